This is an optimization exercise on Yosys and OpenROAD, whose aim is small area, not a production implementation. The RTL was checked by simulation tests, not by an equivalence proof against the original design. Runs are listed by start time; runs that overlapped did not see each other's results, and the first one shown may already differ from the original design. The series may have gaps, and a smaller design here may also do less where the tests do not look. No activity file was given, so power comes from the tool's default toggle rates.

--- flow/config.mk ---
export PLATFORM = sky130hd
export DESIGN_NAME = bridge_chip
export DESIGN_NICKNAME = bridge_chip
export VERILOG_FILES = /design/flow/design.v
export SDC_FILE = /design/flow/constraint.sdc
export NUM_CORES = 4
export LEC_CHECK = 0
export CAP_MARGIN = 20
export CORE_MARGIN = 2
export CORE_UTILIZATION = 40
export SLEW_MARGIN = 20
--- flow/constraint.sdc ---
create_clock -name core_clock -period 5.0 [get_ports {osc_o}]
set_input_delay 1.0000 -clock core_clock [delete_from_list [all_inputs] [get_ports {osc_o}]]
set_output_delay 1.0000 -clock core_clock [all_outputs]
set_load 0.01 [all_outputs]
--- flow/design.v ---
module bridge_chip (
	input  logic        osc_o,
	input  logic        rst_n,
	input  logic        psel,
	input  logic        penable,
	input  logic        pwrite,
	input  logic [19:0] paddr,
	input  logic [31:0] pwdata,
	output logic        pready,
	output logic [31:0] prdata,
	input  logic        rx_cmd_valid,
	input  logic [15:0] rx_word_count,
	input  logic [1:0]  rx_vc,
	input  logic [5:0]  rx_data_type,
	output logic        tx_cmd_req,
	output logic [15:0] tx_word_count,
	output logic [1:0]  tx_vc,
	output logic [5:0]  tx_data_type,
	input  logic        tx_cmd_ack,
	input  logic        lcd_reset,
	input  logic        dphy_rdy,
	output logic        panel_rst,
	output logic        pstart,
	output logic        link_rst_n
);
	logic [54:0] apb_req_w;
	logic [32:0] apb_rsp_w;
	logic [23:0] rx_cmd_w;
	logic [23:0] tx_cmd_w;
	assign apb_req_w = {psel, penable, pwrite, paddr, pwdata};
	assign pready    = apb_rsp_w[32];
	assign prdata    = apb_rsp_w[31:0];
	assign rx_cmd_w  = {rx_word_count, rx_vc, rx_data_type};
	assign tx_word_count = tx_cmd_w[23:8];
	assign tx_vc         = tx_cmd_w[7:6];
	assign tx_data_type  = tx_cmd_w[5:0];
	bridge_top u_bridge (
		.osc_o        (osc_o),
		.rst_n        (rst_n),
		.apb_req      (apb_req_w),
		.apb_rsp      (apb_rsp_w),
		.rx_cmd_valid (rx_cmd_valid),
		.rx_cmd       (rx_cmd_w),
		.tx_cmd_req   (tx_cmd_req),
		.tx_cmd       (tx_cmd_w),
		.tx_cmd_ack   (tx_cmd_ack),
		.lcd_reset    (lcd_reset),
		.dphy_rdy     (dphy_rdy),
		.panel_rst    (panel_rst),
		.pstart       (pstart),
		.link_rst_n   (link_rst_n)
	);
endmodule

package bridge_pkg;
	typedef logic [31:0] word_t;
	typedef logic [19:0] apb_addr_t;
	typedef logic [1:0]  vc_t;
	typedef logic [5:0]  data_type_t;
	typedef logic [15:0] byte_count_t;
	typedef logic [2:0]  reg_index_t;
	typedef struct packed {
		logic      sel;
		logic      enable;
		logic      write;
		apb_addr_t addr;
		word_t     wdata;
	} apb_req_t;
	typedef struct packed {
		logic  ready;
		word_t rdata;
	} apb_rsp_t;
	typedef struct packed {
		logic       write;
		reg_index_t index;
		word_t      wdata;
	} bank_req_t;
	typedef struct packed {
		byte_count_t word_count;
		vc_t         vc;
		data_type_t  data_type;
	} rx_cmd_t;
	typedef struct packed {
		byte_count_t word_count;
		vc_t         vc;
		data_type_t  data_type;
	} tx_cmd_t;
	typedef enum logic [1:0] {APB_IDLE, APB_WAIT, APB_READY} apb_state_t;
	typedef enum logic {RB_IDLE, RB_REQ} rb_state_t;
	localparam int LINK_WIN_BIT     = 17;
	localparam int LINK_OFFSET_BITS = 10;
	localparam logic [3:0] LOC_FUNC   = 4'h0;
	localparam logic [3:0] LOC_PORT   = 4'h4;
	localparam logic [3:0] LOC_SEL    = 4'h8;
	localparam logic [3:0] LOC_STATUS = 4'hC;
	localparam data_type_t DT_DCS_READ  = 6'h06;
	localparam data_type_t DT_READ_RESP = 6'h21;
	localparam int PORT_START_BIT     = 1;
	localparam int PORT_LINK_RST_BIT  = 2;
	localparam int PORT_PANEL_RST_BIT = 7;
	localparam int STAT_LCD_RESET_BIT = 5;
	localparam int STAT_DPHY_RDY_BIT  = 4;
	localparam int STAT_DROP_BIT      = 3;
endpackage
module apb_port (
	input  logic                  osc_o,
	input  logic                  rst_n,
	input  bridge_pkg::apb_req_t  apb_req,
	output bridge_pkg::apb_rsp_t  apb_rsp,
	input  logic                  link_sel,
	output bridge_pkg::bank_req_t bank_req,
	output logic                  loc_stb,
	output logic                  tx_stb,
	output logic                  rx_stb,
	input  bridge_pkg::word_t     loc_rdata,
	input  bridge_pkg::word_t     tx_rdata,
	input  bridge_pkg::word_t     rx_rdata,
	output logic [3:0]            loc_offset,
	output logic                  link_offset_ok
);
	bridge_pkg::apb_state_t state;
	logic       start;
	logic       link_win;
	logic       loc_hit;
	logic [2:0] rd_pick;
	bridge_pkg::word_t      rd_mux;
	assign start    = (state == bridge_pkg::APB_IDLE) && apb_req.sel && !apb_req.enable;
	assign link_win = apb_req.addr[bridge_pkg::LINK_WIN_BIT];
	assign loc_hit  = (apb_req.addr[$bits(apb_req.addr)-1:4] == '0);
	always_ff @(posedge osc_o) begin
		if (!rst_n) begin
			state <= bridge_pkg::APB_IDLE;
		end else begin
			case (state)
				bridge_pkg::APB_IDLE:  state <= start ? bridge_pkg::APB_WAIT : bridge_pkg::APB_IDLE;
				bridge_pkg::APB_WAIT:  state <= bridge_pkg::APB_READY;
				default:   state <= bridge_pkg::APB_IDLE;
			endcase
		end
	end
	always_ff @(posedge osc_o) begin
		if (!rst_n) begin
			loc_stb <= 1'b0;
			tx_stb  <= 1'b0;
			rx_stb  <= 1'b0;
			rd_pick <= '0;
		end else begin
			loc_stb <= start && loc_hit;
			tx_stb  <= start && link_win && !link_sel;
			rx_stb  <= start && link_win && link_sel;
			if (state == bridge_pkg::APB_WAIT)
				rd_pick <= {rx_stb, tx_stb, loc_stb};
		end
	end
	always_ff @(posedge osc_o) begin
		if (start) begin
			bank_req.write <= apb_req.write;
			bank_req.index <= apb_req.addr[4:2];
			bank_req.wdata <= apb_req.wdata;
			loc_offset     <= apb_req.addr[3:0];
			link_offset_ok <= (apb_req.addr[bridge_pkg::LINK_OFFSET_BITS-1:5] == '0);
		end
	end
	always_comb begin
		case (rd_pick)
			3'b001:  rd_mux = loc_rdata;
			3'b010:  rd_mux = tx_rdata;
			3'b100:  rd_mux = rx_rdata;
			default: rd_mux = '0;
		endcase
	end
	assign apb_rsp.ready = (state == bridge_pkg::APB_READY);
	assign apb_rsp.rdata = apb_rsp.ready ? rd_mux : '0;
endmodule
module ctrl_regs (
	input  logic                  osc_o,
	input  logic                  rst_n,
	input  logic                  loc_stb,
	input  bridge_pkg::bank_req_t bank_req,
	input  logic [3:0]            loc_offset,
	output bridge_pkg::word_t     rdata,
	input  logic                  lcd_reset,
	input  logic                  dphy_rdy,
	input  logic                  drop_flag,
	output logic                  link_sel,
	output logic                  panel_rst,
	output logic                  pstart,
	output logic                  link_rst_n
);
	logic [7:0] func_q;
	logic [7:0] port_q;
	logic       drop_q;
	logic       wr_en;
	bridge_pkg::word_t      status;
	bridge_pkg::word_t      rd_word;
	assign wr_en = loc_stb && bank_req.write;
	always_comb begin
		status                     = '0;
		status[bridge_pkg::STAT_LCD_RESET_BIT] = lcd_reset;
		status[bridge_pkg::STAT_DPHY_RDY_BIT]  = dphy_rdy;
		status[bridge_pkg::STAT_DROP_BIT]      = drop_q;
	end
	always_comb begin
		case (loc_offset)
			bridge_pkg::LOC_FUNC:   rd_word = {24'h0, func_q};
			bridge_pkg::LOC_PORT:   rd_word = {24'h0, port_q};
			bridge_pkg::LOC_SEL:    rd_word = {31'h0, link_sel};
			bridge_pkg::LOC_STATUS: rd_word = status;
			default:    rd_word = '0;
		endcase
	end
	always_ff @(posedge osc_o) begin
		if (!rst_n) begin
			func_q     <= '0;
			port_q     <= '0;
			link_sel   <= 1'b0;
			drop_q     <= 1'b0;
			rdata      <= '0;
			panel_rst  <= 1'b0;
			pstart     <= 1'b0;
			link_rst_n <= 1'b0;
		end else begin
			if (wr_en && loc_offset == bridge_pkg::LOC_FUNC)
				func_q <= bank_req.wdata[7:0];
			if (wr_en && loc_offset == bridge_pkg::LOC_PORT)
				port_q <= bank_req.wdata[7:0];
			if (wr_en && loc_offset == bridge_pkg::LOC_SEL)
				link_sel <= bank_req.wdata[0];
			if (drop_flag)
				drop_q <= 1'b1;
			else if (wr_en && loc_offset == bridge_pkg::LOC_STATUS)
				drop_q <= 1'b0;
			rdata <= loc_stb ? rd_word : '0;
			panel_rst  <= func_q[0] && port_q[bridge_pkg::PORT_PANEL_RST_BIT];
			pstart     <= func_q[0] && port_q[bridge_pkg::PORT_START_BIT];
			link_rst_n <= func_q[0] && port_q[bridge_pkg::PORT_LINK_RST_BIT];
		end
	end
endmodule
module link_regs (
	input  logic                  osc_o,
	input  logic                  rst_n,
	input  logic                  stb,
	input  logic                  offset_ok,
	input  bridge_pkg::bank_req_t bank_req,
	output bridge_pkg::word_t     rdata,
	output bridge_pkg::word_t     word0
);
	bridge_pkg::word_t regs [8];
	logic  hit;
	assign hit = stb && offset_ok;
	always_ff @(posedge osc_o) begin
		if (!rst_n) begin
			for (int i = 0; i < 8; i++)
				regs[i] <= '0;
		end else if (hit && bank_req.write) begin
			regs[bank_req.index] <= bank_req.wdata;
		end
	end
	always_ff @(posedge osc_o) begin
		if (!rst_n)
			rdata <= '0;
		else if (hit)
			rdata <= regs[bank_req.index];
		else
			rdata <= '0;
	end
	assign word0 = regs[0];
endmodule
module readback_engine (
	input  logic                osc_o,
	input  logic                rst_n,
	input  logic                rx_cmd_valid,
	input  bridge_pkg::rx_cmd_t rx_cmd,
	input  bridge_pkg::word_t   tx_word0,
	input  bridge_pkg::word_t   rx_word0,
	output logic                tx_cmd_req,
	output bridge_pkg::tx_cmd_t tx_cmd,
	input  logic                tx_cmd_ack,
	output logic                drop_flag
);
	bridge_pkg::rb_state_t state;
	logic      is_dcs_read;
	logic      accept;
	logic      busy_hit;
	logic [7:0] id_byte;
	assign is_dcs_read = rx_cmd_valid && (rx_cmd.data_type == bridge_pkg::DT_DCS_READ);
	assign accept      = is_dcs_read && (state == bridge_pkg::RB_IDLE) && tx_word0[2];
	assign busy_hit    = is_dcs_read && (state == bridge_pkg::RB_REQ);
	assign id_byte = rx_word0[{rx_cmd.word_count[1:0], 3'b000} +: 8];
	always_ff @(posedge osc_o) begin
		if (!rst_n) begin
			state <= bridge_pkg::RB_IDLE;
		end else begin
			case (state)
				bridge_pkg::RB_IDLE: begin
					if (accept)
						state <= bridge_pkg::RB_REQ;
				end
				default: begin
					if (tx_cmd_ack)
						state <= bridge_pkg::RB_IDLE;
				end
			endcase
		end
	end
	always_ff @(posedge osc_o) begin
		if (!rst_n) begin
			tx_cmd <= '0;
		end else if (accept) begin
			tx_cmd.vc         <= tx_word0[1:0];
			tx_cmd.data_type  <= bridge_pkg::DT_READ_RESP;
			tx_cmd.word_count <= {8'h00, id_byte};
		end
	end
	always_ff @(posedge osc_o) begin
		if (!rst_n)
			drop_flag <= 1'b0;
		else
			drop_flag <= busy_hit;
	end
	assign tx_cmd_req = (state == bridge_pkg::RB_REQ);
endmodule
module bridge_top (
	input  logic                osc_o,
	input  logic                rst_n,
	input  bridge_pkg::apb_req_t apb_req,
	output bridge_pkg::apb_rsp_t apb_rsp,
	input  logic                rx_cmd_valid,
	input  bridge_pkg::rx_cmd_t rx_cmd,
	output logic                tx_cmd_req,
	output bridge_pkg::tx_cmd_t tx_cmd,
	input  logic                tx_cmd_ack,
	input  logic                lcd_reset,
	input  logic                dphy_rdy,
	output logic                panel_rst,
	output logic                pstart,
	output logic                link_rst_n
);
	bridge_pkg::bank_req_t  bank_req;
	logic       loc_stb;
	logic       tx_stb;
	logic       rx_stb;
	bridge_pkg::word_t      loc_rdata;
	bridge_pkg::word_t      tx_rdata;
	bridge_pkg::word_t      rx_rdata;
	logic [3:0] loc_offset;
	logic       link_offset_ok;
	logic       link_sel;
	logic       drop_flag;
	bridge_pkg::word_t      tx_word0;
	bridge_pkg::word_t      rx_word0;
	apb_port u_apb_port (
		.osc_o          (osc_o),
		.rst_n          (rst_n),
		.apb_req        (apb_req),
		.apb_rsp        (apb_rsp),
		.link_sel       (link_sel),
		.bank_req       (bank_req),
		.loc_stb        (loc_stb),
		.tx_stb         (tx_stb),
		.rx_stb         (rx_stb),
		.loc_rdata      (loc_rdata),
		.tx_rdata       (tx_rdata),
		.rx_rdata       (rx_rdata),
		.loc_offset     (loc_offset),
		.link_offset_ok (link_offset_ok)
	);
	ctrl_regs u_ctrl_regs (
		.osc_o      (osc_o),
		.rst_n      (rst_n),
		.loc_stb    (loc_stb),
		.bank_req   (bank_req),
		.loc_offset (loc_offset),
		.rdata      (loc_rdata),
		.lcd_reset  (lcd_reset),
		.dphy_rdy   (dphy_rdy),
		.drop_flag  (drop_flag),
		.link_sel   (link_sel),
		.panel_rst  (panel_rst),
		.pstart     (pstart),
		.link_rst_n (link_rst_n)
	);
	link_regs u_tx_regs (
		.osc_o     (osc_o),
		.rst_n     (rst_n),
		.stb       (tx_stb),
		.offset_ok (link_offset_ok),
		.bank_req  (bank_req),
		.rdata     (tx_rdata),
		.word0     (tx_word0)
	);
	link_regs u_rx_regs (
		.osc_o     (osc_o),
		.rst_n     (rst_n),
		.stb       (rx_stb),
		.offset_ok (link_offset_ok),
		.bank_req  (bank_req),
		.rdata     (rx_rdata),
		.word0     (rx_word0)
	);
	readback_engine u_readback_engine (
		.osc_o        (osc_o),
		.rst_n        (rst_n),
		.rx_cmd_valid (rx_cmd_valid),
		.rx_cmd       (rx_cmd),
		.tx_word0     (tx_word0),
		.rx_word0     (rx_word0),
		.tx_cmd_req   (tx_cmd_req),
		.tx_cmd       (tx_cmd),
		.tx_cmd_ack   (tx_cmd_ack),
		.drop_flag    (drop_flag)
	);
endmodule
--- flow/run.sh ---
#!/bin/bash
# synth_recipe.tcl (not shown) runs the flow's synth.tcl, then flattens the netlist and writes it again
# the make line also repeats each setting of config.mk as NAME=value (left out here)
make -C /OpenROAD-flow-scripts/flow DESIGN_CONFIG=/design/flow/config.mk WORK_HOME=/design/flow/orfs CLKGATE_MAP_FILE= SYNTH_SCRIPT=/design/flow/synth_recipe.tcl finish
==> results of run 1 <==
[state kept, by name, indices dropped and copies added (netlist names), 2 cells and up]
name	count
u_bridge.u_ctrl_regs.rdata	8
u_bridge.u_tx_regs.regs	256
u_bridge.u_tx_regs.rdata	32
u_bridge.u_rx_regs.rdata	32
u_bridge.u_apb_port.loc_offset	3
u_bridge.u_rx_regs.regs	256
u_bridge.u_ctrl_regs.func_q	8
u_bridge.u_apb_port.bank_req	35
u_bridge.u_ctrl_regs.port_q	8
u_bridge.u_apb_port.state	2
u_bridge.u_readback_engine.tx_cmd	11
u_bridge.u_apb_port.rd_pick	3
[through the flow]
step	worst slack (ns)	util (%)	hold WS (ns)	power (uW)	instance area [sq um]
2_1_floorplan	0.536	-	0.422	6670	28100
3_5_place_dp	0.952	43.3	0.452	6940	30200
6_report	0.852	46.6	0.462	12000	32400
5_1_grt	0.698	46.6	0.483	12300	32400
3_3_place_gp	1.02	43.3	0.445	6930	30200
4_1_cts	0.868	46.6	0.466	12100	32400
[routing by layer]
metal / up-vias / track usage (%) / wire length, um / share of wire, %
met4: 2 / 8.09 / 2490 / 3.1
met1: 9175 / 30.2 / 33600 / 41
met2: 818 / 37.1 / 38700 / 47
met3: 147 / 4.18 / 6780 / 8.3
met5: - / 0 / 10 / 0.012
li1: 8096 / - / - / -
[kinds of logic after synthesis]
group / synth area share (%)
flops: 67.2
simple gates: 12.3
buf+inv: 3.92
mux: 9.20
xor+xnor: 0.0313
other cells: 0.0134
compound gates: 7.37
[final timing paths]
path / cells after the start / end / slack [ns] / start
hold / removal: 1 / u_bridge.u_apb_port.tx_stb / 0.46 / u_bridge.u_ctrl_regs.link_sel
hold reg to reg: 1 / u_bridge.u_apb_port.tx_stb / 0.46 / u_bridge.u_ctrl_regs.link_sel
setup reg to reg: 5 / u_bridge.u_rx_regs.regs[2][9] / 1.68 / u_bridge.u_apb_port.bank_req[34]
setup / recovery: 5 / prdata[16] / 0.85 / u_bridge.u_apb_port.rd_pick[0]
[layout make-up]
| type | instances | area, sq um |
|---|---|---|
| sequential | 665 | 18800 |
| clock inverter | 20 | 199 |
| clock buffer | 107 | 2070 |
| fill | 6210 | 37200 |
| timing repair buffer | 179 | 1750 |
| multi-input combinational | 1352 | 8420 |
| tap | 940 | 1180 |
[power by group through the flow]
stage	Combinational [uW]	Sequential, uW	Clock, uW
6_report	617	6210	5180
5_1_grt	653	6230	5430
4_1_cts	617	6210	5240
3_5_place_dp	615	6330	0
3_3_place_gp	608	6320	0
2_1_floorplan	359	6310	0
[layout by cell type (no fill, tap or decap), drive strengths merged, types with 10 or more instances in the layout]
cell type,n
mux2i,144
clkdlybuf4s50,116
clkbuf,107
dfxtp,114
a22oi,24
a211oi,32
o22a,57
edfxtp,551
nand2,181
conb,12
nand3b,18
buf,63
nor2b,10
o21ai,43
nor2,578
mux4,22
nand4,10
clkinv,12
mux2,57
o221ai,57
a21oi,37
==> summary.txt, run 1 <==
Run status
  – Status: timing/DRC/antenna clean

Route
  – DRC: 0
  – DR iter-0 viols: 1,944
  – Vias: 18,238
  – Vias per cell: 5.59
  – Routed WL per cell: approximately 25 um
  – DRT Pass-1 Iters: 5
  – Post-route ant nets: 0
  – WL final: slightly above 80,000 um

Logic synthesis
  – Dominant synthesized flop cell: edfxtp_1
  – Number of synthesized flops with an enable pin: 551
  – Most frequent cell after synthesis: nor2_1
  – Mapped cell area: 28,000 sq um
  – Yosys top cell area share: 59.0%
  – Synth warn: 4
  – Synth cell count leaders: nor2_1 (577), edfxtp_1 (551), nand2_1 (180)
  – Seq/Total Area, Yosys: 67.2%
  – Netlist cell types: 59
  – Yosys reg bits: 665
  – Syn avg cell area: 12.8 sq um
  – Fraction of registers with async set/reset: 0%
  – Top cells by area, synth: edfxtp_1 (59%), dfxtp_1 (8.1%), nor2_1 (7.7%)
  – Syn Inst Count: 2,189
  – Synth area leader: edfxtp_1

Worst setup path
  – Slowest CP cell: dfxtp_1
  – Crit start category: flip-flop
  – Critical Path Max Stage Delay: 0.86 ns
  – Crit path required time: ~4 ns
  – CP endpoint kind: primary output
  – Largest delay contributor family on the critical path: buffers and inverters
  – Cell Chain, Critical Path: xor2_1, o211ai_1, buf_4, nor2_1, clkdlybuf4s50_1
  – Critical Path Fanout Max: 32
  – Critical path type: flip-flop to primary output
  – Crit path buffers/inverters: 2
  – Arrival @ worst endpoint: 3.15 ns

Power
  – Int Pwr: between 9000 and 10,000 uW
  – Clock power frac: 43.1%
  – Sw Pwr: 2640 uW
  – Sw Share: 22.0%
  – Seq pwr share: 51.7%
  – Max IR drop VDD: 223 uV
  – Pleak: 0.0110 uW
  – Pwr dens: ~370 nW/um^2
  – Combinational share of power: 5.1%

Placed design
  – IO buf count: 117
  – DP Wirelength: 48,500 um
  – Routability Congestion: 0.853
  – Cells after DPL: 3,136

Global routing
  – Initial antenna violation count: 2
  – GRT overflow: 0
  – First-pass GRT wire length: 118,000 um
  – Largest net degree at the start of global routing: just under 90
  – Vias in the first global route: 18,213
  – Global-route usage over all layers: a little under a quarter

STA
  – Relative slew margins: 21.3%
  – Layout Skew: 0.0257 ns
  – Unrepaired setup endpoints after global routing: no
  – Final period util: between 80 and 90%
  – Fmax: 241 MHz
  – Tightest Pin Transition: 1.18 ns
  – Max-slew violations: 0
  – Fin crit period: 4.15 ns
  – Setup violations, final: 0
  – Fin. Hold Viols: 0
  – Post-route setup TNS: 0 ns

Clock tree
  – CTS sink count: 665
  – Max Root-Sink Buffers: 3
  – Post-CTS Resized: 0
  – Clock Latency Late Sink: 0.63 ns
  – CTS Hold Bufs: 0
  – Setup Fix Bufs, Post-CTS: 0
  – CTS Buf Count: 70
  – CTS tree: built
  – Clk slew on worst S/H paths: roughly 0.06 ns
  – H-tree level count: 3
  – Root Buffer: clkbuf_16

Finish
  – Share of layout cells above drive strength 1: 12.2%
  – # diodes: 0
  – Non-Filler Instances: between 3,000 and 4,000
  – Synth-to-Final Area Change: 15.7%
  – Fin nets: 2,353

Worst hold path
  – Worst min-delay path category: flip-flop to flip-flop

Die
  – Die Wd: 269 um
  – Ports: 146
  – Row count: 97
  – Core area: approximately 70,000 sq um
  – Die ar.: 72,200 sq um
  – Die H: 269 um
  – Initial core utilization: 40.2%

Flow run
  – Maxcap violations: 0
==> inputs of run 2 (changes only) <==
==> flow/design.v (replaced) <==
module bridge_chip (
	input  logic        osc_o,
	input  logic        rst_n,
	input  logic        psel,
	input  logic        penable,
	input  logic        pwrite,
	input  logic [19:0] paddr,
	input  logic [31:0] pwdata,
	output logic        pready,
	output logic [31:0] prdata,
	input  logic        rx_cmd_valid,
	input  logic [15:0] rx_word_count,
	input  logic [1:0]  rx_vc,
	input  logic [5:0]  rx_data_type,
	output logic        tx_cmd_req,
	output logic [15:0] tx_word_count,
	output logic [1:0]  tx_vc,
	output logic [5:0]  tx_data_type,
	input  logic        tx_cmd_ack,
	input  logic        lcd_reset,
	input  logic        dphy_rdy,
	output logic        panel_rst,
	output logic        pstart,
	output logic        link_rst_n
);
	logic [54:0] apb_req_w;
	logic [32:0] apb_rsp_w;
	logic [23:0] rx_cmd_w;
	logic [23:0] tx_cmd_w;
	assign apb_req_w = {psel, penable, pwrite, paddr, pwdata};
	assign pready    = apb_rsp_w[32];
	assign prdata    = apb_rsp_w[31:0];
	assign rx_cmd_w  = {rx_word_count, rx_vc, rx_data_type};
	assign tx_word_count = tx_cmd_w[23:8];
	assign tx_vc         = tx_cmd_w[7:6];
	assign tx_data_type  = tx_cmd_w[5:0];
	bridge_top u_bridge (
		.osc_o        (osc_o),
		.rst_n        (rst_n),
		.apb_req      (apb_req_w),
		.apb_rsp      (apb_rsp_w),
		.rx_cmd_valid (rx_cmd_valid),
		.rx_cmd       (rx_cmd_w),
		.tx_cmd_req   (tx_cmd_req),
		.tx_cmd       (tx_cmd_w),
		.tx_cmd_ack   (tx_cmd_ack),
		.lcd_reset    (lcd_reset),
		.dphy_rdy     (dphy_rdy),
		.panel_rst    (panel_rst),
		.pstart       (pstart),
		.link_rst_n   (link_rst_n)
	);
endmodule

package bridge_pkg;
	typedef logic [31:0] word_t;
	typedef logic [19:0] apb_addr_t;
	typedef logic [1:0]  vc_t;
	typedef logic [5:0]  data_type_t;
	typedef logic [15:0] byte_count_t;
	typedef logic [2:0]  reg_index_t;
	typedef struct packed {
		logic      sel;
		logic      enable;
		logic      write;
		apb_addr_t addr;
		word_t     wdata;
	} apb_req_t;
	typedef struct packed {
		logic  ready;
		word_t rdata;
	} apb_rsp_t;
	typedef struct packed {
		logic       write;
		reg_index_t index;
		word_t      wdata;
	} bank_req_t;
	typedef struct packed {
		byte_count_t word_count;
		vc_t         vc;
		data_type_t  data_type;
	} rx_cmd_t;
	typedef struct packed {
		byte_count_t word_count;
		vc_t         vc;
		data_type_t  data_type;
	} tx_cmd_t;
	typedef enum logic [1:0] {APB_IDLE, APB_WAIT, APB_READY} apb_state_t;
	typedef enum logic {RB_IDLE, RB_REQ} rb_state_t;
	localparam int LINK_WIN_BIT     = 17;
	localparam int LINK_OFFSET_BITS = 10;
	localparam logic [3:0] LOC_FUNC   = 4'h0;
	localparam logic [3:0] LOC_PORT   = 4'h4;
	localparam logic [3:0] LOC_SEL    = 4'h8;
	localparam logic [3:0] LOC_STATUS = 4'hC;
	localparam data_type_t DT_DCS_READ  = 6'h06;
	localparam data_type_t DT_READ_RESP = 6'h21;
	localparam int PORT_START_BIT     = 1;
	localparam int PORT_LINK_RST_BIT  = 2;
	localparam int PORT_PANEL_RST_BIT = 7;
	localparam int STAT_LCD_RESET_BIT = 5;
	localparam int STAT_DPHY_RDY_BIT  = 4;
	localparam int STAT_DROP_BIT      = 3;
endpackage
module apb_port (
	input  logic osc_o,
	input  logic rst_n,
	input  logic psel,
	input  logic penable,
	output logic acc,     
	output logic ready    
);
	always_ff @(posedge osc_o) begin
		acc   <= rst_n && psel && !penable && !acc && !ready;
		ready <= rst_n && acc;
	end
endmodule
module ctrl_regs (
	input  logic        osc_o,
	input  logic        rst_n,
	input  logic        acc,
	input  logic        ready,
	input  logic        loc_wr,      
	input  logic [3:0]  offset,
	input  logic [31:0] wdata,
	input  logic        lcd_reset,
	input  logic        dphy_rdy,
	input  logic        drop_set,
	output logic [31:0] rdata,
	output logic        link_sel,
	output logic        panel_rst,
	output logic        pstart,
	output logic        link_rst_n
);
	logic [7:0] func_q;
	logic [7:0] port_q;
	logic       drop_q;
	logic       lcd_q, dphy_q, drop_rd;
	logic [7:0] wd8;
	assign wd8 = wdata[7:0] & {8{rst_n}};
	always_ff @(posedge osc_o) begin
		if (!rst_n || (ready && loc_wr && offset == 4'h0))
			func_q <= wd8;
		if (!rst_n || (ready && loc_wr && offset == 4'h4))
			port_q <= wd8;
		if (!rst_n || (acc && loc_wr && offset == 4'h8))
			link_sel <= wd8[0];
		drop_q <= rst_n && (drop_set || (drop_q && !(acc && loc_wr && offset == 4'hC)));
		lcd_q   <= lcd_reset;
		dphy_q  <= dphy_rdy;
		drop_rd <= drop_q;
	end
	always_comb begin
		rdata = '0;
		case (offset)
			4'h0: rdata[7:0] = func_q;
			4'h4: rdata[7:0] = port_q;
			4'h8: rdata[0]   = link_sel;
			4'hC: rdata[5:3] = {lcd_q, dphy_q, drop_rd};
			default: ;
		endcase
	end
	assign panel_rst  = func_q[0] && port_q[7];
	assign pstart     = func_q[0] && port_q[1];
	assign link_rst_n = func_q[0] && port_q[2];
endmodule
module link_regs (
	input  logic        osc_o,
	input  logic        rst_n,
	input  logic [7:0]  we,       
	input  logic [7:0]  re,       
	input  logic [31:0] wdata,    
	output logic [31:0] rdata,
	output logic [31:0] word0
);
	logic [31:0] regs [8];
	always_ff @(posedge osc_o) begin
		for (int i = 0; i < 8; i++)
			if (we[i] || !rst_n)
				regs[i] <= wdata;
	end
	always_comb begin
		rdata = '0;
		for (int i = 0; i < 8; i++)
			rdata = rdata | (regs[i] & {32{re[i]}});
	end
	assign word0 = regs[0];
endmodule
module readback_engine (
	input  logic        osc_o,
	input  logic        rst_n,
	input  logic        rx_cmd_valid,
	input  logic [1:0]  rx_k,
	input  logic [5:0]  rx_data_type,
	input  logic [31:0] tx_word0,
	input  logic [31:0] rx_word0,
	output logic        tx_cmd_req,
	output logic [7:0]  tx_id,
	output logic [1:0]  tx_vc,
	input  logic        tx_cmd_ack,
	output logic        drop_set
);
	logic is_dcs_read;
	logic accept;
	assign is_dcs_read = rx_cmd_valid && (rx_data_type == 6'h06);
	assign accept      = is_dcs_read && !tx_cmd_req && tx_word0[2];
	always_ff @(posedge osc_o) begin
		tx_cmd_req <= rst_n && (tx_cmd_req ? !tx_cmd_ack : accept);
		drop_set   <= rst_n && is_dcs_read && tx_cmd_req;
		if (accept) begin
			tx_vc <= tx_word0[1:0];
			tx_id <= rx_word0[{rx_k, 3'b000} +: 8];
		end
	end
endmodule
module bridge_top (
	input  logic                osc_o,
	input  logic                rst_n,
	input  bridge_pkg::apb_req_t apb_req,
	output bridge_pkg::apb_rsp_t apb_rsp,
	input  logic                rx_cmd_valid,
	input  bridge_pkg::rx_cmd_t rx_cmd,
	output logic                tx_cmd_req,
	output bridge_pkg::tx_cmd_t tx_cmd,
	input  logic                tx_cmd_ack,
	input  logic                lcd_reset,
	input  logic                dphy_rdy,
	output logic                panel_rst,
	output logic                pstart,
	output logic                link_rst_n
);
	logic        acc, ready;
	logic        link_sel;
	logic        drop_set;
	logic [19:0] addr;
	logic        loc_hit, link_hit;
	logic [7:0]  word;
	logic [7:0]  tx_we, rx_we, tx_re, rx_re;
	logic [31:0] wdata;
	logic [31:0] loc_rdata, tx_rdata, rx_rdata;
	logic [31:0] tx_word0, rx_word0;
	logic [7:0]  tx_id;
	logic [1:0]  tx_vc;
	assign addr     = apb_req.addr;
	assign loc_hit  = (addr[19:4] == '0);
	assign link_hit = addr[17] && (addr[9:5] == '0);
	assign wdata    = apb_req.wdata & {32{rst_n}};
	always_comb
		for (int i = 0; i < 8; i++)
			word[i] = (addr[4:2] == i);
	assign tx_re = word & {8{link_hit && !link_sel}};
	assign rx_re = word & {8{link_hit &&  link_sel}};
	assign tx_we = tx_re & {8{acc && apb_req.write}};
	assign rx_we = rx_re & {8{acc && apb_req.write}};
	apb_port u_apb_port (
		.osc_o   (osc_o),
		.rst_n   (rst_n),
		.psel    (apb_req.sel),
		.penable (apb_req.enable),
		.acc     (acc),
		.ready   (ready)
	);
	ctrl_regs u_ctrl_regs (
		.osc_o      (osc_o),
		.rst_n      (rst_n),
		.acc        (acc),
		.ready      (ready),
		.loc_wr     (loc_hit && apb_req.write),
		.offset     (addr[3:0]),
		.wdata      (wdata),
		.lcd_reset  (lcd_reset),
		.dphy_rdy   (dphy_rdy),
		.drop_set   (drop_set),
		.rdata      (loc_rdata),
		.link_sel   (link_sel),
		.panel_rst  (panel_rst),
		.pstart     (pstart),
		.link_rst_n (link_rst_n)
	);
	link_regs u_tx_regs (
		.osc_o (osc_o),
		.rst_n (rst_n),
		.we    (tx_we),
		.re    (tx_re),
		.wdata (wdata),
		.rdata (tx_rdata),
		.word0 (tx_word0)
	);
	link_regs u_rx_regs (
		.osc_o (osc_o),
		.rst_n (rst_n),
		.we    (rx_we),
		.re    (rx_re),
		.wdata (wdata),
		.rdata (rx_rdata),
		.word0 (rx_word0)
	);
	readback_engine u_readback_engine (
		.osc_o        (osc_o),
		.rst_n        (rst_n),
		.rx_cmd_valid (rx_cmd_valid),
		.rx_k         (rx_cmd.word_count[1:0]),
		.rx_data_type (rx_cmd.data_type),
		.tx_word0     (tx_word0),
		.rx_word0     (rx_word0),
		.tx_cmd_req   (tx_cmd_req),
		.tx_id        (tx_id),
		.tx_vc        (tx_vc),
		.tx_cmd_ack   (tx_cmd_ack),
		.drop_set     (drop_set)
	);
	assign apb_rsp.ready = ready;
	assign apb_rsp.rdata = (loc_hit ? loc_rdata : '0) | tx_rdata | rx_rdata;
	assign tx_cmd.word_count = {8'h00, tx_id};
	assign tx_cmd.vc         = tx_vc;
	assign tx_cmd.data_type  = 6'h21;
endmodule
==> run 2 against run 1 <==
Register-to-register slack better by 0.18 ns. Global-route usage is 2.4 points higher. Via count decreased by 24%. Highest routed layer unchanged.
==> summary.txt, run 2 <==
Clock tree
  – CTS Buf Count: 54
  – CTS tree: built
  – Root Buffer: clkbuf_16
  – Clock Latency Late Sink: 0.62 ns
  – Clk slew on worst S/H paths: 0.06 ns
  – CTS Hold Bufs: 0
  – CTS sink count: 547
  – Max Root-Sink Buffers: 3
  – H-tree level count: 2

Logic synthesis
  – Top cells by area, synth: edfxtp_1 (75%), mux2i_1 (3.2%), a22oi_1 (2.4%)
  – Number of synthesized flops with an enable pin: 539
  – Synth warn: 6
  – Yosys top cell area share: 74.5%
  – Synth area leader: edfxtp_1
  – Mapped cell area: ~22,000 sq um
  – Yosys reg bits: between 500 and 600
  – Seq/Total Area, Yosys: 75.3%
  – Netlist cell types: 67
  – Dominant synthesized flop cell: edfxtp_1
  – Synth cell count leaders: edfxtp_1 (539), a22oi_1 (70), mux2i_1 (70)
  – Syn Inst Count: 1,289
  – Most frequent cell after synthesis: edfxtp_1
  – Syn avg cell area: about 17 sq um
  – Fraction of registers with async set/reset: 0%

Placed design
  – DP Wirelength: roughly 45,000 um
  – Routability Congestion: 0.867
  – IO buf count: 115
  – DP Area: 24,600 sq um

Worst setup path
  – Crit path required time: about 4 ns
  – Critical path type: primary input to primary output
  – Crit start category: primary input
  – Arrival @ worst endpoint: between 3 and 4 ns
  – CP endpoint kind: primary output
  – Critical Path Fanout Max: 5

STA
  – Final period util: 99.2%
  – Setup violations, final: 0
  – Fin. Hold Viols: 0
  – Layout Skew: about 0.023 ns
  – Hold_ws: 0.369 ns
  – Fmax: 202 MHz
  – Tightest Pin Transition: 1.06 ns
  – Post-route setup TNS: 0 ns
  – Fin crit period: 4.96 ns
  – Unrepaired setup endpoints after global routing: no
  – Relative slew margins: 28.8%
  – Max-slew violations: 0

Route
  – DRT Pass-1 Iters: 6
  – Vias: roughly 14,000
  – WL final: between 70,000 and 80,000 um
  – DRC: 0
  – Met2 routed WL: 32,500 um
  – Post-route ant nets: 0
  – Vias per cell: just over 6
  – Top routing layer in use: met5
  – DR iter-0 viols: 2,240
  – Metal1 wirelength: approximately 29,000 um
  – DR WL met3: 7690 um
  – Routed WL per cell: between 30 and 40 um

Global routing
  – Vias in the first global route: 13,449
  – First-pass GRT wire length: 99,300 um
  – GRT overflow: 0
  – Initial antenna violation count: 2
  – Global-route usage over all layers: 25.1%
  – Largest net degree at the start of global routing: just under 50

Die
  – Row count: 85
  – Core area: 53,700 sq um
  – Initial core utilization: 40.4%
  – Ports: 146
  – Die Wd: around 240 um
  – Die ar.: 56,200 sq um
  – Die H: 237 um

Finish
  – Design area: 26,300 sq um
  – Synth-to-Final Area Change: 21.1%
  – Most common cell after layout, fill and taps aside: edfxtp_1
  – # diodes: 0
  – Fill count: between 4,000 and 5,000
  – Commonest non-fill, non-tap cells in the layout: edfxtp_1 (539), buf_4 (134), clkdlybuf4s50_1 (111)
  – Largest registers: u_bridge.u_rx_regs.regs: 256 flops, u_bridge.u_tx_regs.regs: 256 flops
  – Area of the multi-input gates: approximately 5100 sq um
  – Final Util: about 49%
  – FF/Latch Area: 16,300 sq um
  – Fin nets: 1,601
  – Share of layout cells above drive strength 1: 20.0%

Power
  – Pwr dens: 392 nW/um^2
  – Pleak: 0.00893 uW
  – Max IR drop VDD: 249 uV

Flow run
  – Maxcap violations: 0

Worst hold path
  – Worst min-delay path category: flip-flop to flip-flop

Run status
  – Status: timing/DRC/antenna clean
-- run 2: changes by cell type in the layout (fill, tap and decap cells not counted), sizes merged, moves of 29 or more --
cell | previous run | this run
mux2i | 144 | 70
o221ai | 57 | 6
o22a | 57 | 2
buf | 63 | 141
clkbuf | 107 | 68
nor2 | 578 | 41
and2 | 4 | 39
a211oi | 32 | 3
nand2 | 181 | 46
dfxtp | 114 | 8
nand3 | 5 | 45
a22oi | 24 | 70
-- run 2: report_power, final --
part / switching [uW] / total, uW / internal [uW]
logic: 528 / 806 / 278
registers: 111 / 5550 / 5430
clock network: 1700 / 3970 / 2270
total: 2340 / 10300 / 7980
-- run 2: cell families after synthesis --
logic type | after synthesis | share of synthesized area, %
simple gates | 243 | 6.05
buf+inv | 97 | 2.45
flops | 547 | 75.3
other cells | 2 | 0.0346
mux | 121 | 6.65
compound gates | 279 | 9.55
-- run 2: critical path, cell delays in order --
cell and delay [ns]:
clkdlybuf4s50_1 0.46, nor3_4 0.45, and3_1 0.51, nand2_1 0.13, buf_4 0.20, nor2_1 0.09, buf_4 0.20, a211oi_1 0.12
o211ai_1 0.18, clkdlybuf4s50_1 0.61
-- run 2: layout make-up --
class                      count  area share [%]
clock buffer                  68            5.58
sequential                   547            62.1
clock inverter                26           0.866
timing repair buffer         252            8.58
inverter                       3          0.0428
tap                          696            3.31
multi-input combinational    658            19.5
-- run 2: timing repair --
action,4_1_cts,5_1_grt
setup endpoints to repair,0,3
setup buffers,0,3
gates resized for setup,0,2
-- run 2: layer usage --
layer / vias up / global-route usage [%]
met4: 2 / 9.72
met5: - / 0
met2: 919 / 39.1
li1: 5697 / -
met3: 149 / 5.06
met1: 7136 / 34.8
-- run 2: final timing paths --
| kind | cells past startpoint | slack [ns] | endpoint | from |
|---|---|---|---|---|
| hold reg to reg | 0 | 0.37 | u_bridge.u_ctrl_regs.drop_rd | u_bridge.u_ctrl_regs.drop_q |
| setup / recovery | 10 | 0.04 | prdata[19] | paddr[7] |
| setup reg to reg | 7 | 1.86 | u_bridge.u_tx_regs.regs[3][11] | u_bridge.u_ctrl_regs.link_sel |
| hold / removal | 0 | 0.37 | u_bridge.u_ctrl_regs.drop_rd | u_bridge.u_ctrl_regs.drop_q |
-- run 2: through the flow --
stage | setup WS, ns | std cells | power, uW
finish | 0.0400 | 2250 | 10300
CTS | 0.0680 | 2246 | 10300
global placement | 0.117 | 2152 | 6400
detailed placement | 0.0973 | 2152 | 6430
global route | 0.00123 | 2250 | 10600
floorplan | 0.184 | 1301 | 6020
==> inputs of run 3 (changes only) <==
--- a/flow/design.v
+++ b/flow/design.v
@@ -122,6 +122,7 @@
 	input  logic        ready,
 	input  logic        loc_wr,      
 	input  logic [3:0]  offset,
+	input  logic [3:0]  rd_loc,      
 	input  logic [31:0] wdata,
 	input  logic        lcd_reset,
 	input  logic        dphy_rdy,
@@ -152,13 +153,9 @@
 	end
 	always_comb begin
 		rdata = '0;
-		case (offset)
-			4'h0: rdata[7:0] = func_q;
-			4'h4: rdata[7:0] = port_q;
-			4'h8: rdata[0]   = link_sel;
-			4'hC: rdata[5:3] = {lcd_q, dphy_q, drop_rd};
-			default: ;
-		endcase
+		rdata[7:0] = (func_q & {8{rd_loc[0]}}) | (port_q & {8{rd_loc[1]}});
+		rdata[0]   = rdata[0] | (link_sel & rd_loc[2]);
+		rdata[5:3] = rdata[5:3] | ({lcd_q, dphy_q, drop_rd} & {3{rd_loc[3]}});
 	end
 	assign panel_rst  = func_q[0] && port_q[7];
 	assign pstart     = func_q[0] && port_q[1];
@@ -248,10 +245,22 @@
 	always_comb
 		for (int i = 0; i < 8; i++)
 			word[i] = (addr[4:2] == i);
-	assign tx_re = word & {8{link_hit && !link_sel}};
-	assign rx_re = word & {8{link_hit &&  link_sel}};
-	assign tx_we = tx_re & {8{acc && apb_req.write}};
-	assign rx_we = rx_re & {8{acc && apb_req.write}};
+	assign tx_we = word & {8{acc && apb_req.write && link_hit && !link_sel}};
+	assign rx_we = word & {8{acc && apb_req.write && link_hit &&  link_sel}};
+	logic       rd_tx, rd_rx;
+	logic [2:0] rd_idx;
+	logic [3:0] rd_loc;
+	always_ff @(posedge osc_o) begin
+		rd_tx  <= link_hit && !link_sel;
+		rd_rx  <= link_hit &&  link_sel;
+		rd_idx <= addr[4:2];
+		rd_loc <= {4{loc_hit}} & {addr[3:0] == 4'hC, addr[3:0] == 4'h8, addr[3:0] == 4'h4, addr[3:0] == 4'h0};
+	end
+	always_comb
+		for (int i = 0; i < 8; i++) begin
+			tx_re[i] = rd_tx && (rd_idx == i);
+			rx_re[i] = rd_rx && (rd_idx == i);
+		end
 	apb_port u_apb_port (
 		.osc_o   (osc_o),
 		.rst_n   (rst_n),
@@ -267,6 +276,7 @@
 		.ready      (ready),
 		.loc_wr     (loc_hit && apb_req.write),
 		.offset     (addr[3:0]),
+		.rd_loc     (rd_loc),
 		.wdata      (wdata),
 		.lcd_reset  (lcd_reset),
 		.dphy_rdy   (dphy_rdy),
@@ -310,7 +320,7 @@
 		.drop_set     (drop_set)
 	);
 	assign apb_rsp.ready = ready;
-	assign apb_rsp.rdata = (loc_hit ? loc_rdata : '0) | tx_rdata | rx_rdata;
+	assign apb_rsp.rdata = loc_rdata | tx_rdata | rx_rdata;
 	assign tx_cmd.word_count = {8'h00, tx_id};
 	assign tx_cmd.vc         = tx_vc;
 	assign tx_cmd.data_type  = 6'h21;
==> run 3 against run 2 <==
Die area up 0.37%. Global-route usage down 1.2 points. Via count down 4.9%. Maximum frequency up 2.9%. Sequential share of layout area up 1.3 points. Synthesized area up 0.37%. Critical path type is now flip-flop to primary output. Largest cell class unchanged. Largest power group unchanged. Highest routed layer unchanged.
==> summary.txt, run 3 <==
STA
  – Fin crit period: ~4.8 ns
  – Relative slew margins: 24.7%
  – Max-slew violations: 0
  – Fmax: 207 MHz
  – Setup violations, final: 0
  – Final period util: a little under 100%
  – Layout Skew: 0.0176 ns
  – Fin. Hold Viols: 0
  – Post-route setup TNS: 0 ns
  – Tightest Pin Transition: between 1 and 1.5 ns
  – Hold_ws: 0.352 ns
  – Unrepaired setup endpoints after global routing: no

Die
  – Die Wd: roughly 240 um
  – Die ar.: 56,400 sq um
  – Ports: 146
  – Core area: about 54,000 sq um
  – Row count: between 80 and 90
  – Initial core utilization: just over 40%
  – Die H: 237 um

Route
  – Post-route ant nets: 0
  – DR iter-0 viols: 2,025
  – WL final: 67,800 um
  – DRC: 0
  – Routed WL per cell: 31.5 um
  – Vias per cell: 6.15
  – DRT Pass-1 Iters: 6
  – Vias: 13,218

Global routing
  – GRT overflow: 0
  – Vias in the first global route: 12,949
  – First-pass GRT wire length: 95,200 um
  – Initial antenna violation count: 1
  – Global-route usage over all layers: 23.9%
  – Largest net degree at the start of global routing: 57

Finish
  – Final Util: roughly 48%
  – Most common cell after layout, fill and taps aside: edfxtp_1
  – Commonest non-fill, non-tap cells in the layout: edfxtp_1 (539), clkdlybuf4s50_1 (114), a22oi_1 (72)
  – # diodes: 0
  – Fill count: 4,526
  – Share of layout cells above drive strength 1: 17.4%
  – Largest registers: u_bridge.u_rx_regs.regs: 256 flops, u_bridge.u_tx_regs.regs: 256 flops
  – Fin nets: about 1,500
  – Synth-to-Final Area Change: 19.6%
  – Non-Filler Instances: 2,150

Logic synthesis
  – Synth area leader: edfxtp_1
  – Most frequent cell after synthesis: edfxtp_1
  – Seq/Total Area, Yosys: 75.8%
  – Yosys top cell area share: 74.2%
  – Dominant synthesized flop cell: edfxtp_1
  – Syn avg cell area: 17.6 sq um
  – Top cells by area, synth: edfxtp_1 (74%), mux4_2 (3.0%), mux2i_1 (2.6%)
  – Netlist cell types: 69
  – Syn Inst Count: ~1,200
  – Fraction of registers with async set/reset: 0%
  – Mapped cell area: 21,800 sq um
  – Number of synthesized flops with an enable pin: 539
  – Synth warn: 6
  – Synth cell count leaders: edfxtp_1 (539), a22oi_1 (72), mux2i_1 (57)
  – Yosys reg bits: 556

Clock tree
  – CTS Hold Bufs: 0
  – Post-CTS Resized: 0
  – CTS tree: built
  – Clk slew on worst S/H paths: approximately 0.06 ns
  – CTS Buf Count: 56
  – Setup Fix Bufs, Post-CTS: 0
  – H-tree level count: 2
  – CTS sink count: roughly 560
  – Max Root-Sink Buffers: 3
  – Clock Latency Late Sink: 0.61 ns
  – Root Buffer: clkbuf_16

Worst setup path
  – CP endpoint kind: primary output
  – Reg2Reg Depth: 4
  – Crit path required time: 4.00 ns
  – R2R Setup Slk: 2.90 ns
  – Critical path type: flip-flop to primary output
  – Crit start category: flip-flop
  – R2r endpoint: u_bridge.u_rx_regs.regs[6][18]
  – Arrival @ worst endpoint: 3.82 ns
  – Critical Path Fanout Max: 41
  – Worst reg2reg path startpoint: u_bridge.u_apb_port.acc

Power
  – Combinational share of power: 6.8%
  – Seq pwr share: ~54%
  – Pleak: around 0.0087 uW
  – Pwr dens: 403 nW/um^2
  – Sw Pwr: 2300 uW
  – Int Pwr: 8200 uW
  – Max IR drop VDD: about 250 uV
  – Clock power frac: about two fifths
  – Sw Share: 21.9%

Placed design
  – Routability Congestion: 0.817
  – IO buf count: 115
  – Cells after DPL: 2,049
  – DP Wirelength: 41,500 um

Flow run
  – Maxcap violations: 0

Worst hold path
  – Hold Path Cell Cnt: 0
  – Hold worst-path end: u_bridge.u_ctrl_regs.drop_rd
  – Hold wc startpoint: u_bridge.u_ctrl_regs.drop_q
  – Worst min-delay path category: flip-flop to flip-flop

Run status
  – Status: timing/DRC/antenna clean
-- run 3: changes by cell type in the layout (fill, tap and decap cells not counted), sizes merged, moves of 14 or more --
cell,previous run,this run
nand3,45,21
a21oi,34,7
a221oi,26,11
nand2,46,29
nor3,26,8
buf,141,76
o31ai,16,0
mux4,15,29
-- run 3: worst max path at each step --
stage	slack [ns]	start	end	cells past startpoint
finish	0.18	u_bridge.rd_idx[2]	prdata[2]	6
detailed placement	0.82	u_bridge.rd_idx[2]	prdata[2]	6
global route	0.14	u_bridge.rd_idx[2]	prdata[2]	6
floorplan	0.75	paddr[5]	u_bridge.u_rx_regs.regs[5][0]	4
CTS	0.18	u_bridge.rd_idx[2]	prdata[2]	6
global placement	0.84	u_bridge.rd_idx[2]	prdata[2]	6
-- run 3: final cells by class --
class | count | area [sq um] | area share, %
clock buffers | 76 | 1530 | 5.86
clock inverters | 25 | 267 | 1.02
inverters | 9 | 33.8 | 0.130
multi-input cells | 598 | 5050 | 19.4
flip-flops and latches | 556 | 16500 | 63.4
well taps | 696 | 871 | 3.34
repair buffers | 190 | 1790 | 6.85
-- run 3: kinds of logic (layout without fill, tap and decap cells) --
family	after synthesis	after routing	share of synthesized area [%]
buffers and inverters	97	300	2.18
DFF	556	556	75.8
AOI/OAI and AO/OA	269	269	9.49
muxes	118	118	7.27
and+or+nand+nor	197	197	5.22
other	2	14	0.0344
-- run 3: power by group through the flow --
stage | sequential [uW] | combinational [uW] | clock [uW]
after floorplan | 5670 | 391 | 0
after global placement | 5710 | 696 | 0
after detailed placement | 5730 | 705 | 0
after CTS | 5630 | 707 | 4190
after global routing | 5660 | 745 | 4380
final | 5640 | 710 | 4160
-- run 3: per-stage QoR --
stage	setup WS, ns	area, sq um	power, uW
after floorplan	0.754	21800	6060
after global placement	0.837	24300	6410
after detailed placement	0.823	24300	6430
after CTS	0.179	26100	10500
after global routing	0.138	26100	10800
final	0.178	26100	10500
-- run 3: metal layers --
metal / GRT usage [%] / share of wire (%) / up-vias
li1: - / - / 5433
met2: 37.6 / 47 / 813
met1: 32.3 / 39 / 6815
met5: 0 / 0.068 / -
met4: 9.19 / 4.0 / 2
met3: 5.88 / 10 / 155
-- run 3: worst max-delay path: stages (launching register included) --
cell             delay [ns]
dfxtp_4                0.80
buf_4                  0.42
nand3b_1               0.50
o21a_1                 0.24
o221ai_1               0.10
or4_1                  0.59
clkdlybuf4s50_1        0.51
==> inputs of run 4 (changes only) <==
==> flow/flow/run.sh (new file) <==
#!/bin/bash
# Standard ORFS layout with three changes:
#  - synthesis maps logic with an area-oriented ABC script (registers are
#    untouched: same dfflibmap step, names and cell types as standard synthesis)
#  - ports are buffered with buf_1 instead of the default delay buffer
#  - CTS inserts no dummy loads
# Every tool's output goes to a log in this folder (and ORFS keeps its own
# per-step logs under orfs/logs).
set -euo pipefail
here=$(pwd)
rm -rf "$here/scripts_local"
cp -r "$FLOW_HOME/scripts" "$here/scripts_local"
cp "$here/flow/abc_area_nf.script" "$here/scripts_local/abc_speed.script"
export SCRIPTS_DIR="$here/scripts_local"
export BUFFER_PORTS_ARGS="-buffer_cell sky130_fd_sc_hd__buf_1"
export CTS_ARGS="-sink_clustering_enable -repair_clock_nets -dont_use_dummy_load"
bash standard.sh > "$here/orfs_make.log" 2>&1
==> flow/flow/abc_area_nf.script (new file) <==
strash
&get -n
&st
&dch
&nf -R 1000
&put
==> flow/standard.sh (new file) <==
#!/bin/bash
# synth_recipe.tcl (not shown) runs the flow's synth.tcl, then flattens the netlist and writes it again
# the make line also repeats each setting of config.mk as NAME=value (left out here)
make -C /OpenROAD-flow-scripts/flow DESIGN_CONFIG=/design/flow/config.mk WORK_HOME=/design/flow/orfs CLKGATE_MAP_FILE= SYNTH_SCRIPT=/design/flow/synth_recipe.tcl "${@:-finish}"
removed: flow/run.sh
==> run 4 against run 3 <==
Still clean on timing, DRC and antenna. Total power fell by 10%. Synthesized area shrank 8.5%. Core utilization is 1.1 points lower. Worst hold slack better by 0.0043 ns. Design area is 11% lower. Critical path type unchanged.
==> summary.txt, run 4 <==
Global routing
  – Global-route usage over all layers: between 10% and 20%
  – Initial antenna violation count: 1
  – GRT overflow: 0
  – Vias in the first global route: roughly 11,000
  – Largest net degree at the start of global routing: 46
  – First-pass GRT wire length: 74,100 um

Die
  – Die ar.: slightly above 50,000 sq um
  – Initial core utilization: 40.7%
  – Row count: roughly 80
  – Die Wd: about 230 um
  – Ports: 146
  – Core area: 49,100 sq um
  – Die H: 227 um

Power
  – Pleak: 0.00764 uW
  – Max IR drop VDD: between 200 and 250 uV
  – Pwr dens: 406 nW/um^2
  – Overall Power: 9430 uW

STA
  – Final period util: around 87%
  – Tightest Pin Transition: 1.15 ns
  – Fmax: roughly 230 MHz
  – Fin crit period: 4.36 ns
  – Setup violations, final: 0
  – Max-slew violations: 0
  – Unrepaired setup endpoints after global routing: no
  – Post-route setup TNS: 0 ns
  – Relative slew margins: about a quarter
  – Layout Skew: 0.0575 ns
  – Hold_ws: between 0.3 and 0.4 ns
  – Fin. Hold Viols: 0

Finish
  – Share of layout cells above drive strength 1: 10.3%
  – Most common cell after layout, fill and taps aside: edfxtp_1
  – Non-Filler Instances: around 2,000
  – Synth-to-Final Area Change: 16.4%
  – Fin nets: 1,378
  – Commonest non-fill, non-tap cells in the layout: edfxtp_1 (539), nand2_1 (133), buf_1 (114)
  – # diodes: 0
  – Largest registers: u_bridge.u_rx_regs.regs: 256 flops, u_bridge.u_tx_regs.regs: 256 flops

Logic synthesis
  – Syn avg cell area: between 15 and 20 sq um
  – Netlist cell types: 32
  – Mapped cell area: roughly 20,000 sq um
  – Synth cell count leaders: edfxtp_1 (539), nand2_1 (133), a222oi_1 (109)
  – Yosys reg bits: 556
  – Syn Inst Count: 1,074
  – Number of synthesized flops with an enable pin: 539
  – Yosys top cell area share: 81.1%
  – Synth area leader: edfxtp_1
  – Top cells by area, synth: edfxtp_1 (81%), a222oi_1 (5.5%), nand2_1 (2.5%)
  – Seq/Total Area, Yosys: 82.8%
  – Dominant synthesized flop cell: edfxtp_1
  – Fraction of registers with async set/reset: 0%
  – Most frequent cell after synthesis: edfxtp_1
  – Synth warn: 6

Clock tree
  – Post-CTS Resized: 0
  – Clock Latency Late Sink: approximately 0.6 ns
  – CTS sink count: 556
  – Root Buffer: clkbuf_16
  – H-tree level count: 2
  – Max Root-Sink Buffers: 3
  – CTS Hold Bufs: 0
  – CTS Buf Count: 56
  – Setup Fix Bufs, Post-CTS: 0
  – CTS tree: built
  – Clk slew on worst S/H paths: 0.06 ns

Route
  – DR iter-0 viols: 1,756
  – WL final: 51,200 um
  – Vias: 11,356
  – Post-route ant nets: 0
  – DRC: 0
  – DRT Pass-1 Iters: 12
  – Vias per cell: 5.81
  – Routed WL per cell: 26.2 um

Worst setup path
  – Worst reg2reg path startpoint: u_bridge.u_apb_port.acc
  – Crit start category: flip-flop
  – Crit path required time: 4.00 ns
  – Cell Chain, Critical Path: nor3_1, and2_1, a222oi_1, nand4_1, a221oi_1, nand3_1, buf_1
  – Critical Path Fanout Max: 22
  – Slowest CP cell: a221oi_1
  – R2R Setup Slk: 2.43 ns
  – CP endpoint: prdata[3]
  – Critical path type: flip-flop to primary output
  – Arrival @ worst endpoint: 3.36 ns
  – CP startpoint: u_bridge.rd_idx[2]
  – R2r endpoint: u_bridge.u_rx_regs.regs[6][9]
  – Critical Path Max Stage Delay: 0.59 ns
  – Reg2Reg Depth: 5
  – Largest delay contributor family on the critical path: compound AO/OA/AOI/OAI gates
  – Crit path depth: 7
  – CP endpoint kind: primary output
  – Crit path buffers/inverters: 1

Run status
  – Status: timing/DRC/antenna clean

Placed design
  – IO buf count: 115
  – Cells after DPL: 1,899
  – Routability Congestion: 0.773
  – DP Wirelength: 30,200 um

Flow run
  – Maxcap violations: 0

Worst hold path
  – Worst min-delay path category: flip-flop to flip-flop
## run 4: cell count changes in the layout (fill, tap and decap cells not counted), moves of 37 or more
cell / previous run / this run
buf_1: 0 / 114
and2_1: 39 / 2
nand2_1: 29 / 133
mux2i_1: 57 / 0
clkdlybuf4s50_1: 114 / 0
a22oi_1: 72 / 22
a222oi_1: 11 / 109
## run 4: worst reg2reg max path: stages, from the launching register on
cell and delay, ns:
dfxtp_1 0.35, nand2_1 0.12, nor2_1 0.15, nand2_1 0.46, o21ai_4 0.79, buf_4 0.35
## run 4: power breakdown
part / switching, uW / internal [uW]
clock: 1560 / 1950
combinational: 242 / 69.9
sequential: 103 / 5510
total: 1900 / 7530
## run 4: cell families after synthesis
kind of cell / after synthesis / share of synthesized area, %
multiplexers: 8 / 0.903
other: 2 / 0.0376
AND/OR/NAND/NOR: 294 / 7.22
flip-flops: 556 / 82.8
buffers and inverters: 16 / 0.564
AO/OA/AOI/OAI: 198 / 8.44
## run 4: through the flow
| step | setup WS [ns] | area (sq um) | util, % |
|---|---|---|---|
| global placement | 1.25 | 21800 | 44.5 |
| finish | 0.644 | 23200 | 47.3 |
| floorplan | 0.473 | 20000 | - |
| CTS | 0.641 | 23200 | 47.3 |
| global route | 0.427 | 23200 | 47.3 |
| detailed placement | 1.26 | 21800 | 44.5 |
## run 4: worst min path at each step
stage / slack (ns) / to / startpoint / depth (start not counted)
2_1_floorplan: 0.33 / u_bridge.u_ctrl_regs.drop_rd / u_bridge.u_ctrl_regs.drop_q / 0
6_report: 0.36 / u_bridge.u_ctrl_regs.drop_rd / u_bridge.u_ctrl_regs.drop_q / 0
3_5_place_dp: 0.35 / u_bridge.u_ctrl_regs.drop_rd / u_bridge.u_ctrl_regs.drop_q / 0
3_3_place_gp: 0.34 / u_bridge.u_ctrl_regs.drop_rd / u_bridge.u_ctrl_regs.drop_q / 0
4_1_cts: 0.36 / u_bridge.u_ctrl_regs.drop_rd / u_bridge.u_ctrl_regs.drop_q / 0
5_1_grt: 0.37 / u_bridge.u_ctrl_regs.drop_rd / u_bridge.u_ctrl_regs.drop_q / 0
## run 4: layout make-up
class	count	area, sq um
multi-input combinational	514	3550
tap	664	831
clock buffer	56	1400
timing repair buffer	163	896
sequential	556	16500
inverter	2	7.51
fill	4149	25800
## run 4: routing by layer
metal	global-route usage, %	vias up	part of all wire (%)
li1	-	4945	-
met1	27.7	5786	41
met2	32.3	540	48
met3	3.65	83	8.6
met4	5.33	2	2.2
met5	0	-	0.022
==> inputs of run 5 (changes only) <==
--- a/flow/design.v
+++ b/flow/design.v
@@ -166,22 +166,22 @@
 	input  logic        rst_n,
 	input  logic [7:0]  we,       
 	input  logic [7:0]  re,       
-	input  logic [31:0] wdata,    
+	input  logic [31:0] wdata_n,  
 	output logic [31:0] rdata,
 	output logic [31:0] word0
 );
-	logic [31:0] regs [8];
+	logic [31:0] regs_n [8];
 	always_ff @(posedge osc_o) begin
 		for (int i = 0; i < 8; i++)
 			if (we[i] || !rst_n)
-				regs[i] <= wdata;
+				regs_n[i] <= wdata_n;
 	end
 	always_comb begin
 		rdata = '0;
 		for (int i = 0; i < 8; i++)
-			rdata = rdata | (regs[i] & {32{re[i]}});
+			rdata = rdata | (~regs_n[i] & {32{re[i]}});
 	end
-	assign word0 = regs[0];
+	assign word0 = ~regs_n[0];
 endmodule
 module readback_engine (
 	input  logic        osc_o,
@@ -250,11 +250,11 @@
 	logic       rd_tx, rd_rx;
 	logic [2:0] rd_idx;
 	logic [3:0] rd_loc;
-	always_ff @(posedge osc_o) begin
-		rd_tx  <= link_hit && !link_sel;
-		rd_rx  <= link_hit &&  link_sel;
-		rd_idx <= addr[4:2];
-		rd_loc <= {4{loc_hit}} & {addr[3:0] == 4'hC, addr[3:0] == 4'h8, addr[3:0] == 4'h4, addr[3:0] == 4'h0};
+	always_comb begin
+		rd_tx  = link_hit && !link_sel;
+		rd_rx  = link_hit &&  link_sel;
+		rd_idx = addr[4:2];
+		rd_loc = {4{loc_hit}} & {addr[3:0] == 4'hC, addr[3:0] == 4'h8, addr[3:0] == 4'h4, addr[3:0] == 4'h0};
 	end
 	always_comb
 		for (int i = 0; i < 8; i++) begin
@@ -292,7 +292,7 @@
 		.rst_n (rst_n),
 		.we    (tx_we),
 		.re    (tx_re),
-		.wdata (wdata),
+		.wdata_n (~wdata),
 		.rdata (tx_rdata),
 		.word0 (tx_word0)
 	);
@@ -301,7 +301,7 @@
 		.rst_n (rst_n),
 		.we    (rx_we),
 		.re    (rx_re),
-		.wdata (wdata),
+		.wdata_n (~wdata),
 		.rdata (rx_rdata),
 		.word0 (rx_word0)
 	);
==> flow/flow/run.sh (replaced) <==
#!/bin/bash
# Standard ORFS layout with three changes:
#  - synthesis maps logic with an area-oriented ABC script (registers are
#    untouched: same dfflibmap step, names and cell types as standard synthesis)
#  - ports are buffered with buf_1 instead of the default delay buffer
#  - CTS inserts no dummy loads and builds its tree from clkbuf_8 with
#    clusters of up to 20 sinks
# Every tool's output goes to a log in this folder (and ORFS keeps its own
# per-step logs under orfs/logs).
set -euo pipefail
here=$(pwd)
rm -rf "$here/scripts_local"
cp -r "$FLOW_HOME/scripts" "$here/scripts_local"
cp "$here/flow/abc_area_nf.script" "$here/scripts_local/abc_speed.script"
export SCRIPTS_DIR="$here/scripts_local"
export BUFFER_PORTS_ARGS="-buffer_cell sky130_fd_sc_hd__buf_1"
export CTS_ARGS="-sink_clustering_enable -repair_clock_nets -dont_use_dummy_load -buf_list sky130_fd_sc_hd__clkbuf_8 -sink_clustering_size 20 -sink_clustering_max_diameter 60"
bash standard.sh > "$here/orfs_make.log" 2>&1
==> run 5 against run 4 <==
Still clean on timing, DRC and antenna. Sequential share of layout area grew 2.3 points. Core utilization decreased by 1.7 points. Design area fell by 4.2%. Cell count grew 0.61%. Synthesized cell count up 1.2%. Maximum frequency down 8.3%.
==> summary.txt, run 5 <==
Logic synthesis
  – Most frequent cell after synthesis: edfxtp_1
  – Top cells by area, synth: edfxtp_1 (82%), o22ai_1 (5.6%), o221ai_1 (1.8%)
  – Syn Inst Count: between 1,000 and 1,500
  – Synth cell count leaders: edfxtp_1 (539), o22ai_1 (176), nand2_1 (77)
  – Yosys reg bits: 547
  – Number of synthesized flops with an enable pin: between 500 and 600
  – Syn avg cell area: 18.1 sq um
  – Fraction of registers with async set/reset: 0%
  – Synth area leader: edfxtp_1
  – Synth warn: 6
  – Yosys top cell area share: 82.3%
  – Netlist cell types: 33
  – Seq/Total Area, Yosys: about 83%
  – Mapped cell area: 19,700 sq um
  – Dominant synthesized flop cell: edfxtp_1

Route
  – WL final: 56,200 um
  – DR iter-0 viols: 1,416
  – Vias: ~12,000
  – DRT Pass-1 Iters: 5
  – Post-route ant nets: 0
  – Routed WL per cell: 28.5 um
  – Vias per cell: 5.89
  – DRC: 0

Worst setup path
  – Arrival @ worst endpoint: 3.75 ns
  – R2r endpoint: u_bridge.u_tx_regs.regs_n[7][25]
  – Crit path required time: 4.00 ns
  – Critical Path Fanout Max: 20
  – Worst reg2reg path startpoint: u_bridge.u_ctrl_regs.link_sel
  – Cell Chain, Critical Path: buf_1, or4_1, nor3b_1, nor2b_1, buf_12, nand4_1, buf_4, o22ai_1, nor3_1, nand3_1, buf_1
  – Critical path type: primary input to primary output
  – Reg2Reg Depth: 6
  – R2R Setup Slk: 2.33 ns
  – CP most frequent cell: buf_1
  – Slowest CP cell: or4_1
  – CP endpoint kind: primary output
  – Crit start category: primary input
  – Critical Path Max Stage Delay: 0.54 ns

Finish
  – Fill count: roughly 4,200
  – FF/Latch Area: 16,300 sq um
  – Commonest non-fill, non-tap cells in the layout: edfxtp_1 (539), o22ai_1 (176), buf_1 (114)
  – # diodes: 0
  – Largest registers: u_bridge.u_rx_regs.regs_n: 256 flops, u_bridge.u_tx_regs.regs_n: 256 flops
  – Share of layout cells above drive strength 1: around a tenth
  – Most common cell after layout, fill and taps aside: edfxtp_1
  – Final Util: 45.6%
  – Area of the multi-input gates: 3400 sq um
  – Fin nets: 1,390
  – Synth-to-Final Area Change: 13.0%
  – Non-Filler Instances: 1,967

Die
  – Ports: between 100 and 150
  – Row count: 81
  – Die Wd: 226 um
  – Die H: 226 um
  – Die ar.: between 50,000 and 60,000 sq um
  – Core area: slightly below 50,000 sq um
  – Initial core utilization: 40.3%

Power
  – Int Pwr: about 6200 uW
  – Overall Power: between 7000 and 8000 uW
  – Max IR drop VDD: 151 uV
  – Combinational share of power: 4.3%
  – Pleak: 0.00726 uW
  – Pwr dens: 356 nW/um^2
  – Clock power frac: 25.7%
  – Seq pwr share: between 70% and 80%
  – Sw Share: between 20 and 25%
  – Sw Pwr: approximately 1700 uW

Global routing
  – Largest net degree at the start of global routing: 40
  – GRT overflow: 0
  – Initial antenna violation count: 0
  – Global-route usage over all layers: 22.2%
  – First-pass GRT wire length: about 80,000 um
  – Vias in the first global route: 11,411

Placed design
  – IO buf count: around 120
  – Cells after DPL: 1,928
  – Routability Congestion: approximately 0.79
  – DP Wirelength: 30,800 um

Worst hold path
  – Worst min-delay path category: flip-flop to flip-flop
  – Hold Path Cell Cnt: 0
  – Hold wc startpoint: u_bridge.u_ctrl_regs.drop_q
  – Hold worst-path end: u_bridge.u_ctrl_regs.drop_rd

STA
  – Layout Skew: 0.0615 ns
  – Relative slew margins: 36.8%
  – Final period util: 95.0%
  – Tightest Pin Transition: 0.948 ns
  – Fmax: 211 MHz
  – Max-slew violations: 0
  – Setup violations, final: 0
  – Fin. Hold Viols: 0
  – Fin crit period: 4.75 ns
  – Unrepaired setup endpoints after global routing: no

Run status
  – Status: timing/DRC/antenna clean

Clock tree
  – CTS sink count: between 500 and 600
  – Root Buffer: clkbuf_8
  – Max Root-Sink Buffers: 3
  – CTS Buf Count: 39
  – Setup Fix Bufs, Post-CTS: 0
  – CTS tree: built
  – Post-CTS Resized: 0
  – Clk slew on worst S/H paths: 0.08 ns
  – Clock Latency Late Sink: 0.62 ns
  – CTS Hold Bufs: 0
  – H-tree level count: 2

Flow run
  – Maxcap violations: 0
[run 5: changes by cell type after synthesis, sizes merged, moves of 23 or more]
cell	before	now
o22ai	0	176
a222oi	109	0
nand2	133	77
o221ai	0	40
nor3	1	39
o22a	0	33
and2	38	6
nand3	42	18
nand4	25	2
[run 5: worst max-delay path by stage]
stage	startpoint	to	slack [ns]
3_5_place_dp	paddr[6]	prdata[0]	0.24
2_1_floorplan	paddr[6]	u_bridge.u_tx_regs.regs_n[0][0]	-0.18
5_1_grt	paddr[6]	prdata[0]	0.06
6_report	paddr[6]	prdata[0]	0.25
3_3_place_gp	paddr[6]	prdata[0]	0.25
4_1_cts	paddr[6]	prdata[0]	0.22
[run 5: cells by family (layout without fill, tap and decap cells)]
kind of cell,Yosys count,count (layout),share of synthesized area [%]
buf+inv,33,237,0.897
mux,8,8,0.916
simple gates,207,207,4.96
compound gates,290,290,10.1
other cells,2,14,0.0382
flops,547,547,83.1
[run 5: metal layers]
| layer | up-vias | routed length [um] | global-route usage, % |
|---|---|---|---|
| met3 | 69 | 4720 | 4.18 |
| li1 | 4958 | - | - |
| met1 | 5991 | 23600 | 31.0 |
| met2 | 574 | 26700 | 36.0 |
| met5 | - | 0 | 0 |
| met4 | 0 | 1110 | 5.83 |
[run 5: critical path: cells and delay by family]
family	cells	cell delay, ns
AO/OA/AOI/OAI	1	0.30
AND/OR/NAND/NOR	6	1.64
buffers and inverters	4	0.80
[run 5: final cells by class]
class                      instances  share of cell area, %
clock buffer                      39                   2.41
inverter                          19                  0.321
multi-input combinational        519                   15.3
sequential                       547                   73.5
tap                              664                   3.74
timing repair buffer             179                   4.68
[run 5: per-stage QoR]
step                      hold WS, ns  instance area [sq um]  setup slack (ns)  setup TNS (ns)
after floorplan                 0.331                  19700            -0.183          -46.83
after global placement          0.342                  21700             0.248               0
after detailed placement        0.344                  21700             0.244               0
after CTS                       0.354                  22200             0.224               0
after global routing            0.357                  22200            0.0621               0
final                           0.353                  22200             0.250               0
[run 5: power by group through the flow]
stage	Clock, uW	Sequential [uW]	Combinational (uW)
2_1_floorplan	0	5610	154
3_3_place_gp	0	5620	335
3_5_place_dp	0	5640	343
4_1_cts	2070	5530	343
5_1_grt	2230	5560	364
6_report	2030	5540	338
==> inputs of run 6 (changes only) <==
--- a/flow/config.mk
+++ b/flow/config.mk
@@ -7,5 +7,5 @@
 export LEC_CHECK = 0
 export CAP_MARGIN = 20
 export CORE_MARGIN = 2
-export CORE_UTILIZATION = 40
+export CORE_UTILIZATION = 60
 export SLEW_MARGIN = 20
==> run 6 against run 5 <==
Still clean. Synthesized area unchanged. Design area is 2.1% lower. Synthesized cell count is the same. Cell count down 12%. Maximum frequency increased by 2.2%. Die area shrank 33%. Register-to-register slack improved by 0.21 ns. Largest cell class unchanged.
==> summary.txt, run 6 <==
Global routing
  – First-pass GRT wire length: 74,700 um
  – Largest net degree at the start of global routing: 57
  – Layer with the highest usage: met2
  – Global-route usage over all layers: 31.6%
  – Vias in the first global route: 11,015
  – Met1 Resource Use GR: 45.0%
  – Met3 Usage GRT: between 5 and 6%
  – Initial antenna violation count: 0
  – Global routing usage on met2: 51.5%
  – GRT overflow: 0

Worst setup path
  – Cell Chain, Critical Path: buf_1, or4_1, nor3b_1, and2_0, buf_4, nand2_1, buf_4, o22a_1, o21ai_0, nor4_1, nand3_1, buf_1
  – Slowest CP cell: or4_1
  – Crit start category: primary input
  – Critical Path Max Stage Delay: 0.54 ns
  – Critical path type: primary input to primary output
  – Critical Path Fanout Max: 32
  – Worst reg2reg path startpoint: u_bridge.u_ctrl_regs.link_sel
  – Crit path required time: 4.00 ns
  – CP endpoint kind: primary output
  – R2R Setup Slk: 2.54 ns
  – Arrival @ worst endpoint: 3.65 ns
  – CP startpoint: paddr[6]

Route
  – WL final: 53,400 um
  – Post-route ant nets: 0
  – DRT Pass-1 Iters: 7
  – DR iter-0 viols: 1,628
  – Routed WL per cell: a little over 30 um
  – Vias per cell: 6.71
  – Vias: around 12,000
  – DRC: 0

Run status
  – Status: timing/DRC/antenna clean

Logic synthesis
  – Dominant synthesized flop cell: edfxtp_1
  – Yosys reg bits: 547
  – Number of synthesized flops with an enable pin: 539
  – Syn avg cell area: 18.1 sq um
  – Synth cell count leaders: edfxtp_1 (539), o22ai_1 (176), nand2_1 (77)
  – Fraction of registers with async set/reset: 0%
  – Seq/Total Area, Yosys: between 80% and 90%
  – Yosys top cell area share: slightly above 80%
  – Synth area leader: edfxtp_1
  – Most frequent cell after synthesis: edfxtp_1
  – Mapped cell area: slightly below 20,000 sq um
  – Synth warn: 6
  – Syn Inst Count: about 1,100
  – Top cells by area, synth: edfxtp_1 (82%), o22ai_1 (5.6%), o221ai_1 (1.8%)
  – Netlist cell types: 33

Clock tree
  – Clock Latency Late Sink: 0.57 ns
  – Clk slew on worst S/H paths: roughly 0.05 ns
  – CTS tree: built
  – Root Buffer: clkbuf_8
  – H-tree level count: 2
  – CTS Buf Count: 35
  – CTS Hold Bufs: 0
  – CTS sink count: around 550
  – Max Root-Sink Buffers: 3
  – Setup Fix Bufs, Post-CTS: 0
  – Post-CTS Resized: 0

Finish
  – Share of layout cells above drive strength 1: 9.19%
  – # diodes: 0
  – Fin nets: 1,371
  – Synth-to-Final Area Change: 10.7%
  – Most common cell after layout, fill and taps aside: edfxtp_1
  – Final Util: between 60% and 70%
  – Commonest non-fill, non-tap cells in the layout: edfxtp_1 (539), o22ai_1 (176), buf_1 (114)
  – Largest registers: u_bridge.u_rx_regs.regs_n: 256 flops, u_bridge.u_tx_regs.regs_n: 256 flops

STA
  – Setup violations, final: 0
  – Fin. Hold Viols: 0
  – Final period util: 93.0%
  – Layout Skew: 0.0645 ns
  – Fmax: 215 MHz
  – Hold_ws: 0.373 ns
  – Unrepaired setup endpoints after global routing: no
  – Tightest Pin Transition: 1.10 ns
  – Fin crit period: 4.65 ns
  – Relative slew margins: between 20% and 30%
  – Max-slew violations: 0

Worst hold path
  – Hold wc startpoint: u_bridge.u_ctrl_regs.drop_q
  – Worst min-delay path category: flip-flop to flip-flop

Placed design
  – Routability Congestion: just under 0.8
  – DP Wirelength: 27,200 um
  – IO buf count: roughly 120

Power
  – Pleak: between 0.007 and 0.008 uW
  – Pwr dens: 356 nW/um^2
  – Max IR drop VDD: roughly 290 uV

Die
  – Core area: 32,400 sq um
  – Row count: 66
  – Die Wd: 185 um
  – Die ar.: 34,200 sq um
  – Die H: 185 um
  – Initial core utilization: 60.7%
  – Ports: ~150

Flow run
  – Maxcap violations: 0
[run 6: report_power, final]
part	leakage, uW	internal (uW)	switching [uW]
combinational	0.00150	71.3	257
clock	0.000252	636	1260
sequential	0.00541	5430	108
[run 6: path summary, 6_finish.rpt]
path,end,depth (start not counted)
worst max-delay path,prdata[5],12
worst min-delay path,u_bridge.u_ctrl_regs.drop_rd,0
worst max register to register,u_bridge.u_rx_regs.regs_n[1][26],6
worst min register to register,u_bridge.u_ctrl_regs.drop_rd,0
[run 6: logic make-up (layout without fill, tap and decap cells)]
kind of cell	count (synthesis)	count (layout)	synth area share, %
other	2	14	0.0382
buffers and inverters	33	218	0.897
flip-flops	547	547	83.1
AND/OR/NAND/NOR	207	207	4.96
multiplexers	8	8	0.916
AO/OA/AOI/OAI	290	290	10.1
[run 6: cell type report]
type                    count  area (sq um)
flip-flops and latches    547         16300
fillers                  2251         10600
multi-input cells         519          3410
repair buffers            164           903
well taps                 442           553
clock buffers              35           482
inverters                  19          71.3
[run 6: per-layer routing]
metal	vias to the layer above	share of wire, %
li1	4921	-
met1	5880	39
met2	688	48
met3	99	10
met4	0	2.6
met5	-	0
[run 6: critical path, delay by kind of cell]
| kind | cells | cell delay (ns) |
|---|---|---|
| AO/OA/AOI/OAI | 2 | 0.38 |
| buffers and inverters | 4 | 0.79 |
| AND/OR/NAND/NOR | 6 | 1.46 |
[run 6: metrics by stage]
step | instances | cell area [sq um] | TNS, ns | worst slack [ns] | power [uW]
6_report | 1726 | 21800 | 0 | 0.352 | 7760
5_1_grt | 1726 | 21800 | 0 | 0.178 | 7960
4_1_cts | 1726 | 21800 | 0 | 0.399 | 7770
3_5_place_dp | 1691 | 21300 | 0 | 0.399 | 5960
3_3_place_gp | 1691 | 21300 | 0 | 0.475 | 5940
2_1_floorplan | 1099 | 19700 | -46.83 | -0.183 | 5760
==> inputs of run 7 (changes only) <==
--- a/flow/design.v
+++ b/flow/design.v
@@ -123,7 +123,7 @@
 	input  logic        loc_wr,      
 	input  logic [3:0]  offset,
 	input  logic [3:0]  rd_loc,      
-	input  logic [31:0] wdata,
+	input  logic [7:0]  wdata_n,     
 	input  logic        lcd_reset,
 	input  logic        dphy_rdy,
 	input  logic        drop_set,
@@ -133,19 +133,18 @@
 	output logic        pstart,
 	output logic        link_rst_n
 );
-	logic [7:0] func_q;
-	logic [7:0] port_q;
+	logic [7:0] func_n;
+	logic [7:0] port_n;
+	logic       sel_n;
 	logic       drop_q;
 	logic       lcd_q, dphy_q, drop_rd;
-	logic [7:0] wd8;
-	assign wd8 = wdata[7:0] & {8{rst_n}};
 	always_ff @(posedge osc_o) begin
 		if (!rst_n || (ready && loc_wr && offset == 4'h0))
-			func_q <= wd8;
+			func_n <= wdata_n;
 		if (!rst_n || (ready && loc_wr && offset == 4'h4))
-			port_q <= wd8;
+			port_n <= wdata_n;
 		if (!rst_n || (acc && loc_wr && offset == 4'h8))
-			link_sel <= wd8[0];
+			sel_n <= wdata_n[0];
 		drop_q <= rst_n && (drop_set || (drop_q && !(acc && loc_wr && offset == 4'hC)));
 		lcd_q   <= lcd_reset;
 		dphy_q  <= dphy_rdy;
@@ -153,13 +152,14 @@
 	end
 	always_comb begin
 		rdata = '0;
-		rdata[7:0] = (func_q & {8{rd_loc[0]}}) | (port_q & {8{rd_loc[1]}});
-		rdata[0]   = rdata[0] | (link_sel & rd_loc[2]);
+		rdata[7:0] = (~func_n & {8{rd_loc[0]}}) | (~port_n & {8{rd_loc[1]}});
+		rdata[0]   = rdata[0] | (~sel_n & rd_loc[2]);
 		rdata[5:3] = rdata[5:3] | ({lcd_q, dphy_q, drop_rd} & {3{rd_loc[3]}});
 	end
-	assign panel_rst  = func_q[0] && port_q[7];
-	assign pstart     = func_q[0] && port_q[1];
-	assign link_rst_n = func_q[0] && port_q[2];
+	assign link_sel   = !sel_n;
+	assign panel_rst  = !(func_n[0] || port_n[7]);
+	assign pstart     = !(func_n[0] || port_n[1]);
+	assign link_rst_n = !(func_n[0] || port_n[2]);
 endmodule
 module link_regs (
 	input  logic        osc_o,
@@ -233,7 +233,7 @@
 	logic        loc_hit, link_hit;
 	logic [7:0]  word;
 	logic [7:0]  tx_we, rx_we, tx_re, rx_re;
-	logic [31:0] wdata;
+	logic [31:0] wdata_n;
 	logic [31:0] loc_rdata, tx_rdata, rx_rdata;
 	logic [31:0] tx_word0, rx_word0;
 	logic [7:0]  tx_id;
@@ -241,7 +241,7 @@
 	assign addr     = apb_req.addr;
 	assign loc_hit  = (addr[19:4] == '0);
 	assign link_hit = addr[17] && (addr[9:5] == '0);
-	assign wdata    = apb_req.wdata & {32{rst_n}};
+	assign wdata_n  = ~(apb_req.wdata & {32{rst_n}});
 	always_comb
 		for (int i = 0; i < 8; i++)
 			word[i] = (addr[4:2] == i);
@@ -277,7 +277,7 @@
 		.loc_wr     (loc_hit && apb_req.write),
 		.offset     (addr[3:0]),
 		.rd_loc     (rd_loc),
-		.wdata      (wdata),
+		.wdata_n    (wdata_n[7:0]),
 		.lcd_reset  (lcd_reset),
 		.dphy_rdy   (dphy_rdy),
 		.drop_set   (drop_set),
@@ -292,7 +292,7 @@
 		.rst_n (rst_n),
 		.we    (tx_we),
 		.re    (tx_re),
-		.wdata_n (~wdata),
+		.wdata_n (wdata_n),
 		.rdata (tx_rdata),
 		.word0 (tx_word0)
 	);
@@ -301,7 +301,7 @@
 		.rst_n (rst_n),
 		.we    (rx_we),
 		.re    (rx_re),
-		.wdata_n (~wdata),
+		.wdata_n (wdata_n),
 		.rdata (rx_rdata),
 		.word0 (rx_word0)
 	);
==> flow/flow/abc_area_nf.script (replaced) <==
strash
&get -n
&st
&dc2
&dch
&nf -R 1000
&put
==> run 7 against run 6 <==
Largest cell class unchanged. Non-clock buffer count is the same. Routed wire length grew 0.92%. Global-route usage grew 0.44 points. Synthesized cell count shrank 0.37%. Synthesized area shrank 0.76%. Register-to-register slack lost 0.58 ns. Critical endpoint is now prdata[25].
==> summary.txt, run 7 <==
STA
  – Final period util: 88.7%
  – Crit path setup slack, layout: 0.563 ns
  – Unrepaired setup endpoints after global routing: no
  – Layout Skew: roughly 0.056 ns
  – Tightest Pin Transition: roughly 1.1 ns
  – Fin. Hold Viols: 0
  – Relative slew margins: a little under a quarter
  – Max-slew violations: 0
  – Setup violations, final: 0
  – Fmax: 225 MHz
  – Fin crit period: 4.44 ns
  – Post-route setup TNS: 0 ns

Power
  – Clock power frac: 24.6%
  – Sw Pwr: 1630 uW
  – Pwr dens: 359 nW/um^2
  – Int Pwr: 6160 uW
  – Seq pwr share: 71.1%
  – Max IR drop VDD: 249 uV
  – Sw Share: about a fifth
  – Combinational share of power: 4.3%
  – Pleak: roughly 0.0072 uW

Worst setup path
  – Crit path required time: 4.00 ns
  – R2R Setup Slk: between 1.5 and 2 ns
  – Worst reg2reg path startpoint: u_bridge.u_ctrl_regs.sel_n
  – Critical Path Fanout Max: 18
  – Arrival @ worst endpoint: 3.44 ns
  – R2r endpoint: u_bridge.u_rx_regs.regs_n[0][25]
  – CP endpoint kind: primary output
  – Crit start category: primary input
  – Reg2Reg Depth: 5
  – Critical path type: primary input to primary output

Route
  – Vias: between 10,000 and 15,000
  – Routed WL per cell: 31.2 um
  – Metal1 wirelength: 21,600 um
  – Top routing layer in use: met4
  – DRT Pass-1 Iters: 6
  – Met2 routed WL: 26,500 um
  – Post-route ant nets: 0
  – DR iter-0 viols: 1,564
  – DR WL met3: 4420 um
  – Vias per cell: 6.76
  – DRC: 0
  – WL final: 53,800 um

Logic synthesis
  – Synth cell count leaders: edfxtp_1 (539), o22ai_1 (256), nand2_1 (66)
  – Netlist cell types: 32
  – Syn avg cell area: 18.0 sq um
  – Seq/Total Area, Yosys: about 84%
  – Fraction of registers with async set/reset: 0%
  – Simple-gate area share of the yosys netlist: under 10%
  – Dominant synthesized flop cell: edfxtp_1
  – Yosys top cell area share: 82.9%
  – Post-synthesis mux area share: 0.923%
  – Main combinational cell family by area after synthesis: compound AO/OA/AOI/OAI gates
  – Most frequent cell after synthesis: edfxtp_1
  – Syn Inst Count: 1,083
  – Compound-Gate Fraction of Synth Area: 9.18%
  – Top cells by area, synth: edfxtp_1 (83%), o22ai_1 (8.2%), nor4_1 (1.6%)
  – XOR/XNOR Fraction of Synth Area: 0%
  – Yosys reg bits: about 550
  – Adder-cell share of the synthesized area: 0%
  – Synth warn: 6
  – Number of synthesized flops with an enable pin: 539
  – Synth area leader: edfxtp_1
  – Mapped cell area: 19,500 sq um

Global routing
  – Initial antenna violation count: 0
  – GRT overflow: 0
  – Vias in the first global route: 11,058
  – Global-route usage over all layers: 32.1%
  – First-pass GRT wire length: around 76,000 um
  – Largest net degree at the start of global routing: 40

Worst hold path
  – Hold wc startpoint: u_bridge.u_ctrl_regs.drop_q
  – Hold worst-path end: u_bridge.u_ctrl_regs.drop_rd
  – Worst min-delay path category: flip-flop to flip-flop
  – Hold Path Cell Cnt: 0

Finish
  – Commonest non-fill, non-tap cells in the layout: edfxtp_1 (539), o22ai_1 (256), buf_1 (114)
  – FF/Latch Area: around 16,000 sq um
  – Fill count: 2,259
  – Synth-to-Final Area Change: 11.2%
  – Fin nets: around 1,400
  – Design area: 21,700 sq um
  – Final Util: 67.2%
  – # diodes: 0
  – Share of layout cells above drive strength 1: 9.13%
  – Most common cell after layout, fill and taps aside: edfxtp_1
  – Largest registers: u_bridge.u_rx_regs.regs_n: 256 flops, u_bridge.u_tx_regs.regs_n: 256 flops
  – Area of the multi-input gates: 3280 sq um

Die
  – Initial core utilization: 60.4%
  – Die Wd: 184 um
  – Die ar.: 34,000 sq um
  – Die H: ~180 um
  – Core area: ~32,000 sq um
  – Ports: 146
  – Row count: 66

Clock tree
  – H-tree level count: 2
  – CTS Hold Bufs: 0
  – CTS Buf Count: 36
  – Clk slew on worst S/H paths: approximately 0.09 ns
  – CTS tree: built
  – Clock Latency Late Sink: between 0.5 and 0.6 ns
  – Root Buffer: clkbuf_8
  – Post-CTS Resized: 0
  – Max Root-Sink Buffers: 3
  – Setup Fix Bufs, Post-CTS: 0
  – CTS sink count: approximately 550

Placed design
  – Routability Congestion: 0.781
  – IO buf count: ~120
  – DP Wirelength: roughly 29,000 um
  – Dpl ws: 0.584 ns
  – DP Area: ~21,000 sq um

Run status
  – Status: timing/DRC/antenna clean

Flow run
  – Maxcap violations: 0
==> run 7: cell count changes in the layout (fill, tap and decap cells not counted), moves of 5 or more <==
cell | before | now
nor4_1 | 26 | 50
nor2_1 | 25 | 39
o22a_1 | 33 | 3
nand3_1 | 12 | 23
o22ai_1 | 176 | 256
buf_12 | 8 | 15
buf_4 | 42 | 34
nand2_1 | 75 | 65
clkinv_1 | 19 | 10
nor3_1 | 38 | 9
o221ai_1 | 40 | 2
and2_0 | 6 | 1
a21oi_1 | 8 | 1
==> run 7: routing by layer <==
metal  vias to the layer above  global-route usage, %
li1                       4924                      -
met3                        96                   4.07
met5                         -                      0
met2                       616                   52.6
met1                      6020                   45.9
met4                         0                   9.28
==> run 7: cells by family (layout without fill, tap and decap cells) <==
| kind of cell | Yosys count | in the layout |
|---|---|---|
| DFF | 547 | 547 |
| AOI/OAI and AO/OA | 288 | 288 |
| and+or+nand+nor | 214 | 214 |
| buffers and inverters | 24 | 210 |
| muxes | 8 | 8 |
| other | 2 | 14 |
==> run 7: layout make-up <==
cell class              count  area share [%]
clock buffers              36            2.28
inverters                  10           0.173
multi-input cells         524            15.1
flip-flops and latches    547            75.3
well taps                 442            2.55
repair buffers            164            4.57
==> run 7: critical path, cell delays in order <==
cell and delay (ns):
buf_1 0.07, nor4_1 0.38, nor4bb_1 0.25, buf_4 0.22, nand3_2 0.57, buf_12 0.42
o22ai_1 0.13, nor4_1 0.07, nand3_1 0.14, buf_1 0.17
==> run 7: worst max path at each step <==
stage | startpoint | endpoint
6_report | paddr[6] | prdata[25]
5_1_grt | paddr[7] | prdata[25]
4_1_cts | paddr[6] | prdata[25]
3_5_place_dp | paddr[6] | prdata[25]
3_3_place_gp | paddr[6] | prdata[25]
2_1_floorplan | paddr[6] | u_bridge.u_rx_regs.regs_n[0][0]
==> run 7: power by group through the flow <==
stage / Combinational (uW) / Sequential, uW / Clock (uW)
final: 339 / 5540 / 1920
after global placement: 334 / 5620 / 0
after CTS: 339 / 5530 / 1940
after detailed placement: 339 / 5640 / 0
after global routing: 360 / 5570 / 2070
after floorplan: 155 / 5610 / 0
==> run 7: through the flow <==
step / total power [uW] / hold WS [ns] / std cells
global route: 8000 / 0.384 / 1723
finish: 7790 / 0.385 / 1723
floorplan: 5770 / 0.331 / 1095
CTS: 7810 / 0.383 / 1723
detailed placement: 5980 / 0.379 / 1687
global placement: 5960 / 0.377 / 1687
==> inputs of run 8 (changes only) <==
--- a/flow/flow/run.sh
+++ b/flow/flow/run.sh
@@ -1,10 +1,12 @@
 #!/bin/bash
-# Standard ORFS layout with three changes:
+# Standard ORFS layout with these changes:
 #  - synthesis maps logic with an area-oriented ABC script (registers are
 #    untouched: same dfflibmap step, names and cell types as standard synthesis)
 #  - ports are buffered with buf_1 instead of the default delay buffer
 #  - CTS inserts no dummy loads and builds its tree from clkbuf_8 with
 #    clusters of up to 20 sinks
+#  - after global routing, gates off the critical paths are downsized
+#    (ORFS's RECOVER_POWER step)
 # Every tool's output goes to a log in this folder (and ORFS keeps its own
 # per-step logs under orfs/logs).
 set -euo pipefail
@@ -15,4 +17,5 @@
 export SCRIPTS_DIR="$here/scripts_local"
 export BUFFER_PORTS_ARGS="-buffer_cell sky130_fd_sc_hd__buf_1"
 export CTS_ARGS="-sink_clustering_enable -repair_clock_nets -dont_use_dummy_load -buf_list sky130_fd_sc_hd__clkbuf_8 -sink_clustering_size 20 -sink_clustering_max_diameter 60"
+export RECOVER_POWER=100
 bash standard.sh > "$here/orfs_make.log" 2>&1
==> run 8 against run 7 <==
Now fails the layout checks on max-capacitance violations, max-slew violations. Register-to-register slack got worse by 0.99 ns. Total power shrank 0.15%. Core utilization is 0.82 points lower. Global-route usage is the same. Critical endpoint is now u_bridge.u_tx_regs.regs_n[0][11].
==> summary.txt, run 8 <==
Worst setup path
  – Crit path required time: 5.20 ns
  – Arrival @ worst endpoint: about 4.8 ns
  – Cell Chain, Critical Path: buf_1, nor4_1, and4b_1, nand3_1, clkbuf_1, o21ai_0, buf_12
  – Critical Path Fanout Max: 23
  – Worst reg2reg path startpoint: u_bridge.u_ctrl_regs.sel_n
  – Critical Path Max Stage Delay: 2.12 ns
  – R2r endpoint: u_bridge.u_tx_regs.regs_n[0][11]
  – Reg2Reg Depth: 5
  – CP endpoint kind: flip-flop
  – Slowest CP cell: o21ai_0
  – Critical path type: primary input to flip-flop
  – Crit start category: primary input
  – R2R Setup Slk: 0.97 ns

Logic synthesis
  – Seq/Total Area, Yosys: 83.8%
  – Synth area leader: edfxtp_1
  – Syn avg cell area: between 15 and 20 sq um
  – Number of synthesized flops with an enable pin: 539
  – Mapped cell area: ~20,000 sq um
  – Synth cell count leaders: edfxtp_1 (539), o22ai_1 (256), nand2_1 (66)
  – Netlist cell types: 32
  – Top cells by area, synth: edfxtp_1 (83%), o22ai_1 (8.2%), nor4_1 (1.6%)
  – Yosys top cell area share: 82.9%
  – Fraction of registers with async set/reset: 0%
  – Dominant synthesized flop cell: edfxtp_1
  – Syn Inst Count: approximately 1,100
  – Synth warn: 6
  – Yosys reg bits: approximately 550
  – Most frequent cell after synthesis: edfxtp_1

Die
  – Die ar.: 34,000 sq um
  – Ports: 146
  – Die Wd: 184 um
  – Row count: 66
  – Initial core utilization: 60.4%
  – Die H: 184 um
  – Core area: ~32,000 sq um

Global routing
  – Layer with the highest usage: met2
  – Largest net degree at the start of global routing: 40
  – Met1 Resource Use GR: 45.9%
  – Global-route usage over all layers: between 30% and 40%
  – GRT overflow: 0
  – Global routing usage on met2: 52.6%
  – Met3 Usage GRT: around 4.1%
  – Initial antenna violation count: 0
  – Vias in the first global route: ~11,000
  – First-pass GRT wire length: 76,100 um

STA
  – Tightest Pin Transition: 2.75 ns
  – Layout Skew: 0.0526 ns
  – Post-route setup TNS: 0 ns
  – Fin crit period: 4.62 ns
  – Fin. Hold Viols: 0
  – Unrepaired setup endpoints after global routing: no
  – Final period util: 92.4%
  – Max-slew violations: 170
  – Setup violations, final: 0
  – Relative slew margins: -85.0%
  – Fmax: about 220 MHz

Route
  – Post-route ant nets: 0
  – DR iter-0 viols: between 1,500 and 2,000
  – DRT Pass-1 Iters: 5
  – Vias per cell: 6.76
  – Routed WL per cell: 31.3 um
  – DRC: 0
  – Vias: about 12,000
  – WL final: 54,000 um

Clock tree
  – Max Root-Sink Buffers: 3
  – CTS sink count: approximately 550
  – Clock Latency Late Sink: 0.59 ns
  – CTS Buf Count: 36
  – CTS Hold Bufs: 0
  – Root Buffer: clkbuf_8
  – H-tree level count: 2
  – Post-CTS Resized: 0
  – CTS tree: built
  – Setup Fix Bufs, Post-CTS: 0
  – Clk slew on worst S/H paths: 0.09 ns

Finish
  – # diodes: 0
  – Synth-to-Final Area Change: 9.88%
  – Final Util: roughly 66%
  – Design area: 21,400 sq um
  – Fin nets: 1,368
  – Most common cell after layout, fill and taps aside: edfxtp_1
  – Largest registers: u_bridge.u_rx_regs.regs_n: 256 flops, u_bridge.u_tx_regs.regs_n: 256 flops
  – Fill count: 2,303
  – Non-Filler Instances: between 1,500 and 2,000
  – Share of layout cells above drive strength 1: a little over 7%
  – Commonest non-fill, non-tap cells in the layout: edfxtp_1 (539), o22ai_1 (256), buf_1 (112)

Power
  – Pleak: roughly 0.0071 uW
  – Overall Power: 7780 uW
  – Pwr dens: 363 nW/um^2
  – Max IR drop VDD: 248 uV

Placed design
  – Cells after DPL: 1,687
  – DP Area: approximately 21,000 sq um
  – IO buf count: approximately 120
  – DP Wirelength: 29,400 um
  – Routability Congestion: slightly below 0.8

Flow run
  – Maxcap violations: 14

Worst hold path
  – Hold worst-path end: u_bridge.u_ctrl_regs.drop_rd
  – Hold Path Cell Cnt: 0
  – Worst min-delay path category: flip-flop to flip-flop
  – Hold wc startpoint: u_bridge.u_ctrl_regs.drop_q

Run status
  – Violated checks: max-capacitance violations, max-slew violations
  – Status: failed layout checks
-- run 8: where the power goes --
group	internal (uW)	switching, uW	total (uW)
Combinational	66.5	254	320
Clock	654	1260	1920
Sequential	5430	111	5540
Total	6150	1630	7780
-- run 8: worst max-delay path, delay by kind of cell --
kind / cells / cell delay [ns]
buffers and inverters: 3 / 0.67
and+or+nand+nor: 3 / 1.01
AOI/OAI and AO/OA: 1 / 2.12
-- run 8: kinds of logic (layout without fill, tap and decap cells) --
family,after synthesis,count (layout),share of synthesized area (%)
buffers and inverters,24,210,0.731
other,2,14,0.0385
muxes,8,8,0.923
AOI/OAI and AO/OA,288,288,9.18
DFF,547,547,83.8
and+or+nand+nor,214,214,5.37
-- run 8: metrics by stage --
step                hold slack [ns]  setup slack, ns
floorplan                     0.331           -0.195
global placement              0.377            0.591
detailed placement            0.379            0.584
CTS                           0.383            0.583
global route                  0.384            0.280
finish                        0.376            0.379
-- run 8: cell type report --
class / instances / area [sq um] / area share [%]
tap: 442 / 553 / 2.58
clock buffer: 36 / 495 / 2.31
inverter: 10 / 37.5 / 0.175
timing repair buffer: 164 / 890 / 4.15
multi-input combinational: 524 / 3120 / 14.6
sequential: 547 / 16300 / 76.2
-- run 8: worst max-delay path by stage --
stage,start,endpoint,slack [ns]
4_1_cts,paddr[6],prdata[25],0.58
3_5_place_dp,paddr[6],prdata[25],0.58
6_report,paddr[6],u_bridge.u_tx_regs.regs_n[0][11],0.38
2_1_floorplan,paddr[6],u_bridge.u_rx_regs.regs_n[0][0],-0.19
5_1_grt,paddr[7],u_bridge.u_tx_regs.regs_n[0][11],0.28
3_3_place_gp,paddr[6],prdata[25],0.59
-- run 8: metal layers --
metal	share of wire (%)	up-vias
met4	2.4	0
li1	-	4930
met2	49	609
met1	41	6018
met5	0	-
met3	7.9	91
==> inputs of run 9 (changes only) <==
--- a/flow/design.v
+++ b/flow/design.v
@@ -163,29 +163,33 @@
 endmodule
 module link_regs (
 	input  logic        osc_o,
-	input  logic        rst_n,
-	input  logic [7:0]  we,       
-	input  logic [7:0]  re,       
+	input  logic        phi,
+	input  logic [3:0]  load,     
+	input  logic [3:0]  rsel0,    
+	input  logic [3:0]  rsel1,    
 	input  logic [31:0] wdata_n,  
 	output logic [31:0] rdata,
-	output logic [31:0] word0
+	output logic [31:0] word0     
 );
-	logic [31:0] regs_n [8];
+	logic [31:0] p0_n [4];
+	logic [31:0] p1_n [4];
 	always_ff @(posedge osc_o) begin
-		for (int i = 0; i < 8; i++)
-			if (we[i] || !rst_n)
-				regs_n[i] <= wdata_n;
+		for (int j = 0; j < 4; j++) begin
+			p1_n[j] <= p0_n[j];
+			p0_n[j] <= load[j] ? wdata_n : p1_n[j];
+		end
 	end
 	always_comb begin
 		rdata = '0;
-		for (int i = 0; i < 8; i++)
-			rdata = rdata | (~regs_n[i] & {32{re[i]}});
+		for (int j = 0; j < 4; j++)
+			rdata = rdata | (~p0_n[j] & {32{rsel0[j]}}) | (~p1_n[j] & {32{rsel1[j]}});
 	end
-	assign word0 = ~regs_n[0];
+	assign word0 = phi ? ~p1_n[0] : ~p0_n[0];
 endmodule
 module readback_engine (
 	input  logic        osc_o,
 	input  logic        rst_n,
+	input  logic        block,        
 	input  logic        rx_cmd_valid,
 	input  logic [1:0]  rx_k,
 	input  logic [5:0]  rx_data_type,
@@ -200,13 +204,14 @@
 	logic is_dcs_read;
 	logic accept;
 	assign is_dcs_read = rx_cmd_valid && (rx_data_type == 6'h06);
-	assign accept      = is_dcs_read && !tx_cmd_req && tx_word0[2];
+	assign accept      = is_dcs_read && !tx_cmd_req && tx_word0[2] && !block;
 	always_ff @(posedge osc_o) begin
 		tx_cmd_req <= rst_n && (tx_cmd_req ? !tx_cmd_ack : accept);
 		drop_set   <= rst_n && is_dcs_read && tx_cmd_req;
 		if (accept) begin
 			tx_vc <= tx_word0[1:0];
-			tx_id <= rx_word0[{rx_k, 3'b000} +: 8];
+			tx_id <= (rx_word0[7:0] & {8{rx_k == 2'd0}}) | (rx_word0[15:8] & {8{rx_k == 2'd1}})
+			       | (rx_word0[23:16] & {8{rx_k == 2'd2}}) | (rx_word0[31:24] & {8{rx_k == 2'd3}});
 		end
 	end
 endmodule
@@ -231,36 +236,40 @@
 	logic        drop_set;
 	logic [19:0] addr;
 	logic        loc_hit, link_hit;
-	logic [7:0]  word;
-	logic [7:0]  tx_we, rx_we, tx_re, rx_re;
+	logic        clear, rst_d, phi;
+	logic        wr_link, pend0;
+	logic [3:0]  pair, rd_pair, rd_loc;
+	logic [3:0]  tx_load, rx_load;
+	logic [3:0]  tx_rsel0, tx_rsel1, rx_rsel0, rx_rsel1;
 	logic [31:0] wdata_n;
 	logic [31:0] loc_rdata, tx_rdata, rx_rdata;
-	logic [31:0] tx_word0, rx_word0;
+	logic [31:0] tx_ring0, rx_ring0, tx_word0, rx_word0;
 	logic [7:0]  tx_id;
 	logic [1:0]  tx_vc;
 	assign addr     = apb_req.addr;
 	assign loc_hit  = (addr[19:4] == '0);
 	assign link_hit = addr[17] && (addr[9:5] == '0);
-	assign wdata_n  = ~(apb_req.wdata & {32{rst_n}});
-	always_comb
-		for (int i = 0; i < 8; i++)
-			word[i] = (addr[4:2] == i);
-	assign tx_we = word & {8{acc && apb_req.write && link_hit && !link_sel}};
-	assign rx_we = word & {8{acc && apb_req.write && link_hit &&  link_sel}};
-	logic       rd_tx, rd_rx;
-	logic [2:0] rd_idx;
-	logic [3:0] rd_loc;
-	always_comb begin
-		rd_tx  = link_hit && !link_sel;
-		rd_rx  = link_hit &&  link_sel;
-		rd_idx = addr[4:2];
-		rd_loc = {4{loc_hit}} & {addr[3:0] == 4'hC, addr[3:0] == 4'h8, addr[3:0] == 4'h4, addr[3:0] == 4'h0};
+	always_ff @(posedge osc_o) begin
+		rst_d <= !rst_n;
+		phi   <= rst_n && !phi;
 	end
+	assign clear = !rst_n || rst_d;
+	assign wdata_n = ~(apb_req.wdata & {32{!clear}});
 	always_comb
-		for (int i = 0; i < 8; i++) begin
-			tx_re[i] = rd_tx && (rd_idx == i);
-			rx_re[i] = rd_rx && (rd_idx == i);
-		end
+		for (int j = 0; j < 4; j++)
+			pair[j] = (addr[4:3] == j);
+	assign wr_link = (acc || ready) && apb_req.write && link_hit && (addr[2] ^ phi);
+	assign tx_load = {4{clear}} | (pair & {4{wr_link && !link_sel}});
+	assign rx_load = {4{clear}} | (pair & {4{wr_link &&  link_sel}});
+	assign rd_loc   = {4{loc_hit}} & {addr[3:0] == 4'hC, addr[3:0] == 4'h8, addr[3:0] == 4'h4, addr[3:0] == 4'h0};
+	assign rd_pair  = pair & {4{link_hit}};
+	assign tx_rsel0 = rd_pair & {4{!link_sel && (addr[2] == phi)}};
+	assign tx_rsel1 = rd_pair & {4{!link_sel && (addr[2] != phi)}};
+	assign rx_rsel0 = rd_pair & {4{ link_sel && (addr[2] == phi)}};
+	assign rx_rsel1 = rd_pair & {4{ link_sel && (addr[2] != phi)}};
+	assign pend0    = ready && apb_req.write && link_hit && (addr[4:2] == 3'd0) && phi;
+	assign tx_word0 = (pend0 && !link_sel) ? apb_req.wdata : tx_ring0;
+	assign rx_word0 = (pend0 &&  link_sel) ? apb_req.wdata : rx_ring0;
 	apb_port u_apb_port (
 		.osc_o   (osc_o),
 		.rst_n   (rst_n),
@@ -288,26 +297,29 @@
 		.link_rst_n (link_rst_n)
 	);
 	link_regs u_tx_regs (
-		.osc_o (osc_o),
-		.rst_n (rst_n),
-		.we    (tx_we),
-		.re    (tx_re),
+		.osc_o   (osc_o),
+		.phi     (phi),
+		.load    (tx_load),
+		.rsel0   (tx_rsel0),
+		.rsel1   (tx_rsel1),
 		.wdata_n (wdata_n),
-		.rdata (tx_rdata),
-		.word0 (tx_word0)
+		.rdata   (tx_rdata),
+		.word0   (tx_ring0)
 	);
 	link_regs u_rx_regs (
-		.osc_o (osc_o),
-		.rst_n (rst_n),
-		.we    (rx_we),
-		.re    (rx_re),
+		.osc_o   (osc_o),
+		.phi     (phi),
+		.load    (rx_load),
+		.rsel0   (rx_rsel0),
+		.rsel1   (rx_rsel1),
 		.wdata_n (wdata_n),
-		.rdata (rx_rdata),
-		.word0 (rx_word0)
+		.rdata   (rx_rdata),
+		.word0   (rx_ring0)
 	);
 	readback_engine u_readback_engine (
 		.osc_o        (osc_o),
 		.rst_n        (rst_n),
+		.block        (rst_d),
 		.rx_cmd_valid (rx_cmd_valid),
 		.rx_k         (rx_cmd.word_count[1:0]),
 		.rx_data_type (rx_cmd.data_type),
==> flow/flow/run.sh (replaced) <==
#!/bin/bash
# Standard ORFS layout with three changes:
#  - synthesis maps logic with an area-oriented ABC script (registers are
#    untouched: same dfflibmap step, names and cell types as standard synthesis)
#  - ports are buffered with buf_1 instead of the default delay buffer
#  - CTS inserts no dummy loads and builds its tree from clkbuf_8 with
#    clusters of up to 20 sinks
# Every tool's output goes to a log in this folder (and ORFS keeps its own
# per-step logs under orfs/logs).
set -euo pipefail
here=$(pwd)
rm -rf "$here/scripts_local"
cp -r "$FLOW_HOME/scripts" "$here/scripts_local"
cp "$here/flow/abc_area_nf.script" "$here/scripts_local/abc_speed.script"
export SCRIPTS_DIR="$here/scripts_local"
export BUFFER_PORTS_ARGS="-buffer_cell sky130_fd_sc_hd__buf_1"
export CTS_ARGS="-sink_clustering_enable -repair_clock_nets -dont_use_dummy_load -buf_list sky130_fd_sc_hd__clkbuf_8 -sink_clustering_size 20 -sink_clustering_max_diameter 60"
bash standard.sh > "$here/orfs_make.log" 2>&1
==> run 9 against run 8 <==
Now clean on timing, DRC and antenna. Non-clock buffer count is 3 higher. Sequential power is 14% lower. Global-route usage is 3.1 points higher. Total power is 8.8% lower. Clock skew is 0.0053 ns lower. Critical path depth is 3 higher. Clock-buffer cell count is 1 higher. Maximum frequency is 1.4% lower. Worst hold slack worse by 0.068 ns. Critical endpoint is now prdata[4]. Largest cell class unchanged. Largest power group unchanged. Highest routed layer unchanged.
==> summary.txt, run 9 <==
Run status
  – Status: timing/DRC/antenna clean

Die
  – Die H: about 170 um
  – Ports: 146
  – Row count: 62
  – Core area: approximately 29,000 sq um
  – Initial core utilization: 60.8%
  – Die Wd: 174 um
  – Die ar.: 30,400 sq um

Placed design
  – DP Wirelength: ~32,000 um
  – Routability Congestion: 0.882
  – Dpl ws: 0.373 ns
  – IO buf count: 115
  – DP Area: 18,800 sq um

STA
  – Setup violations, final: 0
  – Fin. Hold Viols: 0
  – Fmax: 213 MHz
  – Tightest Pin Transition: 0.916 ns
  – Layout Skew: approximately 0.047 ns
  – Final period util: a little over nine tenths
  – Unrepaired setup endpoints after global routing: no
  – Fin crit period: 4.69 ns
  – Crit path setup slack, layout: ~0.31 ns
  – Max-slew violations: 0
  – Relative slew margins: roughly two fifths

Finish
  – Share of layout cells above drive strength 1: 5.45%
  – Synth-to-Final Area Change: 11.1%
  – Fin nets: 2,031
  – Fill count: 2,342
  – Design area: 19,300 sq um
  – Commonest non-fill, non-tap cells in the layout: dfxtp_1 (521), nor2_1 (316), a21oi_1 (313)
  – # diodes: 0
  – Most common cell after layout, fill and taps aside: dfxtp_1

Power
  – Clock power frac: 27.6%
  – Combinational share of power: under 10%
  – Seq pwr share: 67.3%
  – Pleak: 0.00678 uW
  – Pwr dens: between 300 and 400 nW/um^2
  – Sw Share: approximately a quarter
  – Max IR drop VDD: 230 uV
  – Sw Pwr: around 1700 uW
  – Int Pwr: 5430 uW

Clock tree
  – Setup Fix Bufs, Post-CTS: 0
  – Post-CTS Resized: 0
  – Clock Latency Late Sink: ~0.6 ns
  – Clk slew on worst S/H paths: 0.12 ns
  – CTS Buf Count: 37
  – Root Buffer: clkbuf_8
  – CTS tree: built
  – H-tree level count: 2
  – CTS sink count: 549
  – CTS Hold Bufs: 0
  – Max Root-Sink Buffers: 3

Worst hold path
  – Hold worst-path end: u_bridge.u_tx_regs.p1_n[0][27]
  – Hold Path Cell Cnt: 0
  – Worst min-delay path category: flip-flop to flip-flop
  – Hold wc startpoint: u_bridge.u_tx_regs.p0_n[0][27]

Route
  – Vias per cell: roughly 6.3
  – DRC: 0
  – Vias: roughly 15,000
  – DR iter-0 viols: 1,547
  – DRT Pass-1 Iters: 5
  – Post-route ant nets: 0
  – Routed WL per cell: 23.3 um
  – WL final: 54,300 um

Worst setup path
  – CP endpoint kind: primary output
  – Crit start category: primary input
  – Critical path type: primary input to primary output
  – Reg2Reg Depth: 5
  – Worst reg2reg path startpoint: u_bridge.phi
  – R2R Setup Slk: 1.85 ns
  – R2r endpoint: u_bridge.u_readback_engine.tx_vc[1]
  – Arrival @ worst endpoint: 3.69 ns
  – Critical Path Fanout Max: 18
  – Crit path required time: 4.00 ns

Global routing
  – Vias in the first global route: 14,160
  – Initial antenna violation count: 0
  – GRT overflow: 0
  – Global-route usage over all layers: a little over a third
  – Largest net degree at the start of global routing: 70
  – First-pass GRT wire length: 81,600 um

Logic synthesis
  – Synth area leader: dfxtp_1
  – Seq/Total Area, Yosys: ~65%
  – Dominant synthesized flop cell: dfxtp_1
  – Yosys reg bits: 549
  – Syn avg cell area: 9.99 sq um
  – Synth cell count leaders: dfxtp_1 (522), nor2_1 (317), a21oi_1 (313)
  – Netlist cell types: 37
  – Most frequent cell after synthesis: dfxtp_1
  – Mapped cell area: 17,400 sq um
  – Number of synthesized flops with an enable pin: 27
  – Synth warn: 7
  – Fraction of registers with async set/reset: 0%
  – Syn Inst Count: 1,742
  – Yosys top cell area share: 60.0%
  – Top cells by area, synth: dfxtp_1 (60%), a21oi_1 (9.0%), o22ai_1 (8.9%)

Flow run
  – Maxcap violations: 0
==> run 9: worst max path at each step <==
stage,slack (ns),start,cells past startpoint,end
5_1_grt,0.01,paddr[6],10,prdata[4]
4_1_cts,0.39,paddr[6],10,prdata[4]
2_1_floorplan,-0.69,paddr[6],6,u_bridge.u_tx_regs.p0_n[3][0]
6_report,0.31,paddr[6],10,prdata[4]
3_3_place_gp,0.45,paddr[6],10,prdata[4]
3_5_place_dp,0.37,paddr[6],10,prdata[4]
==> run 9: area by class of cell <==
type	instances	area, sq um	share of cell area [%]
multi-input cells	1165	6070	31.4
clock buffers	37	509	2.63
flip-flops and latches	549	11300	58.2
repair buffers	167	922	4.77
well taps	384	480	2.48
inverters	26	97.6	0.505
==> run 9: through the flow <==
stage / TNS, ns / hold slack (ns) / total power, uW / util (%) / cells
after detailed placement: 0 / 0.333 / 5220 / 65.8 / 2291
final: 0 / 0.308 / 7100 / 67.6 / 2328
after CTS: 0 / 0.312 / 7100 / 67.6 / 2328
after floorplan: -65.79 / 0.325 / 5050 / - / 1754
after global routing: 0 / 0.302 / 7330 / 67.6 / 2328
after global placement: 0 / 0.330 / 5210 / 65.8 / 2291
==> run 9: worst max-delay path, stage by stage <==
cell and delay [ns]:
buf_1 0.07, nor4_1 0.43, nand3b_1 0.31, nor2_1 0.38, nand2_2 0.53, buf_4 0.41, o22ai_1 0.17, nor4_1 0.07
nand3_1 0.13, buf_1 0.18
==> run 9: logic make-up after synthesis <==
kind of cell	after synthesis	share of synthesized area, %
AOI/OAI and AO/OA	623	20.4
DFF	549	64.7
and+or+nand+nor	524	13.5
buffers and inverters	40	1.16
muxes	3	0.194
other	2	0.0431
xor gates and xnor gates	1	0.0503
==> run 9: power groups by stage <==
stage | clock, uW | combinational, uW | sequential, uW
after floorplan | 0 | 208 | 4840
after global placement | 0 | 347 | 4860
after detailed placement | 0 | 355 | 4870
after CTS | 1980 | 356 | 4770
after global routing | 2140 | 392 | 4800
final | 1960 | 361 | 4780
==> run 9: layer usage <==
| metal | wire, um | vias to the layer above | GRT usage (%) |
|---|---|---|---|
| met5 | 0 | - | 0 |
| met4 | 2170 | 0 | 14.3 |
| met3 | 5520 | 165 | 6.76 |
| met2 | 24400 | 857 | 55.1 |
| met1 | 22200 | 6875 | 48.0 |
| li1 | - | 6759 | - |
==> inputs of run 10 (changes only) <==
==> flow/flow/run.sh (replaced) <==
#!/bin/bash
# Standard ORFS layout with three changes:
#  - synthesis maps logic with an area-oriented ABC script (two passes) (registers are
#    untouched: same dfflibmap step, names and cell types as standard synthesis)
#  - ports are buffered with buf_1 instead of the default delay buffer
#  - CTS inserts no dummy loads and builds its tree from clkbuf_8 with
#    clusters of up to 16 sinks
# Every tool's output goes to a log in this folder (and ORFS keeps its own
# per-step logs under orfs/logs).
set -euo pipefail
here=$(pwd)
rm -rf "$here/scripts_local"
cp -r "$FLOW_HOME/scripts" "$here/scripts_local"
cp "$here/flow/abc_area_nf.script" "$here/scripts_local/abc_speed.script"
export SCRIPTS_DIR="$here/scripts_local"
export BUFFER_PORTS_ARGS="-buffer_cell sky130_fd_sc_hd__buf_1"
export CTS_ARGS="-sink_clustering_enable -repair_clock_nets -dont_use_dummy_load -buf_list sky130_fd_sc_hd__clkbuf_8 -sink_clustering_size 16 -sink_clustering_max_diameter 60"
bash standard.sh > "$here/orfs_make.log" 2>&1
==> flow/flow/abc_area_nf.script (replaced) <==
strash
&get -n
&st
&dc2
&dch
&nf -R 1000
&put
strash
&get -n
&st
&dch
&nf -R 1000
&put
--- a/flow/config.mk
+++ b/flow/config.mk
@@ -7,5 +7,5 @@
 export LEC_CHECK = 0
 export CAP_MARGIN = 20
 export CORE_MARGIN = 2
-export CORE_UTILIZATION = 60
+export CORE_UTILIZATION = 70
 export SLEW_MARGIN = 20
==> run 10 against run 9 <==
Synthesized cell count down 0.69%. Sequential cell count unchanged. Routed wire length down 1.8%. Clock skew down 0.0059 ns. Cell count down 2.9%. Sequential share of layout area up 0.31 points. Setup slack better by 0.13 ns. Synthesized area down 0.60%. Highest routed layer unchanged.
==> summary.txt, run 10 <==
STA
  – Tightest Pin Transition: 1.17 ns
  – Setup violations, final: 0
  – Fmax: 219 MHz
  – Final period util: 91.2%
  – Fin. Hold Viols: 0
  – Post-route setup TNS: 0 ns
  – Unrepaired setup endpoints after global routing: no
  – Layout Skew: approximately 0.041 ns
  – Hold_ws: between 0.3 and 0.4 ns
  – Relative slew margins: roughly a fifth
  – Max-slew violations: 0
  – Fin crit period: 4.56 ns

Logic synthesis
  – Synth warn: 7
  – Adder-cell share of the synthesized area: 0%
  – Number of synthesized flops with an enable pin: 27
  – Simple-gate area share of the yosys netlist: between 10 and 15%
  – Fraction of registers with async set/reset: 0%
  – Syn Inst Count: 1,730
  – Top cells by area, synth: dfxtp_1 (60%), o22ai_1 (9.4%), a21oi_1 (8.3%)
  – Synth area leader: dfxtp_1
  – Netlist cell types: 37
  – Yosys top cell area share: about three fifths
  – Yosys reg bits: between 500 and 600
  – Post-synthesis mux area share: 0.188%
  – Syn avg cell area: roughly 10 sq um
  – XOR/XNOR Fraction of Synth Area: less than 1%
  – Mapped cell area: 17,300 sq um
  – Synth cell count leaders: dfxtp_1 (522), nor2_1 (305), a21oi_1 (287)
  – Dominant synthesized flop cell: dfxtp_1
  – Most frequent cell after synthesis: dfxtp_1
  – Seq/Total Area, Yosys: 65.1%
  – Main combinational cell family by area after synthesis: compound AO/OA/AOI/OAI gates
  – Compound-Gate Fraction of Synth Area: about 20%

Clock tree
  – CTS Buf Count: 40
  – CTS sink count: 549
  – Setup Fix Bufs, Post-CTS: 0
  – Post-CTS Resized: 0
  – Clk slew on worst S/H paths: 0.09 ns
  – Max Root-Sink Buffers: 3
  – H-tree level count: 2
  – CTS tree: built
  – Root Buffer: clkbuf_8
  – CTS Hold Bufs: 0
  – Clock Latency Late Sink: between 0.5 and 0.6 ns

Route
  – DR iter-0 viols: between 2,000 and 2,500
  – Post-route ant nets: 0
  – DRT Pass-1 Iters: 7
  – Routed WL per cell: 23.6 um
  – DRC: 0
  – WL final: 53,400 um
  – Vias per cell: 6.69
  – Vias: roughly 15,000

Finish
  – Share of layout cells above drive strength 1: ~5.5%
  – Commonest non-fill, non-tap cells in the layout: dfxtp_1 (521), nor2_1 (304), a21oi_1 (287)
  – Most common cell after layout, fill and taps aside: dfxtp_1
  – Fin nets: 2,023
  – Synth-to-Final Area Change: 11.2%

Worst setup path
  – Worst reg2reg path startpoint: u_bridge.phi
  – CP most frequent cell: buf_1
  – Critical Path Max Stage Delay: ~0.50 ns
  – Critical path type: primary input to primary output
  – Arrival @ worst endpoint: approximately 3.6 ns
  – Largest delay contributor family on the critical path: simple AND/OR/NAND/NOR gates
  – Critical Path Fanout Max: 30
  – Crit path buffers/inverters: 3
  – CP startpoint: paddr[6]
  – Slowest CP cell: nor3b_1
  – Crit start category: primary input
  – R2r endpoint: u_bridge.u_readback_engine.tx_id[7]
  – Crit path required time: 4.00 ns
  – Cell Chain, Critical Path: buf_1, nor4_1, nand3b_1, nor3b_1, nand2_1, buf_4, o22ai_1, nor3_1, o221ai_1, or3_1, buf_1
  – R2R Setup Slk: ~1.6 ns
  – CP endpoint kind: primary output
  – Crit path depth: 11
  – Reg2Reg Depth: 6
  – CP endpoint: prdata[17]

Global routing
  – GRT overflow: 0
  – Met3 Usage GRT: 6.21%
  – Global-route usage over all layers: between 40% and 50%
  – Vias in the first global route: 14,258
  – Initial antenna violation count: 1
  – Largest net degree at the start of global routing: 46
  – Met1 Resource Use GR: 54.5%
  – First-pass GRT wire length: 79,800 um
  – Layer with the highest usage: met2
  – Global routing usage on met2: 63.3%

Placed design
  – Routability Congestion: 0.877
  – IO buf count: 115
  – DP Wirelength: 32,700 um

Flow run
  – Maxcap violations: 0

Power
  – Overall Power: 7160 uW
  – Pleak: just under 0.007 uW
  – Max IR drop VDD: roughly 300 uV
  – Pwr dens: between 300 and 400 nW/um^2

Die
  – Ports: 146
  – Die ar.: between 20,000 and 30,000 sq um
  – Row count: 57
  – Initial core utilization: roughly 71%
  – Core area: 24,300 sq um
  – Die Wd: about 160 um
  – Die H: approximately 160 um

Worst hold path
  – Worst min-delay path category: flip-flop to flip-flop

Run status
  – Status: timing/DRC/antenna clean
[run 10: cell count changes in the layout (fill, tap and decap cells not counted), moves of 8 or more]
cell      change
a21oi_1      -26
clkinv_1     +15
nand2_2       -8
nand2b_1     -16
nor2_1       -12
nor3_1       +10
o21ai_0      +18
o22ai_1      +13
[run 10: where the power goes]
group          leakage (uW)  switching (uW)  total [uW]  internal [uW]
clock network      0.000288            1310        2040            722
logic               0.00193             235         345            110
registers           0.00455             141        4780           4640
[run 10: worst min-delay path by stage]
stage / cells past startpoint / slack [ns] / endpoint / start
after global routing: 0 / 0.31 / u_bridge.u_tx_regs.p1_n[2][25] / u_bridge.u_tx_regs.p0_n[2][25]
after floorplan: 0 / 0.32 / u_bridge.u_ctrl_regs.drop_rd / u_bridge.u_ctrl_regs.drop_q
after global placement: 0 / 0.33 / u_bridge.u_rx_regs.p1_n[1][5] / u_bridge.u_rx_regs.p0_n[1][5]
after CTS: 0 / 0.30 / u_bridge.u_rx_regs.p1_n[2][25] / u_bridge.u_rx_regs.p0_n[2][25]
final: 0 / 0.30 / u_bridge.u_rx_regs.p1_n[2][25] / u_bridge.u_rx_regs.p0_n[2][25]
after detailed placement: 0 / 0.34 / u_bridge.u_tx_regs.p1_n[2][29] / u_bridge.u_tx_regs.p0_n[2][29]
[run 10: per-stage QoR]
| step | std cells | worst slack (ns) | utilization [%] | cell area (sq um) |
|---|---|---|---|---|
| finish | 2261 | 0.440 | 79.1 | 19200 |
| global route | 2261 | 0.267 | 79.1 | 19200 |
| CTS | 2260 | 0.480 | 79.1 | 19200 |
| detailed placement | 2220 | 0.493 | 76.8 | 18700 |
| global placement | 2220 | 0.614 | 76.8 | 18700 |
| floorplan | 1742 | -0.0593 | - | 17300 |
[run 10: layer usage]
metal / up-vias / share of wire (%) / wire, um
met4: 0 / 5.0 / 2660
li1: 6733 / - / -
met3: 209 / 11 / 5860
met1: 7136 / 39 / 20700
met2: 1042 / 45 / 24100
met5: - / 0 / 0
[run 10: area by class of cell]
class	instances	area [sq um]
Antenna cell	1	2.50
Clock buffer	40	551
Fill cell	1661	5080
Inverter	41	154
Multi-Input combinational cell	1138	5940
Sequential cell	549	11300
Tap cell	324	405
Timing Repair Buffer	168	930
[run 10: logic make-up after synthesis]
group | Yosys count
XOR/XNOR | 2
buffers and inverters | 55
AO/OA/AOI/OAI | 623
multiplexers | 3
AND/OR/NAND/NOR | 496
flip-flops | 549
other | 2
==> inputs of run 11 (changes only) <==
--- a/flow/design.v
+++ b/flow/design.v
@@ -163,28 +163,62 @@
 endmodule
 module link_regs (
 	input  logic        osc_o,
+	input  logic        clear,
 	input  logic        phi,
-	input  logic [3:0]  load,     
-	input  logic [3:0]  rsel0,    
-	input  logic [3:0]  rsel1,    
-	input  logic [31:0] wdata_n,  
+	input  logic [2:0]  psi,       
+	input  logic        wr_early,  
+	input  logic        wr_late,   
+	input  logic        rd,        
+	input  logic [2:0]  idx,       
+	input  logic [31:0] wdata,
 	output logic [31:0] rdata,
-	output logic [31:0] word0     
+	output logic [31:0] word0      
 );
-	logic [31:0] p0_n [4];
-	logic [31:0] p1_n [4];
-	always_ff @(posedge osc_o) begin
-		for (int j = 0; j < 4; j++) begin
-			p1_n[j] <= p0_n[j];
-			p0_n[j] <= load[j] ? wdata_n : p1_n[j];
+	logic [31:0] r0_n [2];    
+	logic [31:0] ra_n [3];    
+	logic [31:0] rb_n [3];    
+	logic        in_0;
+	logic [2:0]  wa, wb;      
+	logic [2:0]  posa, posb;  
+	logic        put0, puta, putb;
+	assign in_0 = (idx == 3'd0) || (idx == 3'd7);
+	always_comb begin
+		for (int k = 0; k < 3; k++) begin
+			wa[k] = (idx == 3'(1 + k));
+			wb[k] = (idx == 3'(4 + k));
+		end
+		for (int j = 0; j < 3; j++) begin
+			posa[j] = 1'b0;
+			posb[j] = 1'b0;
+			for (int k = 0; k < 3; k++) begin
+				posa[j] = posa[j] | (wa[k] & psi[(j - k + 3) % 3]);
+				posb[j] = posb[j] | (wb[k] & psi[(j - k + 3) % 3]);
+			end
 		end
 	end
+	assign put0 = wr_late  && in_0 && (idx[0] ^ phi);
+	assign puta = wr_early && posa[2];
+	assign putb = wr_early && posb[2];
+	always_ff @(posedge osc_o) begin
+		r0_n[1] <= r0_n[0];
+		r0_n[0] <= (clear || put0) ? ~(wdata & {32{put0}}) : r0_n[1];
+		ra_n[1] <= ra_n[0];
+		ra_n[2] <= ra_n[1];
+		ra_n[0] <= (clear || puta) ? ~(wdata & {32{puta}}) : ra_n[2];
+		rb_n[1] <= rb_n[0];
+		rb_n[2] <= rb_n[1];
+		rb_n[0] <= (clear || putb) ? ~(wdata & {32{putb}}) : rb_n[2];
+	end
 	always_comb begin
 		rdata = '0;
-		for (int j = 0; j < 4; j++)
-			rdata = rdata | (~p0_n[j] & {32{rsel0[j]}}) | (~p1_n[j] & {32{rsel1[j]}});
+		for (int j = 0; j < 2; j++)
+			rdata = rdata | (~r0_n[j] & {32{rd && in_0 && ((idx[0] == phi) == (j == 0))}});
+		for (int j = 0; j < 3; j++) begin
+			rdata = rdata | (~ra_n[j] & {32{rd && posa[j]}});
+			rdata = rdata | (~rb_n[j] & {32{rd && posb[j]}});
+		end
 	end
-	assign word0 = phi ? ~p1_n[0] : ~p0_n[0];
+	assign word0 = phi ? ~r0_n[1] : ~r0_n[0];
 endmodule
 module readback_engine (
 	input  logic        osc_o,
@@ -231,17 +265,16 @@
 	output logic                pstart,
 	output logic                link_rst_n
 );
-	logic        acc, ready;
+	logic        acc, ready, setup;
 	logic        link_sel;
 	logic        drop_set;
 	logic [19:0] addr;
 	logic        loc_hit, link_hit;
-	logic        clear, rst_d, phi;
-	logic        wr_link, pend0;
-	logic [3:0]  pair, rd_pair, rd_loc;
-	logic [3:0]  tx_load, rx_load;
-	logic [3:0]  tx_rsel0, tx_rsel1, rx_rsel0, rx_rsel1;
-	logic [31:0] wdata_n;
+	logic        clear, rst_d1, rst_d2, phi;
+	logic [2:0]  psi;
+	logic        wr_early, wr_late, pend0;
+	logic [3:0]  rd_loc;
+	logic [7:0]  wdata_n;
 	logic [31:0] loc_rdata, tx_rdata, rx_rdata;
 	logic [31:0] tx_ring0, rx_ring0, tx_word0, rx_word0;
 	logic [7:0]  tx_id;
@@ -250,23 +283,23 @@
 	assign loc_hit  = (addr[19:4] == '0);
 	assign link_hit = addr[17] && (addr[9:5] == '0);
 	always_ff @(posedge osc_o) begin
-		rst_d <= !rst_n;
-		phi   <= rst_n && !phi;
+		rst_d1 <= !rst_n;
+		rst_d2 <= rst_d1;
+		phi    <= rst_n && !phi;
+		psi    <= rst_n ? {psi[1:0], psi[2]} : 3'b001;
+	end
+	assign clear = !rst_n || rst_d1 || rst_d2;
+	assign wdata_n = ~(apb_req.wdata[7:0] & {8{rst_n}});
+	assign setup    = apb_req.sel && !apb_req.enable && !acc && !ready;
+	assign wr_early = (setup || acc || ready) && rst_n && apb_req.write && link_hit;
+	assign wr_late  = (acc || ready) && rst_n && apb_req.write && link_hit;
+	logic rd_tx, rd_rx, rd_lhit;
+	always_ff @(posedge osc_o) begin
+		rd_tx   <= link_hit && !link_sel;
+		rd_rx   <= link_hit &&  link_sel;
+		rd_lhit <= loc_hit;
 	end
-	assign clear = !rst_n || rst_d;
-	assign wdata_n = ~(apb_req.wdata & {32{!clear}});
-	always_comb
-		for (int j = 0; j < 4; j++)
-			pair[j] = (addr[4:3] == j);
-	assign wr_link = (acc || ready) && apb_req.write && link_hit && (addr[2] ^ phi);
-	assign tx_load = {4{clear}} | (pair & {4{wr_link && !link_sel}});
-	assign rx_load = {4{clear}} | (pair & {4{wr_link &&  link_sel}});
-	assign rd_loc   = {4{loc_hit}} & {addr[3:0] == 4'hC, addr[3:0] == 4'h8, addr[3:0] == 4'h4, addr[3:0] == 4'h0};
-	assign rd_pair  = pair & {4{link_hit}};
-	assign tx_rsel0 = rd_pair & {4{!link_sel && (addr[2] == phi)}};
-	assign tx_rsel1 = rd_pair & {4{!link_sel && (addr[2] != phi)}};
-	assign rx_rsel0 = rd_pair & {4{ link_sel && (addr[2] == phi)}};
-	assign rx_rsel1 = rd_pair & {4{ link_sel && (addr[2] != phi)}};
+	assign rd_loc   = {4{rd_lhit}} & {addr[3:0] == 4'hC, addr[3:0] == 4'h8, addr[3:0] == 4'h4, addr[3:0] == 4'h0};
 	assign pend0    = ready && apb_req.write && link_hit && (addr[4:2] == 3'd0) && phi;
 	assign tx_word0 = (pend0 && !link_sel) ? apb_req.wdata : tx_ring0;
 	assign rx_word0 = (pend0 &&  link_sel) ? apb_req.wdata : rx_ring0;
@@ -286,7 +319,7 @@
 		.loc_wr     (loc_hit && apb_req.write),
 		.offset     (addr[3:0]),
 		.rd_loc     (rd_loc),
-		.wdata_n    (wdata_n[7:0]),
+		.wdata_n    (wdata_n),
 		.lcd_reset  (lcd_reset),
 		.dphy_rdy   (dphy_rdy),
 		.drop_set   (drop_set),
@@ -297,29 +330,35 @@
 		.link_rst_n (link_rst_n)
 	);
 	link_regs u_tx_regs (
-		.osc_o   (osc_o),
-		.phi     (phi),
-		.load    (tx_load),
-		.rsel0   (tx_rsel0),
-		.rsel1   (tx_rsel1),
-		.wdata_n (wdata_n),
-		.rdata   (tx_rdata),
-		.word0   (tx_ring0)
+		.osc_o    (osc_o),
+		.clear    (clear),
+		.phi      (phi),
+		.psi      (psi),
+		.wr_early (wr_early && !link_sel),
+		.wr_late  (wr_late && !link_sel),
+		.rd       (rd_tx),
+		.idx      (addr[4:2]),
+		.wdata    (apb_req.wdata),
+		.rdata    (tx_rdata),
+		.word0    (tx_ring0)
 	);
 	link_regs u_rx_regs (
-		.osc_o   (osc_o),
-		.phi     (phi),
-		.load    (rx_load),
-		.rsel0   (rx_rsel0),
-		.rsel1   (rx_rsel1),
-		.wdata_n (wdata_n),
-		.rdata   (rx_rdata),
-		.word0   (rx_ring0)
+		.osc_o    (osc_o),
+		.clear    (clear),
+		.phi      (phi),
+		.psi      (psi),
+		.wr_early (wr_early && link_sel),
+		.wr_late  (wr_late && link_sel),
+		.rd       (rd_rx),
+		.idx      (addr[4:2]),
+		.wdata    (apb_req.wdata),
+		.rdata    (rx_rdata),
+		.word0    (rx_ring0)
 	);
 	readback_engine u_readback_engine (
 		.osc_o        (osc_o),
 		.rst_n        (rst_n),
-		.block        (rst_d),
+		.block        (rst_d1),
 		.rx_cmd_valid (rx_cmd_valid),
 		.rx_k         (rx_cmd.word_count[1:0]),
 		.rx_data_type (rx_cmd.data_type),
==> run 11 against run 10 <==
Maximum frequency is 1.9% higher. Core utilization shrank 0.46 points. Largest power group unchanged. Still clean. Sequential cell count rose by 7. Synthesized area is 2.7% lower. Clock power about the same. Combinational power fell by 45%. First-iteration DRC count shrank 6.6%. Sequential share of layout area is 3.0 points higher. Critical path depth up 1. Setup slack improved by 0.085 ns. Routed wire length is 8.7% lower.
==> summary.txt, run 11 <==
Logic synthesis
  – Adder-cell share of the synthesized area: 0%
  – Dominant synthesized flop cell: dfxtp_1
  – Fraction of registers with async set/reset: 0%
  – Synth cell count leaders: dfxtp_1 (529), o22ai_1 (262), nor2_1 (246)
  – Yosys top cell area share: 62.9%
  – Compound-Gate Fraction of Synth Area: 18.7%
  – Synth warn: 8
  – Top cells by area, synth: dfxtp_1 (63%), o22ai_1 (9.7%), a21oi_1 (6.8%)
  – Yosys reg bits: 556
  – Seq/Total Area, Yosys: 67.7%
  – Number of synthesized flops with an enable pin: 27
  – Most frequent cell after synthesis: dfxtp_1
  – Syn avg cell area: about 10 sq um
  – Mapped cell area: about 17,000 sq um
  – Netlist cell types: 38
  – Simple-gate area share of the yosys netlist: 12.2%
  – XOR/XNOR Fraction of Synth Area: less than 1%
  – Syn Inst Count: approximately 1,600
  – Post-synthesis mux area share: 0.379%
  – Main combinational cell family by area after synthesis: compound AO/OA/AOI/OAI gates
  – Synth area leader: dfxtp_1

Placed design
  – DP Wirelength: 30,800 um
  – Dpl ws: between 0.6 and 0.7 ns
  – Routability Congestion: around 0.9
  – DP Area: 18,000 sq um
  – IO buf count: approximately 120

STA
  – Unrepaired setup endpoints after global routing: no
  – Layout Skew: 0.0499 ns
  – Final period util: 89.5%
  – Setup violations, final: 0
  – Fin. Hold Viols: 0
  – Relative slew margins: 28.4%
  – Max-slew violations: 0
  – Tightest Pin Transition: 1.07 ns
  – Fin crit period: 4.48 ns
  – Post-route setup TNS: 0 ns
  – Crit path setup slack, layout: 0.524 ns
  – Fmax: approximately 220 MHz

Worst setup path
  – Critical Path Max Stage Delay: 0.41 ns
  – Critical path type: primary input to primary output
  – Reg2Reg Depth: 6
  – Crit path required time: approximately 4.0 ns
  – Crit start category: primary input
  – CP endpoint kind: primary output
  – Slowest CP cell: nor2_1
  – R2r endpoint: u_bridge.u_readback_engine.tx_vc[0]
  – CP endpoint: prdata[4]
  – CP startpoint: paddr[2]
  – R2R Setup Slk: 1.99 ns
  – Arrival @ worst endpoint: 3.48 ns
  – Critical Path Fanout Max: 32
  – Worst reg2reg path startpoint: u_bridge.phi
  – Cell Chain, Critical Path: buf_1, nor2_1, clkinv_1, o21ai_0, clkinv_1, nor2_1, nand2_1, buf_4, o22ai_1, nor4_1, nand2_1, buf_1

Die
  – Die ar.: between 20,000 and 30,000 sq um
  – Row count: 56
  – Ports: 146
  – Die H: 159 um
  – Die Wd: 159 um
  – Initial core utilization: 71.5%
  – Core area: 23,500 sq um

Power
  – Overall Power: 6740 uW
  – Pwr dens: 364 nW/um^2
  – Pleak: 0.00630 uW
  – Max IR drop VDD: 328 uV

Global routing
  – Vias in the first global route: 13,971
  – GRT overflow: 0
  – Global-route usage over all layers: 37.4%
  – First-pass GRT wire length: 75,100 um
  – Initial antenna violation count: 0
  – Largest net degree at the start of global routing: 41

Clock tree
  – Root Buffer: clkbuf_8
  – Setup Fix Bufs, Post-CTS: 0
  – CTS Buf Count: 41
  – CTS sink count: 556
  – Max Root-Sink Buffers: 3
  – H-tree level count: 2
  – Post-CTS Resized: 0
  – Clk slew on worst S/H paths: 0.09 ns
  – CTS tree: built
  – CTS Hold Bufs: 0
  – Clock Latency Late Sink: 0.59 ns

Route
  – DRC: 0
  – Vias: 14,058
  – DRT Pass-1 Iters: 6
  – Vias per cell: about 6.6
  – Routed WL per cell: roughly 23 um
  – WL final: 48,800 um
  – DR iter-0 viols: roughly 1,900
  – Post-route ant nets: 0

Finish
  – Fill count: roughly 1,700
  – Fin nets: 1,893
  – Synth-to-Final Area Change: 9.98%
  – Commonest non-fill, non-tap cells in the layout: dfxtp_1 (529), o22ai_1 (262), nor2_1 (246)
  – Design area: 18,500 sq um
  – Share of layout cells above drive strength 1: 4.76%
  – # diodes: 0
  – Most common cell after layout, fill and taps aside: dfxtp_1

Worst hold path
  – Worst min-delay path category: flip-flop to flip-flop

Run status
  – Status: timing/DRC/antenna clean

Flow run
  – Maxcap violations: 0
-- run 11: worst min path at each step --
stage / startpoint / end / slack, ns / depth (start not counted)
after floorplan: u_bridge.u_ctrl_regs.drop_q / u_bridge.u_ctrl_regs.drop_rd / 0.33 / 0
after global placement: u_bridge.u_tx_regs.ra_n[0][4] / u_bridge.u_tx_regs.ra_n[1][4] / 0.33 / 0
after detailed placement: u_bridge.u_tx_regs.ra_n[0][29] / u_bridge.u_tx_regs.ra_n[1][29] / 0.34 / 0
after CTS: u_bridge.u_tx_regs.rb_n[1][0] / u_bridge.u_tx_regs.rb_n[2][0] / 0.33 / 0
after global routing: u_bridge.u_rx_regs.rb_n[1][0] / u_bridge.u_rx_regs.rb_n[2][0] / 0.32 / 0
final: u_bridge.u_rx_regs.rb_n[1][0] / u_bridge.u_rx_regs.rb_n[2][0] / 0.32 / 0
-- run 11: critical path, delay by kind of cell --
kind / cells / cell delay, ns
buf+inv: 5 / 0.88
compound gates: 2 / 0.66
simple gates: 5 / 0.92
-- run 11: per-layer routing --
layer	GRT usage [%]	up-vias	routed length [um]
li1	-	6298	-
met1	48.8	6750	19000
met2	62.2	865	23200
met3	6.88	145	4930
met4	14.6	0	1590
met5	0	-	0
-- run 11: cells by family (layout without fill, tap and decap cells) --
family                    after synthesis  in the layout
AOI/OAI and AO/OA                     542            542
muxes                                   6              6
other                                   2             14
xor gates and xnor gates                1              1
buffers and inverters                  24            209
DFF                                   556            556
and+or+nand+nor                       478            478
-- run 11: power by group --
group | internal (uW) | leakage [uW] | switching [uW]
Sequential | 4480 | 0.00455 | 10.7
Clock | 739 | 0.000295 | 1320
Combinational | 48.5 | 0.00146 | 143
-- run 11: layout make-up --
type                       count  area, sq um  area share, %
multi-input combinational   1041         5350           28.9
clock buffer                  41          564           3.05
sequential                   556        11400           61.6
tap                          319          399           2.16
timing repair buffer         158          767           4.14
inverter                      10         37.5          0.203
-- run 11: stage by stage --
stage | hold slack (ns) | std cells | util (%)
after detailed placement | 0.336 | 2084 | 76.3
after global routing | 0.322 | 2125 | 78.7
after global placement | 0.332 | 2084 | 76.3
after CTS | 0.327 | 2125 | 78.7
after floorplan | 0.331 | 1621 | -
final | 0.324 | 2125 | 78.7
==> inputs of run 12 (changes only) <==
==> flow/flow/run.sh (replaced) <==
#!/bin/bash
# Standard ORFS layout with these changes:
#  - synthesis maps logic with an area-oriented ABC script (two passes) (registers are
#    untouched: same dfflibmap step, names and cell types as standard synthesis)
#  - ports are buffered with buf_1 instead of the default delay buffer
#  - CTS inserts no dummy loads and builds its tree from clkbuf_4 with
#    clusters of up to 10 sinks
# Every tool's output goes to a log in this folder (and ORFS keeps its own
# per-step logs under orfs/logs).
set -euo pipefail
here=$(pwd)
rm -rf "$here/scripts_local"
cp -r "$FLOW_HOME/scripts" "$here/scripts_local"
cp "$here/flow/abc_area_nf.script" "$here/scripts_local/abc_speed.script"
export SCRIPTS_DIR="$here/scripts_local"
export BUFFER_PORTS_ARGS="-buffer_cell sky130_fd_sc_hd__buf_1"
export CTS_ARGS="-sink_clustering_enable -repair_clock_nets -dont_use_dummy_load -buf_list sky130_fd_sc_hd__clkbuf_4 -sink_clustering_size 10 -sink_clustering_max_diameter 45"
bash standard.sh > "$here/orfs_make.log" 2>&1
==> run 12 against run 11 <==
Cell count up 0.99%. Setup slack better by 0.035 ns. Largest power group unchanged. Critical endpoint unchanged. Core utilization down 0.44 points.
==> summary.txt, run 12 <==
Run status
  – Status: timing/DRC/antenna clean

Flow run
  – Maxcap violations: 0

Finish
  – Fin nets: roughly 1,900
  – Fill count: 1,676
  – Share of layout cells above drive strength 1: 5.81%
  – Area of the multi-input gates: 5350 sq um
  – Non-Filler Instances: 2,146
  – FF/Latch Area: approximately 11,000 sq um
  – Synth-to-Final Area Change: 9.36%
  – Most common cell after layout, fill and taps aside: dfxtp_1
  – Commonest non-fill, non-tap cells in the layout: dfxtp_1 (529), o22ai_1 (262), nor2_1 (246)
  – Final Util: 78.2%

STA
  – Tightest Pin Transition: 1.04 ns
  – Final period util: between 80 and 90%
  – Relative slew margins: 30.6%
  – Fin crit period: 4.44 ns
  – Setup violations, final: 0
  – Layout Skew: approximately 0.04 ns
  – Post-route setup TNS: 0 ns
  – Fin. Hold Viols: 0
  – Crit path setup slack, layout: 0.559 ns
  – Unrepaired setup endpoints after global routing: no
  – Fmax: 225 MHz
  – Max-slew violations: 0

Die
  – Die ar.: 25,300 sq um
  – Die H: 159 um
  – Ports: about 150
  – Initial core utilization: 71.5%
  – Core area: 23,500 sq um
  – Die Wd: 159 um
  – Row count: 56

Worst setup path
  – Arrival @ worst endpoint: between 3 and 4 ns
  – CP startpoint: paddr[2]
  – Crit path buffers/inverters: 5
  – Critical path type: primary input to primary output
  – Critical Path Max Stage Delay: 0.40 ns
  – CP endpoint kind: primary output
  – Largest delay contributor family on the critical path: simple AND/OR/NAND/NOR gates
  – Slowest CP cell: nor2_1
  – Critical Path Fanout Max: 32
  – Cell Chain, Critical Path: buf_1, nor2_1, clkinv_1, o21ai_0, clkinv_1, nor2_1, nand2_1, buf_4, o22ai_1, nor4_1, nand2_1, buf_1
  – Worst reg2reg path startpoint: u_bridge.phi
  – Crit path required time: 4.00 ns
  – Crit start category: primary input

Logic synthesis
  – Top cells by area, synth: dfxtp_1 (63%), o22ai_1 (9.7%), a21oi_1 (6.8%)
  – Dominant synthesized flop cell: dfxtp_1
  – Compound-Gate Fraction of Synth Area: 18.7%
  – Synth cell count leaders: dfxtp_1 (529), o22ai_1 (262), nor2_1 (246)
  – Number of synthesized flops with an enable pin: 27
  – Yosys reg bits: 556
  – Most frequent cell after synthesis: dfxtp_1
  – Fraction of registers with async set/reset: 0%
  – Yosys top cell area share: 62.9%
  – Synth area leader: dfxtp_1
  – Syn Inst Count: between 1,500 and 2,000
  – Netlist cell types: 38
  – Syn avg cell area: approximately 10 sq um
  – Adder-cell share of the synthesized area: 0%
  – Synth warn: 8
  – Main combinational cell family by area after synthesis: compound AO/OA/AOI/OAI gates
  – XOR/XNOR Fraction of Synth Area: 0.0520%
  – Simple-gate area share of the yosys netlist: 12.2%
  – Mapped cell area: 16,800 sq um
  – Seq/Total Area, Yosys: 67.7%
  – Post-synthesis mux area share: 0.379%

Clock tree
  – Post-CTS Resized: 0
  – CTS sink count: 556
  – Max Root-Sink Buffers: 3
  – Root Buffer: clkbuf_4
  – H-tree level count: 2
  – Clk slew on worst S/H paths: 0.11 ns
  – CTS tree: built
  – Clock Latency Late Sink: 0.75 ns
  – Setup Fix Bufs, Post-CTS: 0
  – CTS Buf Count: 61
  – CTS Hold Bufs: 0

Route
  – Vias: 14,088
  – Routed WL per cell: 22.5 um
  – DRT Pass-1 Iters: 5
  – Post-route ant nets: 0
  – WL final: roughly 48,000 um
  – DR iter-0 viols: around 1,800
  – DRC: 0
  – Vias per cell: between 6 and 7

Global routing
  – Layer with the highest usage: met2
  – Largest net degree at the start of global routing: a little over 40
  – Global-route usage over all layers: 37.2%
  – Vias in the first global route: 14,055
  – GRT overflow: 0
  – Global routing usage on met2: about three fifths
  – Met1 Resource Use GR: about half
  – Met3 Usage GRT: 6.38%
  – First-pass GRT wire length: 74,900 um
  – Initial antenna violation count: 1

Worst hold path
  – Worst min-delay path category: primary input to flip-flop
  – Hold wc startpoint: lcd_reset

Placed design
  – Cells after DPL: between 2,000 and 2,500
  – Dpl ws: 0.656 ns
  – Routability Congestion: 0.897
  – DP Wirelength: a little over 30,000 um
  – IO buf count: 115

Power
  – Max IR drop VDD: 340 uV
  – Pleak: ~0.0063 uW
  – Pwr dens: 356 nW/um^2
[run 12: cell types whose count changed in the layout (fill, tap and decap cells not counted)]
cell,delta
clkbuf_4,+61
clkbuf_8,-41
diode_2,+1
[run 12: metrics by stage]
| stage | area [sq um] | total power, uW | hold WS (ns) |
|---|---|---|---|
| 6_report | 18400 | 6550 | 0.329 |
| 5_1_grt | 18400 | 6740 | 0.308 |
| 4_1_cts | 18400 | 6550 | 0.307 |
| 3_5_place_dp | 18000 | 4770 | 0.336 |
| 3_3_place_gp | 18000 | 4770 | 0.332 |
| 2_1_floorplan | 16900 | 4680 | 0.331 |
[run 12: area by class of cell]
class / count / area share, %
clock buffers: 61 / 2.49
diodes: 1 / 0.0136
multi-input cells: 1041 / 29.1
well taps: 319 / 2.17
inverters: 10 / 0.204
repair buffers: 158 / 4.16
flip-flops and latches: 556 / 61.9
[run 12: worst paths after layout]
| kind | depth (start not counted) | end | slack (ns) |
|---|---|---|---|
| setup reg to reg | 6 | u_bridge.u_readback_engine.tx_id[7] | 1.95 |
| hold reg to reg | 0 | u_bridge.u_tx_regs.rb_n[2][15] | 0.34 |
| setup / recovery | 12 | prdata[4] | 0.56 |
| hold / removal | 1 | u_bridge.u_ctrl_regs.lcd_q | 0.33 |
[run 12: where the power goes]
group,switching [uW],total (uW),internal [uW],leakage (uW)
Sequential,10.5,4490,4480,0.00455
Combinational,142,190,48.5,0.00146
Clock,1320,1870,558,0.000281
Total,1470,6550,5080,0.00629
[run 12: logic make-up (layout without fill, tap and decap cells)]
group / Yosys count / in the layout
flops: 556 / 556
compound gates: 542 / 542
simple gates: 478 / 478
buf+inv: 24 / 229
mux: 6 / 6
other cells: 2 / 15
xor+xnor: 1 / 1
[run 12: worst register-to-register path, delay by kind of cell (launching register included)]
kind	cells	cell delay, ns
AOI/OAI and AO/OA	2	1.18
and+or+nand+nor	3	0.60
buffers and inverters	1	0.45
DFF	1	0.40
[run 12: routing by layer]
layer,routed length (um),vias to the layer above
met5,0,-
met4,1500,0
met2,22900,853
li1,-,6364
met3,4860,139
met1,19100,6732

static timing again, ports no longer ideal:
The results above use ideal ports. As a check the final layouts listed here were re-extracted and re-timed, cells and wires unchanged. Step 1, drivers: a clkbuf_16 drives osc_o and a buf_2 each remaining input, both assumed. Step 2 times the ports against the registers' clock, not the clock port: input delays grow and output delays shrink by t, the midpoint of the rising clock arrivals with the driver on. a / b / c = ideal / step 1 / step 2; a / b = the first two.
run	t, ns	slack for setup (ns)	clock arrival spread, ns	worst register clock-pin slew, ns	worst data-port slew with drivers (ns)
run 1	0.675	0.852 / 0.791 / 0.923	0.033 / 0.033	0.06 / 0.06	0.09
run 2	0.674	0.040 / 0.015 / 0.015	0.025 / 0.024	0.06 / 0.06	0.04
run 3	0.662	0.178 / 0.119 / 0.781	0.023 / 0.024	0.06 / 0.06	0.05
run 4	0.640	0.644 / 0.591 / 1.204	0.060 / 0.060	0.06 / 0.06	0.05
run 5	0.653	0.250 / 0.223 / 0.223	0.085 / 0.086	0.12 / 0.12	0.04
run 6	0.585	0.352 / 0.331 / 0.331	0.072 / 0.072	0.12 / 0.12	0.03
run 7	0.603	0.563 / 0.540 / 0.540	0.073 / 0.073	0.12 / 0.12	0.03
run 8	0.598	0.379 / 0.407 / -0.191	0.072 / 0.072	0.12 / 0.12	0.03
run 9	0.613	0.314 / 0.290 / 0.290	0.058 / 0.059	0.12 / 0.12	0.07
run 10	0.609	0.440 / 0.416 / 0.416	0.061 / 0.061	0.10 / 0.10	0.08
run 11	0.612	0.524 / 0.501 / 0.501	0.050 / 0.050	0.10 / 0.10	0.07
run 12	0.780	0.559 / 0.534 / 0.534	0.041 / 0.041	0.11 / 0.11	0.08
For run 8, which loses most, drivers alone change the setup slack by +0.028 ns; drivers and shift together by -0.570 ns.
